This design comes from an exercise in tuning for small area, a short achievable clock period and few clock cycles per item on the open sky130 flow, not from production work. At most, simulation tests tie the RTL to the original design; equivalence was not proved. The runs stand in the order in which they began. Some may have run side by side, so a run need not build on the results above it, and the first need not be the original design. Not every run is shown, and edits may drop behaviour that the tests do not exercise. Only the layout flow was run in runs 12 to 14 and 17; the RTL was not checked for function there. The clock port is modelled as an ideal driver; clocking choices that lean on that would not hold on a real chip.

==> design/flow/design.v <==
module chacha_block_engine #(
  parameter int ROUNDS       = 20,
  parameter int QR_PER_CYCLE = 4
) (
  input  logic         clk,
  input  logic         rst,
  input  logic         in_valid,
  output logic         in_ready,
  input  logic [255:0] key,
  input  logic [95:0]  nonce,
  input  logic [31:0]  counter,
  input  logic         next,
  output logic         ctr_wrap,
  output logic [511:0] ks,
  output logic         out_valid,
  input  logic         out_ready
);
  localparam logic [1:0] S_IDLE = 2'd0, S_ROUND = 2'd1, S_FINAL = 2'd2, S_DONE = 2'd3;
  localparam int RC_W = $clog2(ROUNDS);
  localparam logic [RC_W-1:0] RC_LAST = ROUNDS - 1;
  localparam logic [127:0] SIGMA = {32'h6b206574, 32'h79622d32, 32'h3320646e, 32'h61707865};
  function automatic logic [31:0] rotl(input logic [31:0] v, input int sh);
    rotl = (v << sh) | (v >> (32 - sh));
  endfunction
  function automatic logic [127:0] quarter_round(input logic [31:0] a_i, b_i, c_i, d_i);
    logic [31:0] a, b, c, d;
    a = a_i + b_i;  d = rotl(d_i ^ a, 16);
    c = c_i + d;    b = rotl(b_i ^ c, 12);
    a = a + b;      d = rotl(d ^ a, 8);
    c = c + d;      b = rotl(b ^ c, 7);
    quarter_round = {d, c, b, a};
  endfunction
  logic [1:0]        state_q, state_d;
  logic [511:0]      init_q, work_q, work_d, load_blk, ks_q, ks_d;
  logic [RC_W-1:0]   rc_q;
  logic [1:0]        qc_q;
  logic              start, round_done, last_round;
  always_comb begin
    logic [127:0] qr_out;
    work_d = work_q;
    qr_out = '0;
    for (int k = 0; k < 4; k++) begin
      if (QR_PER_CYCLE == 4 || qc_q == k) begin
        if (!rc_q[0]) begin
          qr_out = quarter_round(work_q[32*k +: 32], work_q[32*(4+k) +: 32],
                                 work_q[32*(8+k) +: 32], work_q[32*(12+k) +: 32]);
          work_d[32*k      +: 32] = qr_out[31:0];
          work_d[32*(4+k)  +: 32] = qr_out[63:32];
          work_d[32*(8+k)  +: 32] = qr_out[95:64];
          work_d[32*(12+k) +: 32] = qr_out[127:96];
        end else begin
          qr_out = quarter_round(work_q[32*k +: 32], work_q[32*(4+((k+1)%4)) +: 32],
                                 work_q[32*(8+((k+2)%4)) +: 32], work_q[32*(12+((k+3)%4)) +: 32]);
          work_d[32*k                +: 32] = qr_out[31:0];
          work_d[32*(4+((k+1)%4))    +: 32] = qr_out[63:32];
          work_d[32*(8+((k+2)%4))    +: 32] = qr_out[95:64];
          work_d[32*(12+((k+3)%4))   +: 32] = qr_out[127:96];
        end
      end
    end
  end
  always_comb begin
    load_blk = {nonce, counter, key, SIGMA};
    if (!in_valid) begin
      load_blk            = init_q;
      load_blk[415:384]   = init_q[415:384] + 32'd1;
    end
    for (int i = 0; i < 16; i++) ks_d[32*i +: 32] = work_q[32*i +: 32] + init_q[32*i +: 32];
  end
  logic primed_q, wrap_q;
  assign start    = in_ready && (in_valid || (next && primed_q));
  assign ctr_wrap = wrap_q;
  always_ff @(posedge clk or posedge rst) begin
    if (rst) begin
      primed_q <= 1'b0;
      wrap_q   <= 1'b0;
    end else if (start) begin
      primed_q <= 1'b1;
      wrap_q   <= in_valid ? 1'b0 : (wrap_q | (init_q[415:384] == 32'hFFFF_FFFF));
    end
  end
  assign round_done = (QR_PER_CYCLE == 4) || (qc_q == 2'd3);
  assign last_round = (state_q == S_ROUND) && round_done && (rc_q == RC_LAST);
  always_ff @(posedge clk or posedge rst) begin
    if (rst) state_q <= S_IDLE;
    else     state_q <= state_d;
  end
  always_comb begin
    state_d = state_q;
    case (state_q)
      S_IDLE:  if (start)      state_d = S_ROUND;
      S_ROUND: if (last_round) state_d = S_FINAL;
      S_FINAL:                 state_d = S_DONE;
      S_DONE:  if (out_ready)  state_d = S_IDLE;
      default:                 state_d = S_IDLE;
    endcase
  end
  always_comb begin
    in_ready  = (state_q == S_IDLE);
    out_valid = (state_q == S_DONE);
  end
  always_ff @(posedge clk or posedge rst) begin
    if (rst) begin
      init_q <= '0;
      work_q <= '0;
      ks_q   <= '0;
      rc_q   <= '0;
      qc_q   <= '0;
    end else begin
      if (start) begin
        init_q <= load_blk;
        work_q <= load_blk;
        rc_q   <= '0;
        qc_q   <= '0;
      end else if (state_q == S_ROUND) begin
        work_q <= work_d;
        if (round_done) rc_q <= rc_q + 1'b1;
        if (QR_PER_CYCLE == 1) qc_q <= qc_q + 2'd1;
      end
      if (state_q == S_FINAL) ks_q <= ks_d;
    end
  end
  assign ks = ks_q;
endmodule
==> design/flow/run.sh <==
#!/bin/bash
# synth_recipe.tcl (not shown) runs the flow's synth.tcl, then flattens the netlist and writes it again
# the make line also repeats each setting of config.mk as NAME=value (left out here)
make -C /OpenROAD-flow-scripts/flow DESIGN_CONFIG=/design/flow/config.mk WORK_HOME=/design/flow/orfs CLKGATE_MAP_FILE= SYNTH_SCRIPT=/design/flow/synth_recipe.tcl finish
==> design/flow/config.mk <==
export PLATFORM = sky130hd
export DESIGN_NAME = chacha_block_engine
export DESIGN_NICKNAME = chacha_block_engine
export VERILOG_FILES = /design/flow/design.v
export SDC_FILE = /design/flow/constraint.sdc
export NUM_CORES = 4
export LEC_CHECK = 0
export CAP_MARGIN = 40
export CORE_MARGIN = 2
export CORE_UTILIZATION = 25
export GPL_ROUTABILITY_DRIVEN = 1
export PLACE_DENSITY = 0.4
export SETUP_SLACK_MARGIN = 0.4
export SLEW_MARGIN = 40
==> design/flow/constraint.sdc <==
create_clock -name core_clock -period 13.5 [get_ports {clk}]
set_input_delay 2.7000 -clock core_clock [delete_from_list [all_inputs] [get_ports {clk}]]
set_output_delay 2.7000 -clock core_clock [all_outputs]
set_load 0.01 [all_outputs]
==> metrics.cfg, run 1 <==
[placement]
gp_congestion = 1.07
io_buffers = 903
hpwl_um = 998000
pre_cts_slack_ns = -0.356

[die]
core-area_sq_um = 594000
row_count = 283
start_util_pct = 25.1
die_area_sq_um = 603000
die_x_um = 776
fp.dieH_um = 776
num_io_pins = 904

[global_route]
grt_pass1_vias = 151000
overflow = 0
grt_usage_pct = 37.2
grt_pass1_wl_um = 1490000
antenna_found_initial = 207
grt_max_degree = 141

[synth]
ys_seq_area_share_pct = 25.9
synthArstFlopShare_pct = 100
yosys_most_used_dff = dfrtp_1
syn_nets = 19300
synth_area_leaders = dfrtp_1 (26%), ha_1 (13%), xnor2_1 (6.9%)
syn_avg_cell_area_sq_um = 8.59
syn_inst = 17400
synth-edff-count = 0
synth_area_sq_um = 149000
synth_seq_cells = 1545
synth.most_common_cell = nand2_1
yosys_warnings = 1
synth_top_area_share_pct = 25.9
yosys.area.top_type = dfrtp_1
synth_cell_types = 107
ys_top_cells_by_count = nand2_1 (1917), dfrtp_1 (1545), a21oi_1 (1512)

[worst_setup_path]
cpMostUsedCell = buf_4
r2r-end = work_q[133]
startpoint_type = register
slowest_delay_ns = 0.72
startpoint = work_q[132]
reg2reg_depth = 53
crit_end = work_q[133]
endpoint_kind = register
r2r-start = work_q[132]
worst-r2r-setup-slack_ns = 0.49
critical-path-slowest-cell = dfrtp_1
critPathKind = reg2reg
cp.arrival_ns = 13.94
cp_max_fo = 5
worstPathRequired_ns = 14.44

[sta]
fin_ws_ns = 0.495
post-route-period-util_pct = 96.3
fin_skew_ns = 0.113
grt_setup_unrepaired = no
worstMarginPinSlew_ns = 1.04
final_hold_viol_count = 0
fmax_mhz = 76.9
period_needed_ns = 13.01
finalSetupViolCount = 0
finalSetupTns_ns = 0
slew_headroom_pct = 28.6
finalMaxSlewViolations = 0

[routing]
routed_via_density = 5.54
drt_pass1_iterations = 6
antenna_left = 0
drtIter0Drc = 19000
num_vias = 160000
wl_per_cell_um = 40.4
drc = 0
wl_um = 1170000

[clock_network]
cts_root_buf = clkbuf_16
cts_tree = built
clock_latency_ns = 1.05
clk_path_buf_depth = 4
cts_sinks = 1545
h-tree-depth = 4
ctsHoldBuffers = 0
numCtsBuffers = 216
clkTransAtPathRegs_ns = 0.07

[finish]
drive_gt1_share_pct = 20.8
utilization_pct = 33.6
area_growth_pct = 33.9
nets = 22700

[hold_path]
min_path_type = reg2reg

[status]
status = no timing/DRC/antenna violations

[flow_run]
drv_cap = 0

==> sequential cells by signal (all words and copies together) (netlist names) <==
| name | flops |
|---|---|
| init_q | 512 |
| wrap_q | 1 |
| rc_q | 5 |
| primed_q | 1 |
| work_q | 512 |
| state_q | 2 |
| ks_q | 512 |
==> stage by stage <==
step                hold WS, ns  std cells  cell area, sq um
CTS                       0.487      28700            198000
finish                    0.480      28900            200000
global route              0.497      28800            200000
global placement          0.465      28300            189000
detailed placement        0.472      28300            190000
floorplan                 0.457      17400            149000
==> layout by cell type (no fill, tap or decap), drive strengths merged, types with 201 or more instances in the layout <==
master,count
mux2,413
nand2b,201
ha,1510
nand2,1917
clkdlybuf4s50,902
mux2i,501
xor2,1167
a21o,717
o21a,268
a21oi,1516
inv,462
nand3,281
nor3,282
nor2,1023
xnor2,1179
a211oi,212
o21bai,204
clkbuf,301
dfrtp,1545
o211ai,201
buf,2893
o21ai,1080
==> area by class of cell <==
cell class	count	area, sq um
diodes	72	180
clock buffers	301	6090
clock inverters	93	1300
fillers	62900	394000
inverters	456	1750
multi-input cells	14800	110000
flip-flops and latches	1545	38800
well taps	7837	9810
repair buffers	3795	32200
==> critical path, delay by kind of cell (launching register included) <==
family,cells,cell delay (ns)
AOI/OAI and AO/OA,22,5.36
xor gates and xnor gates,5,0.93
adders and majority gates,4,1.43
buffers and inverters,14,2.39
DFF,1,0.72
and+or+nand+nor,8,2.00
==> cell families after synthesis <==
kind of cell | after synthesis | share of synthesized area, %
compound gates | 5295 | 23.0
xor+xnor | 2399 | 14.6
fa+ha+maj | 1558 | 13.3
buf+inv | 1069 | 2.70
flops | 1545 | 25.9
mux | 914 | 6.48
simple gates | 4585 | 14.0
==> routing by layer <==
metal  GRT usage, %  vias to the layer above  part of all wire [%]
met5              0                        -                 0.031
met4           23.0                       52                   7.6
met3           7.58                     1578                   8.1
met2           52.8                     7765                    40
met1           51.2                    80500                    44
li1               -                    69800                     -
==> worst min path at each step <==
stage / from / end / cells after the start
floorplan: init_q[126] / init_q[126] / 1
global placement: ks_q[198] / ks_q[198] / 1
detailed placement: ks_q[356] / ks_q[356] / 1
CTS: ks_q[198] / ks_q[198] / 1
global route: ks_q[198] / ks_q[198] / 1
finish: ks_q[198] / ks_q[198] / 1
==> what timing repair did <==
item                                   4_1_cts  5_1_grt
setup endpoints to repair                  123      167
endpoints found under the hold margin        0        0
resized for setup                           76      210
pin swaps                                    7       65
setup buffers                                5       31
gates cloned                                 0        0
Testbench counts, summed over its fixed seeds: cycles 11,776, items 512.
Power of run 1 is left out: the tool's default activity adds up to more than one toggle a clock period on the data nets, which glitch-free logic cannot reach.
==> run 2, diff against run 1 <==
==> design/flow/design.v (replaced) <==
module chacha_block_engine #(
  parameter int ROUNDS       = 20,
  parameter int QR_PER_CYCLE = 4
) (
  input  logic         clk,
  input  logic         rst,
  input  logic         in_valid,
  output logic         in_ready,
  input  logic [255:0] key,
  input  logic [95:0]  nonce,
  input  logic [31:0]  counter,
  input  logic         next,
  output logic         ctr_wrap,
  output logic [511:0] ks,
  output logic         out_valid,
  input  logic         out_ready
);
  localparam int RC_W = $clog2(ROUNDS);
  localparam logic [RC_W-1:0] RC_LAST = ROUNDS - 1;
  localparam logic [127:0] SIGMA = {32'h6b206574, 32'h79622d32, 32'h3320646e, 32'h61707865};
  function automatic logic [31:0] rotl(input logic [31:0] v, input int sh);
    rotl = (v << sh) | (v >> (32 - sh));
  endfunction
  function automatic logic [127:0] quarter_round(input logic [31:0] a_i, b_i, c_i, d_i);
    logic [31:0] a, b, c, d;
    a = a_i + b_i;  d = rotl(d_i ^ a, 16);
    c = c_i + d;    b = rotl(b_i ^ c, 12);
    a = a + b;      d = rotl(d ^ a, 8);
    c = c + d;      b = rotl(b ^ c, 7);
    quarter_round = {d, c, b, a};
  endfunction
  logic [511:0]    work_q, work_d, load_blk;
  logic [255:0]    key_q;
  logic [95:0]     nonce_q;
  logic [31:0]     ctr_q, ctr_ld;
  logic [RC_W-1:0] rc_q;
  logic            run_q, done_q, primed_q, wrap_q;
  logic            start;
  always_comb begin
    logic [127:0] qr_out;
    work_d = work_q;
    for (int k = 0; k < 4; k++) begin
      if (!rc_q[0]) begin
        qr_out = quarter_round(work_q[32*k +: 32], work_q[32*(4+k) +: 32],
                               work_q[32*(8+k) +: 32], work_q[32*(12+k) +: 32]);
        work_d[32*k      +: 32] = qr_out[31:0];
        work_d[32*(4+k)  +: 32] = qr_out[63:32];
        work_d[32*(8+k)  +: 32] = qr_out[95:64];
        work_d[32*(12+k) +: 32] = qr_out[127:96];
      end else begin
        qr_out = quarter_round(work_q[32*k +: 32], work_q[32*(4+((k+1)%4)) +: 32],
                               work_q[32*(8+((k+2)%4)) +: 32], work_q[32*(12+((k+3)%4)) +: 32]);
        work_d[32*k                +: 32] = qr_out[31:0];
        work_d[32*(4+((k+1)%4))    +: 32] = qr_out[63:32];
        work_d[32*(8+((k+2)%4))    +: 32] = qr_out[95:64];
        work_d[32*(12+((k+3)%4))   +: 32] = qr_out[127:96];
      end
    end
  end
  assign start    = in_ready && (in_valid || (next && primed_q));
  assign ctr_ld   = in_valid ? counter : ctr_q + 32'd1;
  assign ctr_wrap = wrap_q;
  always_comb begin
    load_blk = {nonce_q, ctr_ld, key_q, SIGMA};
    if (in_valid) load_blk = {nonce, counter, key, SIGMA};
  end
  assign in_ready  = !run_q && (!done_q || out_ready);
  assign out_valid = done_q;
  always_ff @(posedge clk or posedge rst) begin
    if (rst) begin
      run_q    <= 1'b0;
      done_q   <= 1'b0;
      primed_q <= 1'b0;
      wrap_q   <= 1'b0;
      rc_q     <= '0;
    end else begin
      if (start) begin
        run_q    <= 1'b1;
        done_q   <= 1'b0;
        primed_q <= 1'b1;
        wrap_q   <= in_valid ? 1'b0 : (wrap_q | (ctr_q == 32'hFFFF_FFFF));
        rc_q     <= '0;
      end else if (run_q) begin
        rc_q <= rc_q + 1'b1;
        if (rc_q == RC_LAST) begin
          run_q  <= 1'b0;
          done_q <= 1'b1;
        end
      end else if (out_ready) begin
        done_q <= 1'b0;
      end
    end
  end
  always_ff @(posedge clk) begin
    if (start) begin
      work_q  <= load_blk;
      ctr_q   <= ctr_ld;
      if (in_valid) begin
        key_q   <= key;
        nonce_q <= nonce;
      end
    end else if (run_q) begin
      work_q <= work_d;
    end
  end
  logic [511:0] init_s;
  assign init_s = {nonce_q, ctr_q, key_q, SIGMA};
  always_comb begin
    for (int i = 0; i < 16; i++) ks[32*i +: 32] = work_q[32*i +: 32] + init_s[32*i +: 32];
  end
endmodule
==> run 2 against run 1 <==
- critical endpoint is now work_q[197]
- still clean on timing, DRC and antenna
- largest cell class unchanged
- synthesized cell count decreased by 22%
- utilization increased by 1.6 points
- via count decreased by 17%
- register-to-register slack improved by 0.19 ns
- non-clock buffer count increased by 165
- setup slack improved by 0.19 ns
- cell count decreased by 18%
- global-route usage increased by 3.4 points
==> metrics.cfg, run 2 <==
[status]
status = no timing/DRC/antenna violations

[worst_setup_path]
cp.arrival_ns = 13.46
r2r-start = work_q[64]
cp_max_fo = 6
reg2reg_depth = 56
slowest_delay_ns = 0.70
startpoint_type = register
r2r-end = work_q[197]
cpMostUsedCell = buf_4
worstPathRequired_ns = 14.15
critPathKind = reg2reg
critical-path-slowest-cell = or4b_2
endpoint_kind = register
worst-r2r-setup-slack_ns = 0.69

[clock_network]
clkTransAtPathRegs_ns = 0.06
cts_root_buf = clkbuf_16
clk_path_buf_depth = 4
clock_latency_ns = 0.94
numCtsBuffers = 145
cts_tree = built
cts_sinks = 905
h-tree-depth = 4

[placement]
gp_congestion = 1.11
dp.cells = 23300
io_buffers = 903
dpl_cell_area_sq_um = 158000
pre_cts_slack_ns = -0.118
hpwl_um = 884000

[sta]
finalSetupViolCount = 0
period_needed_ns = 12.81
fin_ws_ns = 0.687
grt_setup_unrepaired = yes
fmax_mhz = 78.0
final_hold_viol_count = 0
post-route-period-util_pct = 94.9
worstMarginPinSlew_ns = 1.08
slew_headroom_pct = 28.2
fin_skew_ns = 0.0581
finalMaxSlewViolations = 0

[global_route]
busiest_layer = met2
grt_usage_pct = 40.5
gr-usage-met1_pct = 52.9
met2_usage_pct = 58.0
gr-usage-met3_pct = 11.4
overflow = 0
grt_max_degree = 126
grt_pass1_vias = 124000
antenna_found_initial = 166
grt_pass1_wl_um = 1260000

[synth]
synth_cell_types = 95
yosys.area.top_type = edfxtp_1
syn_nets = 15300
ys_top_cells_by_count = a21oi_1 (1399), ha_1 (1378), xor2_1 (1235)
synth.most_common_cell = a21oi_1
syn_avg_cell_area_sq_um = 8.71
syn_inst = 13500
synth_seq_cells = 905
yosys_most_used_dff = edfxtp_1
yosys_warnings = 1
synth_top_area_share_pct = 22.9
ys_seq_area_share_pct = 23.1
synth_area_leaders = edfxtp_1 (23%), ha_1 (15%), xor2_1 (9.2%)
synthArstFlopShare_pct = 0.994
synth-edff-count = 896
synth_area_sq_um = 118000

[hold_path]
worstHoldStart = primed_q
worst_hold_path.num_cells = 1
hold_end = primed_q
min_path_type = reg2reg

[finish]
largest-register = work_q
fin_cells = 23700
largest_reg_flops = 512
fin_area_sq_um = 165000
nets = 19100
area_growth_pct = 40.2
layout_common_cells = buf_4 (2928), a21oi_1 (1374), ha_1 (1374)
nFillCells = 49300
drive_gt1_share_pct = 22.1
utilization_pct = 35.2
largestRegisters = work_q x512, key_q x256, nonce_q x96
final_common_cell = buf_4

[die]
die_x_um = 690
row_count = 251
die_area_sq_um = 476000
num_io_pins = 904
fp.dieH_um = 690
core-area_sq_um = 468000
start_util_pct = 25.1

[routing]
num_vias = 132000
drtIter0Drc = 16700
wl_per_cell_um = 42.4
drt_pass1_iterations = 7
antenna_left = 0
drc = 0
routed_via_density = 5.58
wl_um = 1000000

[flow_run]
drv_cap = 0

run 2: cell types whose count changed in the layout (fill, tap and decap cells not counted), sizes merged, moves of 113 or more:
cell,change
a21o,-116
clkbuf,-130
o21ai,-319
dfrtp,-1536
buf,+165
edfxtp,+896
mux2,-393
a21oi,-117
mux2i,-113
ha,-132
nand2,-1058
run 2: critical path: cells and delay by family, from the launching register on:
| family | cells | cell delay [ns] |
|---|---|---|
| AOI/OAI and AO/OA | 23 | 4.85 |
| xor gates and xnor gates | 8 | 1.67 |
| adders and majority gates | 6 | 2.02 |
| buffers and inverters | 9 | 1.61 |
| DFF | 1 | 0.44 |
| and+or+nand+nor | 10 | 1.95 |
run 2: cells by family after synthesis:
logic type / synth area share, %
and+or+nand+nor: 12.9
AOI/OAI and AO/OA: 24.1
adders and majority gates: 15.4
buffers and inverters: 2.39
DFF: 23.1
muxes: 3.50
xor gates and xnor gates: 18.7
run 2: timing repair:
action	in CTS	in global routing
setup buffers	1	37
endpoints found under the setup margin	40	170
hold buffers	0	0
pin swaps	1	49
gates resized for setup	27	213
run 2: how the worst max path moves through the flow:
| stage | start | end | slack, ns |
|---|---|---|---|
| 2_1_floorplan | out_ready | work_q[0] | 1.89 |
| 3_3_place_gp | work_q[70] | work_q[227] | -0.09 |
| 3_5_place_dp | work_q[70] | work_q[227] | -0.12 |
| 4_1_cts | work_q[128] | work_q[133] | 0.40 |
| 5_1_grt | work_q[64] | work_q[350] | 0.32 |
| 6_report | work_q[64] | work_q[197] | 0.69 |
run 2: final cells by class:
class | count | area, sq um | share of cell area (%)
multi-input combinational | 11800 | 90200 | 54.8
sequential | 905 | 27100 | 16.5
timing repair buffer | 3960 | 33300 | 20.2
clock inverter | 90 | 860 | 0.522
tap | 6198 | 7750 | 4.71
antenna | 87 | 218 | 0.132
inverter | 396 | 1510 | 0.918
clock buffer | 171 | 3790 | 2.30
run 2: per-layer routing:
metal | up-vias | routed length, um
li1 | 57700 | -
met1 | 65900 | 422000
met2 | 6835 | 405000
met3 | 1444 | 94600
met4 | 52 | 79700
met5 | - | 573
run 2: per-stage QoR:
step / hold slack, ns / setup TNS (ns)
final: 0.480 / 0
after global routing: 0.530 / 0
after global placement: 0.456 / -0.209
after CTS: 0.473 / 0
after floorplan: 0.435 / 0
after detailed placement: 0.458 / -0.318
Testbench counts for the RTL of run 2, summed over its fixed seeds: cycles 10,760, items 512.
Power of run 2 is left out for the same reason.
==> run 3, diff against run 2 <==
==> design/flow/design.v (replaced) <==
module chacha_block_engine #(
  parameter int ROUNDS       = 20,
  parameter int QR_PER_CYCLE = 4
) (
  input  logic         clk,
  input  logic         rst,
  input  logic         in_valid,
  output logic         in_ready,
  input  logic [255:0] key,
  input  logic [95:0]  nonce,
  input  logic [31:0]  counter,
  input  logic         next,
  output logic         ctr_wrap,
  output logic [511:0] ks,
  output logic         out_valid,
  input  logic         out_ready
);
  localparam int RC_W = $clog2(ROUNDS);
  localparam logic [RC_W-1:0] RC_LAST = ROUNDS - 1;
  localparam logic [127:0] SIGMA = {32'h6b206574, 32'h79622d32, 32'h3320646e, 32'h61707865};
  function automatic logic [31:0] rotl(input logic [31:0] v, input int sh);
    rotl = (v << sh) | (v >> (32 - sh));
  endfunction
  function automatic logic [31:0] add32(input logic [31:0] a, input logic [31:0] b);
    logic [31:0] g, p, gg, pp, g2, p2;
    g = a & b; p = a ^ b; gg = g; pp = p;
    for (int l = 0; l < 5; l++) begin
      g2 = gg; p2 = pp;
      for (int i = 0; i < 32; i++) begin
        if ((i >> l) & 1) begin
          g2[i] = gg[i] | (pp[i] & gg[((i >> l) << l) - 1]);
          p2[i] = pp[i] & pp[((i >> l) << l) - 1];
        end
      end
      gg = g2; pp = p2;
    end
    add32 = p ^ {gg[30:0], 1'b0};
  endfunction
  function automatic logic [31:0] add32_small(input logic [31:0] a, input logic [31:0] b);
    logic [31:0] g, p;
    logic [7:0]  bg, bp;
    logic [8:0]  bc;
    logic        c;
    g = a & b; p = a ^ b;
    for (int k = 0; k < 8; k++) begin
      bg[k] = g[4*k+3] | (p[4*k+3] & (g[4*k+2] | (p[4*k+2] & (g[4*k+1] | (p[4*k+1] & g[4*k])))));
      bp[k] = &p[4*k +: 4];
    end
    bc[0] = 1'b0;
    for (int k = 0; k < 8; k++) bc[k+1] = bg[k] | (bp[k] & bc[k]);
    for (int k = 0; k < 8; k++) begin
      c = bc[k];
      for (int i = 0; i < 4; i++) begin
        add32_small[4*k+i] = p[4*k+i] ^ c;
        c = g[4*k+i] | (p[4*k+i] & c);
      end
    end
  endfunction
  function automatic logic [127:0] quarter_round(input logic [31:0] a_i, b_i, c_i, d_i);
    logic [31:0] a, b, c, d;
    a = add32(a_i, b_i);  d = rotl(d_i ^ a, 16);
    c = add32(c_i, d);    b = rotl(b_i ^ c, 12);
    a = add32(a, b);      d = rotl(d ^ a, 8);
    c = add32(c, d);      b = rotl(b ^ c, 7);
    quarter_round = {d, c, b, a};
  endfunction
  logic [511:0]    work_q, work_d, init_s, round_in;
  logic [31:0]     ctr_inc;
  logic [255:0]    key_q;
  logic [95:0]     nonce_q;
  logic [31:0]     ctr_q;
  logic [RC_W-1:0] rc_q;
  logic            ld_q, run_q, done_q, primed_q, wrap_q;
  logic            start, start_next;
  always_comb begin
    logic [511:0] qo;
    logic [127:0] qr_out;
    for (int k = 0; k < 4; k++) begin
      qr_out = quarter_round(round_in[32*k +: 32], round_in[32*(4+k) +: 32],
                             round_in[32*(8+k) +: 32], round_in[32*(12+k) +: 32]);
      for (int r = 0; r < 4; r++) qo[32*(4*r+k) +: 32] = qr_out[32*r +: 32];
    end
    for (int r = 0; r < 4; r++)
      for (int j = 0; j < 4; j++)
        work_d[32*(4*r+j) +: 32] = qo[32*(4*r+((r-j+4)%4)) +: 32];
  end
  assign start      = in_ready && (in_valid || (next && primed_q));
  assign start_next = start && !in_valid;
  assign ctr_wrap   = wrap_q;
  assign init_s    = {nonce_q, ctr_q, key_q, SIGMA};
  assign ctr_inc   = ctr_q + 32'd1;
  assign round_in  = run_q ? work_q : {nonce_q, ld_q ? ctr_q : ctr_inc, key_q, SIGMA};
  assign in_ready  = !ld_q && !run_q && (!done_q || out_ready);
  assign out_valid = done_q;
  always_ff @(posedge clk or posedge rst) begin
    if (rst) begin
      ld_q     <= 1'b0;
      run_q    <= 1'b0;
      done_q   <= 1'b0;
      primed_q <= 1'b0;
      wrap_q   <= 1'b0;
      rc_q     <= '0;
    end else begin
      ld_q <= start && in_valid;
      if (start) begin
        run_q    <= !in_valid;
        done_q   <= 1'b0;
        primed_q <= 1'b1;
        wrap_q   <= in_valid ? 1'b0 : (wrap_q | (ctr_q == 32'hFFFF_FFFF));
        rc_q     <= RC_W'(1);
      end else if (ld_q) begin
        run_q <= 1'b1;
      end else if (run_q) begin
        rc_q <= rc_q + 1'b1;
        if (rc_q == RC_LAST) begin
          run_q  <= 1'b0;
          done_q <= 1'b1;
        end
      end else if (out_ready) begin
        done_q <= 1'b0;
      end
    end
  end
  always_ff @(posedge clk) begin
    if (start) begin
      if (in_valid) begin
        key_q   <= key;
        nonce_q <= nonce;
        ctr_q   <= counter;
      end else begin
        ctr_q   <= ctr_inc;
      end
    end
    if (start_next || ld_q || run_q) work_q <= work_d;
  end
  always_comb begin
    for (int i = 0; i < 16; i++) ks[32*i +: 32] = add32_small(work_q[32*i +: 32], init_s[32*i +: 32]);
  end
endmodule
==> run 3 against run 2 <==
- area after synthesis decreased by 38%
- still clean
- cell count decreased by 47%
- non-clock buffer count decreased by 1895
- first-iteration DRC count decreased by 68%
- global-route usage decreased by 13 points
- utilization decreased by 0.61 points
- synthesized cell count decreased by 53%
- clock-buffer cell count decreased by 9
- critical path type unchanged
- routed wire length decreased by 58%
==> metrics.cfg, run 3 <==
[status]
status = no timing/DRC/antenna violations

[finish]
largest-register = work_q
area_growth_pct = 37.7
drive_gt1_share_pct = 19.3
final_common_cell = buf_4
fin_area_sq_um = 101000
layout_common_cells = buf_4 (1138), clkdlybuf4s50_1 (902), edfxtp_1 (896)
nFillCells = 29300
utilization_pct = 34.6
nets = 10100
largest_reg_flops = 512
largestRegisters = work_q x512, key_q x256, nonce_q x96

[clock_network]
clock_latency_ns = 0.85
clkTransAtPathRegs_ns = 0.06
cts_root_buf = clkbuf_16
cts_tree = built
h-tree-depth = 4
numCtsBuffers = 135
ctsHoldBuffers = 0
cts_sinks = 906
clk_path_buf_depth = 4

[sta]
grt_setup_unrepaired = yes
post-route-period-util_pct = 93.0
finalSetupViolCount = 0
finalMaxSlewViolations = 0
period_needed_ns = 12.56
finalSetupTns_ns = 0
final_hold_viol_count = 0
fmax_mhz = 79.6
fin_skew_ns = 0.0585
slew_headroom_pct = 35.2
worstMarginPinSlew_ns = 0.966

[worst_setup_path]
startpoint = run_q
r2r-start = run_q
cp_max_fo = 15
crit_family = compound AO/OA/AOI/OAI gates
critPathBufInv = 10
cp.arrival_ns = 13.12
worst-r2r-setup-slack_ns = 0.94
critPathKind = reg2reg
slowest_delay_ns = 0.65
endpoint_kind = register
startpoint_type = register
critical-path-slowest-cell = fa_2
cpMostUsedCell = buf_4
worstPathRequired_ns = 14.06

[synth]
syn_avg_cell_area_sq_um = 11.6
yosys_most_used_dff = edfxtp_1
ys_seq_area_share_pct = 37.1
ys_top_cells_by_count = edfxtp_1 (896), ha_1 (874), xnor2_1 (590)
synth_cell_types = 89
yosys_warnings = 1
syn_inst = 6329
synth.most_common_cell = edfxtp_1
synthArstFlopShare_pct = 1.10
synth_seq_cells = 906
synth_area_sq_um = 73300
synth_top_area_share_pct = 36.7
synth-edff-count = 896
synth_area_leaders = edfxtp_1 (37%), ha_1 (15%), fa_1 (10%)
yosys.area.top_type = edfxtp_1
syn_nets = 7960

[die]
core-area_sq_um = 291000
row_count = 198
die_area_sq_um = 297000
num_io_pins = 904
fp.dieH_um = 545
die_x_um = 545
start_util_pct = 25.1

[global_route]
overflow = 0
grt_max_degree = 124
antenna_found_initial = 35
grt_pass1_vias = 60100
grt_pass1_wl_um = 548000
grt_usage_pct = 27.3

[hold_path]
min_path_type = reg2reg
worstHoldStart = primed_q

[routing]
antenna_left = 0
drtIter0Drc = 5422
num_vias = 59600
wl_per_cell_um = 33.5
wl_um = 418000
drt_pass1_iterations = 5
drc = 0
routed_via_density = 4.79

[placement]
gp_congestion = 0.986
io_buffers = 903
dpl_cell_area_sq_um = 96000
hpwl_um = 367000

[flow_run]
drv_cap = 0

run 3: cell types whose count changed in the layout (fill, tap and decap cells not counted), moves of 184 or more:
cell	delta
mux2i_1	-184
buf_4	-1790
ha_1	-500
nor2_1	-609
a21o_1	-381
xnor2_1	-423
xor2_1	-710
a211oi_1	-260
nand3_1	-203
a21oi_1	-1085
fa_1	+325
o21ai_0	-534
nand2_1	-603
run 3: area by class of cell:
type | count | area [sq um] | area share, %
antenna | 13 | 32.5 | 0.0322
timing repair buffer | 2065 | 18000 | 17.9
clock buffer | 162 | 3530 | 3.50
clock inverter | 70 | 748 | 0.742
multi-input combinational | 4844 | 44600 | 44.2
inverter | 497 | 1870 | 1.86
tap | 3900 | 4880 | 4.84
sequential | 906 | 27200 | 26.9
run 3: metal layers:
| metal | vias up | track usage, % | part of all wire [%] |
|---|---|---|---|
| met2 | 2184 | 42.0 | 43 |
| met4 | 6 | 11.6 | 5.2 |
| met3 | 406 | 3.00 | 4.9 |
| met1 | 30100 | 38.7 | 46 |
| li1 | 26900 | - | - |
| met5 | - | 0 | 0.0081 |
run 3: per-stage QoR:
stage	hold slack (ns)	worst slack, ns	std cells
2_1_floorplan	0.434	0.755	6329
3_3_place_gp	0.452	0.209	12200
3_5_place_dp	0.452	0.0744	12200
4_1_cts	0.469	0.406	12400
5_1_grt	0.482	0.317	12400
6_report	0.475	0.944	12500
run 3: worst paths after layout:
check | to | depth (start not counted)
max reg2reg | work_q[229] | 52
max | work_q[229] | 52
min | primed_q | 1
min reg2reg | primed_q | 1
max in group asynchronous | run_q | 2
min in group asynchronous | run_q | 2
run 3: kinds of logic after synthesis:
family          Yosys count  share of synthesized area (%)
mux                     346                           4.98
simple gates           1114                           7.40
flops                   906                           37.1
buf+inv                 579                           3.00
fa+ha+maj              1242                           25.0
xor+xnor               1066                           13.0
compound gates         1076                           9.59
run 3: what timing repair did:
action | in CTS | in global routing
gates resized for setup | 6 | 70
setup buffers | 0 | 4
pin swaps | 0 | 7
cloned | 0 | 1
setup endpoints to repair | 17 | 148
Testbench counts for the RTL of run 3, summed over its fixed seeds: cycles 10,280, items 512.
Power of run 3 is left out for the same reason.
==> run 4, diff against run 3 <==
--- a/design/flow/design.v
+++ b/design/flow/design.v
@@ -64,8 +64,7 @@
     c = add32(c, d);      b = rotl(b ^ c, 7);
     quarter_round = {d, c, b, a};
   endfunction
-  logic [511:0]    work_q, work_d, init_s, round_in;
-  logic [31:0]     ctr_inc;
+  logic [511:0]    work_q, work_d, init_s;
   logic [255:0]    key_q;
   logic [95:0]     nonce_q;
   logic [31:0]     ctr_q;
@@ -76,8 +75,8 @@
     logic [511:0] qo;
     logic [127:0] qr_out;
     for (int k = 0; k < 4; k++) begin
-      qr_out = quarter_round(round_in[32*k +: 32], round_in[32*(4+k) +: 32],
-                             round_in[32*(8+k) +: 32], round_in[32*(12+k) +: 32]);
+      qr_out = quarter_round(work_q[32*k +: 32], work_q[32*(4+k) +: 32],
+                             work_q[32*(8+k) +: 32], work_q[32*(12+k) +: 32]);
       for (int r = 0; r < 4; r++) qo[32*(4*r+k) +: 32] = qr_out[32*r +: 32];
     end
     for (int r = 0; r < 4; r++)
@@ -88,8 +87,6 @@
   assign start_next = start && !in_valid;
   assign ctr_wrap   = wrap_q;
   assign init_s    = {nonce_q, ctr_q, key_q, SIGMA};
-  assign ctr_inc   = ctr_q + 32'd1;
-  assign round_in  = run_q ? work_q : {nonce_q, ld_q ? ctr_q : ctr_inc, key_q, SIGMA};
   assign in_ready  = !ld_q && !run_q && (!done_q || out_ready);
   assign out_valid = done_q;
   always_ff @(posedge clk or posedge rst) begin
@@ -107,7 +104,7 @@
         done_q   <= 1'b0;
         primed_q <= 1'b1;
         wrap_q   <= in_valid ? 1'b0 : (wrap_q | (ctr_q == 32'hFFFF_FFFF));
-        rc_q     <= RC_W'(1);
+        rc_q     <= '0;
       end else if (ld_q) begin
         run_q <= 1'b1;
       end else if (run_q) begin
@@ -128,10 +125,16 @@
         nonce_q <= nonce;
         ctr_q   <= counter;
       end else begin
-        ctr_q   <= ctr_inc;
+        ctr_q   <= ctr_q + 32'd1;
       end
     end
-    if (start_next || ld_q || run_q) work_q <= work_d;
+    if (start_next) begin
+      work_q <= {nonce_q, ctr_q + 32'd1, key_q, SIGMA};
+    end else if (ld_q) begin
+      work_q <= init_s;
+    end else if (run_q) begin
+      work_q <= work_d;
+    end
   end
   always_comb begin
     for (int i = 0; i < 16; i++) ks[32*i +: 32] = add32_small(work_q[32*i +: 32], init_s[32*i +: 32]);
--- a/design/flow/config.mk
+++ b/design/flow/config.mk
@@ -7,8 +7,8 @@
 export LEC_CHECK = 0
 export CAP_MARGIN = 40
 export CORE_MARGIN = 2
-export CORE_UTILIZATION = 25
+export CORE_UTILIZATION = 55
 export GPL_ROUTABILITY_DRIVEN = 1
-export PLACE_DENSITY = 0.4
+export PLACE_DENSITY = 0.65
 export SETUP_SLACK_MARGIN = 0.4
 export SLEW_MARGIN = 40
==> run 4 against run 3 <==
- clock-buffer cell count fell by 17
- synthesized cell count rose by 2.0%
- critical path depth fell by 5
- hold slack improved by 0.011 ns
- die area fell by 55%
- routed wire length fell by 9.8%
- design area fell by 12%
- setup slack got worse by 0.42 ns
- sequential cell count did not move
- area after synthesis fell by 2.2%
==> metrics.cfg, run 4 <==
[global_route]
grt_max_degree = 150
grt_usage_pct = 55.4
grt_pass1_wl_um = 502000
overflow = 0
grt_pass1_vias = 63500
antenna_found_initial = 53

[finish]
nFillCells = 9124
utilization_pct = 68.4
layout_common_cells = clkdlybuf4s50_1 (902), ha_1 (874), edfxtp_1 (768)
nets = 9147
largestRegisters = work_q x512, key_q x256, nonce_q x96
area_growth_pct = 23.6
final_common_cell = clkdlybuf4s50_1
largest-register = work_q
drive_gt1_share_pct = 7.06
largest_reg_flops = 512

[synth]
synth_area_leaders = edfxtp_1 (32%), ha_1 (15%), fa_1 (10%)
synth.most_common_cell = ha_1
synth_cell_types = 94
synth_area_sq_um = 71700
yosys_warnings = 1
ys_seq_area_share_pct = 36.1
synth_top_area_share_pct = 32.2
yosys.area.top_type = edfxtp_1
ys_top_cells_by_count = ha_1 (874), edfxtp_1 (768), xor2_1 (552)
synth-edff-count = 768
syn_nets = 8089
syn_avg_cell_area_sq_um = 11.1
synthArstFlopShare_pct = 1.10
synth_seq_cells = 906
syn_inst = 6458
yosys_most_used_dff = edfxtp_1

[worst_setup_path]
worstPathRequired_ns = 13.97
cp.arrival_ns = 13.45
crit_family = compound AO/OA/AOI/OAI gates
startpoint_type = register
critical-path-slowest-cell = o211ai_1
endpoint_kind = register
cpMostUsedCell = fa_1
critPathBufInv = 5
critPathKind = reg2reg
slowest_delay_ns = 0.59
cp_max_fo = 4

[sta]
finalSetupViolCount = 0
fin_skew_ns = 0.0539
finalMaxSlewViolations = 0
period_needed_ns = 12.98
worstMarginPinSlew_ns = 1.11
grt_setup_unrepaired = yes
slew_headroom_pct = 25.9
fmax_mhz = 77.0
final_hold_viol_count = 0
post-route-period-util_pct = 96.1

[die]
core-area_sq_um = 129000
start_util_pct = 55.3
die_area_sq_um = 133000
num_io_pins = 904
row_count = 132
die_x_um = 365
fp.dieH_um = 365

[placement]
io_buffers = 903
gp_congestion = 1.18
hpwl_um = 307000

[clock_network]
h-tree-depth = 3
clock_latency_ns = 0.77
clkTransAtPathRegs_ns = 0.06
numCtsBuffers = 104
cts_sinks = 906
ctsHoldBuffers = 0
cts_root_buf = clkbuf_16
clk_path_buf_depth = 3
cts_tree = built

[routing]
drc = 0
routed_via_density = 6.98
num_vias = 65500
drtIter0Drc = 11400
drt_pass1_iterations = 14
wl_um = 377000
antenna_left = 0
wl_per_cell_um = 40.2

[flow_run]
drv_cap = 0

[hold_path]
min_path_type = reg2reg

[status]
status = no timing/DRC/antenna violations

## run 4: changes by cell type in the layout (fill, tap and decap cells not counted), moves of 123 or more
cell / before / now
buf_4: 1138 / 169
a22o_1: 2 / 222
o21ai_0: 178 / 364
mux2i_1: 182 / 2
nand2_1: 253 / 399
mux2_2: 148 / 4
xnor2_1: 554 / 424
dfxtp_1: 0 / 128
edfxtp_1: 896 / 768
inv_1: 496 / 373
## run 4: layer usage
layer  track usage [%]  part of all wire (%)  vias to the layer above
li1                  -                     -                    25500
met1              63.5                    32                    31400
met2              77.1                    40                     6441
met3              24.9                    16                     2072
met4              50.7                    12                       40
met5              1.63                  0.14                        -
## run 4: layout make-up
| type | count | area (sq um) | area share (%) |
|---|---|---|---|
| clock inverter | 50 | 684 | 0.773 |
| multi-input combinational | 5038 | 44800 | 50.6 |
| sequential | 906 | 25900 | 29.2 |
| tap | 1742 | 2180 | 2.46 |
| inverter | 375 | 1420 | 1.61 |
| antenna | 31 | 77.6 | 0.0876 |
| clock buffer | 145 | 2880 | 3.25 |
| timing repair buffer | 1091 | 10600 | 12.0 |
## run 4: worst min-delay path, stage by stage (launching register included)
cell     delay, ns
dfxtp_1       0.31
inv_1         0.07
a21oi_1       0.06
## run 4: through the flow
| step | hold WS (ns) | setup TNS (ns) | instances | setup slack, ns | area, sq um |
|---|---|---|---|---|---|
| after floorplan | 0.434 | 0 | 6458 | 2.77 | 71700 |
| after global placement | 0.450 | 0 | 9139 | 0.310 | 83700 |
| after detailed placement | 0.452 | -0.0420 | 9142 | -0.0420 | 84100 |
| after CTS | 0.488 | 0 | 9338 | 0.415 | 87700 |
| after global routing | 0.512 | 0 | 9348 | 0.352 | 88500 |
| final | 0.486 | 0 | 9378 | 0.521 | 88600 |
## run 4: worst paths after layout
kind,slack (ns),to,startpoint,cells past startpoint
setup / recovery,0.52,work_q[246],work_q[192],47
hold / removal,0.49,work_q[60],work_q[60],2
setup reg to reg,0.52,work_q[246],work_q[192],47
hold reg to reg,0.49,work_q[60],work_q[60],2
max in group asynchronous,10.92,rc_q[2],rst,2
min in group asynchronous,2.26,done_q,rst,2
## run 4: cells by family after synthesis
family                   count (synthesis)  synth area share (%)
AO/OA/AOI/OAI                         1565                  14.8
adder cells (fa/ha/maj)               1242                  25.5
AND/OR/NAND/NOR                       1179                  7.71
XOR/XNOR                              1045                  13.0
flip-flops                             906                  36.1
buffers and inverters                  514                  2.72
multiplexers                             7                 0.110
## run 4: what timing repair did
action / in CTS / in global routing
resized for setup: 4 / 57
pin swaps: 1 / 5
setup endpoints to repair: 5 / 95
setup buffers: 1 / 5
Testbench counts for the RTL of run 4, summed over its fixed seeds: cycles 10,792, items 512.
Power of run 4 is left out for the same reason.
==> run 5, diff against run 4 <==
--- a/design/flow/design.v
+++ b/design/flow/design.v
@@ -64,7 +64,8 @@
     c = add32(c, d);      b = rotl(b ^ c, 7);
     quarter_round = {d, c, b, a};
   endfunction
-  logic [511:0]    work_q, work_d, init_s;
+  logic [511:0]    work_q, work_d, init_s, round_in;
+  logic [31:0]     ctr_inc;
   logic [255:0]    key_q;
   logic [95:0]     nonce_q;
   logic [31:0]     ctr_q;
@@ -75,8 +76,8 @@
     logic [511:0] qo;
     logic [127:0] qr_out;
     for (int k = 0; k < 4; k++) begin
-      qr_out = quarter_round(work_q[32*k +: 32], work_q[32*(4+k) +: 32],
-                             work_q[32*(8+k) +: 32], work_q[32*(12+k) +: 32]);
+      qr_out = quarter_round(round_in[32*k +: 32], round_in[32*(4+k) +: 32],
+                             round_in[32*(8+k) +: 32], round_in[32*(12+k) +: 32]);
       for (int r = 0; r < 4; r++) qo[32*(4*r+k) +: 32] = qr_out[32*r +: 32];
     end
     for (int r = 0; r < 4; r++)
@@ -87,6 +88,8 @@
   assign start_next = start && !in_valid;
   assign ctr_wrap   = wrap_q;
   assign init_s    = {nonce_q, ctr_q, key_q, SIGMA};
+  assign ctr_inc   = ctr_q + 32'd1;
+  assign round_in  = run_q ? work_q : {nonce_q, ld_q ? ctr_q : ctr_inc, key_q, SIGMA};
   assign in_ready  = !ld_q && !run_q && (!done_q || out_ready);
   assign out_valid = done_q;
   always_ff @(posedge clk or posedge rst) begin
@@ -104,7 +107,7 @@
         done_q   <= 1'b0;
         primed_q <= 1'b1;
         wrap_q   <= in_valid ? 1'b0 : (wrap_q | (ctr_q == 32'hFFFF_FFFF));
-        rc_q     <= '0;
+        rc_q     <= RC_W'(1);
       end else if (ld_q) begin
         run_q <= 1'b1;
       end else if (run_q) begin
@@ -125,16 +128,10 @@
         nonce_q <= nonce;
         ctr_q   <= counter;
       end else begin
-        ctr_q   <= ctr_q + 32'd1;
+        ctr_q   <= ctr_inc;
       end
     end
-    if (start_next) begin
-      work_q <= {nonce_q, ctr_q + 32'd1, key_q, SIGMA};
-    end else if (ld_q) begin
-      work_q <= init_s;
-    end else if (run_q) begin
-      work_q <= work_d;
-    end
+    if (start_next || ld_q || run_q) work_q <= work_d;
   end
   always_comb begin
     for (int i = 0; i < 16; i++) ks[32*i +: 32] = add32_small(work_q[32*i +: 32], init_s[32*i +: 32]);
==> design/flow/flow/run.sh (new file) <==
#!/bin/bash
export BUFFER_PORTS_ARGS="-buffer_cell sky130_fd_sc_hd__buf_1"
bash standard.sh > standard.log 2>&1
==> design/flow/standard.sh (new file) <==
#!/bin/bash
# synth_recipe.tcl (not shown) runs the flow's synth.tcl, then flattens the netlist and writes it again
# the make line also repeats each setting of config.mk as NAME=value (left out here)
make -C /OpenROAD-flow-scripts/flow DESIGN_CONFIG=/design/flow/config.mk WORK_HOME=/design/flow/orfs CLKGATE_MAP_FILE= SYNTH_SCRIPT=/design/flow/synth_recipe.tcl "${@:-finish}"
==> design/flow/config.mk (replaced) <==
export PLATFORM = sky130hd
export DESIGN_NAME = chacha_block_engine
export DESIGN_NICKNAME = chacha_block_engine
export VERILOG_FILES = /design/flow/design.v
export SDC_FILE = /design/flow/constraint.sdc
export NUM_CORES = 4
export LEC_CHECK = 0
export ABC_AREA = 1
export CAP_MARGIN = 40
export CORE_MARGIN = 2
export CORE_UTILIZATION = 40
export GPL_ROUTABILITY_DRIVEN = 1
export PLACE_DENSITY = 0.55
export SETUP_SLACK_MARGIN = 2.5
export SLEW_MARGIN = 40
removed: design/flow/run.sh
==> run 5 against run 4 <==
- routed wire length increased by 14%
- cell count up 38%
- non-clock buffer count down 35
- critical path type unchanged
==> metrics.cfg, run 5 <==
[status]
status = no timing/DRC/antenna violations

[finish]
fin_area_sq_um = 92000
final_common_cell = nand2_1
drive_gt1_share_pct = 7.53
area_growth_pct = 16.5
nFillCells = 19300
layout_common_cells = nand2_1 (2532), inv_1 (1362), buf_1 (902)
largest-register = work_q
largestRegisters = work_q x512, key_q x256, nonce_q x96
nets = 11800
largest_reg_flops = 512

[worst_setup_path]
worstPathRequired_ns = 13.99
cp_max_fo = 15
critical-path-slowest-cell = xnor2_1
critPathKind = reg2reg
startpoint_type = register
endpoint_kind = register
crit_family = simple AND/OR/NAND/NOR gates
cpMostUsedCell = nand2_1
cp.arrival_ns = 11.19
critPathBufInv = 10
slowest_delay_ns = 0.70

[synth]
synth_xor_area_share_pct = 8.44
synth-edff-count = 896
yosys_warnings = 1
synth_top_area_share_pct = 34.0
synthArstFlopShare_pct = 1.10
synth_compound_gate_area_share_pct = 6.49
synth_seq_cells = 906
yosys_most_used_dff = edfxtp_1
synth_area_leaders = edfxtp_1 (34%), ha_1 (14%), nand2_1 (12%)
ys_seq_area_share_pct = 34.4
ys_top_cells_by_count = nand2_1 (2589), inv_1 (1376), edfxtp_1 (896)
syn_avg_cell_area_sq_um = 8.69
syn_inst = 9093
synth_adder_area_share_pct = 23.2
synth_area_sq_um = 79000
synthMuxAreaShare_pct = 0.407
synthSimpleGateAreaFrac_pct = 19.9
yosys.area.top_type = edfxtp_1
synth_cell_types = 61
syn_nets = 10700
synth_comb_area_leader = adder cells
synth.most_common_cell = nand2_1

[die]
num_io_pins = 904
die_area_sq_um = 201000
row_count = 163
core-area_sq_um = 197000
die_x_um = 448
start_util_pct = 40.2
fp.dieH_um = 448

[clock_network]
clkTransAtPathRegs_ns = 0.06
numCtsBuffers = 113
cts_sinks = 906
cts_tree = built
clk_path_buf_depth = 3
h-tree-depth = 3
ctsHoldBuffers = 0
cts_root_buf = clkbuf_16
clock_latency_ns = 0.81

[global_route]
grt_pass1_wl_um = 558000
overflow = 0
grt_pass1_vias = 66500
grt_usage_pct = 41.5
antenna_found_initial = 42
grt_max_degree = 145

[sta]
final_hold_viol_count = 0
post-route-period-util_pct = 79.3
fin_skew_ns = 0.0345
fmax_mhz = 93.5
worstMarginPinSlew_ns = 1.13
period_needed_ns = 10.70
grt_setup_unrepaired = yes
fin_ws_ns = 2.80
finalSetupTns_ns = 0
finalMaxSlewViolations = 0
slew_headroom_pct = 24.5
finalSetupViolCount = 0

[routing]
drtIter0Drc = 7915
routed_via_density = 5.54
drt_pass1_iterations = 8
drc = 0
antenna_left = 0
num_vias = 71500
wl_per_cell_um = 33.3
wl_um = 430000

[placement]
gp_congestion = 1.12
io_buffers = 903
pre_cts_slack_ns = 1.25
hpwl_um = 371000
dpl_cell_area_sq_um = 86400

[flow_run]
drv_cap = 0

[hold_path]
min_path_type = reg2reg

run 5: layout make-up:
type                       instances  area (sq um)  area share, %
timing repair inverter             3          48.8         0.0530
clock buffer                     133          2920           3.18
inverter                        1379          5200           5.65
clock inverter                    77           837          0.910
tap                             2640          3300           3.59
antenna                           23          57.6         0.0625
multi-input combinational       6691         47500           51.6
timing repair buffer            1056          4990           5.42
sequential                       906         27200           29.5
run 5: cell families after synthesis:
family,count (synthesis)
compound gates,914
xor+xnor,720
fa+ha+maj,1242
buf+inv,1496
flops,906
mux,32
simple gates,3783
run 5: per-layer routing:
layer	global-route usage (%)	share of wire (%)	wire [um]	vias to the layer above
met3	6.62	7.4	31900	868
met2	64.6	44	190000	3693
li1	-	-	-	31800
met5	0	0.029	126	-
met4	34.0	10	43000	20
met1	51.0	38	164000	35200
run 5: per-stage QoR:
step | hold WS, ns | std cells | utilization (%)
2_1_floorplan | 0.440 | 9093 | -
3_3_place_gp | 0.463 | 12600 | 43.7
3_5_place_dp | 0.477 | 12600 | 43.9
4_1_cts | 0.489 | 12900 | 46.1
5_1_grt | 0.500 | 12900 | 46.7
6_report | 0.481 | 12900 | 46.8
run 5: final timing paths:
kind	end	slack, ns	start	depth (start not counted)
max	work_q[245]	2.80	run_q	54
min reg2reg	primed_q	0.48	primed_q	1
min	primed_q	0.48	primed_q	1
max reg2reg	work_q[245]	2.80	run_q	54
min in group asynchronous	rc_q[1]	1.89	rst	2
max in group asynchronous	run_q	11.23	rst	2
run 5: repair_timing:
action,CTS,global route
resized for setup,74,200
setup buffers,11,30
endpoints found under the setup margin,191,199
gates cloned,6,2
pin swaps,4,25
Testbench counts for the RTL of run 5, summed over its fixed seeds: cycles 10,280, items 512.
Power of run 5 is left out for the same reason.
==> run 6, diff against run 5 <==
--- a/design/flow/config.mk
+++ b/design/flow/config.mk
@@ -11,5 +11,5 @@
 export CORE_UTILIZATION = 40
 export GPL_ROUTABILITY_DRIVEN = 1
 export PLACE_DENSITY = 0.55
-export SETUP_SLACK_MARGIN = 2.5
+export SETUP_SLACK_MARGIN = 0.4
 export SLEW_MARGIN = 40
==> run 6 against run 5 <==
- utilization fell by 0.61 points
- critical path depth up 2
- register-to-register slack worse by 1.9 ns
- critical endpoint is now work_q[178]
- synthesized cell count did not move
- clock-buffer cell count decreased by 8
- largest cell class unchanged
==> metrics.cfg, run 6 <==
[synth]
ys_top_cells_by_count = nand2_1 (2589), inv_1 (1376), edfxtp_1 (896)
synth_cell_types = 61
synth.most_common_cell = nand2_1
synth_area_leaders = edfxtp_1 (34%), ha_1 (14%), nand2_1 (12%)
synth_seq_cells = 906
yosys_most_used_dff = edfxtp_1
synth_area_sq_um = 79000
syn_inst = 9093
syn_avg_cell_area_sq_um = 8.69
yosys_warnings = 1
synth_top_area_share_pct = 34.0
ys_seq_area_share_pct = 34.4
syn_nets = 10700
synth-edff-count = 896
synthArstFlopShare_pct = 1.10
yosys.area.top_type = edfxtp_1

[global_route]
overflow = 0
met2_usage_pct = 62.4
busiest_layer = met2
grt_usage_pct = 40.9
grt_pass1_vias = 66200
grt_pass1_wl_um = 550000
grt_max_degree = 147
antenna_found_initial = 53
gr-usage-met1_pct = 52.0
gr-usage-met3_pct = 7.12

[worst_setup_path]
worstPathRequired_ns = 14.02
startpoint = run_q
cpMostUsedCell = nand2_1
critPathKind = reg2reg
slowest_delay_ns = 0.72
crit_family = simple AND/OR/NAND/NOR gates
cp.arrival_ns = 13.08
r2r-end = work_q[178]
reg2reg_depth = 56
path_depth = 56
crit_end = work_q[178]
startpoint_type = register
cp_max_fo = 54
critPathBufInv = 8
worst-r2r-setup-slack_ns = 0.94
critical-path-slowest-cell = dfrtp_4
r2r-start = run_q
endpoint_kind = register

[die]
row_count = 163
die_x_um = 448
fp.dieH_um = 448
num_io_pins = 904
die_area_sq_um = 201000
core-area_sq_um = 197000
start_util_pct = 40.2

[finish]
layout_common_cells = nand2_1 (2585), inv_1 (1374), buf_1 (902)
fin_cells = 12900
largestRegisters = work_q x512, key_q x256, nonce_q x96
drive_gt1_share_pct = 5.65
largest-register = work_q
area_growth_pct = 14.9
largest_reg_flops = 512
nets = 11800
final_common_cell = nand2_1

[placement]
hpwl_um = 369000
pre_cts_slack_ns = 0.762
dp.cells = 12600
gp_congestion = 1.09
io_buffers = 903

[sta]
finalSetupViolCount = 0
finalSetupTns_ns = 0
fin_ws_ns = 0.937
slew_headroom_pct = 30.4
holdWs_ns = 0.468
post-route-period-util_pct = 93.1
worstMarginPinSlew_ns = 1.04
final_hold_viol_count = 0
grt_setup_unrepaired = no
finalMaxSlewViolations = 0
period_needed_ns = 12.56
fin_skew_ns = 0.0382
fmax_mhz = 79.6

[routing]
wl_per_cell_um = 32.9
antenna_left = 0
drc = 0
drt_pass1_iterations = 7
drtIter0Drc = 8266
routed_via_density = 5.50
num_vias = 70800
wl_um = 423000

[flow_run]
drv_cap = 0

[clock_network]
clkTransAtPathRegs_ns = 0.07
numCtsBuffers = 114
cts_sinks = 906
ctsHoldBuffers = 0
h-tree-depth = 3
cts_tree = built
clk_path_buf_depth = 3
cts_root_buf = clkbuf_16
clock_latency_ns = 0.82

[hold_path]
min_path_type = reg2reg

[status]
status = no timing/DRC/antenna violations

==> run 6: cell types whose count changed in the layout (fill, tap and decap cells not counted), sizes merged, moves of 3 or more <==
cell	before	now
bufbuf	3	0
diode	23	12
bufinv	12	19
clkinv	48	53
clkbuf	136	127
buf	1050	1024
==> run 6: worst min-delay path by stage <==
stage | startpoint | depth (start not counted) | to
after global routing | primed_q | 1 | primed_q
final | primed_q | 1 | primed_q
after detailed placement | primed_q | 1 | primed_q
after floorplan | primed_q | 1 | primed_q
after CTS | primed_q | 1 | primed_q
after global placement | primed_q | 1 | primed_q
==> run 6: area by class of cell <==
cell class | count | area, sq um
well taps | 2640 | 3300
diodes | 12 | 30.0
inverters | 1379 | 5200
repair inverters | 1 | 11.3
clock inverters | 90 | 1120
flip-flops and latches | 906 | 27200
clock buffers | 125 | 2890
multi-input cells | 6691 | 46500
repair buffers | 1026 | 4590
fillers | 19200 | 106000
==> run 6: through the flow <==
| stage | area [sq um] | utilization [%] |
|---|---|---|
| finish | 90800 | 46.2 |
| global route | 90800 | 46.1 |
| CTS | 90600 | 46.0 |
| detailed placement | 86600 | 44.0 |
| global placement | 86300 | 43.8 |
| floorplan | 79000 | - |
==> run 6: repair_timing <==
action | in CTS | in global routing
setup buffers | 0 | 1
hold endpoints to repair | 0 | 0
resized for setup | 0 | 6
setup endpoints to repair | 0 | 33
==> run 6: metal layers <==
metal / share of wire, % / wire length (um)
met1: 39 / 165000
met3: 8.3 / 34900
met4: 9.1 / 38300
met5: 0.038 / 159
met2: 44 / 184000
==> run 6: logic make-up (layout without fill, tap and decap cells) <==
logic type | Yosys count | count (layout) | share of synthesized area, %
xor gates and xnor gates | 720 | 720 | 8.44
buffers and inverters | 1496 | 2621 | 7.20
and+or+nand+nor | 3783 | 3783 | 19.9
adders and majority gates | 1242 | 1242 | 23.2
other | 0 | 12 | 0
AOI/OAI and AO/OA | 914 | 914 | 6.49
DFF | 906 | 906 | 34.4
muxes | 32 | 32 | 0.407
Power of run 6 is left out for the same reason.
==> run 7, diff against run 6 <==
--- a/design/flow/config.mk
+++ b/design/flow/config.mk
@@ -5,11 +5,10 @@
 export SDC_FILE = /design/flow/constraint.sdc
 export NUM_CORES = 4
 export LEC_CHECK = 0
-export ABC_AREA = 1
 export CAP_MARGIN = 40
 export CORE_MARGIN = 2
 export CORE_UTILIZATION = 40
 export GPL_ROUTABILITY_DRIVEN = 1
 export PLACE_DENSITY = 0.55
-export SETUP_SLACK_MARGIN = 0.4
+export SETUP_SLACK_MARGIN = 4.0
 export SLEW_MARGIN = 40
==> run 7 against run 6 <==
- still clean
- non-clock buffer count is 692 higher
- first-iteration DRC count shrank 27%
- die area decreased by 7.2%
- cell count fell by 18%
- fmax is 7.4% higher
- area after synthesis decreased by 7.3%
- register-to-register slack better by 0.86 ns
- critical path depth grew 2
- setup slack better by 0.86 ns
- clock-buffer cell count increased by 5
==> metrics.cfg, run 7 <==
[placement]
hpwl_um = 301000
io_buffers = 903
pre_cts_slack_ns = 0.271
dpl_cell_area_sq_um = 82400
gp_congestion = 1.10

[routing]
num_vias = 60000
wl_per_cell_um = 33.7
drc = 0
drt_pass1_iterations = 5
drtIter0Drc = 6044
antenna_left = 0
wl_um = 356000
routed_via_density = 5.68

[worst_setup_path]
startpoint_type = register
critical-path-slowest-cell = dfrtp_4
cpMostUsedCell = buf_6
worstPathRequired_ns = 14.02
crit_family = compound AO/OA/AOI/OAI gates
slowest_delay_ns = 0.56
endpoint_kind = register
cp_max_fo = 5
critPathBufInv = 13
critPathKind = reg2reg
cp.arrival_ns = 12.22

[clock_network]
cts_tree = built
cts_sinks = 906
cts_root_buf = clkbuf_16
numCtsBuffers = 113
clkTransAtPathRegs_ns = 0.06
h-tree-depth = 3
clk_path_buf_depth = 3
clock_latency_ns = 0.82

[synth]
ys_seq_area_share_pct = 37.1
yosys.area.top_type = edfxtp_1
yosys_most_used_dff = edfxtp_1
ys_top_cells_by_count = edfxtp_1 (896), ha_1 (874), xnor2_1 (590)
synth_area_leaders = edfxtp_1 (37%), ha_1 (15%), fa_1 (10%)
yosys_warnings = 1
synth_area_sq_um = 73300
synth.most_common_cell = edfxtp_1
synth_cell_types = 89
synthArstFlopShare_pct = 1.10
synth-edff-count = 896
synth_seq_cells = 906
synth_top_area_share_pct = 36.7
syn_inst = 6329
syn_avg_cell_area_sq_um = 11.6
syn_nets = 7960

[global_route]
grt_max_degree = 149
grt_usage_pct = 37.1
antenna_found_initial = 35
grt_pass1_vias = 59000
gr-usage-met1_pct = 46.2
grt_pass1_wl_um = 470000
gr-usage-met3_pct = 5.72
busiest_layer = met2
overflow = 0
met2_usage_pct = 56.4

[sta]
finalSetupViolCount = 0
fin_ws_ns = 1.80
period_needed_ns = 11.70
finalMaxSlewViolations = 0
finalSetupTns_ns = 0
slew_headroom_pct = 30.2
post-route-period-util_pct = 86.7
fin_skew_ns = 0.0475
grt_setup_unrepaired = yes
fmax_mhz = 85.5
holdWs_ns = 0.528
worstMarginPinSlew_ns = 1.03
final_hold_viol_count = 0

[die]
row_count = 157
fp.dieH_um = 432
num_io_pins = 904
core-area_sq_um = 182000
die_area_sq_um = 187000
start_util_pct = 40.1
die_x_um = 432

[finish]
area_growth_pct = 34.1
largest_reg_flops = 512
fin_area_sq_um = 98300
nFillCells = 16000
largest-register = work_q
largestRegisters = work_q x512, key_q x256, nonce_q x96
layout_common_cells = buf_1 (900), edfxtp_1 (896), ha_1 (798)
multi_input_area_sq_um = 51500
regArea_sq_um = 27200
nets = 9711
drive_gt1_share_pct = 25.9
final_common_cell = buf_1

[status]
status = no timing/DRC/antenna violations

[flow_run]
drv_cap = 0

[hold_path]
min_path_type = reg2reg

-- run 7: cell types whose count changed in the layout (fill, tap and decap cells not counted), moves of 114 or more --
cell | previous run | this run
a21o_1 | 35 | 217
a21oi_1 | 442 | 221
buf_4 | 105 | 593
buf_6 | 1 | 186
inv_1 | 1374 | 450
mux2_2 | 1 | 132
mux2i_1 | 28 | 142
nand2_1 | 2585 | 243
nand3_1 | 548 | 73
or2_2 | 136 | 8
xnor2_1 | 159 | 372
xnor2_2 | 14 | 163
xor2_1 | 496 | 334
-- run 7: area by class of cell --
| type | count | share of cell area, % |
|---|---|---|
| Antenna cell | 6 | 0.0153 |
| Sequential cell | 906 | 27.6 |
| Multi-Input combinational cell | 4844 | 52.4 |
| Timing Repair Buffer | 1718 | 11.0 |
| Clock inverter | 82 | 1.03 |
| Inverter | 497 | 1.95 |
| Tap cell | 2385 | 3.04 |
| Clock buffer | 130 | 2.99 |
-- run 7: stage by stage --
step	instances	utilization, %
2_1_floorplan	6329	-
3_3_place_gp	9875	45.0
3_5_place_dp	9877	45.1
4_1_cts	10400	51.7
5_1_grt	10600	53.8
6_report	10600	53.8
-- run 7: final timing paths --
| kind | startpoint | endpoint | slack (ns) | cells after the start |
|---|---|---|---|---|
| hold / removal | rc_q[0] | rc_q[0] | 0.53 | 1 |
| hold reg to reg | rc_q[0] | rc_q[0] | 0.53 | 1 |
| setup reg to reg | run_q | work_q[181] | 1.80 | 58 |
| setup / recovery | run_q | work_q[181] | 1.80 | 58 |
| min in group asynchronous | rst | primed_q | 1.94 | 2 |
| max in group asynchronous | rst | run_q | 11.15 | 2 |
-- run 7: logic make-up after synthesis --
| group | after synthesis | synth area share [%] |
|---|---|---|
| flops | 906 | 37.1 |
| xor+xnor | 1066 | 13.0 |
| buf+inv | 579 | 3.00 |
| compound gates | 1076 | 9.59 |
| mux | 346 | 4.98 |
| fa+ha+maj | 1242 | 25.0 |
| simple gates | 1114 | 7.40 |
-- run 7: layer usage --
layer / share of wire [%] / up-vias
met5: 0.0020 / -
met4: 11 / 2
met3: 7.2 / 862
met2: 44 / 3064
met1: 38 / 30000
li1: - / 26100
-- run 7: what timing repair did --
item,4_1_cts,5_1_grt
cloned,8,0
gates resized for setup,996,441
setup buffers,277,186
pin swaps,328,339
hold buffers,0,0
setup endpoints to repair,425,307
Power of run 7 is left out for the same reason.
==> run 8, diff against run 7 <==
--- a/design/flow/config.mk
+++ b/design/flow/config.mk
@@ -10,5 +10,5 @@
 export CORE_UTILIZATION = 40
 export GPL_ROUTABILITY_DRIVEN = 1
 export PLACE_DENSITY = 0.55
-export SETUP_SLACK_MARGIN = 4.0
+export SETUP_SLACK_MARGIN = 5.0
 export SLEW_MARGIN = 40
==> run 8 against run 7 <==
- still clean
- register-to-register slack worse by 0.08 ns
- first-iteration DRC count is 2.9% lower
- cell count up 2.3%
- largest cell class unchanged
==> metrics.cfg, run 8 <==
[worst_setup_path]
cp.arrival_ns = 12.33
slowest_delay_ns = 0.55
r2r-start = run_q
startpoint = run_q
r2r-end = work_q[162]
reg2reg_depth = 52
crit_end = work_q[162]
critPathKind = reg2reg
startpoint_type = register
worstPathRequired_ns = 14.05
worst-r2r-setup-slack_ns = 1.72
critical-path-slowest-cell = dfrtp_4
endpoint_kind = register
cp_max_fo = 5

[sta]
finalSetupViolCount = 0
finalMaxSlewViolations = 0
finalSetupTns_ns = 0
worstMarginPinSlew_ns = 1.04
grt_setup_unrepaired = yes
period_needed_ns = 11.78
final_hold_viol_count = 0
slew_headroom_pct = 29.9
fin_skew_ns = 0.0401
fmax_mhz = 84.9
post-route-period-util_pct = 87.3

[finish]
final_common_cell = edfxtp_1
drive_gt1_share_pct = 33.3
nets = 9940
area_growth_pct = 41.0
fin_cells = 10800
largest-register = work_q
largestRegisters = work_q x512, key_q x256, nonce_q x96
layout_common_cells = edfxtp_1 (896), buf_1 (825), ha_1 (791)
largest_reg_flops = 512

[clock_network]
clkTransAtPathRegs_ns = 0.06
h-tree-depth = 3
numCtsBuffers = 113
ctsHoldBuffers = 0
clk_path_buf_depth = 3
clock_latency_ns = 0.82
cts_sinks = 906
cts_tree = built
cts_root_buf = clkbuf_16

[routing]
wl_per_cell_um = 33.4
antenna_left = 0
met2WireLength_um = 159000
num_vias = 61500
drc = 0
top_layer_used = met5
wl_met1_um = 136000
wl_um = 362000
routed_via_density = 5.69
drtIter0Drc = 5869
drt_pass1_iterations = 6
route.met3.wl_um = 26400

[global_route]
grt_max_degree = 149
grt_pass1_wl_um = 477000
grt_usage_pct = 37.5
overflow = 0
antenna_found_initial = 30
grt_pass1_vias = 60700

[die]
num_io_pins = 904
row_count = 157
die_x_um = 432
start_util_pct = 40.1
fp.dieH_um = 432
core-area_sq_um = 182000
die_area_sq_um = 187000

[synth]
yosys_warnings = 1
syn_avg_cell_area_sq_um = 11.6
syn_inst = 6329
synth_area_leaders = edfxtp_1 (37%), ha_1 (15%), fa_1 (10%)
yosys.area.top_type = edfxtp_1
synth.most_common_cell = edfxtp_1
synth_seq_cells = 906
synth_top_area_share_pct = 36.7
ys_top_cells_by_count = edfxtp_1 (896), ha_1 (874), xnor2_1 (590)
synth_area_sq_um = 73300
synthArstFlopShare_pct = 1.10
yosys_most_used_dff = edfxtp_1
synth-edff-count = 896
syn_nets = 7960
ys_seq_area_share_pct = 37.1
synth_cell_types = 89

[status]
status = no timing/DRC/antenna violations

[placement]
gp_congestion = 1.10
io_buffers = 903
dp.cells = 9877
hpwl_um = 301000

[flow_run]
drv_cap = 0

[hold_path]
min_path_type = reg2reg

-- run 8: through the flow --
step	cell area (sq um)	util [%]	hold WS (ns)	setup slack, ns
final	103000	56.6	0.526	1.72
after global routing	103000	56.6	0.567	1.41
after CTS	98200	53.8	0.526	2.07
after detailed placement	82400	45.1	0.511	0.271
after global placement	82200	45.0	0.508	0.396
after floorplan	73600	-	0.485	1.72
-- run 8: layer usage --
layer | GRT usage (%) | vias to the layer above
li1 | - | 26500
met1 | 46.5 | 31000
met2 | 56.9 | 3125
met3 | 5.97 | 946
met4 | 33.0 | 8
met5 | 0 | -
-- run 8: what timing repair did --
| action | in CTS | in global routing |
|---|---|---|
| setup buffers | 462 | 229 |
| resized for setup | 1505 | 679 |
| pin swaps | 533 | 388 |
| cloned | 8 | 1 |
| endpoints found under the setup margin | 593 | 551 |
-- run 8: how the worst min path moves through the flow --
stage             start        to  cells past startpoint
2_1_floorplan   rc_q[0]   rc_q[0]                      1
3_3_place_gp    rc_q[0]   rc_q[0]                      1
3_5_place_dp   primed_q  primed_q                      1
4_1_cts         rc_q[0]   rc_q[0]                      1
6_report       primed_q  primed_q                      1
5_1_grt        primed_q  primed_q                      1
-- run 8: cells by family after synthesis --
group | synth area share [%]
buffers and inverters | 3.00
multiplexers | 4.98
XOR/XNOR | 13.0
adder cells (fa/ha/maj) | 25.0
AO/OA/AOI/OAI | 9.59
AND/OR/NAND/NOR | 7.40
flip-flops | 37.1
-- run 8: area by class of cell --
type                            instances  area, sq um
Inverter                              497         1920
Clock buffer                          130         2930
Clock inverter                         82         1020
Multi-Input combinational cell       4844        54000
Timing Repair Buffer                 1947        13300
Antenna cell                           18         45.0
Tap cell                             2385         2980
Sequential cell                       906        27200
Fill cell                           15500        79200
-- run 8: critical path, delay by kind of cell (launching register included) --
family / cells / cell delay [ns]
compound gates: 22 / 4.38
xor+xnor: 6 / 1.32
fa+ha+maj: 4 / 1.12
buf+inv: 7 / 1.02
flops: 1 / 0.55
mux: 1 / 0.32
simple gates: 12 / 2.76
Power of run 8 is left out for the same reason.
==> run 9, diff against run 8 <==
--- a/design/flow/design.v
+++ b/design/flow/design.v
@@ -56,9 +56,9 @@
       end
     end
   endfunction
-  function automatic logic [127:0] quarter_round(input logic [31:0] a_i, b_i, c_i, d_i);
+  function automatic logic [127:0] quarter_round(input logic [31:0] a_b_i, b_i, c_i, d_i);
     logic [31:0] a, b, c, d;
-    a = add32(a_i, b_i);  d = rotl(d_i ^ a, 16);
+    a = a_b_i;            d = rotl(d_i ^ a, 16);
     c = add32(c_i, d);    b = rotl(b_i ^ c, 12);
     a = add32(a, b);      d = rotl(d ^ a, 8);
     c = add32(c, d);      b = rotl(b ^ c, 7);
@@ -75,8 +75,11 @@
   always_comb begin
     logic [511:0] qo;
     logic [127:0] qr_out;
+    logic [31:0]  ab_run, ab_init;
     for (int k = 0; k < 4; k++) begin
-      qr_out = quarter_round(round_in[32*k +: 32], round_in[32*(4+k) +: 32],
+      ab_run  = add32(work_q[32*k +: 32], work_q[32*(4+k) +: 32]);
+      ab_init = add32_small(SIGMA[32*k +: 32], key_q[32*k +: 32]);
+      qr_out = quarter_round(run_q ? ab_run : ab_init, round_in[32*(4+k) +: 32],
                              round_in[32*(8+k) +: 32], round_in[32*(12+k) +: 32]);
       for (int r = 0; r < 4; r++) qo[32*(4*r+k) +: 32] = qr_out[32*r +: 32];
     end
--- a/design/flow/config.mk
+++ b/design/flow/config.mk
@@ -5,10 +5,11 @@
 export SDC_FILE = /design/flow/constraint.sdc
 export NUM_CORES = 4
 export LEC_CHECK = 0
+export ABC_AREA = 1
 export CAP_MARGIN = 40
 export CORE_MARGIN = 2
 export CORE_UTILIZATION = 40
 export GPL_ROUTABILITY_DRIVEN = 1
 export PLACE_DENSITY = 0.55
-export SETUP_SLACK_MARGIN = 5.0
+export SETUP_SLACK_MARGIN = 4.5
 export SLEW_MARGIN = 40
==> run 9 against run 8 <==
- fmax grew 26%
- via count rose by 23%
- sequential cell count stayed put
- critical path type unchanged
- still clean on timing, DRC and antenna
==> metrics.cfg, run 9 <==
[worst_setup_path]
startpoint_type = register
critical-path-slowest-cell = edfxtp_1
cpMostUsedCell = nand2_2
cp_max_fo = 5
slowest_delay_ns = 0.57
reg2reg_depth = 61
cp.arrival_ns = 9.84
worstPathRequired_ns = 14.02
critPathKind = reg2reg
endpoint_kind = register

[sta]
final_hold_viol_count = 0
slew_headroom_pct = 18.9
post-route-period-util_pct = 69.1
fin_skew_ns = 0.0404
finalMaxSlewViolations = 0
finalSetupViolCount = 0
grt_setup_unrepaired = yes
worstMarginPinSlew_ns = 1.20
period_needed_ns = 9.32
fmax_mhz = 107
finalSetupTns_ns = 0

[synth]
synthArstFlopShare_pct = 1.10
synth_area_leaders = edfxtp_1 (33%), ha_1 (15%), nand2_1 (10%)
syn_nets = 11000
yosys_most_used_dff = edfxtp_1
synth.most_common_cell = nand2_1
yosys.area.top_type = edfxtp_1
syn_inst = 9325
ys_seq_area_share_pct = 33.0
yosys_warnings = 1
ys_top_cells_by_count = nand2_1 (2294), inv_1 (1387), ha_1 (966)
synth_seq_cells = 906
synth_area_sq_um = 82300
synth_cell_types = 64
syn_avg_cell_area_sq_um = 8.83
synth-edff-count = 896
synth_top_area_share_pct = 32.7

[finish]
largest_reg_flops = 512
nets = 12500
utilization_pct = 51.8
largestRegisters = work_q x512, key_q x256, nonce_q x96
drive_gt1_share_pct = 21.5
layout_common_cells = nand2_1 (1983), inv_1 (1259), buf_1 (902)
largest-register = work_q
final_common_cell = nand2_1
area_growth_pct = 28.7

[clock_network]
numCtsBuffers = 114
h-tree-depth = 3
clock_latency_ns = 0.80
cts_root_buf = clkbuf_16
ctsHoldBuffers = 0
cts_tree = built
clkTransAtPathRegs_ns = 0.07
clk_path_buf_depth = 3
cts_sinks = 906

[die]
num_io_pins = 904
core-area_sq_um = 205000
start_util_pct = 40.2
fp.dieH_um = 458
die_x_um = 458
die_area_sq_um = 209000
row_count = 166

[placement]
hpwl_um = 363000
gp_congestion = 1.09
io_buffers = 903

[routing]
num_vias = 75600
wl_um = 428000
wl_per_cell_um = 31.6
antenna_left = 0
drt_pass1_iterations = 6
drc = 0
drtIter0Drc = 7666
routed_via_density = 5.58

[global_route]
grt_usage_pct = 39.6
antenna_found_initial = 31
grt_max_degree = 131
overflow = 0
grt_pass1_wl_um = 568000
grt_pass1_vias = 71600

[hold_path]
min_path_type = reg2reg
worst_hold_path.num_cells = 1

[status]
status = no timing/DRC/antenna violations

[flow_run]
drv_cap = 0

==> run 9: changes by cell type after synthesis, moves of 148 or more <==
cell	previous run	this run
mux2i_1	198	50
nand3_1	77	630
a21o_1	219	39
a21oi_1	298	450
inv_1	497	1387
nand2_1	253	2294
xnor2_1	590	173
==> run 9: timing repair <==
| action | in CTS | in global routing |
|---|---|---|
| gates cloned | 2 | 1 |
| pin swaps | 314 | 412 |
| setup endpoints to repair | 292 | 227 |
| setup buffers | 271 | 211 |
| gates resized for setup | 979 | 777 |
==> run 9: final cells by class <==
class / count / area (sq um)
Multi-Input combinational cell: 6877 / 58200
Timing Repair Buffer: 1444 / 8150
Inverter: 1405 / 5400
Sequential cell: 906 / 27200
Antenna cell: 14 / 35.0
Clock buffer: 129 / 2910
Tap cell: 2688 / 3360
Clock inverter: 82 / 708
Fill cell: 19100 / 98600
==> run 9: worst paths after layout <==
| path | from | slack, ns | to |
|---|---|---|---|
| setup / recovery | work_q[160] | 4.18 | work_q[151] |
| hold / removal | primed_q | 0.48 | primed_q |
| setup reg to reg | work_q[160] | 4.18 | work_q[151] |
| hold reg to reg | primed_q | 0.48 | primed_q |
| max in group asynchronous | rst | 11.09 | run_q |
| min in group asynchronous | rst | 1.94 | ld_q |
==> run 9: through the flow <==
step,area [sq um],hold WS [ns],cells,worst slack [ns]
final,106000,0.476,13500,4.18
after CTS,100000,0.471,13300,4.09
after floorplan,82300,0.439,9325,4.78
after detailed placement,89300,0.457,12800,1.24
after global placement,89000,0.452,12800,1.16
after global routing,106000,0.489,13500,3.87
==> run 9: per-layer routing <==
layer  up-vias  global-route usage (%)  share of wire (%)
met5         -                   0.459              0.043
met4        10                    25.7                8.2
met3       858                    6.60                7.8
met2      3553                    60.3                 44
met1     37700                    52.0                 40
li1      33500                       -                  -
==> run 9: kinds of logic after synthesis <==
kind of cell / Yosys count / share of synthesized area [%]
adder cells (fa/ha/maj): 1334 / 23.6
AND/OR/NAND/NOR: 3680 / 19.4
flip-flops: 906 / 33.0
AO/OA/AOI/OAI: 1065 / 7.52
multiplexers: 51 / 0.622
XOR/XNOR: 745 / 8.57
buffers and inverters: 1544 / 7.23
==> run 9: critical path, delay by kind of cell, from the launching register on <==
kind	cells	cell delay, ns
flip-flops	1	0.57
XOR/XNOR	4	0.77
AO/OA/AOI/OAI	5	0.63
adder cells (fa/ha/maj)	10	3.38
AND/OR/NAND/NOR	32	3.07
buffers and inverters	10	0.54
Testbench counts for the RTL of run 9, summed over its fixed seeds: cycles 10,280, items 512.
Power of run 9 is left out for the same reason.
==> run 10, diff against run 9 <==
--- a/design/flow/config.mk
+++ b/design/flow/config.mk
@@ -11,5 +11,5 @@
 export CORE_UTILIZATION = 40
 export GPL_ROUTABILITY_DRIVEN = 1
 export PLACE_DENSITY = 0.55
-export SETUP_SLACK_MARGIN = 4.5
+export SETUP_SLACK_MARGIN = 3.0
 export SLEW_MARGIN = 40
==> run 10 against run 9 <==
- still clean
- via count down 3.0%
- hold slack worse by 0.0021 ns
- sequential cell count stayed put
- critical path depth is 7 lower
- clock skew is 0.0013 ns lower
- synthesized cell count is the same
- fmax decreased by 8.7%
- utilization shrank 5.3 points
- setup slack worse by 0.89 ns
- area after synthesis stayed put
- design area is 10% lower
- register-to-register slack got worse by 0.89 ns
- largest cell class unchanged
==> metrics.cfg, run 10 <==
[worst_setup_path]
critPathKind = reg2reg
startpoint = key_q[65]
critical-path-slowest-cell = ha_1
slowest_delay_ns = 0.43
cp.arrival_ns = 10.77
cp_max_fo = 8
worstPathRequired_ns = 14.06
cpMostUsedCell = ha_1
r2r-start = key_q[65]
endpoint_kind = register
startpoint_type = register

[sta]
grt_setup_unrepaired = yes
worstMarginPinSlew_ns = 1.07
fmax_mhz = 97.9
finalSetupViolCount = 0
fin_skew_ns = 0.0391
finalSetupTns_ns = 0
final_hold_viol_count = 0
period_needed_ns = 10.21
post-route-period-util_pct = 75.6
finalMaxSlewViolations = 0
slew_headroom_pct = 28.4

[placement]
io_buffers = 903
hpwl_um = 363000
gp_congestion = 1.09

[die]
die_area_sq_um = 209000
row_count = 166
fp.dieH_um = 458
core-area_sq_um = 205000
num_io_pins = 904
start_util_pct = 40.2
die_x_um = 458

[finish]
area_growth_pct = 15.6
largestRegisters = work_q x512, key_q x256, nonce_q x96
drive_gt1_share_pct = 8.88
largest_reg_flops = 512
largest-register = work_q
final_common_cell = nand2_1
layout_common_cells = nand2_1 (2244), inv_1 (1373), ha_1 (953)
nets = 12000

[clock_network]
ctsHoldBuffers = 0
clk_path_buf_depth = 3
cts_tree = built
h-tree-depth = 3
cts_sinks = 906
cts_root_buf = clkbuf_16
clock_latency_ns = 0.80
clkTransAtPathRegs_ns = 0.06
numCtsBuffers = 114

[flow_run]
drv_cap = 0

[routing]
drc = 0
drtIter0Drc = 8105
antenna_left = 0
wl_per_cell_um = 31.9
routed_via_density = 5.58
num_vias = 73300
drt_pass1_iterations = 8
wl_um = 419000

[synth]
synth_seq_cells = 906
syn_avg_cell_area_sq_um = 8.83
synth-edff-count = 896
yosys_most_used_dff = edfxtp_1
synth_area_leaders = edfxtp_1 (33%), ha_1 (15%), nand2_1 (10%)
yosys_warnings = 1
syn_nets = 11000
syn_inst = 9325
ys_seq_area_share_pct = 33.0
synth_cell_types = 64
synth_area_sq_um = 82300
yosys.area.top_type = edfxtp_1
synth.most_common_cell = nand2_1
synth_top_area_share_pct = 32.7
synthArstFlopShare_pct = 1.10
ys_top_cells_by_count = nand2_1 (2294), inv_1 (1387), ha_1 (966)

[status]
status = no timing/DRC/antenna violations

[global_route]
grt_pass1_wl_um = 556000
antenna_found_initial = 42
grt_usage_pct = 38.9
grt_max_degree = 131
overflow = 0
grt_pass1_vias = 69000

[hold_path]
worstHoldStart = primed_q
min_path_type = reg2reg

## run 10: cell counts after synthesis
Identical to the previous run, type by type.
## run 10: logic make-up after synthesis
group                      Yosys count  synth area share [%]
muxes                               51                 0.622
xor gates and xnor gates           745                  8.57
DFF                                906                  33.0
adders and majority gates         1334                  23.6
buffers and inverters             1544                  7.23
AOI/OAI and AO/OA                 1065                  7.52
and+or+nand+nor                   3680                  19.4
## run 10: worst max-delay path: cells and delay by family, from the launching register on
kind / cells / cell delay [ns]
buffers and inverters: 7 / 0.79
AO/OA/AOI/OAI: 13 / 2.39
XOR/XNOR: 4 / 1.17
AND/OR/NAND/NOR: 21 / 2.86
adder cells (fa/ha/maj): 9 / 2.32
flip-flops: 1 / 0.38
## run 10: metal layers
layer  wire length (um)  global-route usage (%)  up-vias
li1                   -                       -    32700
met1             172000                    51.5    36400
met2             182000                    59.6     3435
met3              31900                    6.12      757
met4              32100                    23.7       16
met5                225                   0.804        -
## run 10: metrics by stage
stage / setup slack (ns) / hold WS (ns) / util (%) / area (sq um) / std cells
2_1_floorplan: 4.78 / 0.439 / - / 82300 / 9325
3_3_place_gp: 1.16 / 0.452 / 43.5 / 89000 / 12800
3_5_place_dp: 1.24 / 0.457 / 43.6 / 89300 / 12800
4_1_cts: 3.00 / 0.471 / 45.7 / 93600 / 13100
5_1_grt: 2.96 / 0.489 / 46.5 / 95100 / 13100
6_report: 3.29 / 0.474 / 46.5 / 95100 / 13100
## run 10: area by class of cell
type	count	area (sq um)
multi-input combinational	6876	51100
antenna	20	50.0
sequential	906	27200
timing repair buffer	1021	4540
clock inverter	82	708
clock buffer	129	2910
inverter	1405	5290
tap	2688	3360
fill	20000	109000
## run 10: path summary, 6_finish.rpt
check                               to  slack, ns  cells after the start
setup / recovery           work_q[227]       3.29                     54
hold / removal                primed_q       0.47                      1
setup reg to reg           work_q[227]       3.29                     54
hold reg to reg               primed_q       0.47                      1
max in group asynchronous        run_q      11.08                      2
min in group asynchronous         ld_q       1.95                      2
## run 10: repair_timing
action                     in CTS  in global routing
resized for setup              88                191
setup endpoints to repair     182                209
gates cloned                    0                  1
setup buffers                  14                 46
hold endpoints to repair        0                  0
pin swaps                       9                 55
Power of run 10 is left out for the same reason.
==> run 11, diff against run 10 <==
--- a/design/flow/config.mk
+++ b/design/flow/config.mk
@@ -8,8 +8,9 @@
 export ABC_AREA = 1
 export CAP_MARGIN = 40
 export CORE_MARGIN = 2
-export CORE_UTILIZATION = 40
+export CORE_UTILIZATION = 50
+export CTS_BUF_LIST = sky130_fd_sc_hd__clkbuf_8
 export GPL_ROUTABILITY_DRIVEN = 1
-export PLACE_DENSITY = 0.55
-export SETUP_SLACK_MARGIN = 3.0
+export PLACE_DENSITY = 0.65
+export SETUP_SLACK_MARGIN = 3.5
 export SLEW_MARGIN = 40
==> run 11 against run 10 <==
- register-to-register slack better by 0.30 ns
- first-iteration DRC count grew 33%
- area after synthesis is the same
- cell count down 2.9%
- sequential cell count stayed put
- setup slack better by 0.30 ns
- clock skew rose by 0.029 ns
- still clean
- utilization is 12 points higher
- critical path depth decreased by 5
- sequential share of layout area is 0.19 points lower
- critical endpoint is now work_q[216]
- routed wire length down 4.9%
- hold slack improved by 0.021 ns
==> metrics.cfg, run 11 <==
[routing]
met2WireLength_um = 163000
wl_met1_um = 152000
antenna_left = 0
top_layer_used = met5
drtIter0Drc = 10800
routed_via_density = 5.98
wl_per_cell_um = 31.2
route.met3.wl_um = 50300
drc = 0
drt_pass1_iterations = 7
wl_um = 398000
num_vias = 76300

[synth]
syn_inst = 9325
ys_seq_area_share_pct = 33.0
yosys.area.top_type = edfxtp_1
synth_seq_cells = 906
synthArstFlopShare_pct = 1.10
yosys_warnings = 1
ys_top_cells_by_count = nand2_1 (2294), inv_1 (1387), ha_1 (966)
synth_top_area_share_pct = 32.7
synth_cell_types = 64
synth_area_sq_um = 82300
syn_nets = 11000
syn_avg_cell_area_sq_um = 8.83
yosys_most_used_dff = edfxtp_1
synth_area_leaders = edfxtp_1 (33%), ha_1 (15%), nand2_1 (10%)
synth.most_common_cell = nand2_1
synth-edff-count = 896

[finish]
largest_reg_flops = 512
final_common_cell = nand2_1
nets = 12100
largest-register = work_q
nFillCells = 14200
largestRegisters = work_q x512, key_q x256, nonce_q x96
area_growth_pct = 16.4
drive_gt1_share_pct = 11.2
layout_common_cells = nand2_1 (2196), inv_1 (1397), ha_1 (931)
utilization_pct = 58.7

[die]
core-area_sq_um = 163000
row_count = 148
start_util_pct = 50.5
die_area_sq_um = 168000
die_x_um = 410
fp.dieH_um = 410
num_io_pins = 904

[worst_setup_path]
critPathKind = reg2reg
critPathBufInv = 6
reg2reg_depth = 49
startpoint_type = register
cp.arrival_ns = 10.65
r2r-end = work_q[216]
critical-path-slowest-cell = xor2_1
worst-r2r-setup-slack_ns = 3.59
r2r-start = work_q[224]
worstPathRequired_ns = 14.25
cpMostUsedCell = nand2_1
crit_family = simple AND/OR/NAND/NOR gates
slowest_delay_ns = 0.63
endpoint_kind = register
cp_max_fo = 10

[clock_network]
clock_latency_ns = 0.98
numCtsBuffers = 171
cts_tree = built
cts_root_buf = clkbuf_8
h-tree-depth = 4
ctsHoldBuffers = 0
cts_sinks = 906
clk_path_buf_depth = 3
clkTransAtPathRegs_ns = 0.07

[sta]
slew_headroom_pct = 27.6
finalMaxSlewViolations = 0
finalSetupViolCount = 0
fin_skew_ns = 0.0685
post-route-period-util_pct = 73.4
fmax_mhz = 101
worstMarginPinSlew_ns = 1.06
period_needed_ns = 9.91
grt_setup_unrepaired = yes
final_hold_viol_count = 0
finalSetupTns_ns = 0

[hold_path]
min_path_type = reg2reg
worst_hold_path.num_cells = 1
hold_end = primed_q
worstHoldStart = primed_q

[global_route]
antenna_found_initial = 48
grt_max_degree = 120
grt_pass1_vias = 69700
grt_pass1_wl_um = 532000
overflow = 0
grt_usage_pct = 46.0

[placement]
hpwl_um = 339000
io_buffers = 903
gp_congestion = 1.10

[status]
status = no timing/DRC/antenna violations

[flow_run]
drv_cap = 0

-- run 11: cell count changes in the layout (fill, tap and decap cells not counted), moves of 15 or more --
cell	before	now
clkbuf_8	0	179
clkbuf_16	114	0
nand2_1	2244	2196
buf_4	95	137
nand2_2	89	127
xor2_1	439	414
inv_1	1373	1397
ha_1	953	931
xnor2_1	146	128
ha_4	11	27
o21ai_1	57	73
clkbuf_1	15	0
clkinv_1	22	37
-- run 11: cell families after synthesis --
family	Yosys count	synth area share [%]
and+or+nand+nor	3680	19.4
DFF	906	33.0
muxes	51	0.622
AOI/OAI and AO/OA	1065	7.52
xor gates and xnor gates	745	8.57
buffers and inverters	1544	7.23
adders and majority gates	1334	23.6
-- run 11: layer usage --
layer  global-route usage [%]  up-vias
met5                        0        -
met4                     28.3       20
met3                     11.2     1075
met2                     66.3     5342
met1                     62.3    37000
li1                         -    32900
-- run 11: final cells by class --
class / instances / area, sq um / area share, %
antenna: 16 / 40.0 / 0.0418
clock buffer: 179 / 2460 / 2.57
clock inverter: 133 / 1100 / 1.15
inverter: 1405 / 5300 / 5.53
multi-input combinational: 6876 / 52300 / 54.6
sequential: 906 / 27200 / 28.4
tap: 2175 / 2720 / 2.84
timing repair buffer: 1058 / 4730 / 4.94
-- run 11: timing repair --
| action | 4_1_cts | 5_1_grt |
|---|---|---|
| gates cloned | 0 | 1 |
| endpoints found under the setup margin | 222 | 210 |
| pin swaps | 22 | 119 |
| resized for setup | 182 | 334 |
| setup buffers | 26 | 85 |
-- run 11: per-stage QoR --
step | worst slack, ns | cells | cell area (sq um) | hold slack (ns)
floorplan | 4.78 | 9325 | 82300 | 0.439
global placement | 1.74 | 12300 | 88200 | 0.452
detailed placement | 1.75 | 12300 | 88400 | 0.467
CTS | 3.50 | 12600 | 93300 | 0.482
global route | 3.37 | 12700 | 95800 | 0.495
finish | 3.59 | 12700 | 95800 | 0.495
-- run 11: worst max-delay path by stage --
stage | start | endpoint | cells after the start
after floorplan | in_valid | primed_q | 4
after global placement | work_q[192] | work_q[248] | 53
after detailed placement | work_q[192] | work_q[248] | 53
after CTS | key_q[65] | work_q[248] | 62
after global routing | key_q[66] | work_q[224] | 65
final | work_q[224] | work_q[216] | 49
Power of run 11 is left out for the same reason.
==> run 12, diff against run 11 <==
--- a/design/flow/design.v
+++ b/design/flow/design.v
@@ -78,7 +78,7 @@
     logic [31:0]  ab_run, ab_init;
     for (int k = 0; k < 4; k++) begin
       ab_run  = add32(work_q[32*k +: 32], work_q[32*(4+k) +: 32]);
-      ab_init = add32_small(SIGMA[32*k +: 32], key_q[32*k +: 32]);
+      ab_init = add32(SIGMA[32*k +: 32], key_q[32*k +: 32]);
       qr_out = quarter_round(run_q ? ab_run : ab_init, round_in[32*(4+k) +: 32],
                              round_in[32*(8+k) +: 32], round_in[32*(12+k) +: 32]);
       for (int r = 0; r < 4; r++) qo[32*(4*r+k) +: 32] = qr_out[32*r +: 32];
--- a/design/flow/config.mk
+++ b/design/flow/config.mk
@@ -8,9 +8,8 @@
 export ABC_AREA = 1
 export CAP_MARGIN = 40
 export CORE_MARGIN = 2
-export CORE_UTILIZATION = 50
-export CTS_BUF_LIST = sky130_fd_sc_hd__clkbuf_8
+export CORE_UTILIZATION = 40
 export GPL_ROUTABILITY_DRIVEN = 1
-export PLACE_DENSITY = 0.65
-export SETUP_SLACK_MARGIN = 3.5
+export PLACE_DENSITY = 0.55
+export SETUP_SLACK_MARGIN = 3.0
 export SLEW_MARGIN = 40
==> run 12 against run 11 <==
- still clean on timing, DRC and antenna
- non-clock buffer count rose by 4
- sequential share of layout area hardly changed
- first-iteration DRC count decreased by 25%
- fmax down 3.5%
- die area rose by 25%
- register-to-register slack worse by 0.36 ns
- utilization is 12 points lower
- critical path depth down 6
- sequential cell count unchanged
- critical path type unchanged
==> metrics.cfg, run 12 <==
[sta]
finalSetupViolCount = 0
fmax_mhz = 97.4
fin_skew_ns = 0.0704
final_hold_viol_count = 0
period_needed_ns = 10.26
grt_setup_unrepaired = yes
finalMaxSlewViolations = 0
slew_headroom_pct = 32.4
finalSetupTns_ns = 0
post-route-period-util_pct = 76.0
worstMarginPinSlew_ns = 1.00

[die]
die_area_sq_um = 210000
core-area_sq_um = 205000
num_io_pins = 904
row_count = 166
die_x_um = 458
fp.dieH_um = 458
start_util_pct = 40.3

[clock_network]
ctsHoldBuffers = 0
clkTransAtPathRegs_ns = 0.06
cts_sinks = 906
cts_tree = built
clock_latency_ns = 0.85
h-tree-depth = 3
numCtsBuffers = 117
clk_path_buf_depth = 3
cts_root_buf = clkbuf_16

[global_route]
antenna_found_initial = 71
grt_usage_pct = 41.1
grt_pass1_wl_um = 582000
grt_pass1_vias = 70300
grt_max_degree = 144
overflow = 0

[finish]
nFillCells = 19800
nets = 12200
multi_input_area_sq_um = 50900
drive_gt1_share_pct = 8.24
regArea_sq_um = 27200
largestRegisters = work_q x512, key_q x256, nonce_q x96
largest-register = work_q
final_common_cell = nand2_1
area_growth_pct = 16.3
layout_common_cells = nand2_1 (2416), inv_1 (1415), buf_1 (902)
largest_reg_flops = 512

[placement]
gp_congestion = 1.16
hpwl_um = 381000
io_buffers = 903

[routing]
wl_per_cell_um = 32.9
routed_via_density = 5.61
num_vias = 75300
antenna_left = 0
drc = 0
wl_um = 442000
drtIter0Drc = 8066
drt_pass1_iterations = 7

[synth]
syn_avg_cell_area_sq_um = 8.62
synth_area_sq_um = 82400
synth.most_common_cell = nand2_1
yosys_warnings = 1
syn_inst = 9559
synth_seq_cells = 906
yosys_most_used_dff = edfxtp_1
synth_cell_types = 79
synth_area_leaders = edfxtp_1 (33%), ha_1 (14%), nand2_1 (11%)
synth-edff-count = 896
ys_seq_area_share_pct = 33.0
synthArstFlopShare_pct = 1.10
yosys.area.top_type = edfxtp_1
synth_top_area_share_pct = 32.7
ys_top_cells_by_count = nand2_1 (2467), inv_1 (1417), edfxtp_1 (896)
syn_nets = 11200

[worst_setup_path]
slowest_delay_ns = 0.90
critical-path-slowest-cell = xnor2_1
critPathBufInv = 8
startpoint_type = register
r2r-end = work_q[191]
worstPathRequired_ns = 14.08
cp_max_fo = 42
endpoint_kind = register
reg2reg_depth = 43
r2r-start = run_q
critPathKind = reg2reg
crit_family = compound AO/OA/AOI/OAI gates
cp.arrival_ns = 10.84
worst-r2r-setup-slack_ns = 3.24

[hold_path]
hold_end = primed_q
worstHoldStart = primed_q
worst_hold_path.num_cells = 1
min_path_type = reg2reg

[flow_run]
drv_cap = 0

[status]
status = no timing/DRC/antenna violations

run 12: cell count changes after synthesis, sizes merged, moves of 23 or more:
cell	previous run	this run
nand2	2360	2512
ha	966	891
nor2	270	339
nand3b	71	35
inv	1403	1436
o21ai	352	384
nand3	646	675
xor2	548	525
run 12: layout make-up:
| class | count | share of cell area (%) |
|---|---|---|
| Multi-Input combinational cell | 7069 | 53.1 |
| Sequential cell | 906 | 28.4 |
| Inverter | 1442 | 5.66 |
| Timing Repair Buffer | 1062 | 5.07 |
| Tap cell | 2688 | 3.51 |
| Clock buffer | 128 | 3.10 |
| Clock inverter | 94 | 1.11 |
| Antenna cell | 35 | 0.0914 |
run 12: kinds of logic after synthesis:
logic type,after synthesis,share of synthesized area (%)
AOI/OAI and AO/OA,1157,8.18
xor gates and xnor gates,726,8.32
adders and majority gates,1259,22.5
buffers and inverters,1584,7.40
DFF,906,33.0
muxes,33,0.403
and+or+nand+nor,3894,20.3
run 12: worst max path at each step:
stage | start | end | depth (start not counted)
6_report | run_q | work_q[191] | 43
3_3_place_gp | work_q[224] | work_q[197] | 59
2_1_floorplan | in_valid | primed_q | 4
5_1_grt | work_q[128] | work_q[191] | 55
3_5_place_dp | work_q[224] | work_q[197] | 59
4_1_cts | work_q[128] | work_q[191] | 61
run 12: routing by layer:
layer,up-vias,global-route usage [%],part of all wire (%)
met5,-,0.505,0.054
met4,30,31.8,9.3
met3,876,7.68,8.1
met2,3774,62.4,44
met1,37000,51.6,39
li1,33500,-,-
run 12: per-stage QoR:
stage	hold slack [ns]	cell area (sq um)	setup WS, ns	utilization, %	cells
after floorplan	0.439	82400	4.60	-	9559
after global placement	0.454	89300	1.36	43.6	13100
after detailed placement	0.460	89500	1.56	43.8	13100
after CTS	0.475	94300	2.96	46.1	13300
after global routing	0.488	95700	2.89	46.8	13400
final	0.474	95800	3.24	46.8	13400
run 12: timing repair:
action / CTS / global route
pin swaps: 6 / 14
hold endpoints to repair: 0 / 0
gates cloned: 0 / 1
endpoints found under the setup margin: 197 / 197
gates resized for setup: 98 / 144
setup buffers: 16 / 49
run 12: worst reg2reg max path, delay by kind of cell (launching register included):
family,cells,cell delay [ns]
xor gates and xnor gates,4,1.74
buffers and inverters,8,1.90
DFF,1,0.78
adders and majority gates,4,1.40
and+or+nand+nor,15,2.06
AOI/OAI and AO/OA,12,2.15
Power of run 12 is left out for the same reason.
==> run 13, diff against run 12 <==
--- a/design/flow/config.mk
+++ b/design/flow/config.mk
@@ -8,8 +8,9 @@
 export ABC_AREA = 1
 export CAP_MARGIN = 40
 export CORE_MARGIN = 2
-export CORE_UTILIZATION = 40
+export CORE_UTILIZATION = 50
+export CTS_BUF_LIST = sky130_fd_sc_hd__clkbuf_8
 export GPL_ROUTABILITY_DRIVEN = 1
-export PLACE_DENSITY = 0.55
-export SETUP_SLACK_MARGIN = 3.0
+export PLACE_DENSITY = 0.65
+export SETUP_SLACK_MARGIN = 3.5
 export SLEW_MARGIN = 40
==> run 13 against run 12 <==
- still clean
- global-route usage is 7.6 points higher
- utilization is 12 points higher
- design area is 0.76% higher
- fmax is 4.1% higher
- first-iteration DRC count is 29% higher
- via count is 4.3% higher
- sequential cell count stayed put
- synthesized cell count stayed put
- hold slack better by 0.013 ns
- die area is 20% lower
- sequential share of layout area is 0.21 points lower
- non-clock buffer count is 42 higher
- largest cell class unchanged
- highest routed layer unchanged
==> metrics.cfg, run 13 <==
[status]
status = no timing/DRC/antenna violations

[sta]
finalSetupTns_ns = 0
slew_headroom_pct = 30.7
finalMaxSlewViolations = 0
fmax_mhz = 101
finalSetupViolCount = 0
post-route-period-util_pct = 73.0
holdWs_ns = 0.487
fin_skew_ns = 0.0848
grt_setup_unrepaired = yes
period_needed_ns = 9.86
final_hold_viol_count = 0
worstMarginPinSlew_ns = 1.04

[synth]
yosys_warnings = 1
syn_inst = 9559
synth_area_leaders = edfxtp_1 (33%), ha_1 (14%), nand2_1 (11%)
syn_nets = 11200
ys_seq_area_share_pct = 33.0
syn_avg_cell_area_sq_um = 8.62
synth-edff-count = 896
synth_area_sq_um = 82400
synth.most_common_cell = nand2_1
yosys_most_used_dff = edfxtp_1
synth_seq_cells = 906
synth_top_area_share_pct = 32.7
synthArstFlopShare_pct = 1.10
ys_top_cells_by_count = nand2_1 (2467), inv_1 (1417), edfxtp_1 (896)
yosys.area.top_type = edfxtp_1
synth_cell_types = 79

[global_route]
overflow = 0
grt_pass1_vias = 73300
grt_pass1_wl_um = 561000
grt_usage_pct = 48.7
antenna_found_initial = 72
grt_max_degree = 151

[finish]
drive_gt1_share_pct = 10.6
area_growth_pct = 17.2
largest_reg_flops = 512
layout_common_cells = nand2_1 (2368), inv_1 (1431), buf_1 (902)
regArea_sq_um = 27200
final_common_cell = nand2_1
multi_input_area_sq_um = 51900
nets = 12300
largest-register = work_q
largestRegisters = work_q x512, key_q x256, nonce_q x96
nFillCells = 14300

[clock_network]
clkTransAtPathRegs_ns = 0.06
cts_tree = built
clk_path_buf_depth = 3
clock_latency_ns = 1.03
ctsHoldBuffers = 0
cts_root_buf = clkbuf_8
h-tree-depth = 4
numCtsBuffers = 175
cts_sinks = 906

[worst_setup_path]
cp.arrival_ns = 10.53
critPathKind = reg2reg
critical-path-slowest-cell = xor2_1
endpoint_kind = register
slowest_delay_ns = 0.79
crit_family = simple AND/OR/NAND/NOR gates
cp_max_fo = 6
worstPathRequired_ns = 14.17
cpMostUsedCell = nand2_1
startpoint_type = register
critPathBufInv = 6

[routing]
wl_per_cell_um = 32.1
routed_via_density = 6.01
antenna_left = 0
wl_um = 419000
num_vias = 78500
drt_pass1_iterations = 10
drtIter0Drc = 10400
drc = 0

[die]
die_area_sq_um = 168000
start_util_pct = 50.5
die_x_um = 410
num_io_pins = 904
fp.dieH_um = 410
core-area_sq_um = 163000
row_count = 148

[placement]
io_buffers = 903
gp_congestion = 1.16
hpwl_um = 356000

[hold_path]
min_path_type = reg2reg

[flow_run]
drv_cap = 0

-- run 13: changes by cell type in the layout (fill, tap and decap cells not counted), moves of 23 or more --
cell / change
nand2_2: +37
xor2_1: -29
nand2_1: -48
xor2_2: +23
buf_4: +35
clkbuf_8: +175
clkbuf_16: -117
-- run 13: worst register-to-register path, delay by kind of cell, from the launching register on --
family / cells / cell delay [ns]
buffers and inverters: 6 / 0.61
xor gates and xnor gates: 3 / 1.50
and+or+nand+nor: 31 / 3.34
AOI/OAI and AO/OA: 9 / 2.00
DFF: 1 / 0.50
adders and majority gates: 5 / 1.61
-- run 13: area by class of cell --
type                            instances  area share, %
Clock buffer                          175           2.50
Inverter                             1442           5.63
Multi-Input combinational cell       7071           53.8
Sequential cell                       906           28.1
Tap cell                             2175           2.82
Clock inverter                        149           1.55
Antenna cell                           42          0.109
Timing Repair Buffer                 1104           5.48
-- run 13: worst paths after layout --
path                               endpoint  slack [ns]  startpoint  cells after the start
worst min-delay path               primed_q        0.49    primed_q                      1
worst max-delay path            work_q[198]        3.64  work_q[96]                     54
max in group asynchronous             run_q       11.51         rst                      2
min in group asynchronous           rc_q[0]        1.65         rst                      2
worst max register to register  work_q[198]        3.64  work_q[96]                     54
worst min register to register     primed_q        0.49    primed_q                      1
-- run 13: stage by stage --
stage                     setup WS (ns)  utilization, %  instance area, sq um  std cells
after floorplan                    4.60               -                 82400       9559
after global placement             1.02            54.2                 88500      12600
after detailed placement           1.07            54.5                 88800      12600
after CTS                          3.46            57.7                 94200      12900
after global routing               3.40            59.1                 96400      13000
final                              3.64            59.2                 96500      13100
-- run 13: per-layer routing --
metal | vias up | part of all wire, % | GRT usage [%]
met5 | - | 0.050 | 0
met1 | 37500 | 36 | 59.5
met3 | 1471 | 12 | 11.8
met4 | 30 | 11 | 42.1
met2 | 5736 | 42 | 71.9
li1 | 33800 | - | -
-- run 13: what timing repair did --
action	in CTS	in global routing
setup buffers	40	88
cloned	2	1
endpoints found under the setup margin	231	207
resized for setup	161	275
pin swaps	23	87
-- run 13: cells by family (layout without fill, tap and decap cells) --
family,after synthesis,in the layout,share of synthesized area (%)
muxes,33,33,0.403
buffers and inverters,1584,2870,7.40
other,0,42,0
DFF,906,906,33.0
xor gates and xnor gates,726,726,8.32
and+or+nand+nor,3894,3896,20.3
adders and majority gates,1259,1259,22.5
AOI/OAI and AO/OA,1157,1157,8.18
Power of run 13 is left out for the same reason.
==> run 14, diff against run 13 <==
==> design/flow/design.v (replaced) <==
module chacha_block_engine #(
  parameter int ROUNDS       = 20,
  parameter int QR_PER_CYCLE = 4
) (
  input  logic         clk,
  input  logic         rst,
  input  logic         in_valid,
  output logic         in_ready,
  input  logic [255:0] key,
  input  logic [95:0]  nonce,
  input  logic [31:0]  counter,
  input  logic         next,
  output logic         ctr_wrap,
  output logic [511:0] ks,
  output logic         out_valid,
  input  logic         out_ready
);
  localparam int STEPS = 2 * ROUNDS;
  localparam int ST_W  = $clog2(STEPS + 1);
  localparam logic [ST_W-1:0] ST_LAST = STEPS;
  localparam logic [127:0] SIGMA = {32'h6b206574, 32'h79622d32, 32'h3320646e, 32'h61707865};
  function automatic logic [31:0] rotl(input logic [31:0] v, input int sh);
    rotl = (v << sh) | (v >> (32 - sh));
  endfunction
  function automatic logic [31:0] add32(input logic [31:0] a, input logic [31:0] b);
    logic [31:0] g, p, gg, pp, g2, p2;
    g = a & b; p = a ^ b; gg = g; pp = p;
    for (int l = 0; l < 5; l++) begin
      g2 = gg; p2 = pp;
      for (int i = 0; i < 32; i++) begin
        if ((i >> l) & 1) begin
          g2[i] = gg[i] | (pp[i] & gg[((i >> l) << l) - 1]);
          p2[i] = pp[i] & pp[((i >> l) << l) - 1];
        end
      end
      gg = g2; pp = p2;
    end
    add32 = p ^ {gg[30:0], 1'b0};
  endfunction
  function automatic logic [127:0] half_qr(input logic [31:0] a_b_i, b_i, c_i, d_i,
                                           input int r1, input int r2);
    logic [31:0] a, b, c, d;
    a = a_b_i;            d = rotl(d_i ^ a, r1);
    c = add32(c_i, d);    b = rotl(b_i ^ c, r2);
    half_qr = {d, c, b, a};
  endfunction
  logic [511:0]    x_q, y_q, x_d, y_d, init_s, h1_in;
  logic [255:0]    key_q;
  logic [95:0]     nonce_q;
  logic [31:0]     ctr_q, ctr_inc, ctr_start, xc_q, yc_q;
  logic [ST_W-1:0] xs_q, ys_q;
  logic            xv_q, yv_q, ld_q, primed_q, wrap_q;
  logic            x_busy, x_done, x_free, stall, start, start_next, start_blk;
  assign x_done  = xv_q && (xs_q == ST_LAST);
  assign x_busy  = xv_q && !x_done;             
  assign x_free  = !xv_q || (x_done && out_ready);
  assign stall   = x_done && !out_ready;
  assign in_ready   = !ld_q && x_free && !(in_valid && yv_q);
  assign start      = in_ready && (in_valid || (next && primed_q));
  assign start_next = start && !in_valid;
  assign ctr_wrap   = wrap_q;
  assign start_blk = start_next || ld_q;        
  assign ctr_inc   = ctr_q + 32'd1;
  assign ctr_start = ld_q ? ctr_q : ctr_inc;
  assign init_s    = {nonce_q, ctr_start, key_q, SIGMA};
  assign h1_in     = x_busy ? x_q : init_s;
  always_comb begin
    logic [127:0] qr_out;
    logic [511:0] qo;
    logic [31:0]  ab_x, ab_init;
    for (int k = 0; k < 4; k++) begin
      ab_x    = add32(x_q[32*k +: 32], x_q[32*(4+k) +: 32]);
      ab_init = add32(SIGMA[32*k +: 32], key_q[32*k +: 32]);
      qr_out  = half_qr(x_busy ? ab_x : ab_init, h1_in[32*(4+k) +: 32],
                        h1_in[32*(8+k) +: 32], h1_in[32*(12+k) +: 32], 16, 12);
      for (int r = 0; r < 4; r++) y_d[32*(4*r+k) +: 32] = qr_out[32*r +: 32];
    end
    for (int k = 0; k < 4; k++) begin
      qr_out = half_qr(add32(y_q[32*k +: 32], y_q[32*(4+k) +: 32]), y_q[32*(4+k) +: 32],
                       y_q[32*(8+k) +: 32], y_q[32*(12+k) +: 32], 8, 7);
      for (int r = 0; r < 4; r++) qo[32*(4*r+k) +: 32] = qr_out[32*r +: 32];
    end
    for (int r = 0; r < 4; r++)
      for (int j = 0; j < 4; j++)
        x_d[32*(4*r+j) +: 32] = qo[32*(4*r+((r-j+4)%4)) +: 32];
  end
  assign out_valid = x_done;
  always_ff @(posedge clk or posedge rst) begin
    if (rst) begin
      xv_q     <= 1'b0;
      yv_q     <= 1'b0;
      ld_q     <= 1'b0;
      primed_q <= 1'b0;
      wrap_q   <= 1'b0;
    end else begin
      ld_q <= start && in_valid;
      if (!stall) begin
        xv_q <= yv_q;
        yv_q <= start_blk || x_busy;
      end
      if (start) begin
        primed_q <= 1'b1;
        wrap_q   <= in_valid ? 1'b0 : (wrap_q | (ctr_q == 32'hFFFF_FFFF));
      end
    end
  end
  always_ff @(posedge clk) begin
    if (start) begin
      if (in_valid) begin
        key_q   <= key;
        nonce_q <= nonce;
        ctr_q   <= counter;
      end else begin
        ctr_q   <= ctr_inc;
      end
    end
    if (!stall) begin
      x_q  <= x_d;
      xs_q <= ys_q + 1'b1;
      xc_q <= yc_q;
      y_q  <= y_d;
      ys_q <= start_blk ? ST_W'(1) : xs_q + 1'b1;
      yc_q <= start_blk ? ctr_start : xc_q;
    end
  end
  always_comb begin
    logic [511:0] s;
    s = {nonce_q, xc_q, key_q, SIGMA};
    for (int i = 0; i < 16; i++) ks[32*i +: 32] = add32(x_q[32*i +: 32], s[32*i +: 32]);
  end
endmodule
--- a/design/flow/config.mk
+++ b/design/flow/config.mk
@@ -8,9 +8,9 @@
 export ABC_AREA = 1
 export CAP_MARGIN = 40
 export CORE_MARGIN = 2
-export CORE_UTILIZATION = 50
+export CORE_UTILIZATION = 45
 export CTS_BUF_LIST = sky130_fd_sc_hd__clkbuf_8
 export GPL_ROUTABILITY_DRIVEN = 1
-export PLACE_DENSITY = 0.65
-export SETUP_SLACK_MARGIN = 3.5
+export PLACE_DENSITY = 0.6
+export SETUP_SLACK_MARGIN = 5.0
 export SLEW_MARGIN = 40
==> run 14 against run 13 <==
- still clean on timing, DRC and antenna
- synthesized cell count increased by 17%
- sequential share of layout area increased by 10 points
- critical path depth decreased by 36
- utilization decreased by 8.3 points
- fmax increased by 31%
- cell count increased by 19%
- clock-buffer cell count increased by 133
- non-clock buffer count decreased by 133
- critical endpoint is now ks[435]
==> metrics.cfg, run 14 <==
[status]
status = no timing/DRC/antenna violations

[routing]
drc = 0
drt_pass1_iterations = 6
wl_per_cell_um = 30.8
wl_um = 479000
drtIter0Drc = 11400
antenna_left = 0
routed_via_density = 5.72
num_vias = 89000

[synth]
synth_seq_cells = 1489
synthArstFlopShare_pct = 0.336
syn_avg_cell_area_sq_um = 9.30
syn_nets = 12600
syn_inst = 11200
synth_area_sq_um = 104000
synth_top_area_share_pct = 42.9
ys_top_cells_by_count = nand2_1 (2681), edfxtp_1 (1484), inv_1 (1460)
synth_cell_types = 78
yosys.area.top_type = edfxtp_1
yosys_most_used_dff = edfxtp_1
yosys_warnings = 1
synth-edff-count = 1484
synth_area_leaders = edfxtp_1 (43%), ha_1 (11%), nand2_1 (9.7%)
synth.most_common_cell = nand2_1
ys_seq_area_share_pct = 43.0

[clock_network]
cts_root_buf = clkbuf_8
numCtsBuffers = 307
cts_sinks = 1489
ctsHoldBuffers = 0
ctsResizeCount = 0
post_cts_buffers = 0
clkTransAtPathRegs_ns = 0.06
clock_latency_ns = 1.06
clk_path_buf_depth = 4
h-tree-depth = 5
cts_tree = built

[global_route]
grt_usage_pct = 39.7
overflow = 0
grt_pass1_wl_um = 642000
grt_pass1_vias = 81700
grt_max_degree = 146
antenna_found_initial = 59

[worst_setup_path]
path_cells = ha_1, inv_1, fa_1, inv_1, nand3_1, nand2_1, nand2_1, nand2_2, nand3_1, nand2_2, a21oi_2, inv_1, nand2_1, nand2_2, nand3_1, nand2_1, xor2_1, buf_1
endpoint_kind = output pin
cpMostUsedCell = nand2_1
critPathKind = reg2out
worstPathRequired_ns = 10.80
slowest_delay_ns = 0.60
startpoint_type = register
cp.arrival_ns = 4.82
critical-path-slowest-cell = xor2_1
cp_max_fo = 15

[finish]
fin_cells = 15500
layout_common_cells = nand2_1 (2681), inv_1 (1535), edfxtp_1 (1484)
final_common_cell = nand2_1
nets = 13700
area_growth_pct = 12.5
utilization_pct = 50.8
drive_gt1_share_pct = 6.72
largestRegisters = x_q x512, y_q x512, key_q x256

[flow_run]
drv_cap = 0

[die]
num_io_pins = 904
start_util_pct = 45.2
core-area_sq_um = 230000
die_area_sq_um = 235000
die_x_um = 484
fp.dieH_um = 484
row_count = 176

[hold_path]
min_path_type = reg2reg

[sta]
finalSetupViolCount = 0
fmax_mhz = 133
slew_headroom_pct = 33.8
post-route-period-util_pct = 55.7
finalSetupTns_ns = 0
worstMarginPinSlew_ns = 0.986
final_hold_viol_count = 0
fin_skew_ns = 0.0784
finalMaxSlewViolations = 0
period_needed_ns = 7.52
grt_setup_unrepaired = no

[placement]
dp.cells = 15000
io_buffers = 903
hpwl_um = 399000
gp_congestion = 1.05

## run 14: changes by cell type in the layout (fill, tap and decap cells not counted), moves of 130 or more
cell | before | now
nand2_1 | 2368 | 2681
xnor2_1 | 138 | 323
a21oi_1 | 473 | 603
clkbuf_8 | 175 | 308
fa_1 | 353 | 140
xor2_1 | 390 | 630
nor2_1 | 323 | 559
edfxtp_1 | 896 | 1484
## run 14: through the flow
step | worst slack [ns] | hold WS [ns] | instance area [sq um]
after floorplan | -6.39 | 0.400 | 104000
after global placement | 6.81 | 0.401 | 111000
after detailed placement | 7.11 | 0.405 | 111000
after CTS | 6.05 | 0.400 | 116000
after global routing | 5.94 | 0.419 | 117000
final | 5.98 | 0.394 | 117000
## run 14: kinds of logic (layout without fill, tap and decap cells)
logic type / Yosys count / count (layout) / share of synthesized area [%]
and+or+nand+nor: 4432 / 4432 / 18.2
buffers and inverters: 1640 / 2965 / 6.37
DFF: 1489 / 1489 / 43.0
AOI/OAI and AO/OA: 1435 / 1435 / 8.21
xor gates and xnor gates: 1074 / 1074 / 10.2
adders and majority gates: 1018 / 1018 / 13.3
muxes: 72 / 72 / 0.702
other: 0 / 30 / 0
## run 14: area by class of cell
cell class,instances,area (sq um)
fill,21600,113000
multi-input combinational,8031,52900
sequential,1489,44700
inverter,1474,5550
clock buffer,308,4240
timing repair buffer,971,4230
tap,3026,3790
clock inverter,212,1300
antenna,30,75.1
## run 14: worst paths after layout
check	slack (ns)	from	to	depth (start not counted)
worst max-delay path	5.98	x_q[416]	ks[435]	18
worst min-delay path	0.39	yc_q[7]	xc_q[7]	0
worst max register to register	7.10	xs_q[2]	y_q[221]	20
worst min register to register	0.39	yc_q[7]	xc_q[7]	0
max in group asynchronous	11.77	rst	ld_q	2
min in group asynchronous	1.53	rst	wrap_q	2
## run 14: metal layers
layer  global-route usage, %  share of wire [%]
met5                       0              0.020
met4                    24.7                7.5
met3                    6.73                9.2
met2                    57.6                 42
met1                    55.0                 42
## run 14: critical path: cells and delay by family (launching register included)
| kind | cells | cell delay [ns] |
|---|---|---|
| AND/OR/NAND/NOR | 10 | 1.35 |
| adder cells (fa/ha/maj) | 2 | 0.62 |
| AO/OA/AOI/OAI | 1 | 0.16 |
| buffers and inverters | 4 | 0.51 |
| flip-flops | 1 | 0.48 |
| XOR/XNOR | 1 | 0.60 |
Power of run 14 is left out for the same reason.
==> run 15, diff against run 14 <==
--- a/design/flow/design.v
+++ b/design/flow/design.v
@@ -49,10 +49,10 @@
   logic [95:0]     nonce_q;
   logic [31:0]     ctr_q, ctr_inc, ctr_start, xc_q, yc_q;
   logic [ST_W-1:0] xs_q, ys_q;
-  logic            xv_q, yv_q, ld_q, primed_q, wrap_q;
+  logic            xv_q, yv_q, xd_q, xb_q, ld_q, primed_q, wrap_q;
   logic            x_busy, x_done, x_free, stall, start, start_next, start_blk;
-  assign x_done  = xv_q && (xs_q == ST_LAST);
-  assign x_busy  = xv_q && !x_done;             
+  assign x_done  = xd_q;
+  assign x_busy  = xb_q;
   assign x_free  = !xv_q || (x_done && out_ready);
   assign stall   = x_done && !out_ready;
   assign in_ready   = !ld_q && x_free && !(in_valid && yv_q);
@@ -89,6 +89,8 @@
     if (rst) begin
       xv_q     <= 1'b0;
       yv_q     <= 1'b0;
+      xd_q     <= 1'b0;
+      xb_q     <= 1'b0;
       ld_q     <= 1'b0;
       primed_q <= 1'b0;
       wrap_q   <= 1'b0;
@@ -96,6 +98,8 @@
       ld_q <= start && in_valid;
       if (!stall) begin
         xv_q <= yv_q;
+        xd_q <= yv_q && (ys_q == ST_LAST - 1'b1);
+        xb_q <= yv_q && (ys_q != ST_LAST - 1'b1);
         yv_q <= start_blk || x_busy;
       end
       if (start) begin
==> design/flow/flow/run.sh (replaced) <==
#!/bin/bash
# The standard layout (standard.sh), with two changes:
#  - the ports are buffered with buf_1 cells instead of the resizer's default choice;
#  - timing repair after CTS and after global routing aims for a larger setup slack
#    (flow/margin.tcl, sourced by ORFS's PRE_CTS/PRE_GLOBAL_ROUTE hooks).
# The tools' output goes to standard.log (ORFS also keeps per-step logs under orfs/logs).
export BUFFER_PORTS_ARGS="-buffer_cell sky130_fd_sc_hd__buf_1"
export PRE_CTS_TCL="$(pwd)/flow/margin.tcl"
export PRE_GLOBAL_ROUTE_TCL="$(pwd)/flow/margin.tcl"
bash standard.sh > standard.log 2>&1
==> design/flow/flow/margin.tcl (new file) <==
# Timing repair after CTS and after global routing aims for this setup slack. The flow
# settings cap SETUP_SLACK_MARGIN at 5 ns; this design's paths are shorter than that.
set ::env(SETUP_SLACK_MARGIN) 7.3
--- a/design/flow/config.mk
+++ b/design/flow/config.mk
@@ -9,7 +9,6 @@
 export CAP_MARGIN = 40
 export CORE_MARGIN = 2
 export CORE_UTILIZATION = 45
-export CTS_BUF_LIST = sky130_fd_sc_hd__clkbuf_8
 export GPL_ROUTABILITY_DRIVEN = 1
 export PLACE_DENSITY = 0.6
 export SETUP_SLACK_MARGIN = 5.0
==> run 15 against run 14 <==
- hold slack gained 0.018 ns
- design area grew 4.0%
- fmax rose by 17%
- synthesized cell count is 0.39% higher
- die area is 0.22% lower
- sequential share of layout area fell by 1.4 points
- utilization grew 2.1 points
- cell count increased by 0.21%
- critical path type unchanged
- highest routed layer unchanged
==> metrics.cfg, run 15 <==
[finish]
largestRegisters = x_q x512, y_q x512, key_q x256
drive_gt1_share_pct = 11.0
final_common_cell = nand2_1
area_growth_pct = 17.2
nets = 13800
layout_common_cells = nand2_1 (2616), edfxtp_1 (1484), inv_1 (1410)

[die]
start_util_pct = 45.1
die_area_sq_um = 234000
row_count = 176
die_x_um = 484
core-area_sq_um = 229000
num_io_pins = 904
fp.dieH_um = 484

[synth]
synth_area_sq_um = 104000
syn_inst = 11200
synth_top_area_share_pct = 43.0
synthMuxAreaShare_pct = 0.551
yosys_most_used_dff = edfxtp_1
yosys.area.top_type = edfxtp_1
synth_area_leaders = edfxtp_1 (43%), ha_1 (11%), nand2_1 (9.7%)
yosys_warnings = 1
synth_compound_gate_area_share_pct = 8.13
synth.most_common_cell = nand2_1
synth_comb_area_leader = simple AND/OR/NAND/NOR gates
synth_cell_types = 70
syn_avg_cell_area_sq_um = 9.25
synth_seq_cells = 1491
synth_xor_area_share_pct = 10.1
ys_seq_area_share_pct = 43.2
ys_top_cells_by_count = nand2_1 (2680), edfxtp_1 (1484), inv_1 (1459)
synthSimpleGateAreaFrac_pct = 18.6
synthArstFlopShare_pct = 0.469
synth-edff-count = 1484
synth_adder_area_share_pct = 13.3
syn_nets = 12600

[worst_setup_path]
crit_family = adder cells
critPathBufInv = 6
r2r-start = y_q[160]
reg2reg_depth = 23
r2r-end = x_q[130]
crit_end = ks[400]
cp_max_fo = 8
cp.arrival_ns = 3.71
worstPathRequired_ns = 10.80
worst-r2r-setup-slack_ns = 7.50
startpoint = x_q[384]
startpoint_type = register
cpMostUsedCell = inv_2
path_cells = ha_2, inv_2, fa_2, inv_2, nand3_2, nand2_2, nand2_2, nand2_4, nand3_4, nand2_4, a21oi_4, inv_2, nand2_4, nand2_8, inv_2, fa_2, inv_2, buf_6
endpoint_kind = output pin
critical-path-slowest-cell = edfxtp_1
slowest_delay_ns = 0.58
path_depth = 18
critPathKind = reg2out

[global_route]
overflow = 0
grt_max_degree = 131
grt_pass1_vias = 82300
grt_pass1_wl_um = 638000
grt_usage_pct = 39.2
antenna_found_initial = 56

[sta]
period_needed_ns = 6.41
fin_skew_ns = 0.0327
post-route-period-util_pct = 47.5
slew_headroom_pct = 28.4
worstMarginPinSlew_ns = 1.07
finalSetupViolCount = 0
grt_setup_unrepaired = yes
holdWs_ns = 0.412
fmax_mhz = 156
finalMaxSlewViolations = 0
final_hold_viol_count = 0
finalSetupTns_ns = 0

[placement]
gp_congestion = 1.07
io_buffers = 903
hpwl_um = 392000

[clock_network]
cts_sinks = 1491
numCtsBuffers = 181
clock_latency_ns = 0.87
ctsHoldBuffers = 0
cts_tree = built
clkTransAtPathRegs_ns = 0.07

[routing]
drt_pass1_iterations = 9
antenna_left = 0
wl_um = 474000
routed_via_density = 5.74
wl_per_cell_um = 30.4
drc = 0
drtIter0Drc = 11000
num_vias = 89400

[hold_path]
min_path_type = reg2reg

[status]
status = no timing/DRC/antenna violations

[flow_run]
drv_cap = 0

-- run 15: changes by cell type after synthesis, moves of 13 or more --
cell | before | now
xnor2_1 | 336 | 301
o21ai_2 | 54 | 26
xor2_1 | 653 | 675
mux2i_1 | 70 | 57
o21ai_0 | 283 | 360
clkbuf_1 | 34 | 66
nor2_1 | 562 | 591
a21oi_1 | 604 | 630
buf_4 | 34 | 17
o21ai_1 | 102 | 28
nor3_1 | 61 | 76
buf_6 | 31 | 11
nand3_1 | 757 | 775
-- run 15: worst min path at each step --
stage / start / endpoint / depth (start not counted)
finish: yc_q[1] / xc_q[1] / 0
global route: yc_q[1] / xc_q[1] / 0
CTS: yc_q[1] / xc_q[1] / 0
detailed placement: yc_q[28] / xc_q[28] / 0
global placement: yc_q[11] / xc_q[11] / 0
floorplan: yc_q[0] / xc_q[0] / 0
-- run 15: area by class of cell --
class / instances / area [sq um]
Fill cell: 21000 / 108000
Multi-Input combinational cell: 8081 / 55000
Sequential cell: 1491 / 44700
Timing Repair Buffer: 1150 / 6160
Inverter: 1467 / 5520
Clock buffer: 212 / 4730
Tap cell: 3026 / 3790
Clock inverter: 128 / 1440
Antenna cell: 18 / 45.0
-- run 15: cells by family (layout without fill, tap and decap cells) --
group                      count (synthesis)  count (layout)
AOI/OAI and AO/OA                       1438            1438
adders and majority gates               1017            1017
other                                      0              18
xor gates and xnor gates                1061            1061
muxes                                     57              57
and+or+nand+nor                         4505            4508
DFF                                     1491            1491
buffers and inverters                   1634            2957
-- run 15: per-layer routing --
layer  global-route usage, %  up-vias  routed length, um
li1                        -    40000                  -
met1                    52.7    43900             193000
met2                    59.2     4655             205000
met3                    7.28      890              42300
met4                    22.3       24              32800
met5                       0        -                207
-- run 15: what timing repair did --
item / CTS / global route
cloned: 2 / 5
setup buffers: 114 / 58
setup endpoints to repair: 217 / 280
gates resized for setup: 284 / 413
pin swaps: 73 / 119
-- run 15: per-stage QoR --
step                      setup WS (ns)  util (%)  area (sq um)  instances
final                              7.09      52.9        121000      15600
after CTS                          7.15      51.9        119000      15500
after detailed placement           7.24      48.3        111000      15000
after global placement             6.92      48.2        111000      15000
after floorplan                    4.84         -        104000      11200
after global routing               7.00      52.9        121000      15600
Testbench counts for the RTL of run 15, summed over its fixed seeds: cycles 10,312, items 512.
Power of run 15 is left out for the same reason.
==> run 16, diff against run 15 <==
==> design/flow/flow/run.sh (replaced) <==
#!/bin/bash
export BUFFER_PORTS_ARGS="-buffer_cell sky130_fd_sc_hd__buf_1"
bash standard.sh > standard.log 2>&1
removed: design/flow/flow/margin.tcl
==> run 16 against run 15 <==
- still clean
- routed wire length down 1.2%
- clock skew up 0.0025 ns
- sequential share of layout area up 1.3 points
- sequential cell count unchanged
- synthesized cell count unchanged
- utilization down 1.8 points
- non-clock buffer count down 174
- first-iteration DRC count down 1.6%
- critical path type unchanged
- highest routed layer unchanged
==> metrics.cfg, run 16 <==
[global_route]
overflow = 0
grt_pass1_wl_um = 633000
grt_max_degree = 131
grt_pass1_vias = 81500
antenna_found_initial = 58
grt_usage_pct = 38.9

[die]
num_io_pins = 904
fp.dieH_um = 484
start_util_pct = 45.1
die_x_um = 484
die_area_sq_um = 234000
row_count = 176
core-area_sq_um = 229000

[placement]
gp_congestion = 1.07
hpwl_um = 392000
dp.cells = 15000
io_buffers = 903
dpl_cell_area_sq_um = 111000

[worst_setup_path]
slowest_delay_ns = 0.60
r2r-end = x_q[133]
path_cells = ha_1, inv_1, fa_1, inv_1, nand3_1, nand2_1, nand2_1, nand2_1, nand3_2, nand2_2, a21oi_2, inv_1, nand2_1, nand2_2, inv_1, fa_1, xnor2_1, buf_1
reg2reg_depth = 30
cp_max_fo = 15
r2r-start = y_q[160]
endpoint_kind = output pin
worst-r2r-setup-slack_ns = 7.23
critPathKind = reg2out
critical-path-slowest-cell = edfxtp_1
cp.arrival_ns = 4.26
worstPathRequired_ns = 10.80
startpoint_type = register

[sta]
worstMarginPinSlew_ns = 1.01
fmax_mhz = 144
post-route-period-util_pct = 51.6
finalMaxSlewViolations = 0
final_hold_viol_count = 0
fin_skew_ns = 0.0352
finalSetupViolCount = 0
period_needed_ns = 6.96
grt_setup_unrepaired = no
slew_headroom_pct = 32.0
finalSetupTns_ns = 0

[hold_path]
hold_end = xc_q[1]
worst_hold_path.num_cells = 0
worstHoldStart = yc_q[1]
min_path_type = reg2reg

[routing]
antenna_left = 0
wl_um = 468000
drc = 0
num_vias = 88200
wl_per_cell_um = 30.4
routed_via_density = 5.73
drtIter0Drc = 10800
drt_pass1_iterations = 7

[synth]
synth_cell_types = 70
synth.most_common_cell = nand2_1
synth_area_leaders = edfxtp_1 (43%), ha_1 (11%), nand2_1 (9.7%)
yosys_most_used_dff = edfxtp_1
syn_inst = 11200
synthArstFlopShare_pct = 0.469
yosys_warnings = 1
syn_avg_cell_area_sq_um = 9.25
synth-edff-count = 1484
ys_top_cells_by_count = nand2_1 (2680), edfxtp_1 (1484), inv_1 (1459)
ys_seq_area_share_pct = 43.2
yosys.area.top_type = edfxtp_1
syn_nets = 12600
synth_area_sq_um = 104000
synth_seq_cells = 1491
synth_top_area_share_pct = 43.0

[finish]
fin_area_sq_um = 117000
utilization_pct = 51.1
nFillCells = 21400
largestRegisters = x_q x512, y_q x512, key_q x256
fin_cells = 15400
layout_common_cells = nand2_1 (2677), edfxtp_1 (1484), inv_1 (1457)
drive_gt1_share_pct = 5.90
final_common_cell = nand2_1
area_growth_pct = 13.2
nets = 13600

[clock_network]
cts_sinks = 1491
h-tree-depth = 4
clk_path_buf_depth = 3
ctsHoldBuffers = 0
post_cts_buffers = 0
numCtsBuffers = 181
clkTransAtPathRegs_ns = 0.07
ctsResizeCount = 0
cts_root_buf = clkbuf_16
cts_tree = built
clock_latency_ns = 0.86

[flow_run]
drv_cap = 0

[status]
status = no timing/DRC/antenna violations

==> run 16: cell counts after synthesis <==
No cell type changed its count.
==> run 16: worst max-delay path: cells and delay by family (launching register included) <==
kind	cells	cell delay, ns
and+or+nand+nor	8	1.07
xor gates and xnor gates	1	0.17
adders and majority gates	3	0.96
AOI/OAI and AO/OA	1	0.11
DFF	1	0.60
buffers and inverters	5	0.49
==> run 16: cells by family after synthesis <==
group / synth area share (%)
AOI/OAI and AO/OA: 8.13
xor gates and xnor gates: 10.1
adders and majority gates: 13.3
buffers and inverters: 6.14
DFF: 43.2
muxes: 0.551
and+or+nand+nor: 18.6
==> run 16: how the worst max path moves through the flow <==
| stage | startpoint | endpoint | slack, ns | cells past startpoint |
|---|---|---|---|---|
| finish | x_q[384] | ks[401] | 6.54 | 18 |
| CTS | x_q[224] | ks[241] | 6.56 | 18 |
| detailed placement | in_valid | in_ready | 7.24 | 5 |
| global placement | out_ready | x_q[380] | 6.92 | 6 |
| global route | x_q[224] | ks[241] | 6.32 | 18 |
| floorplan | in_valid | ld_q | 4.84 | 5 |
==> run 16: cell type report <==
type | instances | area (sq um) | share of cell area, %
inverter | 1467 | 5510 | 4.70
multi-input combinational | 8078 | 52800 | 45.0
clock buffer | 212 | 4730 | 4.03
sequential | 1491 | 44700 | 38.2
antenna | 17 | 42.5 | 0.0363
tap | 3026 | 3790 | 3.23
timing repair buffer | 976 | 4200 | 3.59
clock inverter | 128 | 1440 | 1.23
==> run 16: per-layer routing <==
layer	up-vias	global-route usage (%)	part of all wire, %	wire length [um]
met2	4516	58.5	43	202000
met4	22	22.5	6.9	32400
li1	39600	-	-	-
met1	43200	52.5	41	192000
met5	-	0	0.033	154
met3	836	7.25	9.1	42400
==> run 16: per-stage QoR <==
step | hold WS, ns | worst slack [ns]
after floorplan | 0.400 | 4.84
after detailed placement | 0.405 | 7.24
after global placement | 0.401 | 6.92
final | 0.411 | 6.54
after global routing | 0.424 | 6.32
after CTS | 0.416 | 6.56
Power of run 16 is left out for the same reason.
==> run 17, diff against run 16 <==
--- a/design/flow/design.v
+++ b/design/flow/design.v
@@ -37,11 +37,32 @@
     end
     add32 = p ^ {gg[30:0], 1'b0};
   endfunction
+  function automatic logic [31:0] add32_bk(input logic [31:0] a, input logic [31:0] b);
+    logic [31:0] g, p, gg, pp;
+    g = a & b; p = a ^ b; gg = g; pp = p;
+    for (int l = 0; l < 5; l++) begin
+      for (int i = 0; i < 32; i++) begin
+        if (((i + 1) % (2 << l)) == 0) begin
+          gg[i] = gg[i] | (pp[i] & gg[i - (1 << l)]);
+          pp[i] = pp[i] & pp[i - (1 << l)];
+        end
+      end
+    end
+    for (int l = 3; l >= 0; l--) begin
+      for (int i = 0; i < 32; i++) begin
+        if (((i + 1) % (2 << l)) == (1 << l) && i >= (2 << l)) begin
+          gg[i] = gg[i] | (pp[i] & gg[i - (1 << l)]);
+          pp[i] = pp[i] & pp[i - (1 << l)];
+        end
+      end
+    end
+    add32_bk = p ^ {gg[30:0], 1'b0};
+  endfunction
   function automatic logic [127:0] half_qr(input logic [31:0] a_b_i, b_i, c_i, d_i,
                                            input int r1, input int r2);
     logic [31:0] a, b, c, d;
     a = a_b_i;            d = rotl(d_i ^ a, r1);
-    c = add32(c_i, d);    b = rotl(b_i ^ c, r2);
+    c = add32_bk(c_i, d);    b = rotl(b_i ^ c, r2);
     half_qr = {d, c, b, a};
   endfunction
   logic [511:0]    x_q, y_q, x_d, y_d, init_s, h1_in;
@@ -69,14 +90,14 @@
     logic [511:0] qo;
     logic [31:0]  ab_x, ab_init;
     for (int k = 0; k < 4; k++) begin
-      ab_x    = add32(x_q[32*k +: 32], x_q[32*(4+k) +: 32]);
-      ab_init = add32(SIGMA[32*k +: 32], key_q[32*k +: 32]);
+      ab_x    = add32_bk(x_q[32*k +: 32], x_q[32*(4+k) +: 32]);
+      ab_init = add32_bk(SIGMA[32*k +: 32], key_q[32*k +: 32]);
       qr_out  = half_qr(x_busy ? ab_x : ab_init, h1_in[32*(4+k) +: 32],
                         h1_in[32*(8+k) +: 32], h1_in[32*(12+k) +: 32], 16, 12);
       for (int r = 0; r < 4; r++) y_d[32*(4*r+k) +: 32] = qr_out[32*r +: 32];
     end
     for (int k = 0; k < 4; k++) begin
-      qr_out = half_qr(add32(y_q[32*k +: 32], y_q[32*(4+k) +: 32]), y_q[32*(4+k) +: 32],
+      qr_out = half_qr(add32_bk(y_q[32*k +: 32], y_q[32*(4+k) +: 32]), y_q[32*(4+k) +: 32],
                        y_q[32*(8+k) +: 32], y_q[32*(12+k) +: 32], 8, 7);
       for (int r = 0; r < 4; r++) qo[32*(4*r+k) +: 32] = qr_out[32*r +: 32];
     end
@@ -130,6 +151,6 @@
   always_comb begin
     logic [511:0] s;
     s = {nonce_q, xc_q, key_q, SIGMA};
-    for (int i = 0; i < 16; i++) ks[32*i +: 32] = add32(x_q[32*i +: 32], s[32*i +: 32]);
+    for (int i = 0; i < 16; i++) ks[32*i +: 32] = add32_bk(x_q[32*i +: 32], s[32*i +: 32]);
   end
 endmodule
==> design/flow/flow/run.sh (replaced) <==
#!/bin/bash
# The standard layout (standard.sh), with two changes:
#  - the ports are buffered with buf_1 cells instead of the resizer's default choice;
#  - timing repair after CTS and after global routing aims for a larger setup slack
#    (flow/margin.tcl, sourced by ORFS's PRE_CTS/PRE_GLOBAL_ROUTE hooks).
# The tools' output goes to standard.log (ORFS also keeps per-step logs under orfs/logs).
export BUFFER_PORTS_ARGS="-buffer_cell sky130_fd_sc_hd__buf_1"
export PRE_CTS_TCL="$(pwd)/flow/margin.tcl"
export PRE_GLOBAL_ROUTE_TCL="$(pwd)/flow/margin.tcl"
bash standard.sh > standard.log 2>&1
==> design/flow/flow/margin.tcl (new file) <==
# Timing repair after CTS and after global routing aims for this setup slack. The flow
# settings cap SETUP_SLACK_MARGIN at 5 ns; this design's paths are shorter than that.
set ::env(SETUP_SLACK_MARGIN) 7.5
==> run 17 against run 16 <==
- global-route usage is essentially flat
- register-to-register slack gained 0.23 ns
- non-clock buffer count grew 516
- routed wire length shrank 7.1%
- clock-buffer cell count shrank 4
- critical endpoint is now ks[511]
- die area shrank 7.2%
- still clean
- first-iteration DRC count shrank 10%
- cell count shrank 14%
- via count shrank 13%
- synthesized cell count shrank 23%
==> metrics.cfg, run 17 <==
[status]
status = no timing/DRC/antenna violations

[clock_network]
numCtsBuffers = 177
cts_sinks = 1491
cts_tree = built
clock_latency_ns = 0.85
clkTransAtPathRegs_ns = 0.06

[synth]
synthArstFlopShare_pct = 0.469
ys_top_cells_by_count = nand2_1 (1846), edfxtp_1 (1484), ha_1 (937)
synth_top_area_share_pct = 46.4
synth_seq_cells = 1491
yosys.area.top_type = edfxtp_1
synth_area_sq_um = 96100
yosys_warnings = 1
synth_area_leaders = edfxtp_1 (46%), ha_1 (12%), fa_1 (9.3%)
syn_nets = 10400
synth.most_common_cell = nand2_1
yosys_most_used_dff = edfxtp_1
synth_cell_types = 51
syn_avg_cell_area_sq_um = 11.1
synth-edff-count = 1484
ys_seq_area_share_pct = 46.6
syn_inst = 8666

[die]
die_area_sq_um = 217000
start_util_pct = 45.3
row_count = 169
core-area_sq_um = 212000
die_x_um = 466
num_io_pins = 904
fp.dieH_um = 466

[hold_path]
min_path_type = reg2reg
worstHoldStart = yc_q[20]
worst_hold_path.num_cells = 0
hold_end = xc_q[20]

[worst_setup_path]
worst-r2r-setup-slack_ns = 7.46
critical-path-slowest-cell = edfxtp_1
r2r-end = y_q[203]
startpoint_type = register
worstPathRequired_ns = 10.80
cp_max_fo = 4
reg2reg_depth = 31
r2r-start = x_q[192]
cp.arrival_ns = 3.67
slowest_delay_ns = 0.60
critPathKind = reg2out
cpMostUsedCell = nand2_4
path_cells = ha_4, a21o_1, nand3_2, nand2_4, a21oi_4, nand2_8, nand2_4, nand2_8, nand2_4, nand2_4, nand2_2, nand2_2, fa_2, xnor2_4, buf_6
endpoint_kind = output pin

[sta]
post-route-period-util_pct = 47.2
period_needed_ns = 6.37
fin_skew_ns = 0.0388
worstMarginPinSlew_ns = 0.964
finalSetupTns_ns = 0
slew_headroom_pct = 35.3
finalMaxSlewViolations = 0
grt_setup_unrepaired = yes
fmax_mhz = 157
finalSetupViolCount = 0
final_hold_viol_count = 0

[routing]
num_vias = 76800
wl_um = 435000
antenna_left = 0
routed_via_density = 5.82
wl_per_cell_um = 33.0
drc = 0
drtIter0Drc = 9710
drt_pass1_iterations = 6

[global_route]
grt_usage_pct = 38.8
grt_pass1_vias = 71300
grt_pass1_wl_um = 575000
overflow = 0
antenna_found_initial = 38
grt_max_degree = 166

[finish]
nets = 12000
drive_gt1_share_pct = 22.9
fin_cells = 13200
layout_common_cells = nand2_1 (1620), edfxtp_1 (1484), inv_1 (831)
largestRegisters = x_q x512, y_q x512, key_q x256
area_growth_pct = 27.6
final_common_cell = nand2_1

[placement]
dp.cells = 12300
io_buffers = 903
hpwl_um = 352000
gp_congestion = 1.05

[flow_run]
drv_cap = 0

==> run 17: changes by cell type after synthesis, moves of 62 or more <==
cell and change:
or2_2 -64, nand2_1 -834, nand3_1 -464, xor2_1 +104
fa_1 +308, inv_1 -579, xnor3_1 -62, o21ai_0 -90
nor2_1 -355, a21oi_1 -268, nand2_2 -67
==> run 17: worst max-delay path by stage <==
stage | startpoint | to | slack (ns) | cells after the start
after floorplan | in_valid | ld_q | 4.84 | 5
after global placement | x_q[224] | y_q[235] | 6.14 | 32
after detailed placement | x_q[224] | y_q[235] | 6.19 | 32
after CTS | x_q[345] | ks[351] | 7.10 | 10
after global routing | x_q[416] | ks[446] | 7.04 | 18
final | x_q[492] | ks[511] | 7.13 | 15
==> run 17: repair_timing <==
action	4_1_cts	5_1_grt
resized for setup	1136	883
pin swaps	235	343
gates cloned	1	1
endpoints found under the setup margin	496	502
setup buffers	327	179
hold buffers	0	0
==> run 17: metal layers <==
| metal | wire [um] | part of all wire, % | global-route usage [%] | up-vias |
|---|---|---|---|---|
| met5 | 75 | 0.017 | 0 | - |
| met4 | 29700 | 6.8 | 20.7 | 12 |
| met3 | 45900 | 11 | 7.58 | 798 |
| met2 | 184000 | 42 | 56.6 | 4545 |
| met1 | 175000 | 40 | 54.8 | 38800 |
| li1 | - | - | - | 32600 |
==> run 17: metrics by stage <==
stage          hold slack, ns  util (%)  area (sq um)  setup slack (ns)
2_1_floorplan           0.400         -         96100              4.84
3_3_place_gp            0.400      48.6        103000              6.14
3_5_place_dp            0.405      48.8        104000              6.19
4_1_cts                 0.414      55.3        117000              7.10
5_1_grt                 0.418      57.8        123000              7.04
6_report                0.416      57.8        123000              7.13
==> run 17: logic make-up (layout without fill, tap and decap cells) <==
kind of cell	after synthesis	count (layout)	synth area share, %
AOI/OAI and AO/OA	1017	1017	6.20
xor gates and xnor gates	1059	1059	9.69
adders and majority gates	1385	1385	21.5
buffers and inverters	1019	2707	4.11
DFF	1491	1491	46.6
muxes	44	44	0.458
other	0	15	0
and+or+nand+nor	2651	2651	11.4
==> run 17: worst max-delay path, delay by kind of cell (launching register included) <==
family / cells / cell delay, ns
buffers and inverters: 1 / 0.14
DFF: 1 / 0.60
xor gates and xnor gates: 1 / 0.24
and+or+nand+nor: 9 / 0.73
AOI/OAI and AO/OA: 2 / 0.40
adders and majority gates: 2 / 0.69
==> run 17: final cells by class <==
cell class	count	area (sq um)
Timing Repair Buffer	1492	10300
Sequential cell	1491	44700
Clock inverter	120	1180
Inverter	887	3350
Antenna cell	15	37.5
Clock buffer	208	4650
Multi-Input combinational cell	6156	54800
Fill cell	17700	89500
Tap cell	2821	3530
Power of run 17 is left out for the same reason.
==> run 18, diff against run 17 <==
--- a/design/flow/design.v
+++ b/design/flow/design.v
@@ -151,6 +151,6 @@
   always_comb begin
     logic [511:0] s;
     s = {nonce_q, xc_q, key_q, SIGMA};
-    for (int i = 0; i < 16; i++) ks[32*i +: 32] = add32_bk(x_q[32*i +: 32], s[32*i +: 32]);
+    for (int i = 0; i < 16; i++) ks[32*i +: 32] = add32(x_q[32*i +: 32], s[32*i +: 32]);
   end
 endmodule
==> run 18 against run 17 <==
- area after synthesis is 3.8% higher
- via count is 8.6% higher
- clock skew is 0.0018 ns lower
- routed wire length is 2.0% higher
- setup slack better by 0.073 ns
- non-clock buffer count is 186 lower
- fmax is 1.2% higher
- utilization is 2.1 points lower
- still clean
- register-to-register slack better by 0.07 ns
- global-route usage is 0.73 points lower
- die area is 3.8% higher
==> metrics.cfg, run 18 <==
[synth]
synth.most_common_cell = nand2_1
yosys_most_used_dff = edfxtp_1
synth_seq_cells = 1491
synthArstFlopShare_pct = 0.469
yosys.area.top_type = edfxtp_1
synth_area_leaders = edfxtp_1 (45%), ha_1 (11%), nand2_1 (9.5%)
synth_cell_types = 60
syn_inst = 10200
syn_avg_cell_area_sq_um = 9.82
synth_area_sq_um = 99800
syn_nets = 11800
yosys_warnings = 1
ys_seq_area_share_pct = 44.8
ys_top_cells_by_count = nand2_1 (2538), edfxtp_1 (1484), inv_1 (1240)
synth-edff-count = 1484
synth_top_area_share_pct = 44.7

[worst_setup_path]
cp_max_fo = 3
cp.arrival_ns = 3.60
startpoint_type = register
endpoint_kind = output pin
worstPathRequired_ns = 10.80
critPathKind = reg2out

[die]
num_io_pins = 904
fp.dieH_um = 475
row_count = 172
core-area_sq_um = 220000
start_util_pct = 45.4
die_x_um = 475
die_area_sq_um = 225000

[sta]
post-route-period-util_pct = 46.6
finalSetupTns_ns = 0
final_hold_viol_count = 0
grt_setup_unrepaired = yes
slew_headroom_pct = 28.3
fmax_mhz = 159
worstMarginPinSlew_ns = 1.07
period_needed_ns = 6.30
fin_skew_ns = 0.0370
finalMaxSlewViolations = 0
finalSetupViolCount = 0
fin_ws_ns = 7.20

[clock_network]
clkTransAtPathRegs_ns = 0.07
numCtsBuffers = 177
cts_tree = built
clock_latency_ns = 0.86
cts_sinks = 1491
ctsHoldBuffers = 0

[routing]
antenna_left = 0
wl_um = 443000
routed_via_density = 5.71
wl_per_cell_um = 30.4
num_vias = 83400
drt_pass1_iterations = 6
drtIter0Drc = 10400
drc = 0

[placement]
io_buffers = 903
hpwl_um = 363000
pre_cts_slack_ns = 6.13
gp_congestion = 1.07

[finish]
utilization_pct = 55.7
largestRegisters = x_q x512, y_q x512, key_q x256
final_common_cell = nand2_1
drive_gt1_share_pct = 17.0
layout_common_cells = nand2_1 (2150), edfxtp_1 (1484), inv_1 (1180)
area_growth_pct = 22.8
nets = 13100

[flow_run]
drv_cap = 0

[global_route]
grt_pass1_wl_um = 592000
antenna_found_initial = 52
overflow = 0
grt_max_degree = 150
grt_usage_pct = 38.1
grt_pass1_vias = 77200

[hold_path]
min_path_type = reg2reg

[status]
status = no timing/DRC/antenna violations

==> run 18: changes by cell type in the layout (fill, tap and decap cells not counted), moves of 46 or more <==
cell	before	now
buf_6	298	119
buf_1	636	703
fa_2	184	52
buf_4	374	286
o21bai_1	22	68
nand2_2	141	282
ha_4	102	47
a21oi_1	289	403
nand2_1	1620	2150
nor2_1	228	486
nand3_1	199	384
inv_1	831	1180
==> run 18: cell type report <==
| class | instances | area (sq um) |
|---|---|---|
| clock inverter | 102 | 1090 |
| clock buffer | 221 | 4770 |
| inverter | 1242 | 4690 |
| timing repair buffer | 1306 | 8250 |
| multi-input combinational | 7281 | 55200 |
| tap | 2958 | 3700 |
| fill | 19400 | 97500 |
| antenna | 9 | 22.5 |
| sequential | 1491 | 44700 |
==> run 18: cell families after synthesis <==
| family | count (synthesis) | share of synthesized area [%] |
|---|---|---|
| adders and majority gates | 1221 | 17.7 |
| and+or+nand+nor | 3789 | 15.6 |
| AOI/OAI and AO/OA | 1225 | 7.12 |
| buffers and inverters | 1389 | 5.44 |
| muxes | 48 | 0.482 |
| xor gates and xnor gates | 998 | 8.79 |
| DFF | 1491 | 44.8 |
==> run 18: final timing paths <==
kind | startpoint | to | slack, ns | depth (start not counted)
worst min register to register | yc_q[6] | xc_q[6] | 0.41 | 0
max in group asynchronous | rst | xb_q | 11.44 | 2
worst max-delay path | x_q[416] | ks[432] | 7.20 | 16
min in group asynchronous | rst | wrap_q | 1.76 | 2
worst min-delay path | yc_q[6] | xc_q[6] | 0.41 | 0
worst max register to register | x_q[128] | y_q[139] | 7.53 | 34
==> run 18: repair_timing <==
action                                 CTS  global route
resized for setup                      616          1092
endpoints found under the hold margin    0             0
gates cloned                             2             7
setup endpoints to repair              505           502
setup buffers                          172           139
pin swaps                              113           272
==> run 18: critical path, stage by stage, from the launching register on <==
cell,delay (ns)
edfxtp_1,0.46
ha_2,0.21
inv_2,0.04
fa_2,0.40
inv_2,0.09
nand3_2,0.08
nand2_4,0.11
nand3_2,0.09
nand2_2,0.08
nand3_2,0.09
nand2_4,0.12
nand3_4,0.10
nand2_8,0.14
inv_4,0.04
fa_2,0.53
inv_2,0.04
buf_6,0.11
==> run 18: routing by layer <==
metal	GRT usage, %	share of wire, %	up-vias
met5	0	0.018	-
met2	55.2	42	4673
met4	24.3	7.7	12
met1	52.3	40	41200
li1	-	-	36700
met3	7.34	10	845
==> run 18: through the flow <==
stage / hold slack (ns) / instance area, sq um / instances
global placement: 0.401 / 107000 / 14000
global route: 0.420 / 122000 / 14600
finish: 0.415 / 122000 / 14600
CTS: 0.414 / 117000 / 14500
floorplan: 0.400 / 99800 / 10200
detailed placement: 0.405 / 107000 / 14000
Testbench counts for the RTL of run 18, summed over its fixed seeds: cycles 10,312, items 512.
Power of run 18 is left out for the same reason.
==> run 19, diff against run 18 <==
--- a/design/flow/config.mk
+++ b/design/flow/config.mk
@@ -6,10 +6,10 @@
 export NUM_CORES = 4
 export LEC_CHECK = 0
 export ABC_AREA = 1
-export CAP_MARGIN = 40
+export CAP_MARGIN = 20
 export CORE_MARGIN = 2
-export CORE_UTILIZATION = 45
+export CORE_UTILIZATION = 50
 export GPL_ROUTABILITY_DRIVEN = 1
-export PLACE_DENSITY = 0.6
+export PLACE_DENSITY = 0.65
 export SETUP_SLACK_MARGIN = 5.0
-export SLEW_MARGIN = 40
+export SLEW_MARGIN = 20
==> run 19 against run 18 <==
- register-to-register slack got worse by 0.08 ns
- routed wire length down 2.5%
- global-route usage grew 3.0 points
- sequential cell count did not move
- hold slack worse by 0.0045 ns
- setup slack gained 0.013 ns
- area after synthesis did not move
- critical path depth stayed put
- via count increased by 0.85%
==> metrics.cfg, run 19 <==
[worst_setup_path]
path_cells = ha_2, inv_2, fa_2, inv_2, nand3_2, nand2_2, nand2_2, nand2_4, nand3_4, nand2_4, nand3_4, nand3_4, inv_2, fa_2, inv_2, buf_6
startpoint_type = register
slowest_delay_ns = 0.54
crit_family = adder cells
critPathKind = reg2out
cp_max_fo = 6
cp.arrival_ns = 3.58
endpoint_kind = output pin
cpMostUsedCell = inv_2
critical-path-slowest-cell = edfxtp_1
worstPathRequired_ns = 10.80
critPathBufInv = 5

[global_route]
grt_pass1_vias = 78000
antenna_found_initial = 43
grt_pass1_wl_um = 582000
grt_max_degree = 179
overflow = 0
grt_usage_pct = 41.1

[flow_run]
drv_cap = 0

[finish]
drive_gt1_share_pct = 15.6
largestRegisters = x_q x512, y_q x512, key_q x256
utilization_pct = 61.0
layout_common_cells = nand2_1 (2241), edfxtp_1 (1484), inv_1 (1183)
regArea_sq_um = 44700
fin_area_sq_um = 121000
final_common_cell = nand2_1
area_growth_pct = 21.0
nets = 13100
multi_input_area_sq_um = 54400
nFillCells = 16600

[routing]
drc = 0
wl_per_cell_um = 30.3
drtIter0Drc = 10800
wl_um = 432000
drt_pass1_iterations = 8
routed_via_density = 5.90
antenna_left = 0
num_vias = 84100

[sta]
period_needed_ns = 6.28
finalSetupTns_ns = 0
fmax_mhz = 159
final_hold_viol_count = 0
finalSetupViolCount = 0
post-route-period-util_pct = 46.6
fin_ws_ns = 7.22
worstMarginPinSlew_ns = 1.35
finalMaxSlewViolations = 0
grt_setup_unrepaired = yes
slew_headroom_pct = 9.07
fin_skew_ns = 0.0355

[die]
die_x_um = 451
row_count = 163
start_util_pct = 50.4
fp.dieH_um = 451
core-area_sq_um = 198000
die_area_sq_um = 203000
num_io_pins = 904

[clock_network]
cts_tree = built
numCtsBuffers = 174
clock_latency_ns = 0.86
cts_sinks = 1491
clkTransAtPathRegs_ns = 0.06
ctsHoldBuffers = 0

[synth]
ys_top_cells_by_count = nand2_1 (2538), edfxtp_1 (1484), inv_1 (1240)
syn_inst = 10200
synth_area_sq_um = 99800
yosys.area.top_type = edfxtp_1
syn_avg_cell_area_sq_um = 9.82
synth.most_common_cell = nand2_1
synth-edff-count = 1484
syn_nets = 11800
ys_seq_area_share_pct = 44.8
synth_area_leaders = edfxtp_1 (45%), ha_1 (11%), nand2_1 (9.5%)
synthArstFlopShare_pct = 0.469
yosys_warnings = 1
synth_top_area_share_pct = 44.7
synth_seq_cells = 1491
yosys_most_used_dff = edfxtp_1
synth_cell_types = 60

[placement]
io_buffers = 903
dpl_cell_area_sq_um = 106000
hpwl_um = 351000
gp_congestion = 1.09
pre_cts_slack_ns = 6.19

[status]
status = no timing/DRC/antenna violations

[hold_path]
min_path_type = reg2reg

## run 19: cell counts after synthesis
Identical to the previous run, type by type.
## run 19: cell type report
type | instances | area share (%)
diodes | 15 | 0.0311
inverters | 1242 | 3.88
flip-flops and latches | 1491 | 37.1
clock buffers | 208 | 3.81
repair buffers | 1270 | 6.34
multi-input cells | 7281 | 45.1
well taps | 2640 | 2.74
clock inverters | 117 | 1.04
## run 19: timing repair
| action | 4_1_cts | 5_1_grt |
|---|---|---|
| gates cloned | 4 | 3 |
| pin swaps | 115 | 228 |
| setup buffers | 165 | 125 |
| endpoints found under the setup margin | 489 | 476 |
| gates resized for setup | 673 | 839 |
## run 19: metal layers
layer	up-vias	share of wire [%]	track usage (%)
li1	36600	-	-
met1	41400	38	54.3
met2	4910	42	59.3
met3	1087	11	8.82
met4	18	9.5	31.4
met5	-	0.025	0
## run 19: worst paths after layout
path	from	cells past startpoint	slack [ns]	endpoint
worst min-delay path	yc_q[12]	0	0.41	xc_q[12]
worst max register to register	x_q[160]	34	7.45	y_q[165]
max in group asynchronous	rst	2	11.47	xb_q
worst max-delay path	x_q[480]	16	7.22	ks[496]
worst min register to register	yc_q[12]	0	0.41	xc_q[12]
min in group asynchronous	rst	2	1.77	yv_q
## run 19: logic make-up (layout without fill, tap and decap cells)
kind of cell | count (synthesis) | count (layout) | share of synthesized area, %
adders and majority gates | 1221 | 1221 | 17.7
xor gates and xnor gates | 998 | 998 | 8.79
buffers and inverters | 1389 | 2837 | 5.44
muxes | 48 | 48 | 0.482
other | 0 | 15 | 0
DFF | 1491 | 1491 | 44.8
and+or+nand+nor | 3789 | 3789 | 15.6
AOI/OAI and AO/OA | 1225 | 1225 | 7.12
## run 19: metrics by stage
step | hold slack (ns) | cells
after detailed placement | 0.405 | 13600
final | 0.410 | 14300
after global placement | 0.401 | 13600
after floorplan | 0.400 | 10200
after global routing | 0.415 | 14200
after CTS | 0.412 | 14100
## run 19: worst reg2reg max path, delay by kind of cell, from the launching register on
kind	cells	cell delay, ns
adder cells (fa/ha/maj)	6	1.98
buffers and inverters	10	0.87
AND/OR/NAND/NOR	13	1.11
AO/OA/AOI/OAI	2	0.37
flip-flops	1	0.37
XOR/XNOR	3	1.07
Power of run 19 is left out for the same reason.
==> run 20, diff against run 19 <==
--- a/design/flow/config.mk
+++ b/design/flow/config.mk
@@ -9,6 +9,8 @@
 export CAP_MARGIN = 20
 export CORE_MARGIN = 2
 export CORE_UTILIZATION = 50
+export CTS_CLUSTER_DIAMETER = 60
+export CTS_CLUSTER_SIZE = 30
 export GPL_ROUTABILITY_DRIVEN = 1
 export PLACE_DENSITY = 0.65
 export SETUP_SLACK_MARGIN = 5.0
==> run 20 against run 19 <==
- non-clock buffer count increased by 4
- hold slack improved by 0.0069 ns
- global-route usage decreased by 0.050 points
- synthesized cell count unchanged
- sequential share of layout area about the same
- fmax increased by 1.2%
- highest routed layer unchanged
==> metrics.cfg, run 20 <==
[synth]
synth_area_leaders = edfxtp_1 (45%), ha_1 (11%), nand2_1 (9.5%)
syn_nets = 11800
ys_seq_area_share_pct = 44.8
synthArstFlopShare_pct = 0.469
syn_inst = 10200
yosys.area.top_type = edfxtp_1
synth_seq_cells = 1491
synth_cell_types = 60
synth.most_common_cell = nand2_1
synth_top_area_share_pct = 44.7
yosys_warnings = 1
synth_area_sq_um = 99800
yosys_most_used_dff = edfxtp_1
syn_avg_cell_area_sq_um = 9.82
ys_top_cells_by_count = nand2_1 (2538), edfxtp_1 (1484), inv_1 (1240)
synth-edff-count = 1484

[sta]
finalSetupViolCount = 0
finalMaxSlewViolations = 0
grt_setup_unrepaired = yes
post-route-period-util_pct = 46.0
slew_headroom_pct = 11.2
fmax_mhz = 161
period_needed_ns = 6.21
final_hold_viol_count = 0
fin_skew_ns = 0.0496
finalSetupTns_ns = 0
worstMarginPinSlew_ns = 1.32

[placement]
hpwl_um = 351000
gp_congestion = 1.09
io_buffers = 903
dpl_cell_area_sq_um = 106000

[finish]
multi_input_area_sq_um = 54800
fin_area_sq_um = 121000
regArea_sq_um = 44700
largestRegisters = x_q x512, y_q x512, key_q x256
area_growth_pct = 21.0
layout_common_cells = nand2_1 (2194), edfxtp_1 (1484), inv_1 (1180)
nets = 13000
drive_gt1_share_pct = 16.5
final_common_cell = nand2_1
nFillCells = 16500

[routing]
drtIter0Drc = 11100
num_vias = 83600
drc = 0
wl_per_cell_um = 30.4
routed_via_density = 5.88
antenna_left = 0
wl_um = 432000
drt_pass1_iterations = 8

[global_route]
antenna_found_initial = 36
grt_usage_pct = 41.1
grt_pass1_wl_um = 580000
grt_pass1_vias = 77400
grt_max_degree = 179
overflow = 0

[clock_network]
cts_sinks = 1491
numCtsBuffers = 148
clock_latency_ns = 0.85
clkTransAtPathRegs_ns = 0.09
cts_tree = built

[hold_path]
min_path_type = reg2reg
worst_hold_path.num_cells = 0

[die]
num_io_pins = 904
core-area_sq_um = 198000
row_count = 163
start_util_pct = 50.4
fp.dieH_um = 451
die_area_sq_um = 203000
die_x_um = 451

[status]
status = no timing/DRC/antenna violations

[worst_setup_path]
endpoint_kind = output pin
cp.arrival_ns = 3.51
cp_max_fo = 3
reg2reg_depth = 37
critPathKind = reg2out
startpoint_type = register
worstPathRequired_ns = 10.80

[flow_run]
drv_cap = 0

## run 20: cell types whose count changed in the layout (fill, tap and decap cells not counted), sizes merged
| cell | before | now |
|---|---|---|
| clkinvlp | 10 | 7 |
| clkbuf | 268 | 200 |
| buf | 1208 | 1227 |
| nand2 | 2553 | 2554 |
| diode | 15 | 8 |
| inv | 1253 | 1304 |
| bufinv | 22 | 10 |
| clkinv | 74 | 44 |
## run 20: kinds of logic after synthesis
family                   after synthesis  synth area share (%)
AO/OA/AOI/OAI                       1225                  7.12
XOR/XNOR                             998                  8.79
adder cells (fa/ha/maj)             1221                  17.7
buffers and inverters               1389                  5.44
flip-flops                          1491                  44.8
multiplexers                          48                 0.482
AND/OR/NAND/NOR                     3789                  15.6
## run 20: path summary, 6_finish.rpt
check                         start  slack, ns  endpoint
max                        x_q[384]       7.29   ks[401]
min                         yc_q[3]       0.42   xc_q[3]
max reg2reg                x_q[160]       7.44  y_q[171]
min reg2reg                 yc_q[3]       0.42   xc_q[3]
max in group asynchronous       rst      11.45      xb_q
min in group asynchronous       rst       1.78      yv_q
## run 20: critical path: stages, from the launching register on
cell and delay [ns]:
edfxtp_1 0.54, ha_2 0.24, inv_2 0.04, fa_2 0.33, inv_2 0.07, nand3_2 0.06, nand2_2 0.08, nand2_2 0.08
nand2_4 0.08, nand3_4 0.08, nand2_4 0.10, nand3_4 0.09, nand3_4 0.11, inv_2 0.05, fa_2 0.35, xnor2_2 0.20
buf_2 0.17
## run 20: area by class of cell
class / instances / area share [%]
diodes: 8 / 0.0166
clock buffers: 155 / 3.16
clock inverters: 123 / 1.32
inverters: 1242 / 3.87
multi-input cells: 7282 / 45.3
flip-flops and latches: 1491 / 37.1
well taps: 2640 / 2.74
repair buffers: 1274 / 6.50
## run 20: through the flow
step	std cells	worst slack, ns	hold slack [ns]	utilization [%]
2_1_floorplan	10200	4.83	0.400	-
4_1_cts	14100	7.23	0.421	58.6
6_report	14200	7.29	0.417	61.0
3_3_place_gp	13600	6.17	0.401	53.8
3_5_place_dp	13600	6.19	0.405	53.8
5_1_grt	14200	7.18	0.426	61.0
## run 20: repair_timing
item / 4_1_cts / 5_1_grt
setup buffers: 168 / 126
hold endpoints to repair: 0 / 0
cloned: 3 / 5
pin swaps: 105 / 257
setup endpoints to repair: 490 / 460
gates resized for setup: 625 / 1054
hold buffers: 0 / 0
## run 20: layer usage
metal	GRT usage [%]	vias to the layer above	part of all wire (%)
li1	-	36600	-
met1	54.2	41200	38
met2	59.6	4828	42
met3	8.87	1011	11
met4	30.4	6	9.2
met5	0	-	0.0097
Power of run 20 is left out for the same reason.
==> run 21, diff against run 20 <==
--- a/design/flow/config.mk
+++ b/design/flow/config.mk
@@ -6,12 +6,12 @@
 export NUM_CORES = 4
 export LEC_CHECK = 0
 export ABC_AREA = 1
-export CAP_MARGIN = 20
+export CAP_MARGIN = 10
 export CORE_MARGIN = 2
-export CORE_UTILIZATION = 50
+export CORE_UTILIZATION = 52
 export CTS_CLUSTER_DIAMETER = 60
 export CTS_CLUSTER_SIZE = 30
 export GPL_ROUTABILITY_DRIVEN = 1
-export PLACE_DENSITY = 0.65
+export PLACE_DENSITY = 0.68
 export SETUP_SLACK_MARGIN = 5.0
-export SLEW_MARGIN = 20
+export SLEW_MARGIN = 10
==> run 21 against run 20 <==
- setup slack worse by 0.15 ns
- die area down 3.8%
- clock skew up 0.010 ns
- global-route usage up 1.8 points
- critical endpoint unchanged
- critical path depth down 6
- design area up 0.11%
- via count up 1.2%
- fmax down 2.4%
- highest routed layer unchanged
- first-iteration DRC count down 2.6%
- routed wire length up 0.70%
- clock-buffer cell count up 13
- cell count down 0.83%
==> metrics.cfg, run 21 <==
[synth]
synthArstFlopShare_pct = 0.469
ys_top_cells_by_count = nand2_1 (2538), edfxtp_1 (1484), inv_1 (1240)
yosys_most_used_dff = edfxtp_1
synth_top_area_share_pct = 44.7
syn_nets = 11800
synth.most_common_cell = nand2_1
synth_area_sq_um = 99800
syn_inst = 10200
syn_avg_cell_area_sq_um = 9.82
yosys_warnings = 1
yosys.area.top_type = edfxtp_1
synth_area_leaders = edfxtp_1 (45%), ha_1 (11%), nand2_1 (9.5%)
ys_seq_area_share_pct = 44.8
synth_cell_types = 60
synth-edff-count = 1484
synth_seq_cells = 1491

[sta]
post-route-period-util_pct = 47.1
grt_setup_unrepaired = yes
finalSetupViolCount = 0
fin_skew_ns = 0.0598
worstMarginPinSlew_ns = 1.35
finalSetupTns_ns = 0
fmax_mhz = 157
slew_headroom_pct = 8.81
period_needed_ns = 6.36
final_hold_viol_count = 0
finalMaxSlewViolations = 0

[global_route]
grt_pass1_vias = 77300
overflow = 0
grt_max_degree = 178
antenna_found_initial = 31
grt_pass1_wl_um = 584000
grt_usage_pct = 42.9

[worst_setup_path]
cp_max_fo = 3
endpoint_kind = output pin
startpoint_type = register
worstPathRequired_ns = 10.80
critical-path-slowest-cell = edfxtp_1
r2r-start = x_q[160]
slowest_delay_ns = 0.49
path_cells = ha_1, a21o_1, a21oi_1, o21bai_1, nand2_1, nand3_4, inv_2, fa_2, xnor2_2, buf_2
cp.arrival_ns = 3.66
startpoint = x_q[393]
critPathKind = reg2out

[clock_network]
numCtsBuffers = 151
clock_latency_ns = 0.88
clkTransAtPathRegs_ns = 0.08
ctsHoldBuffers = 0
cts_tree = built
cts_sinks = 1491

[hold_path]
min_path_type = reg2reg
worstHoldStart = yc_q[16]

[routing]
drc = 0
drt_pass1_iterations = 6
routed_via_density = 6.00
antenna_left = 0
wl_per_cell_um = 30.9
wl_um = 435000
drtIter0Drc = 10800
num_vias = 84600

[finish]
layout_common_cells = nand2_1 (2168), edfxtp_1 (1484), inv_1 (1187)
utilization_pct = 63.5
nFillCells = 15400
drive_gt1_share_pct = 16.5
multi_input_area_sq_um = 54700
regArea_sq_um = 44700
final_common_cell = nand2_1
largestRegisters = x_q x512, y_q x512, key_q x256
nets = 13000
area_growth_pct = 21.2

[status]
status = no timing/DRC/antenna violations

[die]
fp.dieH_um = 442
num_io_pins = 904
start_util_pct = 52.4
die_x_um = 442
core-area_sq_um = 190000
die_area_sq_um = 195000
row_count = 160

[placement]
hpwl_um = 351000
gp_congestion = 1.07
io_buffers = 903

[flow_run]
drv_cap = 0

[run 21: timing repair]
| action | in CTS | in global routing |
|---|---|---|
| setup endpoints to repair | 487 | 513 |
| cloned | 3 | 8 |
| pin swaps | 115 | 292 |
| endpoints found under the hold margin | 0 | 0 |
| gates resized for setup | 725 | 1030 |
| setup buffers | 164 | 134 |
[run 21: final timing paths]
kind | to | cells after the start | slack (ns)
worst max register to register | y_q[169] | 22 | 7.50
worst min-delay path | xc_q[16] | 0 | 0.42
min in group asynchronous | wrap_q | 2 | 1.80
max in group asynchronous | xb_q | 2 | 11.40
worst min register to register | xc_q[16] | 0 | 0.42
worst max-delay path | ks[401] | 10 | 7.14
[run 21: layout make-up]
type	instances	share of cell area, %
Sequential cell	1491	37.0
Antenna cell	19	0.0393
Timing Repair Buffer	1271	6.59
Tap cell	2511	2.60
Multi-Input combinational cell	7282	45.3
Clock inverter	113	1.29
Clock buffer	168	3.35
Inverter	1242	3.87
[run 21: critical path: cells and delay by family (launching register included)]
| kind | cells | cell delay, ns |
|---|---|---|
| adder cells (fa/ha/maj) | 2 | 0.82 |
| AO/OA/AOI/OAI | 3 | 0.68 |
| AND/OR/NAND/NOR | 2 | 0.36 |
| buffers and inverters | 2 | 0.23 |
| flip-flops | 1 | 0.49 |
| XOR/XNOR | 1 | 0.23 |
[run 21: metrics by stage]
stage                     cell area [sq um]  setup WS [ns]  std cells  hold WS (ns)
after floorplan                       99800           4.83      10200         0.400
after global placement               106000           5.92      13500         0.401
after detailed placement             106000           5.90      13500         0.405
after CTS                            116000           7.08      13900         0.411
after global routing                 121000           7.03      14100         0.410
final                                121000           7.14      14100         0.417
[run 21: cell families after synthesis]
kind of cell | after synthesis | synth area share [%]
xor+xnor | 998 | 8.79
fa+ha+maj | 1221 | 17.7
flops | 1491 | 44.8
buf+inv | 1389 | 5.44
compound gates | 1225 | 7.12
simple gates | 3789 | 15.6
mux | 48 | 0.482
[run 21: metal layers]
metal / up-vias / GRT usage, % / share of wire [%]
met5: - / 0 / 0.019
met4: 14 / 29.8 / 8.8
met3: 1021 / 8.77 / 11
met2: 5404 / 61.4 / 42
met1: 41600 / 58.5 / 38
li1: 36600 / - / -
Power of run 21 is left out for the same reason.
==> run 22, diff against run 21 <==
==> design/flow/config.mk (replaced) <==
export PLATFORM = sky130hd
export DESIGN_NAME = chacha_block_engine
export DESIGN_NICKNAME = chacha_block_engine
export VERILOG_FILES = /design/flow/design.v
export SDC_FILE = /design/flow/constraint.sdc
export NUM_CORES = 4
export LEC_CHECK = 0
export ABC_AREA = 1
export CAP_MARGIN = 20
export CORE_MARGIN = 2
export CORE_UTILIZATION = 50
export CTS_CLUSTER_DIAMETER = 70
export CTS_CLUSTER_SIZE = 34
export GPL_ROUTABILITY_DRIVEN = 1
export PLACE_DENSITY = 0.65
export SETUP_SLACK_MARGIN = 5.0
export SLEW_MARGIN = 20
==> run 22 against run 21 <==
- cell count grew 0.57%
- die area grew 4.0%
- largest cell class unchanged
- highest routed layer unchanged
- sequential cell count unchanged
- critical path type unchanged
- hold slack improved by 0.0030 ns
- clock-buffer cell count down 27
- critical path depth up 6
- fmax grew 1.7%
- global-route usage decreased by 1.9 points
- synthesized cell count unchanged
==> metrics.cfg, run 22 <==
[status]
status = no timing/DRC/antenna violations

[routing]
route.met3.wl_um = 46600
wl_um = 431000
top_layer_used = met5
drtIter0Drc = 11200
antenna_left = 0
num_vias = 83600
wl_per_cell_um = 30.4
met2WireLength_um = 183000
routed_via_density = 5.90
wl_met1_um = 163000
drc = 0
drt_pass1_iterations = 7

[worst_setup_path]
r2r-end = y_q[169]
r2r-start = x_q[163]
path_depth = 16
critPathBufInv = 4
cp.arrival_ns = 3.56
worstPathRequired_ns = 10.80
critical-path-slowest-cell = edfxtp_1
critPathKind = reg2out
crit_family = adder cells
path_cells = ha_2, inv_2, fa_2, inv_2, nand3_2, nand2_2, nand2_2, nand2_4, nand3_4, nand2_4, nand3_4, nand3_4, inv_2, fa_2, xnor2_2, buf_2
cp_max_fo = 3
startpoint_type = register
reg2reg_depth = 22
endpoint_kind = output pin
slowest_delay_ns = 0.57
startpoint = x_q[384]
worst-r2r-setup-slack_ns = 7.47

[die]
core-area_sq_um = 198000
row_count = 163
die_x_um = 451
num_io_pins = 904
fp.dieH_um = 451
start_util_pct = 50.4
die_area_sq_um = 203000

[synth]
ys_top_cells_by_count = nand2_1 (2538), edfxtp_1 (1484), inv_1 (1240)
synth_area_leaders = edfxtp_1 (45%), ha_1 (11%), nand2_1 (9.5%)
yosys_warnings = 1
syn_inst = 10200
synth-edff-count = 1484
yosys_most_used_dff = edfxtp_1
synthArstFlopShare_pct = 0.469
synth_cell_types = 60
syn_nets = 11800
synth_seq_cells = 1491
syn_avg_cell_area_sq_um = 9.82
yosys.area.top_type = edfxtp_1
synth_top_area_share_pct = 44.7
synth.most_common_cell = nand2_1
synth_area_sq_um = 99800
ys_seq_area_share_pct = 44.8

[placement]
io_buffers = 903
gp_congestion = 1.09
hpwl_um = 351000

[sta]
finalSetupTns_ns = 0
slew_headroom_pct = 11.9
post-route-period-util_pct = 46.3
grt_setup_unrepaired = yes
fin_skew_ns = 0.0470
period_needed_ns = 6.26
fmax_mhz = 160
worstMarginPinSlew_ns = 1.31
final_hold_viol_count = 0
holdWs_ns = 0.420
finalMaxSlewViolations = 0
finalSetupViolCount = 0

[finish]
layout_common_cells = nand2_1 (2229), edfxtp_1 (1484), inv_1 (1187)
final_common_cell = nand2_1
nets = 13000
drive_gt1_share_pct = 15.4
nFillCells = 16600
area_growth_pct = 19.8
largestRegisters = x_q x512, y_q x512, key_q x256

[hold_path]
worstHoldStart = yc_q[30]
hold_end = xc_q[30]
min_path_type = reg2reg
worst_hold_path.num_cells = 0

[clock_network]
numCtsBuffers = 130
cts_sinks = 1491
cts_tree = built
clkTransAtPathRegs_ns = 0.09
ctsHoldBuffers = 0
clock_latency_ns = 0.85

[global_route]
grt_pass1_wl_um = 579000
grt_pass1_vias = 77100
grt_usage_pct = 41.0
overflow = 0
antenna_found_initial = 38
grt_max_degree = 179

[flow_run]
drv_cap = 0

run 22: layer usage:
| layer | GRT usage (%) | vias up |
|---|---|---|
| met5 | 0 | - |
| met4 | 29.9 | 14 |
| met3 | 8.56 | 1015 |
| met2 | 59.7 | 4913 |
| met1 | 54.3 | 41100 |
| li1 | - | 36500 |
run 22: stage by stage:
step	area, sq um	cells	setup slack (ns)	util, %
finish	119000	14200	7.24	60.4
global route	119000	14200	7.19	60.4
CTS	115000	14000	7.22	58.1
detailed placement	106000	13600	6.19	53.8
global placement	106000	13600	6.17	53.8
floorplan	99800	10200	4.83	-
run 22: how the worst max path moves through the flow:
stage / endpoint / slack [ns]
after detailed placement: y_q[171] / 6.19
after floorplan: ld_q / 4.83
after global placement: y_q[171] / 6.17
final: ks[401] / 7.24
after CTS: ks[401] / 7.22
after global routing: ks[400] / 7.19
run 22: final cells by class:
type                    count  area [sq um]  share of cell area, %
repair buffers           1272          7720                   6.46
well taps                2640          3300                   2.76
clock inverters            94          1120                  0.938
multi-input cells        7282         54400                   45.6
clock buffers             141          3430                   2.87
inverters                1242          4680                   3.92
diodes                     15          37.5                 0.0314
flip-flops and latches   1491         44700                   37.4
run 22: repair_timing:
item,in CTS,in global routing
pin swaps,105,235
gates resized for setup,628,935
gates cloned,3,5
setup buffers,166,126
setup endpoints to repair,487,462
run 22: cell families after synthesis:
family | after synthesis | share of synthesized area [%]
muxes | 48 | 0.482
AOI/OAI and AO/OA | 1225 | 7.12
adders and majority gates | 1221 | 17.7
buffers and inverters | 1389 | 5.44
xor gates and xnor gates | 998 | 8.79
DFF | 1491 | 44.8
and+or+nand+nor | 3789 | 15.6
run 22: worst reg2reg max path: cells and delay by family, from the launching register on:
family / cells / cell delay, ns
adder cells (fa/ha/maj): 4 / 1.63
AO/OA/AOI/OAI: 4 / 1.40
XOR/XNOR: 4 / 0.96
buffers and inverters: 5 / 0.74
flip-flops: 1 / 0.57
AND/OR/NAND/NOR: 5 / 0.49
Power of run 22 is left out for the same reason.

## static timing again, ports no longer ideal
Ports are ideal in the flow. The routed layouts listed here were re-timed in OpenROAD. Step 1, drivers: a clkbuf_16 drives clk and a buf_2 each remaining input, both assumed. Step 2, shift: input delay + t, output delay - t, t = (earliest + latest rising clock arrival at the registers) / 2. This alone moves slack from input paths to output paths. Slacks: ideal ports / drivers / drivers and shift; pairs: ideal ports / drivers.
run	t (ns)	setup slack, ns	hold slack, ns	worst data-port slew with drivers (ns)	pins driven straight from the clock port
run 1	1.121	0.495 / 0.495 / 0.495	0.480 / 0.480 / 0.480	0.28	1
run 2	1.046	0.687 / 0.687 / 0.687	0.480 / 0.480 / 0.480	0.27	1
run 3	0.929	0.944 / 0.944 / 0.944	0.475 / 0.475 / 0.475	0.10	1
run 4	0.841	0.521 / 0.521 / 0.521	0.486 / 0.486 / 0.486	0.11	1
run 5	0.893	2.800 / 2.800 / 2.800	0.481 / 0.481 / 0.481	0.16	1
run 6	0.896	0.937 / 0.937 / 0.937	0.468 / 0.468 / 0.468	0.14	1
run 7	0.889	1.801 / 1.801 / 1.801	0.528 / 0.528 / 0.528	0.23	1
run 8	0.891	1.717 / 1.717 / 1.717	0.526 / 0.526 / 0.526	0.22	1
run 9	0.879	4.177 / 4.177 / 4.177	0.476 / 0.476 / 0.476	0.14	1
run 10	0.879	3.291 / 3.291 / 3.291	0.474 / 0.474 / 0.474	0.15	1
run 11	1.041	3.593 / 3.593 / 3.593	0.495 / 0.495 / 0.495	0.10	1
run 12	0.909	3.236 / 3.236 / 3.236	0.474 / 0.474 / 0.474	0.23	1
run 13	1.079	3.642 / 3.642 / 3.642	0.487 / 0.487 / 0.487	0.11	1
run 14	1.129	5.977 / 5.876 / 7.005	0.394 / 0.394 / 0.394	0.21	1
run 15	0.944	7.093 / 7.004 / 7.361	0.412 / 0.412 / 0.412	0.28	1
run 16	0.948	6.538 / 6.436 / 7.209	0.411 / 0.411 / 0.411	0.26	1
run 17	0.938	7.129 / 7.027 / 7.368	0.416 / 0.416 / 0.416	0.23	1
run 18	0.947	7.203 / 7.096 / 7.444	0.415 / 0.415 / 0.415	0.14	1
run 19	0.949	7.216 / 7.113 / 7.346	0.410 / 0.410 / 0.410	0.09	1
run 20	0.932	7.293 / 7.189 / 7.402	0.417 / 0.417 / 0.417	0.09	1
run 21	0.951	7.140 / 7.039 / 6.984	0.417 / 0.417 / 0.417	0.13	1
run 22	0.924	7.245 / 7.144 / 7.411	0.420 / 0.420 / 0.420	0.09	1
After both steps setup and hold are still met in every run listed. For run 21, which loses most, drivers alone change the setup slack by -0.101 ns; drivers and shift together by -0.156 ns.
